What follows belongs to an exercise in optimizing a design on an open flow for small area and a short achievable clock period; a production flow would make more cautious choices. RTL that was checked went through simulation tests only; none was proved equivalent to the original. Order is by start time. A run may have started before the one above it ended, and the first run may already hold edits. The series may have gaps, and a smaller design here may also do less where the tests do not look. No functional check of the RTL was part of runs 3 to 5. No activity file was given, so power comes from the tool's default toggle rates.

--- config.mk ---
export PLATFORM = sky130hd
export DESIGN_NAME = qch_device_mc
export DESIGN_NICKNAME = qch_device_mc
export VERILOG_FILES = /design/flow/design.v
export SDC_FILE = /design/flow/constraint.sdc
export NUM_CORES = 4
export LEC_CHECK = 0
export CAP_MARGIN = 20
export CORE_MARGIN = 2
export CORE_UTILIZATION = 50
export PLACE_DENSITY = 0.6
export SLEW_MARGIN = 20
--- constraint.sdc ---
create_clock -name core_clock -period 6.0 [get_ports {clk}]
set_input_delay 1.2000 -clock core_clock [delete_from_list [all_inputs] [get_ports {clk}]]
set_output_delay 1.2000 -clock core_clock [all_outputs]
set_load 0.01 [all_outputs]
--- design.v ---
package qch_pkg;
  typedef enum logic [2:0] {
    Q_RUN,
    Q_REQUEST,
    Q_STOPPED,
    Q_EXIT,
    Q_DENIED,
    Q_CONTINUE
  } qch_state_t;
  localparam int QCH_SYNC_STAGES = 2;
endpackage
module dff2_sync #(
  parameter logic RST_VAL = 1'b1
) (
  input  logic clk,
  input  logic rst_n,
  input  logic d,
  output logic q
);
  logic meta;
  always_ff @(posedge clk or negedge rst_n) begin
    if (!rst_n) begin
      meta <= RST_VAL;
      q    <= RST_VAL;
    end else begin
      meta <= d;
      q    <= meta;
    end
  end
endmodule
module qch_sync_fifo #(
  parameter int DW    = 8,
  parameter int ASIZE = 6
) (
  input  logic          clk,
  input  logic          rst_n,
  input  logic          wr_en,
  input  logic [DW-1:0] wr_data,
  input  logic          rd_en,
  output logic [DW-1:0] rd_data,
  output logic          full,
  output logic          empty
);
  localparam int DEPTH = 1 << ASIZE;
  logic [DW-1:0] mem [DEPTH];
  logic [ASIZE:0] wptr;
  logic [ASIZE:0] rptr;
  logic           do_wr;
  logic           do_rd;
  assign empty = (wptr == rptr);
  assign full  = (wptr[ASIZE] != rptr[ASIZE]) && (wptr[ASIZE-1:0] == rptr[ASIZE-1:0]);
  assign do_wr = wr_en & ~full;
  assign do_rd = rd_en & ~empty;
  always_ff @(posedge clk) begin
    if (do_wr) begin
      mem[wptr[ASIZE-1:0]] <= wr_data;
    end
  end
  always_ff @(posedge clk or negedge rst_n) begin
    if (!rst_n) begin
      wptr    <= '0;
      rptr    <= '0;
      rd_data <= '0;
    end else begin
      if (do_wr) begin
        wptr <= wptr + (ASIZE+1)'(1);
      end
      if (do_rd) begin
        rptr    <= rptr + (ASIZE+1)'(1);
        rd_data <= mem[rptr[ASIZE-1:0]];
      end
    end
  end
endmodule
module qch_device_mc #(
  parameter int NCH          = 4,
  parameter int DW           = 8,
  parameter int ASIZE        = 6,
  parameter int IDLE_HOLD    = 8,
  parameter int DENY_TIMEOUT = 256
) (
  input  logic              clk,
  input  logic              reset_n,
  input  logic              if_wakeup_i,
  input  logic [NCH-1:0]    wr_valid_i,
  input  logic [NCH*DW-1:0] wr_payload_i,
  output logic [NCH-1:0]    wr_ready_o,
  input  logic [NCH-1:0]    rd_valid_i,
  output logic [NCH*DW-1:0] rd_payload_o,
  output logic [NCH-1:0]    rd_empty_o,
  output logic [NCH-1:0]    wr_flush_o,
  input  logic [NCH-1:0]    wr_done_i,
  input  logic              qreqn_i,
  output logic              qacceptn_o,
  output logic              qdeny_o,
  output logic              qactive_o
);
  localparam int CW = (IDLE_HOLD > 0) ? $clog2(IDLE_HOLD + 1) : 1;
  qch_pkg::qch_state_t     state_q;
  qch_pkg::qch_state_t     state_d;
  logic           qreqn_s;
  logic [NCH-1:0] full;
  logic [NCH-1:0] empty;
  logic [NCH-1:0] wr_acc;
  logic [NCH-1:0] flush_q;
  logic [NCH-1:0] flush_done_q;
  logic           wr_open;
  logic           accept_cond;
  logic           deny_cond;
  logic           timeout;
  logic           activity;
  logic           act_q;
  logic [CW-1:0]  hold_cnt;
  dff2_sync #(.RST_VAL(1'b1)) u_qreqn_sync (
    .clk   (clk),
    .rst_n (reset_n),
    .d     (qreqn_i),
    .q     (qreqn_s)
  );
  assign wr_open    = !((state_q == qch_pkg::Q_STOPPED) || (state_q == qch_pkg::Q_EXIT));
  assign wr_ready_o = ~full & {NCH{wr_open}};
  assign wr_acc     = wr_valid_i & wr_ready_o;
  assign rd_empty_o = empty;
  assign wr_flush_o = flush_q;
  for (genvar g = 0; g < NCH; g++) begin : g_ch
    qch_sync_fifo #(.DW(DW), .ASIZE(ASIZE)) u_fifo (
      .clk     (clk),
      .rst_n   (reset_n),
      .wr_en   (wr_acc[g]),
      .wr_data (wr_payload_i[g*DW +: DW]),
      .rd_en   (rd_valid_i[g]),
      .rd_data (rd_payload_o[g*DW +: DW]),
      .full    (full[g]),
      .empty   (empty[g])
    );
  end
  logic unused_cfg;
  assign unused_cfg = |DENY_TIMEOUT;
  assign timeout    = 1'b0;
  assign accept_cond = (&flush_done_q) & (&empty) & ~(|wr_valid_i) & ~(|rd_valid_i) & ~if_wakeup_i;
  assign deny_cond   = if_wakeup_i | (|wr_acc) | timeout;
  always_ff @(posedge clk or negedge reset_n) begin
    if (!reset_n) begin
      state_q <= qch_pkg::Q_RUN;
    end else begin
      state_q <= state_d;
    end
  end
  always_comb begin
    state_d    = state_q;
    qacceptn_o = 1'b1;
    qdeny_o    = 1'b0;
    case (state_q)
      qch_pkg::Q_RUN:      if (!qreqn_s) state_d = qch_pkg::Q_REQUEST;
      qch_pkg::Q_REQUEST: begin
        if (deny_cond)        state_d = qch_pkg::Q_DENIED;
        else if (accept_cond) state_d = qch_pkg::Q_STOPPED;
      end
      qch_pkg::Q_STOPPED: begin
        qacceptn_o = 1'b0;
        if (qreqn_s) state_d = qch_pkg::Q_EXIT;
      end
      qch_pkg::Q_EXIT:     state_d = qch_pkg::Q_RUN;
      qch_pkg::Q_DENIED: begin
        qdeny_o = 1'b1;
        if (qreqn_s) state_d = qch_pkg::Q_CONTINUE;
      end
      qch_pkg::Q_CONTINUE: state_d = qch_pkg::Q_RUN;
      default:    state_d = qch_pkg::Q_RUN;
    endcase
  end
  always_ff @(posedge clk or negedge reset_n) begin
    if (!reset_n) begin
      flush_q      <= '0;
      flush_done_q <= '0;
    end else if (state_q != qch_pkg::Q_REQUEST) begin
      flush_q      <= (state_d == qch_pkg::Q_REQUEST) ? '1 : '0;
      flush_done_q <= '0;
    end else if (state_d != qch_pkg::Q_REQUEST) begin
      flush_q      <= '0;
      flush_done_q <= '0;
    end else begin
      flush_q      <= flush_q & ~wr_done_i;
      flush_done_q <= flush_done_q | wr_done_i;
    end
  end
  assign activity = (|wr_valid_i) | (|rd_valid_i) | ~(&empty);
  always_ff @(posedge clk or negedge reset_n) begin
    if (!reset_n) begin
      act_q    <= 1'b0;
      hold_cnt <= '0;
    end else if (activity) begin
      act_q    <= 1'b1;
      hold_cnt <= CW'(IDLE_HOLD);
    end else if (hold_cnt != '0) begin
      hold_cnt <= hold_cnt - CW'(1);
    end else begin
      act_q <= 1'b0;
    end
  end
  assign qactive_o = if_wakeup_i | act_q;
endmodule
--- run.sh ---
#!/bin/bash
# synth_recipe.tcl (not shown) runs the flow's synth.tcl, then flattens the netlist and writes it again
# the make line also repeats each setting of config.mk as NAME=value (left out here)
make -C /OpenROAD-flow-scripts/flow DESIGN_CONFIG=/design/flow/config.mk WORK_HOME=/design/flow/orfs CLKGATE_MAP_FILE= SYNTH_SCRIPT=/design/flow/synth_recipe.tcl finish
==> results of run 1 <==
[sequential cells by signal, summed over array words and instances (netlist names)]
name / cells
g_ch.u_fifo.mem: 2048
g_ch.u_fifo.rd_data: 32
g_ch.u_fifo.rptr: 28
g_ch.u_fifo.wptr: 28
flush_done_q: 4
flush_q: 4
hold_cnt: 4
state_q: 3
act_q: 1
u_qreqn_sync.meta: 1
u_qreqn_sync.q: 1
[cell type report]
type	instances	area [sq um]
tap	2218	2775
clock buffer	257	5714
fill	12710	74040
antenna	2	5.005
clock inverter	142	1704
multi-input combinational	1832	19020
sequential	2154	64200
timing repair buffer	168	1395
inverter	14	52.55
[worst reg2reg max path, delay by kind of cell, from the launching register on]
kind             cells  cell delay (ns)
AO/OA/AOI/OAI        1             0.57
AND/OR/NAND/NOR      4             2.15
flip-flops           1             0.96
XOR/XNOR             1             0.18
[cells by family after synthesis]
kind of cell | Yosys count
AO/OA/AOI/OAI | 414
AND/OR/NAND/NOR | 662
multiplexers | 670
XOR/XNOR | 76
flip-flops | 2154
adder cells (fa/ha/maj) | 10
buffers and inverters | 275
[path summary, 6_finish.rpt]
check                           slack, ns  cells past startpoint                         to
worst max-delay path                 1.01                      6              wr_ready_o[3]
worst min-delay path                 0.36                      0             u_qreqn_sync.q
worst max register to register       1.77                      6  g_ch[3].u_fifo.mem[33][6]
worst min register to register       0.36                      0             u_qreqn_sync.q
max in group asynchronous            4.39                      2     g_ch[0].u_fifo.rptr[1]
min in group asynchronous            0.37                      1  g_ch[1].u_fifo.rd_data[2]
[layer usage]
| metal | routed length (um) | GRT usage | vias up |
|---|---|---|---|
| met5 | 0 | 0 | - |
| met2 | 96220 | 0.3674 | 1619 |
| met1 | 88560 | 0.3509 | 22170 |
| met4 | 4911 | 0.06317 | 0 |
| li1 | - | - | 17730 |
| met3 | 13260 | 0.03375 | 286 |
[power by group through the flow]
stage | logic, mW | clock network, mW | registers [mW]
6_report | 11.5 | 14.0 | 18.5
4_1_cts | 11.6 | 14.2 | 18.5
3_5_place_dp | 11.6 | 0 | 18.8
2_1_floorplan | 8.66 | 0 | 17.8
5_1_grt | 12.2 | 14.8 | 18.6
3_3_place_gp | 11.5 | 0 | 18.8
[layout by cell type (no fill, tap or decap), types with 34 or more instances in the layout]
master and instances:
sky130_fd_sc_hd__o21ai_0 45, sky130_fd_sc_hd__clkdlybuf4s50_1 61, sky130_fd_sc_hd__buf_4 85, sky130_fd_sc_hd__edfxtp_1 2048, sky130_fd_sc_hd__nand2_1 101, sky130_fd_sc_hd__a22oi_1 74, sky130_fd_sc_hd__o22ai_1 37, sky130_fd_sc_hd__xnor2_1 44
sky130_fd_sc_hd__bufinv_16 36, sky130_fd_sc_hd__clkinv_2 50, sky130_fd_sc_hd__a21oi_1 55, sky130_fd_sc_hd__o221ai_1 34, sky130_fd_sc_hd__clkbuf_16 220, sky130_fd_sc_hd__mux2i_1 228, sky130_fd_sc_hd__nor2_1 324, sky130_fd_sc_hd__dfrtp_1 93
sky130_fd_sc_hd__nand3_1 66, sky130_fd_sc_hd__a211oi_1 51, sky130_fd_sc_hd__mux4_2 413
[metrics by stage]
step / total power [mW] / setup slack [ns] / instances / instance area [sq um]
final: 44.00 / 1.010 / 6787 / 94860
after detailed placement: 30.32 / 1.032 / 6386 / 87440
after floorplan: 26.48 / 3.082 / 4261 / 84710
after global routing: 45.57 / 0.8681 / 6786 / 94860
after CTS: 44.26 / 0.8124 / 6785 / 94860
after global placement: 30.25 / 1.141 / 6386 / 87430
==> metrics list, run 1 <==
- Top delay family on crit path: simple AND/OR/NAND/NOR gates
* Ranking of synthesized cells by area: sky130_fd_sc_hd__edfxtp_1 (73%), sky130_fd_sc_hd__mux4_2 (11%), sky130_fd_sc_hd__dfrtp_1 (3.1%), sky130_fd_sc_hd__mux2i_1 (2.7%), sky130_fd_sc_hd__nor2_1 (1.4%)
- Before antenna repair, the detailed router went through 6 iterations.
* CP endpoint kind: output port
- Of the total power, registers draw 0.420.
* Total count of max-transition violations in the final report: 0
- Multiplexer fraction of the synthesized cell area: 0.1425
- Accumulated negative setup slack: 0 ns
* Utilization of the core after routing: 0.5616
- Floorplan die width: 415.6 um
- Simple-Gate Fraction of Synth Area: 0.03700
- Top-level port count: 95
- Congestion Overflow GR: 0
- After synthesis, the largest family of logic cells by area is multiplexers.
- Total wire length: 203000 um
- Average detailed-routed wire length per instance: roughly 30 um
- Sequential share of the synthesized area: 0.7573
- Share of total power in combinational logic: 0.262
- H-tree depth: 4
* TritonCTS buffer count: 213
* Delay contributed by the slowest stage of the critical path: 0.96 ns
- In this run the standard cell core region covers 168900 sq um.
- Worst flop-to-flop path startpoint: g_ch[3].u_fifo.rptr[1]
- The first global-routing pass estimated 297300 um of wire.
- Total leakage power: ~30 nW
* CP max FO: 49
- Post-Syn Area: approximately 85000 sq um
* Mean instance size in the synthesized netlist: 19.88 sq um
- Counting every instance in the synthesized netlist gives 4261.
- Counting every sink on the clock net gives roughly 2200.
- Total of cells resized after clock tree synthesis: 0
- The initial utilization of the core area, before any placement, comes to 0.5015.
- Startpoint of the lowest-slack hold path: u_qreqn_sync.meta
- Pin count of the biggest net entering global routing: roughly 110
- Summed over all nets, the switching power comes to 13.53 mW.
- Critical-path cell with the highest stage delay: sky130_fd_sc_hd__dfrtp_4
- RSZ-0062 raised after global routing: no
* DRC violation count after routing: 0
* Via count of the first global-routing pass: between 40000 and 50000
- Measured against its own limit, the worst slew margin works out to 0.2065.
- Power per cell area: 463.8 nW/um^2
* Number of buffers and inverters on the critical path: 2
* Maximum clock frequency: 200.4 MHz
- Most used standard cell by instance count after synthesis: sky130_fd_sc_hd__edfxtp_1
- Critical Path, Cell by Cell: xnor2_1 -> nand4_1 -> buf_4 -> nor3_1 -> nor2_1 -> clkdlybuf4s50_1
* Final hold violation count: 0
* Hold Buf Count CTS: 0
- Clock transition at the registers of the reported paths: 0.06 ns
- Adder and majority cell fraction of the synthesized area: 0.001477
- # nets final: 4441
- Average vias per placed instance: 6.159
* Worst setup path class: reg -> out
- Endpoint arrival time on the critical path: between 3 and 4 ns
- After clock tree synthesis, the setup repair step added 0 buffers.
- Post-detailed-placement half-perimeter wirelength: 119700 um
* Die outline area: 172700 sq um
- Of the total synthesized cell area, the portion taken by XOR and XNOR cells is 0.007946.
* Sw Share: 0.3075
* Gpl congestion: 0.8103
- Across the run, the number of max-cap violations was 0.
- Slew at the pin with the worst max-slew slack: 1.187 ns
- Of the cells placed in the final design, the portion with a size suffix greater than 1 is 0.2043.
- CTS Root Buffer Type: sky130_fd_sc_hd__clkbuf_16
- For the final database, setup skew stands at 0.03127 ns.
- At the worst endpoint, the required time is 4.80 ns.
* Buffers added on ports: 94
- Synthesis inferred 2154 register bits.
- The worst-case IR drop observed on VDD is ~320 uV.
- Worst Hold Margin: 0.3579 ns
- Yosys warns: 3
- Setup violations remaining at the end of the flow were counted as 0.
- Die height: between 400 and 500 um
* Critical path launch point type: flip-flop
- Number of nets with antenna violations after routing: 0
* Fraction of registers with async set or reset after synthesis: 0.04921
* Clock tree from TritonCTS: built
- For the worst-skew pair, the clock arrives at the later sink with an insertion delay of 0.84 ns.
- Ranking of synthesized cells by instance count: sky130_fd_sc_hd__edfxtp_1 (2048), sky130_fd_sc_hd__mux4_2 (413), sky130_fd_sc_hd__nor2_1 (325)
- Run status: timing/DRC/antenna clean
* Dominant register cell in the synthesized netlist: sky130_fd_sc_hd__edfxtp_1
* Count of flip-flops with a built-in enable after synthesis: 2048
- CP Launch Point: g_ch[3].u_fifo.rptr[1]
- The share of total power dissipated in the clock network is 0.319.
- Iter 0 DRT Violations: around 4800
- The internal portion of the total power is ~30 mW.
- Counting along the longest clock path gives a buffer depth of 3.
- The tightest min-delay check is of the reg -> reg type.
* Initial antenna violation count: 2
- Area share of the largest cell type after synthesis: 0.7260
* Row Count: 151
- Summed over all instances, the cell type with the most area after synthesis is sky130_fd_sc_hd__edfxtp_1.
- The clock period could shrink to 4.990 ns.
- Post-route clock period utilization: 0.8316
- In the global route stage, overall resource usage came out at 0.2352.
- Compared with the post-synthesis result, the final layout area differs by 11.98%.
* Complex-gate fraction of the synthesized area: 0.03534
* Unique cell type count in the Yosys netlist: 73
- Total number of vias: between 40000 and 50000
==> run 2: changes to the inputs <==
==> design.v (replaced) <==
package qch_pkg;
  localparam int QCH_SYNC_STAGES = 2;
endpackage
module dff2_sync #(
  parameter logic RST_VAL = 1'b1
) (
  input  logic clk,
  input  logic rst_n,
  input  logic d,
  output logic q
);
  logic meta;
  always_ff @(posedge clk or negedge rst_n) begin
    if (!rst_n) begin
      meta <= RST_VAL;
      q    <= RST_VAL;
    end else begin
      meta <= d;
      q    <= meta;
    end
  end
endmodule
module qch_ao222n (
  input  logic [2:0] a,
  input  logic [2:0] b,
  output logic       y
);
  assign y = ~((a[0] & b[0]) | (a[1] & b[1]) | (a[2] & b[2]));
endmodule
module qch_sync_fifo #(
  parameter int DW    = 8,
  parameter int ASIZE = 6
) (
  input  logic          clk,
  input  logic          rst_n,
  input  logic          wr_en,     
  input  logic [DW-1:0] wr_data,
  input  logic          rd_en,
  output logic [DW-1:0] rd_data,
  output logic          full_d,    
  output logic          empty
);
  localparam int DEPTH = 1 << ASIZE;
  localparam int HALF  = ASIZE / 2;
  localparam int NLO   = 1 << HALF;
  localparam int NHI   = 1 << (ASIZE - HALF);
  localparam int NIN   = DEPTH + 1;             
  localparam int NG    = (NIN + 2) / 3;         
  logic [DW-1:0]    mem [DEPTH];
  logic [ASIZE-1:0] wptr;
  logic [ASIZE-1:0] rptr;
  logic [ASIZE-1:0] wptr_inc;
  logic [ASIZE-1:0] rptr_inc;
  logic             full;
  logic             empty_d;
  logic             do_rd;
  logic [NLO-1:0]   wlo;
  logic [NHI-1:0]   whi;
  logic [NLO-1:0]   rlo;
  logic [NHI-1:0]   rhi;
  logic [DEPTH-1:0] we;
  logic [NG*3-1:0]  rsel;
  logic [DW-1:0]    rd_next;
  assign do_rd    = rd_en & ~empty;
  assign wptr_inc = wptr + ASIZE'(1);
  assign rptr_inc = rptr + ASIZE'(1);
  assign empty_d = ~wr_en & (do_rd ? (rptr_inc == wptr) : empty);
  assign full_d  = ~do_rd & (wr_en ? (wptr_inc == rptr) : full);
  always_ff @(posedge clk or negedge rst_n) begin
    if (!rst_n) begin
      wptr  <= '0;
      rptr  <= '0;
      full  <= 1'b0;
      empty <= 1'b1;
    end else begin
      wptr  <= wptr + ASIZE'(wr_en);
      rptr  <= rptr + ASIZE'(do_rd);
      full  <= full_d;
      empty <= empty_d;
    end
  end
  for (genvar j = 0; j < NLO; j++) begin : g_lo
    assign wlo[j] = wr_en & (wptr[HALF-1:0] == HALF'(j));
    assign rlo[j] = do_rd & (rptr[HALF-1:0] == HALF'(j));
  end
  for (genvar k = 0; k < NHI; k++) begin : g_hi
    assign whi[k] = (wptr[ASIZE-1:HALF] == (ASIZE-HALF)'(k));
    assign rhi[k] = (rptr[ASIZE-1:HALF] == (ASIZE-HALF)'(k));
  end
  for (genvar i = 0; i < DEPTH; i++) begin : g_ent
    assign we[i]   = wlo[i % NLO] & whi[i / NLO];
    assign rsel[i] = rlo[i % NLO] & rhi[i / NLO];
    always_ff @(posedge clk) begin
      if (we[i]) begin
        mem[i] <= wr_data;
      end
    end
  end
  assign rsel[DEPTH] = ~do_rd;
  for (genvar i = DEPTH + 1; i < NG * 3; i++) begin : g_pad
    assign rsel[i] = 1'b0;
  end
  for (genvar b = 0; b < DW; b++) begin : g_bit
    logic [NG*3-1:0] col;
    logic [NG-1:0]   grp_n;
    for (genvar i = 0; i < DEPTH; i++) begin : g_col
      assign col[i] = mem[i][b];
    end
    assign col[DEPTH] = rd_data[b];
    for (genvar i = DEPTH + 1; i < NG * 3; i++) begin : g_colpad
      assign col[i] = 1'b0;
    end
    for (genvar g = 0; g < NG; g++) begin : g_grp
      qch_ao222n u_ao (
        .a (col[g*3 +: 3]),
        .b (rsel[g*3 +: 3]),
        .y (grp_n[g])
      );
    end
    assign rd_next[b] = ~&grp_n;
  end
  always_ff @(posedge clk or negedge rst_n) begin
    if (!rst_n) begin
      rd_data <= '0;
    end else begin
      rd_data <= rd_next;
    end
  end
endmodule
module qch_device_mc #(
  parameter int NCH          = 4,
  parameter int DW           = 8,
  parameter int ASIZE        = 6,
  parameter int IDLE_HOLD    = 8,
  parameter int DENY_TIMEOUT = 256
) (
  input  logic              clk,
  input  logic              reset_n,
  input  logic              if_wakeup_i,
  input  logic [NCH-1:0]    wr_valid_i,
  input  logic [NCH*DW-1:0] wr_payload_i,
  output logic [NCH-1:0]    wr_ready_o,
  input  logic [NCH-1:0]    rd_valid_i,
  output logic [NCH*DW-1:0] rd_payload_o,
  output logic [NCH-1:0]    rd_empty_o,
  output logic [NCH-1:0]    wr_flush_o,
  input  logic [NCH-1:0]    wr_done_i,
  input  logic              qreqn_i,
  output logic              qacceptn_o,
  output logic              qdeny_o,
  output logic              qactive_o
);
  localparam int CW = (IDLE_HOLD > 0) ? $clog2(IDLE_HOLD + 1) : 1;
  logic           s_run;
  logic           s_req;
  logic           s_stop_n;
  logic           s_exit;
  logic           s_den;
  logic           s_cont;
  logic           qreqn_s;
  logic [NCH-1:0] full_d;
  logic [NCH-1:0] empty;
  logic [NCH-1:0] wr_acc;
  logic [NCH-1:0] wrdy_q;
  logic [NCH-1:0] flush_q;
  logic           accept_cond;
  logic           deny_cond;
  logic           go_req;
  logic           go_den;
  logic           go_stop;
  logic           open_d;
  logic           activity;
  logic           act_q;
  logic [CW-1:0]  hold_cnt;
  dff2_sync #(.RST_VAL(1'b1)) u_qreqn_sync (
    .clk   (clk),
    .rst_n (reset_n),
    .d     (qreqn_i),
    .q     (qreqn_s)
  );
  assign wr_ready_o = wrdy_q;
  assign wr_acc     = wr_valid_i & wrdy_q;
  assign rd_empty_o = empty;
  assign wr_flush_o = flush_q;
  for (genvar g = 0; g < NCH; g++) begin : g_ch
    qch_sync_fifo #(.DW(DW), .ASIZE(ASIZE)) u_fifo (
      .clk     (clk),
      .rst_n   (reset_n),
      .wr_en   (wr_acc[g]),
      .wr_data (wr_payload_i[g*DW +: DW]),
      .rd_en   (rd_valid_i[g]),
      .rd_data (rd_payload_o[g*DW +: DW]),
      .full_d  (full_d[g]),
      .empty   (empty[g])
    );
  end
  logic unused_cfg;
  assign unused_cfg = |DENY_TIMEOUT;
  assign accept_cond = ~(|flush_q) & (&empty) & ~(|wr_valid_i) & ~(|rd_valid_i) & ~if_wakeup_i;
  assign deny_cond   = if_wakeup_i | (|wr_acc);
  assign go_req  = s_run & ~qreqn_s;
  assign go_den  = s_req & deny_cond;
  assign go_stop = s_req & ~deny_cond & accept_cond;
  assign open_d  = ~go_stop & s_stop_n;
  always_ff @(posedge clk or negedge reset_n) begin
    if (!reset_n) begin
      s_run    <= 1'b1;
      s_req    <= 1'b0;
      s_stop_n <= 1'b1;
      s_exit   <= 1'b0;
      s_den    <= 1'b0;
      s_cont   <= 1'b0;
      wrdy_q   <= '1;
      flush_q  <= '0;
    end else begin
      s_run    <= (s_run & qreqn_s) | s_exit | s_cont;
      s_req    <= go_req | (s_req & ~go_den & ~go_stop);
      s_stop_n <= ~(go_stop | (~s_stop_n & ~qreqn_s));
      s_exit   <= ~s_stop_n & qreqn_s;
      s_den    <= go_den | (s_den & ~qreqn_s);
      s_cont   <= s_den & qreqn_s;
      wrdy_q   <= ~full_d & {NCH{open_d}};
      if (go_req) begin
        flush_q <= '1;
      end else if (go_den | go_stop) begin
        flush_q <= '0;
      end else begin
        flush_q <= flush_q & ~(wr_done_i & {NCH{s_req}});
      end
    end
  end
  assign qacceptn_o = s_stop_n;
  assign qdeny_o    = s_den;
  assign activity = (|wr_valid_i) | (|rd_valid_i) | ~(&empty);
  always_ff @(posedge clk or negedge reset_n) begin
    if (!reset_n) begin
      act_q    <= 1'b0;
      hold_cnt <= '0;
    end else if (activity) begin
      act_q    <= 1'b1;
      hold_cnt <= CW'(IDLE_HOLD);
    end else if (hold_cnt != '0) begin
      hold_cnt <= hold_cnt - CW'(1);
    end else begin
      act_q <= 1'b0;
    end
  end
  assign qactive_o = if_wakeup_i | act_q;
endmodule
--- a/config.mk
+++ b/config.mk
@@ -10,3 +10,4 @@
 export CORE_UTILIZATION = 50
 export PLACE_DENSITY = 0.6
 export SLEW_MARGIN = 20
+export SYNTH_HIERARCHICAL = 1
==> metrics list, run 2 <==
* Count of clock tree sinks: 2157 (+0.14%)
* Die outline area: 160900 sq um (-6.9%)
- Worst setup path class: in -> reg
- Slew at the pin with the worst max-slew slack: 0.9465 ns (-0.2403 ns)
- Average detailed-routed wire length per instance: 29.62 um (-0.96%)
- Unique cell type count in the Yosys netlist: 47 (-36%)
- Buffers added on ports: 94 (unchanged)
- The final critical path time including I/O delays and setup was 4.519 ns (-0.4711 ns).
* Reg2reg setup slack: 1.92 ns (+0.15 ns)
- Number of iterations in the first detailed-routing pass: 14 (+8)
- Utilization of the core after routing: 0.5690 (+0.007405)
* Floorplan die width: 401.1 um (-3.5%)
- The maximum number of pins on one net before global-route repair was 71 (-37%).
* Commonest non-fill, non-tap cell in the layout: sky130_fd_sc_hd__edfxtp_1
* Hold Buf Count CTS: 0 (unchanged)
- The number of vias per cell after detailed routing is 6.525 (+6.0%).
- Total of cells resized after clock tree synthesis: 0 (unchanged)
- The arrival time reported for the critical path endpoint was 5.18 ns (+1.39 ns).
* Count of flip-flops with a built-in enable after synthesis: 2048 (unchanged)
* Power per cell area: 405.3 nW/um^2 (-13%)
* Fraction of registers with async set or reset after synthesis: 0.05053 (+0.001322)
- The final setup slack of the worst path was 1.481 ns (+0.4711 ns).
- The top-area cell type share of the netlist area is 0.7800 (+0.05399).
* Total leakage power: 27.67 nW (-8.6%)
* Ranking of synthesized cells by area: sky130_fd_sc_hd__edfxtp_1 (78%), sky130_fd_sc_hd__a222oi_1 (8.9%), sky130_fd_sc_hd__dfrtp_1 (3.1%), sky130_fd_sc_hd__nor2_1 (2.6%), sky130_fd_sc_hd__nand4_1 (1.3%)
- The path class of the tightest hold or removal check is reg -> reg.
- Design Area, Final: 88990 sq um (-6.2%)
* Commonest cells after routing, fill and taps aside: sky130_fd_sc_hd__edfxtp_1 (2048), sky130_fd_sc_hd__a222oi_1 (705), sky130_fd_sc_hd__nor2_1 (556)
* H-tree depth: 4 (unchanged)
* CTS Root Buffer Type: sky130_fd_sc_hd__clkbuf_16
- The worst setup path is launched from a primary input.
- Ranking of synthesized cells by instance count: sky130_fd_sc_hd__edfxtp_1 (2048), sky130_fd_sc_hd__a222oi_1 (705), sky130_fd_sc_hd__nor2_1 (556)
* Critical path required time: 6.66 ns (+1.86 ns)
* Area growth from synthesis to layout: 12.86%
* Post-synthesis instance total: 4184 (-1.8%)
* Maximum clock frequency: 221.3 MHz (+10%)
* Wire length of the first global-routing pass: 290800 um (-2.2%)
- Total routing resource utilization after global routing: 0.2432 (+0.007981)
* # nets final: 4613 (+3.9%)
- The via count of the routed design is 43990 (+5.3%).
- The maximum clock path buffer count is 3 (unchanged).
* Initial cell density of the core: 0.5042 (+0.002644)
* Post-route clock period utilization: 0.7531 (-0.07851)
- Setup repair after global routing left no endpoint under its margin.
- Biggest area consumer among synthesized cells: sky130_fd_sc_hd__edfxtp_1
* Largest voltage drop on the vdd net: 308.0 uV (-4.3%)
- Sum of internal, switching and leakage power: 36.07 mW (-18%)
- Sequential share of the synthesized area: 0.8147 (+0.05743)
- Accumulated negative setup slack: 0 ns (unchanged)
- Final setup violation count: 0 (unchanged)
- Post-Syn Area: 78850 sq um (-6.9%)
* Post-detailed-placement half-perimeter wirelength: 124500 um (+4.0%)
* Top-level port count: 95 (unchanged)
* Dominant register cell in the synthesized netlist: sky130_fd_sc_hd__edfxtp_1
- The number of design-rule violations left by the first detailed-router iteration was 7812 (+61%).
- The average cell area after synthesis was 18.85 sq um (-5.2%).
- The run finished with no timing, DRC or antenna violations.
- Post-CTS repair timing setup buffer count: 0 (unchanged)
* Register bit count reported by yosys: 2157 (+0.14%)
- The fraction of final layout cells with drive strength greater than 1 was 0.09332 (-0.1110).
- The max-slew headroom at the worst pin came to 0.3667 (+0.1602).
- Yosys warns: 10 (+7)
* Most used standard cell by instance count after synthesis: sky130_fd_sc_hd__edfxtp_1
* DRC violation count after routing: 0 (unchanged)
- Core footprint: 156400 sq um (-7.4%)
- Total count of max-transition violations in the final report: 0 (unchanged)
- The number of antenna violations at the first check in global routing was 3 (+1).
- Clock tree from TritonCTS: built
- Congestion Overflow GR: 0 (unchanged)
- Reported max-cap violation count: 0 (unchanged)
* Via count of the first global-routing pass: 43320 (+2.9%)
- Total wire length: 199700 um (-1.6%)
- The clock transition time at the flip-flop clock pins of the worst setup and hold paths came to 0.06 ns (about the same).
- The final hold violation count is 0 (unchanged).
- The number of flip-flops in the largest register came to 2048 (unchanged).
* Skew-Pair Late Insertion Delay: 0.83 ns (about the same)
- Post-detailed-placement cell area: 82080 sq um (-6.1%)
- The number of buffers added by the clock tree synthesis step is 209 (-1.9%).
* Die height: 401.1 um (-3.5%)
* CP max FO: 11 (-78%)
- CP endpoint kind: flip-flop
* Worst setup timing slack at the placement stage: 0.8015 ns (-0.2308 ns)
- Row Count: 145 (-4.0%)
- The global placement routability congestion is 0.8870 (+9.5%).
* Worst clock skew: 0.02722 ns (-0.004055 ns)
* Number of nets with antenna violations after routing: 0 (unchanged)
run 2: changes by cell type after synthesis, moves of 54 or more:
cell | previous run | this run
sky130_fd_sc_hd__buf_2 | 83 | 28
sky130_fd_sc_hd__mux4_2 | 413 | 0
sky130_fd_sc_hd__nor2_1 | 325 | 556
sky130_fd_sc_hd__nand4_1 | 24 | 168
sky130_fd_sc_hd__mux2i_1 | 228 | 0
sky130_fd_sc_hd__a22oi_1 | 74 | 0
sky130_fd_sc_hd__a222oi_1 | 0 | 705
sky130_fd_sc_hd__clkbuf_1 | 77 | 0
sky130_fd_sc_hd__ha_1 | 10 | 66
sky130_fd_sc_hd__a21oi_1 | 55 | 1
run 2: logic make-up (layout without fill, tap and decap cells):
group	count (synthesis)	in the layout	synth area share
buffers and inverters	136	575	0.01073
muxes	1	1	0.0001428
AOI/OAI and AO/OA	727	727	0.09164
and+or+nand+nor	1004	1004	0.06087
other	4	65	0.0001904
DFF	2157	2157	0.8147
adders and majority gates	66	66	0.01047
xor gates and xnor gates	89	89	0.01122
run 2: modules after synthesis, one instance, submodules excluded, excerpt:
| module | cell area (sq um) | cells inside |
|---|---|---|
| qch_ao222n | 10.01 | 1 |
| qch_device_mc | 902.1 | 78 |
run 2: routing by layer:
metal | GRT usage | share of wire | up-vias
met4 | 0.06819 | 0.026 | 2
met1 | 0.3470 | 0.41 | 22440
li1 | - | - | 18850
met3 | 0.04521 | 0.093 | 355
met5 | 0 | 0.000040 | -
met2 | 0.3862 | 0.48 | 2350
run 2: layout make-up:
class	count	area (sq um)
clock inverters	131	1285
inverters	40	150.1
diodes	1	2.502
multi-input cells	1951	13990
repair buffers	140	1127
flip-flops and latches	2157	64240
clock buffers	264	5620
fillers	11830	67400
well taps	2058	2575
run 2: per-stage QoR:
step	instances	hold WS, ns
finish	6742	0.3465
global route	6741	0.3460
CTS	6741	0.3484
detailed placement	6346	0.3469
global placement	6346	0.3466
floorplan	4244	0.3452
run 2: where the power goes:
group / leakage [nW] / switching [mW] / total, mW / internal (mW)
sequential: 19.7 / 0.820 / 18.1 / 17.3
combinational: 4.59 / 3.33 / 4.85 / 1.52
clock: 3.38 / 5.51 / 13.1 / 7.58
run 2: path summary, 6_finish.rpt:
| path | startpoint | to | depth (start not counted) |
|---|---|---|---|
| hold / removal | u_qreqn_sync.meta | u_qreqn_sync.q | 0 |
| hold reg to reg | u_qreqn_sync.meta | u_qreqn_sync.q | 0 |
| min in group asynchronous | reset_n | g_ch[0].u_fifo.rd_data[2] | 1 |
| setup reg to reg | g_ch[0].u_fifo.empty | g_ch[0].u_fifo.rd_data[6] | 9 |
| setup / recovery | rd_valid_i[0] | g_ch[0].u_fifo.rd_data[6] | 10 |
| max in group asynchronous | reset_n | g_ch[3].u_fifo.rd_data[5] | 2 |
run 2: critical path, cell delays in order:
cell and delay (ns):
sky130_fd_sc_hd__clkdlybuf4s50_1 0.59, sky130_fd_sc_hd__nor2b_1 0.36, sky130_fd_sc_hd__inv_2 0.28, sky130_fd_sc_hd__nor2_2 0.07
sky130_fd_sc_hd__nand2_1 0.53, sky130_fd_sc_hd__nor2_1 0.31, sky130_fd_sc_hd__a222oi_1 0.60, sky130_fd_sc_hd__nand4_1 0.20
sky130_fd_sc_hd__nor4_1 0.84, sky130_fd_sc_hd__nand4_1 0.16
==> run 3: changes to the inputs <==
--- a/design.v
+++ b/design.v
@@ -44,8 +44,8 @@
   localparam int HALF  = ASIZE / 2;
   localparam int NLO   = 1 << HALF;
   localparam int NHI   = 1 << (ASIZE - HALF);
-  localparam int NIN   = DEPTH + 1;             
-  localparam int NG    = (NIN + 2) / 3;         
+  localparam int NG    = DEPTH / 3;             
+  localparam int NR    = DEPTH - NG * 3;        
   logic [DW-1:0]    mem [DEPTH];
   logic [ASIZE-1:0] wptr;
   logic [ASIZE-1:0] rptr;
@@ -59,7 +59,7 @@
   logic [NLO-1:0]   rlo;
   logic [NHI-1:0]   rhi;
   logic [DEPTH-1:0] we;
-  logic [NG*3-1:0]  rsel;
+  logic [DEPTH-1:0] rsel;
   logic [DW-1:0]    rd_next;
   assign do_rd    = rd_en & ~empty;
   assign wptr_inc = wptr + ASIZE'(1);
@@ -81,7 +81,7 @@
   end
   for (genvar j = 0; j < NLO; j++) begin : g_lo
     assign wlo[j] = wr_en & (wptr[HALF-1:0] == HALF'(j));
-    assign rlo[j] = do_rd & (rptr[HALF-1:0] == HALF'(j));
+    assign rlo[j] = (rptr[HALF-1:0] == HALF'(j));
   end
   for (genvar k = 0; k < NHI; k++) begin : g_hi
     assign whi[k] = (wptr[ASIZE-1:HALF] == (ASIZE-HALF)'(k));
@@ -96,19 +96,11 @@
       end
     end
   end
-  assign rsel[DEPTH] = ~do_rd;
-  for (genvar i = DEPTH + 1; i < NG * 3; i++) begin : g_pad
-    assign rsel[i] = 1'b0;
-  end
   for (genvar b = 0; b < DW; b++) begin : g_bit
-    logic [NG*3-1:0] col;
-    logic [NG-1:0]   grp_n;
+    logic [DEPTH-1:0] col;
+    logic [NG+NR-1:0] grp_n;
     for (genvar i = 0; i < DEPTH; i++) begin : g_col
       assign col[i] = mem[i][b];
-    end
-    assign col[DEPTH] = rd_data[b];
-    for (genvar i = DEPTH + 1; i < NG * 3; i++) begin : g_colpad
-      assign col[i] = 1'b0;
     end
     for (genvar g = 0; g < NG; g++) begin : g_grp
       qch_ao222n u_ao (
@@ -117,12 +109,15 @@
         .y (grp_n[g])
       );
     end
+    for (genvar r = 0; r < NR; r++) begin : g_rem
+      assign grp_n[NG+r] = ~(col[NG*3+r] & rsel[NG*3+r]);
+    end
     assign rd_next[b] = ~&grp_n;
   end
   always_ff @(posedge clk or negedge rst_n) begin
     if (!rst_n) begin
       rd_data <= '0;
-    end else begin
+    end else if (do_rd) begin
       rd_data <= rd_next;
     end
   end
--- a/config.mk
+++ b/config.mk
@@ -9,5 +9,6 @@
 export CORE_MARGIN = 2
 export CORE_UTILIZATION = 50
 export PLACE_DENSITY = 0.6
+export SETUP_SLACK_MARGIN = 3.1
 export SLEW_MARGIN = 20
 export SYNTH_HIERARCHICAL = 1
==> metrics list, run 3 <==
- The worst setup timing slack at the placement stage was 1.695 ns (+0.8934 ns).
* Post-detailed-placement half-perimeter wirelength: 125000 um (+0.40%)
- Wire length of the first global-routing pass: 303600 um (+4.4%)
* Die height: 401.3 um (about the same)
- Initial antenna violation count: 3 (unchanged)
* Via count of the first global-routing pass: 44620 (+3.0%)
- Biggest area consumer among synthesized cells: sky130_fd_sc_hd__edfxtp_1
* Worst flop-to-flop path startpoint: g_ch[2].u_fifo.rptr[1]
- Max transition margin: 0.3219 (-0.04476)
* Critical path required time: 6.69 ns (+0.03 ns)
- Proportion of layout cells with a drive suffix above 1: 0.2329 (+0.1396)
- Largest voltage drop on the vdd net: 336.0 uV (+9.1%)
* Hold-critical path endpoint: u_qreqn_sync.q
* Total wire length: 209900 um (+5.1%)
* Endpoint arrival time on the critical path: 3.77 ns (-1.41 ns)
- Seq pwr share: 0.449 (-0.054)
* Number of iterations in the first detailed-routing pass: 17 (+3)
- Sw Share: 0.2995 (+0.03165)
- The global-route usage over all layers is 0.2559 (+0.01276).
* Top-level port count: 95 (unchanged)
- Reported max-cap violation count: 0 (unchanged)
- Dominant register cell in the synthesized netlist: sky130_fd_sc_hd__edfxtp_1
- The final number of max-transition violations is 0 (unchanged).
* Final worst setup slack: 2.912 ns (+1.431 ns)
- The setup slack of the most critical reg-to-reg path was 2.91 ns (+0.99 ns).
- Total number of vias: 45310 (+3.0%)
* Post-Syn Area: 78940 sq um (+0.11%)
- Row Count: 145 (unchanged)
* Yosys warns: 10 (unchanged)
- CTS Root Buffer Type: sky130_fd_sc_hd__clkbuf_16
- The power dissipated by switching net loads is 12.03 mW (+25%).
- Unique cell type count in the Yosys netlist: 49 (+4.3%)
* Ranking of synthesized cells by instance count: sky130_fd_sc_hd__edfxtp_1 (2048), sky130_fd_sc_hd__a222oi_1 (673), sky130_fd_sc_hd__nor2_1 (616)
* Critical R2R Capture: g_ch[2].u_fifo.rd_data[0]
- H-tree depth: 4 (unchanged)
- DRC violation count after routing: 0 (unchanged)
- TritonCTS built the clock tree.
* Worst clock skew: 0.02718 ns (-0.00004160 ns)
* # nets final: 4742 (+2.8%)
- The most critical setup path has its startpoint at g_ch[2].u_fifo.rptr[1].
- The flip-flop and latch count after synthesis came to 2157 (unchanged).
- TritonCTS buffer count: 209 (unchanged)
- The number of cells traversed by the worst hold path came to 0 (unchanged).
* Clock transition at the registers of the reported paths: 0.07 ns (about the same)
- Number of nets with antenna violations after routing: 0 (unchanged)
- The maximum clock path buffer count is 3 (unchanged).
- The top-area cell type share of the netlist area came to 0.7791 (-0.0008901).
- The count of flip-flops with a built-in enable after synthesis was 2048 (unchanged).
- Run status: timing/DRC/antenna clean
* Area growth from synthesis to layout: 18.16%
- Ranked by total cell area, the synthesized netlist is headed by sky130_fd_sc_hd__edfxtp_1 (78%), sky130_fd_sc_hd__a222oi_1 (8.5%), sky130_fd_sc_hd__dfrtp_1 (3.1%), sky130_fd_sc_hd__nor2_1 (2.9%), sky130_fd_sc_hd__ha_1 (1.0%).
* Minimum period implied by the final worst setup slack: 3.088 ns (-1.431 ns)
- The remaining global-route overflow is 0 (unchanged).
* Pin count of the biggest net entering global routing: 65 (-8.5%)
* Fraction of registers with async set or reset after synthesis: 0.05053 (unchanged)
- The post-route clock period utilization was 0.5146 (-0.2385).
- The min-delay analysis places its worst path in the category reg -> reg.
- sky130_fd_sc_hd__edfxtp_1 is the most common cell in the netlist.
- Depth of the worst register-to-register path: 10 (+1)
- The sequential share of the synthesized area was 0.8138 (-0.0009298).
- By startpoint and endpoint, the worst setup path is classified as reg -> reg.
- The maximum clock frequency came to 323.8 MHz (+46%).
- Final hold violation count: 0 (unchanged)
* Gpl congestion: 0.8938 (+0.77%)
- Relative contribution of the clock network to total power: 0.325 (-0.038)
* Iter 0 DRT Violations: 9067 (+16%)
- Startpoint of the lowest-slack hold path: u_qreqn_sync.meta
* Slew at the pin with the worst max-slew slack: 1.014 ns (+0.06780 ns)
* Core footprint: 156600 sq um (+0.12%)
- Mean instance size in the synthesized netlist: 18.78 sq um (-0.36%)
- CP endpoint kind: flip-flop
* Total leakage power: 29.20 nW (+5.5%)
- Commonest cells after routing, fill and taps aside: sky130_fd_sc_hd__edfxtp_1 (2048), sky130_fd_sc_hd__a222oi_1 (673), sky130_fd_sc_hd__nor2_1 (315)
* Flip-flop count of the largest register after layout: 2048 (unchanged)
* CP max FO: 8 (-3)
- The detail-routed net length per standard cell is 30.56 um (+3.2%).
- The worst setup path is launched from a flip-flop.
- Setup repair after global routing could not meet its margin everywhere.
- The number of vias per cell after detailed routing came to 6.597 (+1.1%).
- Hold Buf Count CTS: 0 (unchanged)
- The number of endpoints failing setup at the final stage was 0 (unchanged).
- The initial standard-cell utilization of the core came to 0.5042 (about the same).
- The power density over the cells came to 430.7 nW/um^2 (+6.3%).
- The synthesized instance count was 4204 (+0.48%).
- Internal power contribution: 28.14 mW (+6.6%)
* Floorplan die width: 401.3 um (about the same)
* Accumulated negative setup slack: 0 ns (unchanged)
- Die outline area: 161100 sq um (+0.11%)
- Buffers added on ports: 94 (unchanged)
* Commonest non-fill, non-tap cell in the layout: sky130_fd_sc_hd__edfxtp_1
* Share of total power in combinational logic: 0.226 (+0.091)
- Skew-Pair Late Insertion Delay: 0.82 ns (about the same)
- Count of clock tree sinks: 2157 (unchanged)
-- run 3: changes by cell type in the layout (fill, tap and decap cells not counted), sizes merged, moves of 36 or more --
cell	previous run	this run
nor2	560	620
buf	79	222
nor4	36	0
nand3	66	118
conb	64	0
dlygate4sd2	0	37
clkdlybuf4s50	61	13
-- run 3: how the worst max path moves through the flow --
stage	to	slack, ns
4_1_cts	g_ch[3].u_fifo.mem[40][0]	2.73
6_report	g_ch[2].u_fifo.rd_data[0]	2.91
3_5_place_dp	g_ch[1].u_fifo.mem[13][2]	1.69
2_1_floorplan	g_ch[0].u_fifo.mem[48][0]	3.25
3_3_place_gp	g_ch[1].u_fifo.mem[21][4]	1.72
5_1_grt	g_ch[2].u_fifo.rd_data[4]	2.88
-- run 3: power by group through the flow --
stage	clock, mW	sequential (mW)	combinational (mW)
2_1_floorplan	0	18.0	3.85
3_3_place_gp	0	18.4	6.45
3_5_place_dp	0	18.4	6.50
4_1_cts	13.2	18.0	8.50
5_1_grt	13.9	18.1	9.47
6_report	13.1	18.0	9.07
-- run 3: Yosys stat by module (local to each module, per instance), excerpt --
module,times used,flip-flops and latches,area (sq um),cells inside
qch_device_mc,1,19,902.1,78
qch_ao222n,672,0,10.01,1
-- run 3: what timing repair did --
item,4_1_cts,5_1_grt
setup endpoints to repair,2078,1837
setup buffers,147,21
pin swaps,237,123
gates resized for setup,585,213
-- run 3: area by class of cell --
type	count	area (sq um)
Antenna cell	2	5.005
Clock buffer	276	5834
Clock inverter	115	1057
Fill cell	11340	63290
Inverter	48	256.5
Multi-Input combinational cell	1935	16840
Sequential cell	2157	64280
Tap cell	2058	2575
Timing Repair Buffer	277	2431
-- run 3: stage by stage --
stage | instance area [sq um] | instances | util | hold WS, ns | power (mW)
final | 93280 | 6868 | 0.5957 | 0.3562 | 40.17
after global routing | 93270 | 6866 | 0.5957 | 0.3623 | 41.44
after CTS | 92250 | 6845 | 0.5892 | 0.3573 | 39.78
after detailed placement | 82160 | 6307 | 0.5247 | 0.3487 | 24.90
after global placement | 82160 | 6307 | 0.5247 | 0.3461 | 24.83
after floorplan | 78940 | 4204 | - | 0.3452 | 21.81
-- run 3: logic make-up after synthesis --
| kind of cell | after synthesis | synth area share |
|---|---|---|
| buffers and inverters | 112 | 0.006720 |
| AO/OA/AOI/OAI | 727 | 0.09394 |
| adder cells (fa/ha/maj) | 66 | 0.01046 |
| XOR/XNOR | 89 | 0.01026 |
| multiplexers | 1 | 0.0001426 |
| AND/OR/NAND/NOR | 1052 | 0.06467 |
| flip-flops | 2157 | 0.8138 |
-- run 3: per-layer routing --
layer	global-route usage	vias to the layer above	wire [um]
met1	0.3732	22910	84460
met2	0.3970	2853	97610
met5	0	-	0
li1	-	19170	-
met3	0.04374	383	21790
met4	0.07951	0	5989
-- run 3: worst max-delay path, cell delays in order, from the launching register on --
cell and delay, ns:
sky130_fd_sc_hd__dfrtp_2 0.46, sky130_fd_sc_hd__ha_4 0.21, sky130_fd_sc_hd__ha_4 0.17, sky130_fd_sc_hd__clkinvlp_4 0.14
sky130_fd_sc_hd__buf_12 0.13, sky130_fd_sc_hd__nor2_4 0.06, sky130_fd_sc_hd__a222oi_1 0.49, sky130_fd_sc_hd__nand4_1 0.31
sky130_fd_sc_hd__or4_4 0.64, sky130_fd_sc_hd__a2111oi_4 0.27, sky130_fd_sc_hd__nor2_1 0.07
==> run 4: changes to the inputs <==
--- a/design.v
+++ b/design.v
@@ -80,7 +80,7 @@
     end
   end
   for (genvar j = 0; j < NLO; j++) begin : g_lo
-    assign wlo[j] = wr_en & (wptr[HALF-1:0] == HALF'(j));
+    assign wlo[j] = ~full & (wptr[HALF-1:0] == HALF'(j));
     assign rlo[j] = (rptr[HALF-1:0] == HALF'(j));
   end
   for (genvar k = 0; k < NHI; k++) begin : g_hi
==> metrics list, run 4 <==
* Post-Syn Area: 79010 sq um (about the same)
- Ranked by total cell area, the synthesized netlist is headed by sky130_fd_sc_hd__edfxtp_1 (78%), sky130_fd_sc_hd__a222oi_1 (8.5%), sky130_fd_sc_hd__dfrtp_1 (3.1%), sky130_fd_sc_hd__nor2_1 (2.9%), sky130_fd_sc_hd__ha_1 (1.0%).
- Die outline area: 161200 sq um (about the same)
- Via count of the first global-routing pass: 44270 (-0.79%)
* CP endpoint kind: flip-flop
* Area share of the largest cell type after synthesis: 0.7784 (about the same)
* Average vias per placed instance: 6.574 (-0.35%)
- The cell family contributing the most delay on the critical path is simple AND/OR/NAND/NOR gates.
* Area of the multi-input gates: 15720 sq um (-6.7%)
* Hold Buf Count CTS: 0 (unchanged)
- The final routed DRC violation total came to 0 (unchanged).
* Post-detailed-placement half-perimeter wirelength: 128200 um (+2.5%)
- The cell area reported after detailed placement is 82280 sq um (+0.15%).
- Total routing resource utilization after global routing: 0.2547 (-0.001241)
- Final setup violation count: 0 (unchanged)
- Largest voltage drop on the vdd net: 303.2 uV (-9.8%)
- The clock transition time at the flip-flop clock pins of the worst setup and hold paths is 0.06 ns (about the same).
- The average cell area after synthesis was 18.76 sq um (-0.10%).
- Post-synthesis instance total: 4212 (+0.19%)
- Initial cell density of the core: 0.5046 (about the same)
- Minimum period implied by the final worst setup slack: 3.089 ns (+0.0007000 ns)
- Critical path launch point type: flip-flop
- The height of the die came to 401.5 um (about the same).
* Sequential share of the synthesized area: 0.8131 (about the same)
- Proportion of layout cells with a drive suffix above 1: 0.1875 (-0.04547)
- The biggest cell delay along the critical path came to 0.63 ns (about the same).
* Max transition margin: 0.3390 (+0.01705)
- The core area came to 156600 sq um (unchanged).
- The accumulated negative setup slack is 0 ns (unchanged).
- Most used standard cell by instance count after synthesis: sky130_fd_sc_hd__edfxtp_1
* Endpoint arrival time on the critical path: 3.79 ns (+0.02 ns)
- The library cells used most frequently in the layout, excluding fill and tap cells, are sky130_fd_sc_hd__edfxtp_1 (2048), sky130_fd_sc_hd__a222oi_1 (673), sky130_fd_sc_hd__nor2_1 (520).
* Critical path required time: 6.70 ns (about the same)
* TritonCTS buffer count: 208 (-0.48%)
- The antenna violation net count after detailed routing came to 0 (unchanged).
- The highest fanout seen on the critical path is 8 (unchanged).
* RSZ-0062 raised after global routing: yes
* Tightest Hold Check Type: reg -> reg
* Count of flip-flops with a built-in enable after synthesis: 2048 (unchanged)
* Area used by sequential logic in the layout: 64290 sq um (about the same)
- The number of design-rule violations left by the first detailed-router iteration was 7856 (-13%).
- Count of clock tree sinks: 2157 (unchanged)
- The final number of max-transition violations came to 0 (unchanged).
- The global-route wire length before repair was 303300 um (-0.12%).
- The number of fillers in the final layout came to 11500 (+1.4%).
- H-tree depth: 4 (unchanged)
- Slew at the pin with the worst max-slew slack: 0.9879 ns (-0.02638 ns)
* Floorplan die width: 401.5 um (about the same)
- The maximum clock path buffer count is 3 (unchanged).
- Critical Path, Cell by Cell: ha_4 -> ha_4 -> clkinvlp_4 -> buf_4 -> buf_12 -> nor2_4 -> a222oi_1 -> nand4_2 -> or4_4 -> a2111oi_4 -> nor2_1
* Pin count of the biggest net entering global routing: 74 (+14%)
- Power per cell area: 445.3 nW/um^2 (+3.4%)
* Design Area, Final: 92260 sq um (-1.1%)
- sky130_fd_sc_hd__edfxtp_1 takes more of the synthesized area than any other cell.
- The async set-reset flop share out of synthesis came to 0.05053 (unchanged).
* Gpl congestion: 0.8924 (-0.16%)
- Yosys warns: 10 (unchanged)
* Run status: timing/DRC/antenna clean
- The via count of the routed design was 45250 (-0.14%).
- Number of buffers and inverters on the critical path: 3 (+1)
- Area growth from synthesis to layout: 16.77%
* Dominant register cell in the synthesized netlist: sky130_fd_sc_hd__edfxtp_1
* Number of iterations in the first detailed-routing pass: 14 (-3)
* Reported max-cap violation count: 0 (unchanged)
- Register bit count reported by yosys: 2157 (unchanged)
- The final hold violation count came to 0 (unchanged).
- Flip-flop count of the largest register after layout: 2048 (unchanged)
- The cell that appears most often on the critical path is sky130_fd_sc_hd__ha_4.
* Average detailed-routed wire length per instance: 30.34 um (-0.71%)
* Buffers added on ports: 94 (unchanged)
- Total leakage power: 29.21 nW (about the same)
- Congestion Overflow GR: 0 (unchanged)
- The worst-case clock skew was 0.02334 ns (-0.003837 ns).
* Ranking of synthesized cells by instance count: sky130_fd_sc_hd__edfxtp_1 (2048), sky130_fd_sc_hd__a222oi_1 (673), sky130_fd_sc_hd__nor2_1 (620)
* Worst setup path class: reg -> reg
* Total wire length: 208800 um (-0.50%)
* Critical-path cell with the highest stage delay: sky130_fd_sc_hd__or4_4
- The top-level I/O count is 95 (unchanged).
- Post-route clock period utilization: 0.5148 (about the same)
- Skew-Pair Late Insertion Delay: 0.82 ns (about the same)
- Row Count: 145 (unchanged)
- Initial antenna violation count: 9 (+6)
- The post-layout net count came to 4751 (+0.19%).
* Maximum clock frequency: 323.8 MHz (about the same)
* Commonest non-fill, non-tap cell in the layout: sky130_fd_sc_hd__edfxtp_1
- Unique cell type count in the Yosys netlist: 49 (unchanged)
* CTS Root Buffer Type: sky130_fd_sc_hd__clkbuf_16
* Clock tree from TritonCTS: built
-- run 4: changes by cell type after synthesis, sizes merged --
cell,delta
nand3,-12
nand2b,+8
buf,+4
clkbuf,+4
nor2,+4
nor2b,-4
or3b,+4
-- run 4: cells by family after synthesis --
| logic type | count (synthesis) | synth area share |
|---|---|---|
| buffers and inverters | 120 | 0.007158 |
| AOI/OAI and AO/OA | 727 | 0.09386 |
| muxes | 1 | 0.0001425 |
| and+or+nand+nor | 1052 | 0.06505 |
| DFF | 2157 | 0.8131 |
| xor gates and xnor gates | 89 | 0.01025 |
| adders and majority gates | 66 | 0.01045 |
-- run 4: cell type report --
| type | instances | share of cell area |
|---|---|---|
| Antenna cell | 3 | 0.00008137 |
| Timing Repair Buffer | 287 | 0.02605 |
| Clock inverter | 131 | 0.01599 |
| Inverter | 48 | 0.002780 |
| Multi-Input combinational cell | 1935 | 0.1703 |
| Clock buffer | 264 | 0.06001 |
| Sequential cell | 2157 | 0.6968 |
| Tap cell | 2058 | 0.02791 |
-- run 4: repair_timing --
| item | in CTS | in global routing |
|---|---|---|
| setup buffers | 130 | 30 |
| setup endpoints to repair | 79 | 34 |
| cloned | 0 | 0 |
| pin swaps | 220 | 142 |
| gates resized for setup | 415 | 60 |
-- run 4: final timing paths --
check	from	endpoint	slack, ns	cells after the start
max in group asynchronous	reset_n	flush_q[1]	4.32	2
worst min register to register	u_qreqn_sync.meta	u_qreqn_sync.q	0.40	0
worst min-delay path	u_qreqn_sync.meta	u_qreqn_sync.q	0.40	0
worst max-delay path	g_ch[3].u_fifo.rptr[1]	g_ch[3].u_fifo.rd_data[5]	2.91	11
worst max register to register	g_ch[3].u_fifo.rptr[1]	g_ch[3].u_fifo.rd_data[5]	2.91	11
min in group asynchronous	reset_n	g_ch[0].u_fifo.rd_data[6]	0.43	1
-- run 4: per-stage QoR --
| step | cells | hold WS (ns) | power, mW | setup slack (ns) | utilization |
|---|---|---|---|---|---|
| after floorplan | 4212 | 0.3452 | 22.66 | 3.294 | - |
| after global placement | 6325 | 0.3802 | 25.90 | 2.315 | 0.5255 |
| after detailed placement | 6325 | 0.3801 | 26.00 | 2.291 | 0.5255 |
| after CTS | 6850 | 0.3902 | 40.75 | 2.943 | 0.5857 |
| after global routing | 6880 | 0.3865 | 42.38 | 2.966 | 0.5892 |
| final | 6883 | 0.3951 | 41.08 | 2.911 | 0.5892 |
-- run 4: per-module statistics from Yosys (local to each module, per instance), a selection --
module / times used / cell area [sq um] / flip-flops and latches
qch_ao222n: 672 / 10.01 / 0
qch_device_mc: 1 / 902.1 / 19
-- run 4: per-layer routing --
layer | routed length (um) | global-route usage
met1 | 86240 | 0.3714
met2 | 97500 | 0.3964
met3 | 19550 | 0.04700
met4 | 5519 | 0.06971
met5 | 13 | 0
-- run 4: power breakdown --
| group | switching, mW | internal [mW] | total (mW) | leakage (nW) |
|---|---|---|---|---|
| sequential | 0.887 | 17.9 | 18.7 | 19.7 |
| combinational | 5.91 | 3.16 | 9.08 | 6.12 |
| clock | 5.58 | 7.68 | 13.3 | 3.40 |
| total | 12.4 | 28.7 | 41.1 | 29.2 |
==> run 5: changes to the inputs <==
--- a/config.mk
+++ b/config.mk
@@ -8,6 +8,8 @@
 export CAP_MARGIN = 20
 export CORE_MARGIN = 2
 export CORE_UTILIZATION = 50
+export CTS_CLUSTER_DIAMETER = 120
+export CTS_CLUSTER_SIZE = 30
 export PLACE_DENSITY = 0.6
 export SETUP_SLACK_MARGIN = 3.1
 export SLEW_MARGIN = 20
==> metrics list, run 5 <==
- The flow ran to the end and the layout has no timing, DRC or antenna violations.
- STA classifies the critical path startpoint as a flip-flop.
- The maximum number of pins on one net before global-route repair came to 74 (unchanged).
* H-tree depth: 3 (-1)
- Maximum clock frequency: 331.5 MHz (+2.4%)
* Complex-gate fraction of the synthesized area: 0.09386 (unchanged)
- Area growth from synthesis to layout: 10.89%
- TritonCTS buffer count: 82 (-61%)
- The final routed DRC violation total came to 0 (unchanged).
- The final number of max-transition violations is 0 (unchanged).
- The arithmetic-cell share of the synthesized area counting full adders, half adders and majority gates is 0.01045 (unchanged).
- Average detailed-routed wire length per instance: 31.02 um (+2.3%)
* Clock transition at the registers of the reported paths: 0.12 ns (+0.06 ns)
* Sequential share of the synthesized area: 0.8131 (unchanged)
* Worst setup path class: reg -> reg
* Total routing resource utilization after global routing: 0.2497 (-0.005048)
* Post-route clock period utilization: 0.5027 (-0.01204)
- Die height: 401.5 um (unchanged)
- Skew-Pair Late Insertion Delay: 0.74 ns (-0.08 ns)
- The tightest min-delay check is of the reg -> reg type.
- The number of fillers in the final layout is 11960 (+4.0%).
* Placed cell count: 6325 (unchanged)
* Critical-path cell with the highest stage delay: sky130_fd_sc_hd__or4_4
- Commonest non-fill, non-tap cell in the layout: sky130_fd_sc_hd__edfxtp_1
- Unique cell type count in the Yosys netlist: 49 (unchanged)
- CP endpoint kind: flip-flop
- Initial antenna violation count: 8 (-1)
* Mean instance size in the synthesized netlist: 18.76 sq um (unchanged)
* Initial cell density of the core: 0.5046 (unchanged)
* Multiplexer fraction of the synthesized cell area: 0.0001425 (unchanged)
* Iter 0 DRT Violations: 7574 (-3.6%)
- The biggest area contributor in the post-synthesis netlist is sky130_fd_sc_hd__edfxtp_1.
- The max-slew headroom at the worst pin was 0.3411 (+0.002158).
- The required time at the endpoint of the critical path is 6.62 ns (-0.08 ns).
- The placed wire-length estimate came to 128200 um (unchanged).
* Count of clock tree sinks: 2157 (unchanged)
- Ranking of synthesized cells by instance count: sky130_fd_sc_hd__edfxtp_1 (2048), sky130_fd_sc_hd__a222oi_1 (673), sky130_fd_sc_hd__nor2_1 (620)
- Core footprint: 156600 sq um (unchanged)
* Non-filler instance count after layout: 6630 (-3.7%)
- The arrival time reported for the critical path endpoint was 3.64 ns (-0.15 ns).
* Average vias per placed instance: 6.674 (+1.5%)
- Clock tree from TritonCTS: built
- Final hold violation count: 0 (unchanged)
- Fraction of synthesized cell area in xor and xnor cells: 0.01025 (unchanged)
- Reported max-cap violation count: 0 (unchanged)
* Number of iterations in the first detailed-routing pass: 14 (unchanged)
* Delay contributed by the slowest stage of the critical path: 0.63 ns (about the same)
- The count of flip-flops with a built-in enable after synthesis was 2048 (unchanged).
* Combinational family with the most area after synthesis: compound AO/OA/AOI/OAI gates
- The via count of the routed design was 44250 (-2.2%).
- Die outline area: 161200 sq um (unchanged)
- The highest fanout seen on the critical path is 8 (unchanged).
* Most used standard cell by instance count after synthesis: sky130_fd_sc_hd__edfxtp_1
- The worst-case clock skew is 0.03200 ns (+0.008661 ns).
- Setup repair after global routing could not meet its margin everywhere.
- The die span in x was 401.5 um (unchanged).
* Area share of the largest cell type after synthesis: 0.7784 (unchanged)
- Hold Buf Count CTS: 0 (unchanged)
* Congestion Overflow GR: 0 (unchanged)
- The global-route wire length before repair was 297500 um (-1.9%).
- Via count of the first global-routing pass: 43000 (-2.9%)
- The post-layout net count was 4617 (-2.8%).
- Number of nets with antenna violations after routing: 0 (unchanged)
* Row Count: 145 (unchanged)
- The final routed wirelength across all metal layers is 205700 um (-1.5%).
* Post-Syn Area: 79010 sq um (unchanged)
- The simple-gate area share of the yosys netlist was 0.06505 (unchanged).
* Yosys warns: 10 (unchanged)
* Fraction of registers with async set or reset after synthesis: 0.05053 (unchanged)
* Gpl congestion: 0.8924 (unchanged)
* Power per cell area: 397.3 nW/um^2 (-11%)
- The flip-flop and latch count after synthesis is 2157 (unchanged).
- Final setup violation count: 0 (unchanged)
* Accumulated negative setup slack: 0 ns (unchanged)
- The leakage power summed over all cells was 26.94 nW (-7.8%).
* Most numerous cell on the critical path: sky130_fd_sc_hd__ha_4
* Top-level port count: 95 (unchanged)
- The worst setup timing slack at the placement stage is 2.291 ns (unchanged).
- The synthesized instance count was 4212 (unchanged).
- The number of flip-flops in the largest register is 2048 (unchanged).
* Utilization of the core after routing: 0.5596 (-0.02966)
- Proportion of layout cells with a drive suffix above 1: 0.1459 (-0.04155)
* Slew at the pin with the worst max-slew slack: 0.9847 ns (-0.003226 ns)
- CTS Root Buffer Type: sky130_fd_sc_hd__clkbuf_16
- Buffers added on ports: 94 (unchanged)
- Minimum period implied by the final worst setup slack: 3.016 ns (-0.07221 ns)
- Largest buffer count on any clock path: 3 (unchanged)
* Commonest cells after routing, fill and taps aside: sky130_fd_sc_hd__edfxtp_1 (2048), sky130_fd_sc_hd__a222oi_1 (673), sky130_fd_sc_hd__nor2_1 (525)
* Dominant register cell in the synthesized netlist: sky130_fd_sc_hd__edfxtp_1
* Ranking of synthesized cells by area: sky130_fd_sc_hd__edfxtp_1 (78%), sky130_fd_sc_hd__a222oi_1 (8.5%), sky130_fd_sc_hd__dfrtp_1 (3.1%), sky130_fd_sc_hd__nor2_1 (2.9%), sky130_fd_sc_hd__ha_1 (1.0%)
- The final setup slack of the worst path was 2.984 ns (+0.07221 ns).
- Walking the worst path, the cells encountered are ha_4 -> buf_12 -> ha_4 -> inv_12 -> nor2_4 -> a222oi_1 -> nand4_1 -> or4_4 -> a2111oi_4 -> nor2_1.
- The worst voltage drop across the vdd grid came to 247.4 uV (-18%).
run 5: cell types whose count changed in the layout (fill, tap and decap cells not counted), sizes merged:
cell	delta
buf	-14
bufinv	-26
clkbuf	-115
clkdlybuf4s15	+2
clkinv	-93
clkinvlp	-8
diode	-2
dlygate4sd2	+2
dlymetal6s2s	+1
run 5: cells by family (layout without fill, tap and decap cells):
logic type      after synthesis  after routing
flops                      2157           2157
simple gates               1052           1052
compound gates              727            727
buf+inv                     120            479
xor+xnor                     89             89
fa+ha+maj                    66             66
mux                           1              1
other cells                   0              1
run 5: per-layer routing:
metal,track usage,vias to the layer above,routed length (um)
li1,-,18730,-
met2,0.3904,2244,96560
met3,0.03430,305,17790
met5,0,-,23
met1,0.3707,22970,85360
met4,0.06806,4,5965
run 5: Yosys stat by module, one instance, submodules excluded, excerpt:
module         cell area, sq um  cells inside  times used  flops+latches
qch_ao222n                10.01             1         672              0
qch_device_mc             902.1            78           1             19
run 5: cell type report:
type,count,area [sq um],area share
Clock buffer,148,2385,0.02722
Sequential cell,2157,64290,0.7338
Timing Repair Buffer,279,2356,0.02689
Inverter,48,259.0,0.002956
Antenna cell,1,2.502,0.00002856
Tap cell,2058,2575,0.02939
Multi-Input combinational cell,1935,15700,0.1792
Clock inverter,4,46.29,0.0005284
run 5: final timing paths:
check	from	endpoint	slack, ns	depth (start not counted)
max	g_ch[3].u_fifo.rptr[1]	g_ch[3].u_fifo.rd_data[3]	2.98	10
max in group asynchronous	reset_n	flush_q[1]	4.24	2
min reg2reg	s_exit	s_run	0.43	1
min in group asynchronous	reset_n	g_ch[0].u_fifo.rd_data[6]	0.48	1
max reg2reg	g_ch[3].u_fifo.rptr[1]	g_ch[3].u_fifo.rd_data[3]	2.98	10
min	s_exit	s_run	0.43	1
run 5: power breakdown:
part	switching, mW	total [mW]	leakage [nW]	internal, mW
logic	5.87	9.00	6.09	3.13
registers	0.884	18.7	19.7	17.8
clock network	4.34	7.11	1.16	2.76
total	11.1	34.8	26.9	23.7
run 5: metrics by stage:
step / total power, mW / hold WS (ns) / area (sq um)
after floorplan: 22.66 / 0.3452 / 79010
after global placement: 25.90 / 0.3802 / 82280
after detailed placement: 26.00 / 0.3801 / 82280
after CTS: 34.54 / 0.4269 / 87170
after global routing: 35.95 / 0.4330 / 87610
final: 34.81 / 0.4301 / 87610
run 5: timing repair:
item | CTS | global route
gates resized for setup | 396 | 59
pin swaps | 238 | 128
setup buffers | 131 | 21
setup endpoints to repair | 79 | 41
run 5: worst max-delay path: cells and delay by family, from the launching register on:
family,cells,cell delay [ns]
fa+ha+maj,2,0.37
flops,1,0.47
buf+inv,2,0.19
simple gates,4,1.04
compound gates,2,0.82
==> run 6: changes to the inputs <==
--- a/design.v
+++ b/design.v
@@ -51,6 +51,7 @@
   logic [ASIZE-1:0] rptr;
   logic [ASIZE-1:0] wptr_inc;
   logic [ASIZE-1:0] rptr_inc;
+  logic [ASIZE-1:0] rptr_d;
   logic             full;
   logic             empty_d;
   logic             do_rd;
@@ -64,6 +65,7 @@
   assign do_rd    = rd_en & ~empty;
   assign wptr_inc = wptr + ASIZE'(1);
   assign rptr_inc = rptr + ASIZE'(1);
+  assign rptr_d   = do_rd ? rptr_inc : rptr;
   assign empty_d = ~wr_en & (do_rd ? (rptr_inc == wptr) : empty);
   assign full_d  = ~do_rd & (wr_en ? (wptr_inc == rptr) : full);
   always_ff @(posedge clk or negedge rst_n) begin
@@ -74,18 +76,29 @@
       empty <= 1'b1;
     end else begin
       wptr  <= wptr + ASIZE'(wr_en);
-      rptr  <= rptr + ASIZE'(do_rd);
+      rptr  <= rptr_d;
       full  <= full_d;
       empty <= empty_d;
     end
   end
   for (genvar j = 0; j < NLO; j++) begin : g_lo
     assign wlo[j] = ~full & (wptr[HALF-1:0] == HALF'(j));
-    assign rlo[j] = (rptr[HALF-1:0] == HALF'(j));
   end
   for (genvar k = 0; k < NHI; k++) begin : g_hi
     assign whi[k] = (wptr[ASIZE-1:HALF] == (ASIZE-HALF)'(k));
-    assign rhi[k] = (rptr[ASIZE-1:HALF] == (ASIZE-HALF)'(k));
+  end
+  always_ff @(posedge clk or negedge rst_n) begin
+    if (!rst_n) begin
+      rlo <= NLO'(1);
+      rhi <= NHI'(1);
+    end else begin
+      for (int j = 0; j < NLO; j++) begin
+        rlo[j] <= (rptr_d[HALF-1:0] == HALF'(j));
+      end
+      for (int k = 0; k < NHI; k++) begin
+        rhi[k] <= (rptr_d[ASIZE-1:HALF] == (ASIZE-HALF)'(k));
+      end
+    end
   end
   for (genvar i = 0; i < DEPTH; i++) begin : g_ent
     assign we[i]   = wlo[i % NLO] & whi[i / NLO];
==> metrics list, run 6 <==
* Most used standard cell by instance count after synthesis: sky130_fd_sc_hd__edfxtp_1
* Reg2reg setup slack: 3.18 ns (+0.20 ns)
- Design Area, Final: 86290 sq um (-1.5%)
* Number of nets with antenna violations after routing: 0 (unchanged)
- The maximum number of pins on one net before global-route repair came to 96 (+30%).
- The remaining global-route overflow came to 0 (unchanged).
- The final routed wirelength across all metal layers is 198000 um (-3.7%).
* Biggest area consumer among synthesized cells: sky130_fd_sc_hd__edfxtp_1
- The post-route clock period utilization was 0.4907 (-0.01200).
* Initial antenna violation count: 7 (-1)
* Average detailed-routed wire length per instance: 30.06 um (-3.1%)
- The overall power was 32.95 mW (-5.4%).
- DRC violation count after routing: 0 (unchanged)
* Relative contribution of the clock network to total power: 0.220 (+0.016)
* RSZ-0062 raised after global routing: yes
* Final worst setup slack: 3.056 ns (+0.07202 ns)
* Die height: 404.9 um (+0.85%)
* Final hold violation count: 0 (unchanged)
- Total count of max-transition violations in the final report: 0 (unchanged)
- Count of clock tree sinks: 2221 (+3.0%)
* Worst setup timing slack at the placement stage: 2.201 ns (-0.08935 ns)
* Total routing resource utilization after global routing: 0.2392 (-0.01043)
- Capture point of the worst path: qactive_o
- Fraction of registers with async set or reset after synthesis: 0.07789 (+0.02736)
- The via count of the first global-routing pass was 42190 (-1.9%).
- Worst clock skew: 0.02151 ns (-0.01049 ns)
- Largest voltage drop on the vdd net: 233.5 uV (-5.6%)
- Worst setup path class: in -> out
- Slew at the pin with the worst max-slew slack: 0.9026 ns (-0.08208 ns)
- Register bit count reported by yosys: 2221 (+3.0%)
- TritonCTS buffer count: 84 (+2.4%)
* Run status: timing/DRC/antenna clean
* Accumulated negative setup slack: 0 ns (unchanged)
- The number of endpoints failing setup at the final stage was 0 (unchanged).
- The top-area cell type share of the netlist area is 0.7651 (-0.01323).
* Area growth from synthesis to layout: 7.359%
* Placed cell count: 6421 (+1.5%)
- Top-level port count: 95 (unchanged)
- Total leakage power: 27.01 nW (+0.28%)
- The synthesized instance count came to 4264 (+1.2%).
- Row Count: 147 (+1.4%)
* Wire length of the first global-routing pass: 288600 um (-3.0%)
* Largest buffer count on any clock path: 3 (unchanged)
- The average cell area after synthesis came to 18.85 sq um (+0.49%).
* Commonest non-fill, non-tap cell in the layout: sky130_fd_sc_hd__edfxtp_1
- Core footprint: 160000 sq um (+2.2%)
- The internal power contribution is 22.96 mW (-3.2%).
* Unique cell type count in the Yosys netlist: 45 (-8.2%)
- The highest fanout seen on the critical path came to 3 (-5).
- Minimum period implied by the final worst setup slack: 2.944 ns (-0.07202 ns)
- Ranking of synthesized cells by area: sky130_fd_sc_hd__edfxtp_1 (77%), sky130_fd_sc_hd__a222oi_1 (8.4%), sky130_fd_sc_hd__dfrtp_1 (4.8%), sky130_fd_sc_hd__and2_1 (2.0%), sky130_fd_sc_hd__nor2_1 (1.7%)
- Tightest Hold Check Type: reg -> reg
- CP Launch Point: if_wakeup_i
- Worst flop-to-flop path startpoint: g_ch[0].u_fifo.rlo[1]
* Critical path launch point type: primary input
- The number of buffers added on ports was 94 (unchanged).
- Floorplan die width: 404.9 um (+0.85%)
- The power dissipated by switching net loads is 9.987 mW (-10%).
* CTS Root Buffer Type: sky130_fd_sc_hd__clkbuf_16
- The worst-case reg-to-reg path depth was 5 (-5).
* Flip-flop count of the largest register after layout: 2048 (unchanged)
* Proportion of layout cells with a drive suffix above 1: 0.05131 (-0.09461)
- Seq pwr share: 0.598 (+0.061)
- Worst Hold Margin: 0.3625 ns (-0.06763 ns)
- Maximum clock frequency: 339.6 MHz (+2.4%)
- H-tree depth: 3 (unchanged)
- The number of hold buffers added after CTS came to 0 (unchanged).
- Critical path required time: 4.80 ns (-1.82 ns)
- Clock tree from TritonCTS: built
- The via count of the routed design came to 43110 (-2.6%).
* Die outline area: 164000 sq um (+1.7%)
- Endpoint arrival time on the critical path: 1.74 ns (-1.90 ns)
- The power density over the cells is 381.8 nW/um^2 (-3.9%).
* Non-filler instance count after layout: 6588 (-0.63%)
* Iter 0 DRT Violations: 7321 (-3.3%)
- The max-slew headroom at the worst pin came to 0.3983 (+0.05715).
- Critical R2R Capture: g_ch[0].u_fifo.rd_data[0]
- Clock transition at the registers of the reported paths: 0.11 ns (about the same)
- Commonest cells after routing, fill and taps aside: sky130_fd_sc_hd__edfxtp_1 (2048), sky130_fd_sc_hd__a222oi_1 (673), sky130_fd_sc_hd__nor2_1 (360)
- Share of total power in combinational logic: 0.183 (-0.076)
* Post-detailed-placement cell area: 83800 sq um (+1.9%)
- The final antenna diode count was 0 (-1).
* Skew-Pair Late Insertion Delay: 0.73 ns (about the same)
- The fraction of power spent switching nets was 0.3031 (-0.01558).
- The count of flip-flops with a built-in enable after synthesis is 2048 (unchanged).
* Post-Syn Area: 80380 sq um (+1.7%)
- Average vias per placed instance: 6.543 (-2.0%)
- Post-detailed-placement half-perimeter wirelength: 122100 um (-4.8%)
* Utilization of the core after routing: 0.5393 (-0.02033)
* Reported max-cap violation count: 0 (unchanged)
* CP endpoint kind: output port
* Ranking of synthesized cells by instance count: sky130_fd_sc_hd__edfxtp_1 (2048), sky130_fd_sc_hd__a222oi_1 (673), sky130_fd_sc_hd__nor2_1 (360)
- Yosys warns: 10 (unchanged)
* Fill cell total of the finished layout: 12580 (+5.1%)
- The post-layout net count was 4519 (-2.1%).
* Gpl congestion: 0.8178 (-8.4%)
* Sequential share of the synthesized area: 0.8193 (+0.006228)
- Initial cell density of the core: 0.5023 (-0.002332)
- Dominant register cell in the synthesized netlist: sky130_fd_sc_hd__edfxtp_1
- Number of iterations in the first detailed-routing pass: 15 (+1)
run 6: cells by family after synthesis:
family                     after synthesis  share of synthesized area
muxes                                    5                  0.0007005
and+or+nand+nor                       1044                    0.06700
AOI/OAI and AO/OA                      759                    0.09152
DFF                                   2221                     0.8193
buffers and inverters                  100                   0.004981
xor gates and xnor gates                97                    0.01057
adders and majority gates               38                   0.005915
run 6: layout make-up:
cell class	instances	area (sq um)	area share
multi-input cells	1943	14130	0.1637
repair buffers	143	1074	0.01244
well taps	2086	2610	0.03025
flip-flops and latches	2221	65870	0.7633
clock buffers	151	2417	0.02801
clock inverters	4	41.29	0.0004785
inverters	40	150.1	0.001740
run 6: per-module statistics from Yosys (local to each module, per instance), excerpt:
| module | cells inside | cell area, sq um |
|---|---|---|
| qch_device_mc | 78 | 902.1 |
| qch_ao222n | 1 | 10.01 |
run 6: how the worst min path moves through the flow:
stage                           start        endpoint  depth (start not counted)
floorplan           u_qreqn_sync.meta  u_qreqn_sync.q                          0
global placement    u_qreqn_sync.meta  u_qreqn_sync.q                          0
detailed placement  u_qreqn_sync.meta  u_qreqn_sync.q                          0
CTS                 u_qreqn_sync.meta  u_qreqn_sync.q                          0
global route        u_qreqn_sync.meta  u_qreqn_sync.q                          0
finish              u_qreqn_sync.meta  u_qreqn_sync.q                          0
run 6: power groups by stage:
stage / clock network [mW] / logic, mW / registers (mW)
after detailed placement: 0 / 6.02 / 20.1
after CTS: 7.39 / 6.02 / 19.7
after floorplan: 0 / 3.56 / 19.2
after global placement: 0 / 5.97 / 20.0
final: 7.24 / 6.02 / 19.7
after global routing: 7.88 / 6.47 / 19.8
run 6: layer usage:
layer / global-route usage / vias to the layer above / share of wire
met5: 0 / - / 0
met4: 0.04144 / 0 / 0.014
met3: 0.02925 / 149 / 0.083
met2: 0.3811 / 1934 / 0.48
met1: 0.3617 / 22370 / 0.43
li1: - / 18650 / -
run 6: timing repair:
item | 4_1_cts | 5_1_grt
gates resized for setup | 72 | 3
endpoints found under the setup margin | 54 | 12
endpoints found under the hold margin | 0 | 0
setup buffers | 12 | 0
run 6: worst max-delay path, cell delays in order:
cell and delay [ns]:
sky130_fd_sc_hd__clkbuf_2 0.11, sky130_fd_sc_hd__or2_2 0.29, sky130_fd_sc_hd__buf_2 0.14
==> run 7: changes to the inputs <==
--- a/design.v
+++ b/design.v
@@ -178,7 +178,7 @@
   logic           go_stop;
   logic           open_d;
   logic           activity;
-  logic           act_q;
+  logic           act_n;      
   logic [CW-1:0]  hold_cnt;
   dff2_sync #(.RST_VAL(1'b1)) u_qreqn_sync (
     .clk   (clk),
@@ -242,16 +242,16 @@
   assign activity = (|wr_valid_i) | (|rd_valid_i) | ~(&empty);
   always_ff @(posedge clk or negedge reset_n) begin
     if (!reset_n) begin
-      act_q    <= 1'b0;
+      act_n    <= 1'b1;
       hold_cnt <= '0;
     end else if (activity) begin
-      act_q    <= 1'b1;
+      act_n    <= 1'b0;
       hold_cnt <= CW'(IDLE_HOLD);
     end else if (hold_cnt != '0) begin
       hold_cnt <= hold_cnt - CW'(1);
     end else begin
-      act_q <= 1'b0;
-    end
-  end
-  assign qactive_o = if_wakeup_i | act_q;
-endmodule
+      act_n <= 1'b1;
+    end
+  end
+  assign qactive_o = if_wakeup_i | ~act_n;
+endmodule
==> metrics list, run 7 <==
- Run status: timing/DRC/antenna clean
- The largest individual stage delay along the critical path comes from the cell sky130_fd_sc_hd__nor4_1.
- Minimum period implied by the final worst setup slack: 2.886 ns (-0.05807 ns)
- The area of the mapped netlist was 80370 sq um (about the same).
- In the synthesized netlist the dominant register cell turns out to be sky130_fd_sc_hd__edfxtp_1.
- The transition at the pin with the smallest max-transition slack is 0.9761 ns (+0.07353 ns).
* CTS Root Buffer Type: sky130_fd_sc_hd__clkbuf_16
- Post-synthesis instance total: 4270 (+0.14%)
- The number of endpoints failing setup at the final stage was 0 (unchanged).
- TritonCTS built the clock tree.
* Buffers added on ports: 94 (unchanged)
* Worst Hold Margin: 0.2971 ns (-0.06536 ns)
* Critical path launch point type: flip-flop
* Critical path required time: 6.58 ns (+1.78 ns)
* Initial antenna violation count: 11 (+4)
- Worst setup timing slack at the placement stage: 2.435 ns (+0.2332 ns)
- The antenna violation net count after detailed routing came to 0 (unchanged).
- The number of flip-flops in the largest register was 2048 (unchanged).
- Reported max-cap violation count: 0 (unchanged)
- Depth of the worst register-to-register path: 5 (unchanged)
* Gpl congestion: 0.8393 (+2.6%)
* Via count of the first global-routing pass: 42300 (+0.25%)
* Unique cell type count in the Yosys netlist: 44 (-2.2%)
- DRC violation count after routing: 0 (unchanged)
- Row Count: 147 (unchanged)
- Design Area, Final: 86310 sq um (about the same)
* TritonCTS buffer count: 84 (unchanged)
* Post-detailed-placement cell area: 83790 sq um (about the same)
- CP Launch Point: g_ch[3].u_fifo.rlo[2]
* Area growth from synthesis to layout: 7.390% (about the same)
- Sequential share of the synthesized area: 0.8194 (about the same)
- The first-pass iteration count of the detailed router came to 11 (-4).
- In the post-synthesis netlist, the cell with the most instances is sky130_fd_sc_hd__edfxtp_1.
* Area share of the largest cell type after synthesis: 0.7652 (about the same)
- The final hold violation count is 0 (unchanged).
- The synthesized design spends more area on one cell type than any other, namely sky130_fd_sc_hd__edfxtp_1.
- Hold Buf Count CTS: 0 (unchanged)
* Iter 0 DRT Violations: 7122 (-2.7%)
- Post-detailed-placement half-perimeter wirelength: 121700 um (-0.27%)
- Die outline area: 164000 sq um (about the same)
* Congestion Overflow GR: 0 (unchanged)
* Skew-Pair Late Insertion Delay: 0.73 ns (about the same)
* Delay contributed by the slowest stage of the critical path: 0.79 ns (+0.50 ns)
- The maximum number of pins on one net before global-route repair is 158 (+65%).
- The average cell area after synthesis is 18.82 sq um (-0.15%).
- The total number of yosys warnings is 10 (unchanged).
* Sum of internal, switching and leakage power: 32.92 mW (about the same)
- Uppermost metal layer occupied by signal nets: met5
- The tightest min-delay check is of the in -> async type.
- The final routed wirelength across all metal layers was 197000 um (-0.52%).
- Setup repair after global routing left no endpoint under its margin.
- CP endpoint kind: flip-flop
- Die height: 404.9 um (about the same)
* Total count of max-transition violations in the final report: 0 (unchanged)
- After synthesis, the cell types taking the most area are sky130_fd_sc_hd__edfxtp_1 (77%), sky130_fd_sc_hd__a222oi_1 (8.4%), sky130_fd_sc_hd__dfrtp_1 (4.7%), sky130_fd_sc_hd__and2_1 (2.0%), sky130_fd_sc_hd__nor2_1 (1.7%).
* Final worst setup slack: 3.114 ns (+0.05807 ns)
* Total routing resource utilization after global routing: 0.2379 (-0.001317)
- The number of vias per cell after detailed routing came to 6.508 (-0.53%).
- The critical path goes through and2_1 -> a222oi_1 -> nand4_1 -> nor4_1 -> a31oi_1.
- Worst flop-to-flop path startpoint: g_ch[3].u_fifo.rlo[2]
- Core footprint: 160000 sq um (unchanged)
- Floorplan die width: 404.9 um (about the same)
* Ranking of synthesized cells by instance count: sky130_fd_sc_hd__edfxtp_1 (2048), sky130_fd_sc_hd__a222oi_1 (673), sky130_fd_sc_hd__nor2_1 (357)
- The number of clock sinks seen by CTS is 2221 (unchanged).
- Max transition margin: 0.3493 (-0.04902)
* Fill cell total of the finished layout: 12560 (-0.14%)
* Fraction of registers with async set or reset after synthesis: 0.07789 (unchanged)
- Worst setup path class: reg -> reg
- Initial cell density of the core: 0.5023 (about the same)
* Largest voltage drop on the vdd net: 284.4 uV (+22%)
- # nets final: 4517 (-0.044%)
- The count of flip-flops with a built-in enable after synthesis is 2048 (unchanged).
* Wire length of the first global-routing pass: 286700 um (-0.66%)
- The power density over the cells is 381.5 nW/um^2 (about the same).
- Length of routed met3 wiring: 15590 um (-5.5%)
* Worst clock skew: 0.03168 ns (+0.01017 ns)
- Leaving out fill and tap cells, the most frequent cell in the layout is sky130_fd_sc_hd__edfxtp_1.
- Total leakage power: 27.03 nW (about the same)
- Accumulated negative setup slack: 0 ns (unchanged)
* Metal2 WL: 95070 um (+0.59%)
- Average detailed-routed wire length per instance: 29.87 um (-0.61%)
- The setup slack of the most critical reg-to-reg path was 3.11 ns (-0.07 ns).
- Commonest cells after routing, fill and taps aside: sky130_fd_sc_hd__edfxtp_1 (2048), sky130_fd_sc_hd__a222oi_1 (673), sky130_fd_sc_hd__nor2_1 (357)
- Placed cell count: 6424 (+0.047%)
- The number of H-tree levels is 3 (unchanged).
- Register bit count reported by yosys: 2221 (unchanged)
- The clock transition time at the flip-flop clock pins of the worst setup and hold paths was 0.11 ns (about the same).
* Post-route clock period utilization: 0.4810 (-0.009678)
- Proportion of layout cells with a drive suffix above 1: 0.04952 (-0.001788)
* Critical R2R Capture: g_ch[3].u_fifo.rd_data[5]
* Endpoint arrival time on the critical path: 3.47 ns (+1.73 ns)
- The final cell utilization of the core is 0.5394 (about the same).
* Total number of vias: 42920 (-0.44%)
* Non-filler instance count after layout: 6594 (+0.091%)
- Maximum clock frequency: 346.5 MHz (+2.0%)
- The top-level I/O count was 95 (unchanged).
- CP max FO: 8 (+5)
* Detailed-routing wirelength on met1: 81630 um (-3.1%)
* Largest buffer count on any clock path: 3 (unchanged)
run 7: critical path: cells and delay by family (launching register included):
family | cells | cell delay, ns
flops | 1 | 0.58
simple gates | 3 | 1.43
compound gates | 2 | 0.73
run 7: worst max-delay path by stage:
stage | endpoint | depth (start not counted) | slack (ns)
after floorplan | qactive_o | 1 | 3.44
after CTS | qactive_o | 3 | 2.90
after global placement | wrdy_q[0] | 7 | 2.45
after detailed placement | wrdy_q[0] | 7 | 2.43
final | g_ch[3].u_fifo.rd_data[5] | 5 | 3.11
after global routing | g_ch[3].u_fifo.rd_data[4] | 5 | 3.11
run 7: cell families (layout without fill, tap and decap cells):
group,after synthesis,in the layout,synth area share
mux,4,4,0.0005604
xor+xnor,97,97,0.01057
buf+inv,104,337,0.005169
simple gates,1042,1042,0.06698
fa+ha+maj,37,37,0.005760
compound gates,765,765,0.09156
other cells,0,5,0
flops,2221,2221,0.8194
run 7: modules after synthesis (local to each module, per instance), a selection:
module | copies in the design | cells | flip-flops and latches | area [sq um]
qch_device_mc | 1 | 84 | 19 | 894.6
qch_ao222n | 672 | 1 | 0 | 10.01
run 7: final cells by class:
cell class | count | area (sq um) | share of cell area
inverters | 44 | 165.2 | 0.001914
diodes | 5 | 12.51 | 0.0001450
clock buffers | 151 | 2427 | 0.02812
flip-flops and latches | 2221 | 65860 | 0.7630
multi-input cells | 1945 | 14110 | 0.1635
clock inverters | 6 | 82.58 | 0.0009568
repair buffers | 136 | 1041 | 0.01206
well taps | 2086 | 2610 | 0.03024
run 7: repair_timing:
action | 4_1_cts | 5_1_grt
setup endpoints to repair | 46 | 6
setup buffers | 8 | 0
gates resized for setup | 72 | 7
run 7: power breakdown:
part	switching [mW]	leakage, nW	internal [mW]
logic	4.23	5.27	1.79
registers	1.28	20.6	18.4
clock network	4.46	1.19	2.82
run 7: routing by layer:
metal	global-route usage	vias to the layer above
met2	0.3834	1872
met4	0.05492	6
met1	0.3459	22150
met5	0	-
li1	-	18670
met3	0.03474	225
==> run 8: changes to the inputs <==
--- a/design.v
+++ b/design.v
@@ -57,8 +57,8 @@
   logic             do_rd;
   logic [NLO-1:0]   wlo;
   logic [NHI-1:0]   whi;
-  logic [NLO-1:0]   rlo;
-  logic [NHI-1:0]   rhi;
+  logic [NLO-1:0]   rlo_n;     
+  logic [NHI-1:0]   rhi_n;
   logic [DEPTH-1:0] we;
   logic [DEPTH-1:0] rsel;
   logic [DW-1:0]    rd_next;
@@ -89,20 +89,20 @@
   end
   always_ff @(posedge clk or negedge rst_n) begin
     if (!rst_n) begin
-      rlo <= NLO'(1);
-      rhi <= NHI'(1);
+      rlo_n <= ~NLO'(1);
+      rhi_n <= ~NHI'(1);
     end else begin
       for (int j = 0; j < NLO; j++) begin
-        rlo[j] <= (rptr_d[HALF-1:0] == HALF'(j));
+        rlo_n[j] <= (rptr_d[HALF-1:0] != HALF'(j));
       end
       for (int k = 0; k < NHI; k++) begin
-        rhi[k] <= (rptr_d[ASIZE-1:HALF] == (ASIZE-HALF)'(k));
+        rhi_n[k] <= (rptr_d[ASIZE-1:HALF] != (ASIZE-HALF)'(k));
       end
     end
   end
   for (genvar i = 0; i < DEPTH; i++) begin : g_ent
     assign we[i]   = wlo[i % NLO] & whi[i / NLO];
-    assign rsel[i] = rlo[i % NLO] & rhi[i / NLO];
+    assign rsel[i] = ~(rlo_n[i % NLO] | rhi_n[i / NLO]);
     always_ff @(posedge clk) begin
       if (we[i]) begin
         mem[i] <= wr_data;
--- a/config.mk
+++ b/config.mk
@@ -11,6 +11,6 @@
 export CTS_CLUSTER_DIAMETER = 120
 export CTS_CLUSTER_SIZE = 30
 export PLACE_DENSITY = 0.6
-export SETUP_SLACK_MARGIN = 3.1
+export SETUP_SLACK_MARGIN = 3.2
 export SLEW_MARGIN = 20
 export SYNTH_HIERARCHICAL = 1
==> metrics list, run 8 <==
- The final routed wirelength across all metal layers is 196000 um (-0.50%).
- The worst setup path is of the reg -> reg kind.
- DRC violation count after routing: 0 (unchanged)
* CP endpoint kind: flip-flop
- The number of clock sinks seen by CTS came to 2221 (unchanged).
- Largest voltage drop on the vdd net: 272.2 uV (-4.3%)
- Register bit count reported by yosys: 2221 (unchanged)
- The count of cell types in the netlist was 52 (+18%).
- The average cell area after synthesis was 18.41 sq um (-2.2%).
- The final number of max-transition violations was 0 (unchanged).
- CP max FO: 8 (unchanged)
- Flip-flop count of the largest register after layout: 2048 (unchanged)
- The cell area reported after detailed placement was 83480 sq um (-0.37%).
- Sum of internal, switching and leakage power: 32.95 mW (about the same)
- Die height: 404.8 um (about the same)
- Slew at the pin with the worst max-slew slack: 1.016 ns (+0.04022 ns)
- Power per cell area: 383.3 nW/um^2 (+0.48%)
- Seq pwr share: 0.601 (+0.005)
* Non-filler instance count after layout: 6627 (+0.50%)
- The remaining global-route overflow was 0 (unchanged).
- The met3 usage in global routing is 0.03138 (-0.003355).
- The worst-case clock skew is 0.02681 ns (-0.004867 ns).
- Skew-Pair Late Insertion Delay: 0.73 ns (about the same)
- The max-slew headroom at the worst pin came to 0.3224 (-0.02682).
* Switching power: 10.09 mW (+1.3%)
- The required time at the endpoint of the critical path was 6.59 ns (about the same).
- The clock transition time at the flip-flop clock pins of the worst setup and hold paths came to 0.11 ns (about the same).
* Total routing resource utilization after global routing: 0.2351 (-0.002784)
* Accumulated negative setup slack: 0 ns (unchanged)
- Largest buffer count on any clock path: 3 (unchanged)
- Buffers added on ports: 94 (unchanged)
* Critical path launch point type: flip-flop
- The number of design-rule violations left by the first detailed-router iteration came to 7500 (+5.3%).
* Minimum period implied by the final worst setup slack: 2.794 ns (-0.09271 ns)
* Number of iterations in the first detailed-routing pass: 12 (+1)
- Maximum clock frequency: 358.0 MHz (+3.3%)
* Biggest area consumer among synthesized cells: sky130_fd_sc_hd__edfxtp_1
- The most used flip-flop cell after synthesis is sky130_fd_sc_hd__edfxtp_1.
- Internal power contribution: 22.86 mW (-0.45%)
* Run status: timing/DRC/antenna clean
- Core footprint: 160000 sq um (unchanged)
* Final hold violation count: 0 (unchanged)
- The post-layout net count came to 4555 (+0.84%).
- The detail-routed net length per standard cell was 29.58 um (-0.99%).
* Met2 GRT Util: 0.3688 (-0.01466)
* Clock tree from TritonCTS: built
- The count of flip-flops with a built-in enable after synthesis was 2048 (unchanged).
- Proportion of layout cells with a drive suffix above 1: 0.05818 (+0.008653)
- Endpoint arrival time on the critical path: 3.38 ns (-0.09 ns)
* Total leakage power: 26.46 nW (-2.1%)
- Number of nets with antenna violations after routing: 0 (unchanged)
* Placed cell count: 6458 (+0.53%)
* Fraction of registers with async set or reset after synthesis: 0.07789 (unchanged)
* Ranking of synthesized cells by instance count: sky130_fd_sc_hd__edfxtp_1 (2048), sky130_fd_sc_hd__a222oi_1 (673), sky130_fd_sc_hd__nor2_1 (589)
* Floorplan die width: 404.8 um (about the same)
* TritonCTS buffer count: 84 (unchanged)
- Most used routing layer: met2
- Final setup violation count: 0 (unchanged)
- The number of vias per cell after detailed routing came to 6.572 (+0.97%).
- The global placement routability congestion is 0.8247 (-1.7%).
- The placed wire-length estimate is 121700 um (about the same).
* Ranking of synthesized cells by area: sky130_fd_sc_hd__edfxtp_1 (77%), sky130_fd_sc_hd__a222oi_1 (8.4%), sky130_fd_sc_hd__dfrtp_1 (4.7%), sky130_fd_sc_hd__nor2_1 (2.8%), sky130_fd_sc_hd__nand4_1 (1.0%)
- Area growth from synthesis to layout: 7.034%
- RSZ-0062 raised after global routing: yes
* Met1 usage: 0.3512 (+0.005309)
- Wire length of the first global-routing pass: 283900 um (-0.97%)
- The tree is rooted in a sky130_fd_sc_hd__clkbuf_16.
- The fraction of power spent switching nets was 0.3061 (+0.003611).
- Leaving out fill and tap cells, the most frequent cell in the layout is sky130_fd_sc_hd__edfxtp_1.
* Post-Syn Area: 80310 sq um (about the same)
- The via count of the first global-routing pass was 42210 (-0.21%).
* Row Count: 147 (unchanged)
- Die outline area: 163800 sq um (about the same)
- Initial cell density of the core: 0.5019 (about the same)
* Reported max-cap violation count: 0 (unchanged)
- The via count of the routed design is 43550 (+1.5%).
- Initial antenna violation count: 5 (-6)
- Utilization of the core after routing: 0.5372 (-0.002190)
* Yosys warns: 10 (unchanged)
* Post-synthesis instance total: 4362 (+2.2%)
- The maximum number of pins on one net before global-route repair was 160 (+1.3%).
- The clock network power share is 0.218 (-0.003).
* Share of total power in combinational logic: 0.182 (about the same)
- The top-area cell type share of the netlist area was 0.7658 (about the same).
- Post-route clock period utilization: 0.4656 (-0.01545)
- In this run the worst hold path is classified as in -> async.
* Design Area, Final: 85960 sq um (-0.41%)
- Commonest cells after routing, fill and taps aside: sky130_fd_sc_hd__edfxtp_1 (2048), sky130_fd_sc_hd__a222oi_1 (673), sky130_fd_sc_hd__nor2_1 (589)
- Sequential share of the synthesized area: 0.8200 (about the same)
- Top-level port count: 95 (unchanged)
- The number of H-tree levels is 3 (unchanged).
- Most used standard cell by instance count after synthesis: sky130_fd_sc_hd__edfxtp_1
run 8: cell count changes after synthesis, sizes merged, moves of 8 or more:
cell	before	now
nor3	37	9
or3b	8	0
a211oi	33	45
or3	6	14
nand3	64	100
nand2	78	106
and2	261	13
nor2	357	589
nand2b	26	18
xnor2	69	41
buf	20	32
clkbuf	40	88
mux2i	0	8
xor2	28	36
run 8: final timing paths:
| check | startpoint | endpoint | slack, ns | cells after the start |
|---|---|---|---|---|
| worst min register to register | u_qreqn_sync.meta | u_qreqn_sync.q | 0.35 | 0 |
| worst max register to register | g_ch[2].u_fifo.rlo_n[5] | g_ch[2].u_fifo.rd_data[0] | 3.21 | 5 |
| worst min-delay path | reset_n | g_ch[1].u_fifo.rd_data[0] | 0.30 | 1 |
| max in group asynchronous | reset_n | g_ch[0].u_fifo.rd_data[3] | 4.42 | 2 |
| worst max-delay path | g_ch[2].u_fifo.rlo_n[5] | g_ch[2].u_fifo.rd_data[0] | 3.21 | 5 |
| min in group core_clock | u_qreqn_sync.meta | u_qreqn_sync.q | 0.35 | 0 |
run 8: cell type report:
| class | instances | area [sq um] |
|---|---|---|
| fillers | 12570 | 74060 |
| flip-flops and latches | 2221 | 65880 |
| multi-input cells | 1969 | 13740 |
| well taps | 2086 | 2610 |
| clock buffers | 150 | 2371 |
| repair buffers | 142 | 1091 |
| inverters | 52 | 200.2 |
| clock inverters | 4 | 56.30 |
| diodes | 3 | 7.507 |
run 8: layer usage:
| layer | wire [um] | up-vias |
|---|---|---|
| met5 | 128 | - |
| met4 | 4449 | 6 |
| met3 | 15700 | 213 |
| met2 | 92670 | 1916 |
| met1 | 83060 | 22620 |
| li1 | - | 18800 |
run 8: cells by family after synthesis:
kind of cell,Yosys count,share of synthesized area
simple gates,1046,0.05955
fa+ha+maj,37,0.005765
flops,2221,0.8200
xor+xnor,77,0.009145
compound gates,801,0.09549
mux,8,0.0009972
buf+inv,172,0.009036
run 8: what timing repair did:
item / in CTS / in global routing
endpoints found under the setup margin: 58 / 11
setup buffers: 12 / 0
hold buffers: 0 / 0
pin swaps: 0 / 0
resized for setup: 99 / 10
run 8: per-stage QoR:
step           setup slack (ns)  hold slack (ns)
6_report                  3.206           0.3006
5_1_grt                   3.168           0.2811
4_1_cts                   3.096           0.2534
3_5_place_dp              2.375           0.3478
3_3_place_gp              2.375           0.3484
2_1_floorplan             3.441           0.3452
run 8: Yosys stat by module, one instance, submodules excluded, excerpt:
module / cells / flops+latches / cell area, sq um / times used
qch_ao222n: 1 / 0 / 10.01 / 672
qch_device_mc: 84 / 19 / 894.6 / 1
run 8: power groups by stage:
stage                     logic, mW  clock network (mW)  registers, mW
final                          5.98                7.17           19.8
after global placement         5.96                   0           20.1
after global routing           6.44                7.80           19.9
after CTS                      5.99                7.31           19.8
after detailed placement       6.02                   0           20.1
after floorplan                3.91                   0           19.1
run 8: worst max-delay path, cell delays in order, from the launching register on:
cell and delay [ns]:
sky130_fd_sc_hd__dfrtp_1 0.83, sky130_fd_sc_hd__nor2_1 0.34, sky130_fd_sc_hd__a222oi_1 0.51, sky130_fd_sc_hd__nand4_1 0.26
sky130_fd_sc_hd__nor4_1 0.56, sky130_fd_sc_hd__a31oi_1 0.15
==> run 9: changes to the inputs <==
--- a/design.v
+++ b/design.v
@@ -26,6 +26,42 @@
   output logic       y
 );
   assign y = ~((a[0] & b[0]) | (a[1] & b[1]) | (a[2] & b[2]));
+endmodule
+module qch_ao9 (
+  input  logic [8:0] a,
+  input  logic [8:0] b,
+  output logic       y
+);
+  logic [2:0] part_n;
+  for (genvar g = 0; g < 3; g++) begin : g_part
+    qch_ao222n u_ao (
+      .a (a[g*3 +: 3]),
+      .b (b[g*3 +: 3]),
+      .y (part_n[g])
+    );
+  end
+  assign y = ~&part_n;
+endmodule
+module qch_nor2 (
+  input  logic a,
+  input  logic b,
+  output logic y
+);
+  assign y = ~(a | b);
+endmodule
+module qch_or8 (
+  input  logic [7:0] a,
+  output logic       y
+);
+  logic [3:0] pair_n;
+  for (genvar g = 0; g < 4; g++) begin : g_pair
+    qch_nor2 u_nor (
+      .a (a[2*g]),
+      .b (a[2*g+1]),
+      .y (pair_n[g])
+    );
+  end
+  assign y = ~&pair_n;
 endmodule
 module qch_sync_fifo #(
   parameter int DW    = 8,
@@ -44,8 +80,8 @@
   localparam int HALF  = ASIZE / 2;
   localparam int NLO   = 1 << HALF;
   localparam int NHI   = 1 << (ASIZE - HALF);
-  localparam int NG    = DEPTH / 3;             
-  localparam int NR    = DEPTH - NG * 3;        
+  localparam int NG    = 7;                     
+  localparam int NR    = DEPTH - NG * 9;        
   logic [DW-1:0]    mem [DEPTH];
   logic [ASIZE-1:0] wptr;
   logic [ASIZE-1:0] rptr;
@@ -111,21 +147,24 @@
   end
   for (genvar b = 0; b < DW; b++) begin : g_bit
     logic [DEPTH-1:0] col;
-    logic [NG+NR-1:0] grp_n;
+    logic [NG+NR-1:0] grp;
     for (genvar i = 0; i < DEPTH; i++) begin : g_col
       assign col[i] = mem[i][b];
     end
     for (genvar g = 0; g < NG; g++) begin : g_grp
-      qch_ao222n u_ao (
-        .a (col[g*3 +: 3]),
-        .b (rsel[g*3 +: 3]),
-        .y (grp_n[g])
+      qch_ao9 u_ao (
+        .a (col[g*9 +: 9]),
+        .b (rsel[g*9 +: 9]),
+        .y (grp[g])
       );
     end
     for (genvar r = 0; r < NR; r++) begin : g_rem
-      assign grp_n[NG+r] = ~(col[NG*3+r] & rsel[NG*3+r]);
-    end
-    assign rd_next[b] = ~&grp_n;
+      assign grp[NG+r] = col[NG*9+r] & rsel[NG*9+r];
+    end
+    qch_or8 u_or (
+      .a (grp),
+      .y (rd_next[b])
+    );
   end
   always_ff @(posedge clk or negedge rst_n) begin
     if (!rst_n) begin
--- a/config.mk
+++ b/config.mk
@@ -11,6 +11,6 @@
 export CTS_CLUSTER_DIAMETER = 120
 export CTS_CLUSTER_SIZE = 30
 export PLACE_DENSITY = 0.6
-export SETUP_SLACK_MARGIN = 3.2
+export SETUP_SLACK_MARGIN = 3.25
 export SLEW_MARGIN = 20
 export SYNTH_HIERARCHICAL = 1
==> metrics list, run 9 <==
- The sequential share of the synthesized area was 0.8163 (-0.003764).
- The highest fanout seen on the critical path is 2 (-6).
- The placed wire-length estimate came to 119600 um (-1.8%).
- Total number of vias: 44080 (+1.2%)
* Switching power: 9.958 mW (-1.3%)
- The arrival time reported for the critical path endpoint was 1.57 ns (-1.81 ns).
- Average detailed-routed wire length per instance: 28.16 um (-4.8%)
- Yosys warns: 10 (unchanged)
- Setup repair after global routing could not meet its margin everywhere.
- The power density over the cells was 378.6 nW/um^2 (-1.2%).
* Wire length of the first global-routing pass: 284600 um (+0.25%)
- The top-area cell type share of the netlist area came to 0.7623 (-0.003515).
- The average cell area after synthesis came to 17.72 sq um (-3.8%).
* Worst flop-to-flop path startpoint: g_ch[1].u_fifo.rlo_n[4]
- Worst Hold Margin: 0.3613 ns (+0.06064 ns)
- Slew at the pin with the worst max-slew slack: 1.025 ns (+0.008447 ns)
* TritonCTS buffer count: 84 (unchanged)
- Most used standard cell by instance count after synthesis: sky130_fd_sc_hd__edfxtp_1
- The required time at the endpoint of the critical path was 4.80 ns (-1.79 ns).
- The leakage power summed over all cells is 27.22 nW (+2.9%).
- Hold-critical path endpoint: u_qreqn_sync.q
- The flow ran to the end and the layout has no timing, DRC or antenna violations.
- Largest buffer count on any clock path: 3 (unchanged)
* Ranking of synthesized cells by instance count: sky130_fd_sc_hd__edfxtp_1 (2048), sky130_fd_sc_hd__nor2_1 (701), sky130_fd_sc_hd__a222oi_1 (673)
- The number of hold buffers added after CTS is 0 (unchanged).
- Leaving out fill and tap cells, the most frequent cell in the layout is sky130_fd_sc_hd__edfxtp_1.
- Startpoint of the lowest-slack hold path: u_qreqn_sync.meta
- Iter 0 DRT Violations: 7155 (-4.6%)
- CP endpoint kind: output port
- The critical path is of the reg -> out type.
- Number of buffers and inverters on the critical path: 1 (+1)
* Critical Path, Cell by Cell: buf_6
- Top delay family on crit path: flip-flops
- The antenna violation net count after detailed routing was 0 (unchanged).
* Total wire length: 194300 um (-0.89%)
- Critical-path cell with the highest stage delay: sky130_fd_sc_hd__dfstp_2
* CTS Root Buffer Type: sky130_fd_sc_hd__clkbuf_16
- Total routing resource utilization after global routing: 0.2331 (-0.001997)
- Number of diodes added for antenna fixing: 0 (-3)
- Delay contributed by the slowest stage of the critical path: 0.69 ns (-0.14 ns)
* Post-route clock period utilization: 0.4617 (-0.003935)
- Core footprint: 160400 sq um (+0.23%)
- The clock network power share is 0.221 (+0.003).
* Ranking of synthesized cells by area: sky130_fd_sc_hd__edfxtp_1 (76%), sky130_fd_sc_hd__a222oi_1 (8.3%), sky130_fd_sc_hd__dfrtp_1 (4.7%), sky130_fd_sc_hd__nor2_1 (3.3%), sky130_fd_sc_hd__nand3_1 (1.8%)
- Clock tree from TritonCTS: built
- Congestion Overflow GR: 0 (unchanged)
- Fraction of registers with async set or reset after synthesis: 0.07789 (unchanged)
- The die span in x came to 405.7 um (+0.23%).
- The number of clock sinks seen by CTS was 2221 (unchanged).
- Critical R2R Capture: g_ch[1].u_fifo.rd_data[3]
- The global placement routability congestion was 0.8267 (+0.24%).
* Reg2reg setup slack: 3.33 ns (+0.12 ns)
- Share of total power in combinational logic: 0.179 (-0.003)
- Commonest cells after routing, fill and taps aside: sky130_fd_sc_hd__edfxtp_1 (2048), sky130_fd_sc_hd__nor2_1 (698), sky130_fd_sc_hd__a222oi_1 (673)
- Dominant register cell in the synthesized netlist: sky130_fd_sc_hd__edfxtp_1
- The initial standard-cell utilization of the core came to 0.5030 (+0.001158).
- Minimum period implied by the final worst setup slack: 2.770 ns (-0.02361 ns)
- Maximum clock frequency: 361.0 MHz (+0.85%)
- The register share of total power was 0.600 (about the same).
- The post-layout net count was 4751 (+4.3%).
* Count of flip-flops with a built-in enable after synthesis: 2048 (unchanged)
* Final hold violation count: 0 (unchanged)
- Initial antenna violation count: 3 (-2)
- Unique cell type count in the Yosys netlist: 43 (-17%)
- The area of the mapped netlist is 80680 sq um (+0.46%).
- The final routed DRC violation total came to 0 (unchanged).
* Clock transition at the registers of the reported paths: 0.11 ns (about the same)
- Skew-Pair Late Insertion Delay: 0.73 ns (about the same)
- Critical path launch point type: flip-flop
- The synthesized design spends more area on one cell type than any other, namely sky130_fd_sc_hd__edfxtp_1.
* Tightest Hold Check Type: reg -> reg
- Reported max-cap violation count: 0 (unchanged)
* Depth of the worst register-to-register path: 7 (+2)
- The max-slew headroom at the worst pin was 0.3143 (-0.008155).
- The maximum number of pins on one net before global-route repair was 69 (-57%).
- The worst voltage drop across the vdd grid is 267.0 uV (-1.9%).
- Number of stages on the worst hold path: 0
- Die outline area: 164600 sq um (+0.45%)
- The number of flip-flops in the largest register is 2048 (unchanged).
- Top-level port count: 95 (unchanged)
- Row Count: 147 (unchanged)
- The via count of the first global-routing pass is 43000 (+1.9%).
* Average vias per placed instance: 6.390 (-2.8%)
* Worst clock skew: 0.02625 ns (-0.0005646 ns)
- The number of H-tree levels was 3 (unchanged).
- The internal power contribution is 22.79 mW (-0.31%).
* Sw Share: 0.3041 (-0.002055)
* Buffers added on ports: 94 (unchanged)
* Register bit count reported by yosys: 2221 (unchanged)
- The fraction of final layout cells with drive strength greater than 1 is 0.04939 (-0.008787).
- The synthesized instance count came to 4554 (+4.4%).
- Die height: 405.7 um (+0.23%)
- Final setup violation count: 0 (unchanged)
- The first-pass iteration count of the detailed router came to 14 (+2).
* Sum of internal, switching and leakage power: 32.75 mW (-0.60%)
* Accumulated negative setup slack: 0 ns (unchanged)
* Total count of max-transition violations in the final report: 0 (unchanged)
* Area growth from synthesis to layout: 7.205%
run 9: cell type report:
class | instances | area (sq um)
fillers | 12790 | 73890
multi-input cells | 2169 | 14200
clock buffers | 151 | 2396
flip-flops and latches | 2221 | 65870
repair buffers | 138 | 1045
clock inverters | 7 | 90.09
inverters | 52 | 195.2
well taps | 2160 | 2703
run 9: modules after synthesis (local to each module, per instance), a selection:
module	times used	flip-flops and latches	area, sq um
qch_ao222n	672	0	10.01
qch_ao9	224	0	5.005
qch_device_mc	1	19	894.6
qch_nor2	128	0	3.754
qch_or8	32	0	6.256
run 9: layer usage:
metal,up-vias,GRT usage,wire [um]
met2,1981,0.3741,93110
met4,0,0.05824,4312
li1,19210,-,-
met1,22670,0.3422,81210
met5,-,0,0
met3,213,0.02859,15620
run 9: kinds of logic (layout without fill, tap and decap cells):
kind of cell,count (synthesis),in the layout,share of synthesized area
xor gates and xnor gates,81,81,0.009165
DFF,2221,2221,0.8163
and+or+nand+nor,1322,1322,0.07143
adders and majority gates,37,37,0.005738
AOI/OAI and AO/OA,725,725,0.08854
muxes,4,4,0.0004963
buffers and inverters,164,348,0.008375
run 9: what timing repair did:
| item | CTS | global route |
|---|---|---|
| pin swaps | 1 | 2 |
| endpoints found under the setup margin | 69 | 85 |
| setup buffers | 9 | 1 |
| gates cloned | 0 | 0 |
| gates resized for setup | 102 | 11 |
run 9: worst max path at each step:
stage	to	cells past startpoint	startpoint
final	rd_empty_o[3]	1	g_ch[3].u_fifo.empty
after global routing	g_ch[1].u_fifo.mem[44][3]	4	g_ch[1].u_fifo.wptr[2]
after CTS	qactive_o	3	if_wakeup_i
after detailed placement	wrdy_q[1]	7	rd_valid_i[1]
after global placement	wrdy_q[1]	7	rd_valid_i[1]
after floorplan	qactive_o	1	if_wakeup_i
run 9: power by group through the flow:
stage	clock network (mW)	registers, mW	logic [mW]
global route	7.92	19.8	6.34
global placement	0	19.9	5.80
detailed placement	0	20.0	5.86
finish	7.25	19.6	5.86
CTS	7.43	19.6	5.84
floorplan	0	19.1	3.79
run 9: stage by stage:
| step | area, sq um | utilization | setup WS [ns] | instances |
|---|---|---|---|---|
| CTS | 86460 | 0.5391 | 3.083 | 6897 |
| global route | 86490 | 0.5393 | 3.163 | 6898 |
| global placement | 83940 | 0.5234 | 2.027 | 6730 |
| detailed placement | 83940 | 0.5234 | 2.003 | 6730 |
| finish | 86490 | 0.5393 | 3.230 | 6898 |
| floorplan | 80680 | - | 3.441 | 4554 |
==> run 10: changes to the inputs <==
--- a/config.mk
+++ b/config.mk
@@ -7,10 +7,10 @@
 export LEC_CHECK = 0
 export CAP_MARGIN = 20
 export CORE_MARGIN = 2
-export CORE_UTILIZATION = 50
+export CORE_UTILIZATION = 62
 export CTS_CLUSTER_DIAMETER = 120
 export CTS_CLUSTER_SIZE = 30
-export PLACE_DENSITY = 0.6
+export PLACE_DENSITY = 0.7
 export SETUP_SLACK_MARGIN = 3.25
 export SLEW_MARGIN = 20
 export SYNTH_HIERARCHICAL = 1
==> metrics list, run 10 <==
- STA classifies the critical path endpoint as an output port.
- Worst flop-to-flop path startpoint: g_ch[2].u_fifo.wptr[1]
* Minimum period implied by the final worst setup slack: 2.846 ns (+0.07612 ns)
- The die span in x came to 364.7 um (-10%).
- Buffers added on ports: 94 (unchanged)
- Worst setup path class: in -> out
* Tightest Hold Check Type: reg -> reg
* Reg2reg setup slack: 3.36 ns (+0.03 ns)
- The total number of yosys warnings is 10 (unchanged).
* Sequential share of the synthesized area: 0.8163 (unchanged)
- The number of hold buffers added after CTS was 0 (unchanged).
- Run status: timing/DRC/antenna clean
- The initial standard-cell utilization of the core came to 0.6239 (+0.1208).
* Final hold violation count: 0 (unchanged)
- Mean instance size in the synthesized netlist: 17.72 sq um (unchanged)
- Power per cell area: 378.8 nW/um^2 (about the same)
* Top-level port count: 95 (unchanged)
- Count of clock tree sinks: 2221 (unchanged)
- Depth of the worst register-to-register path: 4 (-3)
* Skew-Pair Late Insertion Delay: 0.72 ns (about the same)
* Post-detailed-placement cell area: 83360 sq um (-0.69%)
* Number of iterations in the first detailed-routing pass: 12 (-2)
* Reported max-cap violation count: 0 (unchanged)
- Area share of the largest cell type after synthesis: 0.7623 (unchanged)
- Number of nets with antenna violations after routing: 0 (unchanged)
- Unique cell type count in the Yosys netlist: 43 (unchanged)
* Pin count of the biggest net entering global routing: 69 (unchanged)
- The placed wire-length estimate is 116300 um (-2.8%).
- Iter 0 DRT Violations: 8506 (+19%)
* Accumulated negative setup slack: 0 ns (unchanged)
- Slew at the pin with the worst max-slew slack: 1.079 ns (+0.05392 ns)
* Biggest area consumer among synthesized cells: sky130_fd_sc_hd__edfxtp_1
- The global-route usage over all layers is 0.2787 (+0.04554).
- The area of the die was 133000 sq um (-19%).
- Via count of the first global-routing pass: 42740 (-0.59%)
* Row Count: 132 (-10%)
- # nets final: 4743 (-0.17%)
- DRC violation count after routing: 0 (unchanged)
- CTS Root Buffer Type: sky130_fd_sc_hd__clkbuf_16
- For this run, the leading register cell type out of synthesis is sky130_fd_sc_hd__edfxtp_1.
- Average detailed-routed wire length per instance: 28.90 um (+2.6%)
- The worst-case clock skew is 0.04467 ns (+0.01842 ns).
- Most used routing layer: met2
* Worst Hold Margin: 0.3544 ns (-0.006896 ns)
* TritonCTS buffer count: 84 (unchanged)
- The number of H-tree levels is 3 (unchanged).
* Fraction of registers with async set or reset after synthesis: 0.07789 (unchanged)
* Clock tree from TritonCTS: built
* Met3 Resource Use GR: 0.04519 (+0.01659)
* Congestion Overflow GR: 0 (unchanged)
- Flip-flop count of the largest register after layout: 2048 (unchanged)
* Critical R2R Capture: g_ch[2].u_fifo.mem[27][1]
- The via count of the routed design was 44490 (+0.92%).
* Largest buffer count on any clock path: 3 (unchanged)
- The max-slew headroom at the worst pin was 0.2809 (-0.03342).
- Critical path launch point type: primary input
- Post-synthesis instance total: 4554 (unchanged)
* Post-route clock period utilization: 0.4743 (+0.01269)
- Core footprint: 129300 sq um (-19%)
* Capture point of the worst path: qactive_o
- Leaving out fill and tap cells, the most frequent cell in the layout is sky130_fd_sc_hd__edfxtp_1.
* Clock transition at the registers of the reported paths: 0.11 ns (about the same)
- The final routed wirelength across all metal layers is 186800 um (-3.8%).
- Design Area, Final: 85910 sq um (-0.68%)
- Proportion of layout cells with a drive suffix above 1: 0.04534 (-0.004049)
* Average vias per placed instance: 6.882 (+7.7%)
- The commonest cells after synthesis are sky130_fd_sc_hd__edfxtp_1 (2048), sky130_fd_sc_hd__nor2_1 (701), sky130_fd_sc_hd__a222oi_1 (673).
* Most used standard cell by instance count after synthesis: sky130_fd_sc_hd__edfxtp_1
- Final setup violation count: 0 (unchanged)
- Critical path required time: 4.80 ns (about the same)
- The met2 track demand over resource is 0.4369 (+0.06274).
- Count of flip-flops with a built-in enable after synthesis: 2048 (unchanged)
- The highest fanout seen on the critical path was 2 (unchanged).
* Post-Syn Area: 80680 sq um (unchanged)
- Die height: 364.7 um (-10%)
- Total leakage power: 27.19 nW (about the same)
- Total count of max-transition violations in the final report: 0 (unchanged)
* Ranking of synthesized cells by area: sky130_fd_sc_hd__edfxtp_1 (76%), sky130_fd_sc_hd__a222oi_1 (8.3%), sky130_fd_sc_hd__dfrtp_1 (4.7%), sky130_fd_sc_hd__nor2_1 (3.3%), sky130_fd_sc_hd__nand3_1 (1.8%)
* Largest voltage drop on the vdd net: 300.6 uV (+13%)
- The arrival time reported for the critical path endpoint is 1.65 ns (+0.08 ns).
* Register bit count reported by yosys: 2221 (unchanged)
- Initial antenna violation count: 6 (+3)
* RSZ-0062 raised after global routing: yes
- The global-route wire length before repair came to 273700 um (-3.9%).
- CP Launch Point: if_wakeup_i
* Maximum clock frequency: 351.4 MHz (-2.7%)
- Gpl congestion: 0.9243 (+12%)
* Area growth from synthesis to layout: 6.481%
- The global-route met1 utilization is 0.4090 (+0.06674).
* Commonest cells after routing, fill and taps aside: sky130_fd_sc_hd__edfxtp_1 (2048), sky130_fd_sc_hd__nor2_1 (701), sky130_fd_sc_hd__a222oi_1 (673)
run 10: cell count changes in the layout (fill, tap and decap cells not counted), moves of 4 or more:
cell / change
sky130_fd_sc_hd__dlygate4sd2_1: +4
sky130_fd_sc_hd__clkbuf_1: -7
sky130_fd_sc_hd__clkdlybuf4s15_1: -4
sky130_fd_sc_hd__buf_2: -11
sky130_fd_sc_hd__dfrtp_1: +5
sky130_fd_sc_hd__inv_6: -5
sky130_fd_sc_hd__dfrtp_2: -5
run 10: cells by family after synthesis:
logic type | Yosys count | synth area share
and+or+nand+nor | 1322 | 0.07143
DFF | 2221 | 0.8163
muxes | 4 | 0.0004963
buffers and inverters | 164 | 0.008375
adders and majority gates | 37 | 0.005738
xor gates and xnor gates | 81 | 0.009165
AOI/OAI and AO/OA | 725 | 0.08854
run 10: critical path, stage by stage:
cell                              delay [ns]
sky130_fd_sc_hd__clkdlybuf4s15_1        0.19
sky130_fd_sc_hd__nand2b_4               0.14
sky130_fd_sc_hd__buf_6                  0.12
run 10: power by group:
part	switching, mW	internal, mW	total (mW)	leakage (nW)
registers	1.29	18.3	19.6	20.4
logic	4.12	1.65	5.77	5.64
clock network	4.32	2.83	7.15	1.18
total	9.73	22.8	32.5	27.2
run 10: metal layers:
layer	vias up	share of wire
met1	22540	0.39
met5	-	0.00049
met4	8	0.030
met3	277	0.10
li1	19190	-
met2	2470	0.47
run 10: layout make-up:
cell class,count,area [sq um]
Fill cell,8705,43410
Clock buffer,147,2445
Tap cell,1742,2180
Sequential cell,2221,65860
Timing Repair Buffer,130,1016
Clock inverter,1,30.03
Inverter,52,195.2
Antenna cell,2,5.005
Multi-Input combinational cell,2169,14180
run 10: what timing repair did:
| action | 4_1_cts | 5_1_grt |
|---|---|---|
| setup endpoints to repair | 80 | 23 |
| resized for setup | 98 | 7 |
| setup buffers | 8 | 2 |
run 10: worst min path at each step:
stage,start,endpoint,slack [ns],depth (start not counted)
floorplan,u_qreqn_sync.meta,u_qreqn_sync.q,0.35,0
global placement,u_qreqn_sync.meta,u_qreqn_sync.q,0.35,0
detailed placement,u_qreqn_sync.meta,u_qreqn_sync.q,0.35,0
CTS,u_qreqn_sync.meta,u_qreqn_sync.q,0.36,0
global route,u_qreqn_sync.meta,u_qreqn_sync.q,0.36,0
finish,u_qreqn_sync.meta,u_qreqn_sync.q,0.35,0
run 10: through the flow:
stage	std cells	setup WS, ns	power, mW	utilization
floorplan	4554	3.441	22.88	-
global placement	6304	2.389	25.55	0.6446
detailed placement	6304	2.321	25.68	0.6446
CTS	6460	3.070	32.54	0.6638
global route	6462	3.120	33.72	0.6643
finish	6464	3.154	32.54	0.6643
run 10: Yosys stat by module, one instance, submodules excluded, excerpt:
module / copies in the design / flip-flops and latches
qch_device_mc: 1 / 19
qch_ao222n: 672 / 0
qch_or8: 32 / 0
qch_ao9: 224 / 0
qch_nor2: 128 / 0
==> run 11: changes to the inputs <==
==> flow/run.sh (new file) <==
#!/bin/bash
set -e
cp standard.sh standard_sh.log
echo 'export BUFFER_PORTS_ARGS = -buffer_cell sky130_fd_sc_hd__buf_2' >> config.mk
bash standard.sh > standard.log 2>&1
==> standard.sh (new file) <==
#!/bin/bash
# synth_recipe.tcl (not shown) runs the flow's synth.tcl, then flattens the netlist and writes it again
# the make line also repeats each setting of config.mk as NAME=value (left out here)
make -C /OpenROAD-flow-scripts/flow DESIGN_CONFIG=/design/flow/config.mk WORK_HOME=/design/flow/orfs CLKGATE_MAP_FILE= SYNTH_SCRIPT=/design/flow/synth_recipe.tcl "${@:-finish}"
--- a/config.mk
+++ b/config.mk
@@ -7,10 +7,11 @@
 export LEC_CHECK = 0
 export CAP_MARGIN = 20
 export CORE_MARGIN = 2
-export CORE_UTILIZATION = 62
+export CORE_UTILIZATION = 50
 export CTS_CLUSTER_DIAMETER = 120
 export CTS_CLUSTER_SIZE = 30
-export PLACE_DENSITY = 0.7
+export PLACE_DENSITY = 0.6
 export SETUP_SLACK_MARGIN = 3.25
 export SLEW_MARGIN = 20
 export SYNTH_HIERARCHICAL = 1
+export BUFFER_PORTS_ARGS = -buffer_cell sky130_fd_sc_hd__buf_2
removed: run.sh
==> metrics list, run 11 <==
- The required time at the endpoint of the critical path came to 4.80 ns (about the same).
- The fraction of final layout cells with drive strength greater than 1 came to 0.05603 (+0.01069).
* Worst setup path class: reg -> out
- Max transition margin: 0.3635 (+0.08260)
- Commonest non-fill, non-tap cell in the layout: sky130_fd_sc_hd__edfxtp_1
- Biggest area consumer among synthesized cells: sky130_fd_sc_hd__edfxtp_1
- Multiplexer fraction of the synthesized cell area: 0.0004963 (unchanged)
* Dominant register cell in the synthesized netlist: sky130_fd_sc_hd__edfxtp_1
* Ranking of synthesized cells by instance count: sky130_fd_sc_hd__edfxtp_1 (2048), sky130_fd_sc_hd__nor2_1 (701), sky130_fd_sc_hd__a222oi_1 (673)
- Pin count of the biggest net entering global routing: 77 (+12%)
* Post-synthesis instance total: 4554 (unchanged)
- Setup repair after global routing could not meet its margin everywhere.
- Worst clock skew: 0.04005 ns (-0.004613 ns)
- Among cell families on the critical path, the largest total delay comes from flip-flops.
- The biggest cell delay along the critical path came to 0.68 ns (+0.49 ns).
- Core footprint: 160400 sq um (+24%)
- Startpoint of the lowest-slack hold path: u_qreqn_sync.meta
* Number of stages on the worst hold path: 0 (unchanged)
- The run finished with no timing, DRC or antenna violations.
- Area growth from synthesis to layout: 6.870%
* Power per cell area: 378.5 nW/um^2 (about the same)
- Top-level port count: 95 (unchanged)
* Commonest cells after routing, fill and taps aside: sky130_fd_sc_hd__edfxtp_1 (2048), sky130_fd_sc_hd__nor2_1 (700), sky130_fd_sc_hd__a222oi_1 (673)
- Initial antenna violation count: 6 (unchanged)
* Reg2reg setup slack: 3.32 ns (-0.04 ns)
* CP endpoint kind: output port
- The global-route wire length before repair came to 283000 um (+3.4%).
* Post-detailed-placement half-perimeter wirelength: 119300 um (+2.6%)
- H-tree depth: 3 (unchanged)
- The final cell utilization of the core was 0.5376 (-0.1267).
* Hold Buf Count CTS: 0 (unchanged)
- The final hold violation count came to 0 (unchanged).
- Maximum clock frequency: 364.6 MHz (+3.8%)
- The count of cell types in the netlist came to 43 (unchanged).
* Most used routing layer: met2
- The global placement routability congestion is 0.8552 (-7.5%).
- Traced cell by cell, the critical path runs through buf_6.
- Die outline area: 164600 sq um (+24%)
- The met3 usage in global routing is 0.03013 (-0.01506).
- Ranked by total cell area, the synthesized netlist is headed by sky130_fd_sc_hd__edfxtp_1 (76%), sky130_fd_sc_hd__a222oi_1 (8.3%), sky130_fd_sc_hd__dfrtp_1 (4.7%), sky130_fd_sc_hd__nor2_1 (3.3%), sky130_fd_sc_hd__nand3_1 (1.8%).
- Flip-flop count of the largest register after layout: 2048 (unchanged)
- Count of flip-flops with a built-in enable after synthesis: 2048 (unchanged)
* Hold-critical path endpoint: u_qreqn_sync.q
* Number of buffers and inverters on the critical path: 1 (-1)
- Tightest Hold Check Type: reg -> reg
- Final setup violation count: 0 (unchanged)
- Iter 0 DRT Violations: 6892 (-19%)
- Total leakage power: 27.14 nW (-0.20%)
* Initial cell density of the core: 0.5030 (-0.1208)
* # nets final: 4743 (unchanged)
- The arrival time reported for the critical path endpoint came to 1.54 ns (-0.11 ns).
* Mean instance size in the synthesized netlist: 17.72 sq um (unchanged)
- The tree is rooted in a sky130_fd_sc_hd__clkbuf_16.
- Critical R2R Capture: g_ch[1].u_fifo.mem[39][7]
- Number of nets with antenna violations after routing: 0 (unchanged)
* Die height: 405.7 um (+11%)
- Register bit count reported by yosys: 2221 (unchanged)
- The detail-routed net length per standard cell is 27.99 um (-3.2%).
- Worst setup timing slack at the placement stage: 2.785 ns (+0.4636 ns)
* Total number of vias: 43850 (-1.4%)
- The global-route met1 utilization is 0.3415 (-0.06748).
- The accumulated negative setup slack was 0 ns (unchanged).
- The compound-cell area share of the yosys netlist was 0.08854 (unchanged).
* Non-filler instance count after layout: 6890 (+6.6%)
- CP max FO: 2 (unchanged)
- The final critical path time including I/O delays and setup was 2.743 ns (-0.1035 ns).
- The met2 track demand over resource is 0.3689 (-0.06795).
- Skew-Pair Late Insertion Delay: 0.75 ns (+0.03 ns)
* Total wire length: 192900 um (+3.2%)
* DRC violation count after routing: 0 (unchanged)
- Buffers added on ports: 94 (unchanged)
* Slew at the pin with the worst max-slew slack: 0.9528 ns (-0.1259 ns)
- Floorplan die width: 405.7 um (+11%)
* Fraction of registers with async set or reset after synthesis: 0.07789 (unchanged)
- Via count of the first global-routing pass: 42930 (+0.43%)
* Worst Hold Margin: 0.3631 ns (+0.008780 ns)
- The number of clock sinks seen by CTS came to 2221 (unchanged).
- The final setup slack of the worst path was 3.257 ns (+0.1035 ns).
- The sequential share of the synthesized area came to 0.8163 (unchanged).
* Critical path launch point type: flip-flop
* Largest voltage drop on the vdd net: 313.6 uV (+4.3%)
- Area share of the largest cell type after synthesis: 0.7623 (unchanged)
* Total count of max-transition violations in the final report: 0 (unchanged)
- Average vias per placed instance: 6.364 (-7.5%)
- Critical-path cell with the highest stage delay: sky130_fd_sc_hd__dfstp_2
- Post-Syn Area: 80680 sq um (unchanged)
- Number of iterations in the first detailed-routing pass: 14 (+2)
- The clock transition time at the flip-flop clock pins of the worst setup and hold paths was 0.11 ns (about the same).
- The number of cell rows is 147 (+11%).
- Total routing resource utilization after global routing: 0.2317 (-0.04698)
- Placed cell count: 6727 (+6.7%)
- Number of diodes added for antenna fixing: 0 (-2)
- The parity-gate share of the synthesized area counting xor and xnor cells came to 0.009165 (unchanged).
- Adder and majority cell fraction of the synthesized area: 0.005738 (unchanged)
- Most used standard cell by instance count after synthesis: sky130_fd_sc_hd__edfxtp_1
- Depth of the worst register-to-register path: 4 (unchanged)
- The total number of yosys warnings was 10 (unchanged).
- TritonCTS built the clock tree.
- TritonCTS buffer count: 84 (unchanged)
* Worst flop-to-flop path startpoint: g_ch[1].u_fifo.wptr[1]
- The maximum clock path buffer count was 3 (unchanged).
- The remaining global-route overflow is 0 (unchanged).
- The simple-gate area share of the yosys netlist is 0.07143 (unchanged).
- The post-route clock period utilization came to 0.4571 (-0.01725).
- Combinational family with the most area after synthesis: compound AO/OA/AOI/OAI gates
- Reported max-cap violation count: 0 (unchanged)
-- run 11: cell counts after synthesis --
No cell type changed its count.
-- run 11: area by class of cell --
type                    instances  area, sq um
clock buffers                 153         2426
clock inverters                 5        80.08
multi-input cells            2169        14160
inverters                      52        195.2
fillers                     12890        74160
repair buffers                130        797.0
flip-flops and latches       2221        65860
well taps                    2160         2703
-- run 11: worst max-delay path by stage --
stage / from / to / slack [ns] / cells after the start
after floorplan: if_wakeup_i / qactive_o / 3.44 / 1
after global placement: rd_valid_i[1] / wrdy_q[1] / 2.82 / 7
after detailed placement: rd_valid_i[3] / g_ch[3].u_fifo.rhi_n[6] / 2.78 / 6
after CTS: g_ch[1].u_fifo.empty / rd_empty_o[1] / 3.18 / 1
after global routing: g_ch[1].u_fifo.empty / rd_empty_o[1] / 3.21 / 1
final: wrdy_q[3] / wr_ready_o[3] / 3.26 / 1
-- run 11: where the power goes --
part           switching [mW]  total (mW)  internal (mW)
Sequential               1.27        19.6           18.3
Clock                    4.44        7.25           2.81
Combinational            4.17        5.77           1.60
Total                    9.88        32.6           22.8
-- run 11: timing repair --
action / CTS / global route
gates resized for setup: 6 / 6
gates cloned: 0 / 0
setup buffers: 5 / 0
setup endpoints to repair: 7 / 15
-- run 11: routing by layer --
layer	wire length, um	vias to the layer above
met5	36	-
met4	4379	6
met3	14760	223
met2	91960	1796
met1	81740	22620
li1	-	19200
-- run 11: logic make-up (layout without fill, tap and decap cells) --
| group | Yosys count | count (layout) |
|---|---|---|
| flops | 2221 | 2221 |
| simple gates | 1322 | 1322 |
| compound gates | 725 | 725 |
| buf+inv | 164 | 340 |
| xor+xnor | 81 | 81 |
| fa+ha+maj | 37 | 37 |
| mux | 4 | 4 |
-- run 11: modules after synthesis, one instance, submodules excluded, excerpt --
module         copies in the design  flops+latches
qch_ao222n                      672              0
qch_nor2                        128              0
qch_ao9                         224              0
qch_or8                          32              0
qch_device_mc                     1             19
-- run 11: metrics by stage --
stage | cell area, sq um | power, mW
floorplan | 80680 | 22.88
global placement | 83610 | 25.59
detailed placement | 83610 | 25.67
CTS | 86190 | 32.78
global route | 86220 | 33.91
finish | 86220 | 32.63
==> run 12: changes to the inputs <==
--- a/design.v
+++ b/design.v
@@ -90,6 +90,7 @@
   logic [ASIZE-1:0] rptr_d;
   logic             full;
   logic             empty_d;
+  logic             filled;    
   logic             do_rd;
   logic [NLO-1:0]   wlo;
   logic [NHI-1:0]   whi;
@@ -98,7 +99,8 @@
   logic [DEPTH-1:0] we;
   logic [DEPTH-1:0] rsel;
   logic [DW-1:0]    rd_next;
-  assign do_rd    = rd_en & ~empty;
+  assign empty    = ~filled;
+  assign do_rd    = rd_en & filled;
   assign wptr_inc = wptr + ASIZE'(1);
   assign rptr_inc = rptr + ASIZE'(1);
   assign rptr_d   = do_rd ? rptr_inc : rptr;
@@ -109,12 +111,12 @@
       wptr  <= '0;
       rptr  <= '0;
       full  <= 1'b0;
-      empty <= 1'b1;
+      filled <= 1'b0;
     end else begin
       wptr  <= wptr + ASIZE'(wr_en);
       rptr  <= rptr_d;
       full  <= full_d;
-      empty <= empty_d;
+      filled <= ~empty_d;
     end
   end
   for (genvar j = 0; j < NLO; j++) begin : g_lo
@@ -200,7 +202,7 @@
   localparam int CW = (IDLE_HOLD > 0) ? $clog2(IDLE_HOLD + 1) : 1;
   logic           s_run;
   logic           s_req;
-  logic           s_stop_n;
+  logic           s_stop;
   logic           s_exit;
   logic           s_den;
   logic           s_cont;
@@ -208,7 +210,7 @@
   logic [NCH-1:0] full_d;
   logic [NCH-1:0] empty;
   logic [NCH-1:0] wr_acc;
-  logic [NCH-1:0] wrdy_q;
+  logic [NCH-1:0] wblk_q;     
   logic [NCH-1:0] flush_q;
   logic           accept_cond;
   logic           deny_cond;
@@ -225,8 +227,8 @@
     .d     (qreqn_i),
     .q     (qreqn_s)
   );
-  assign wr_ready_o = wrdy_q;
-  assign wr_acc     = wr_valid_i & wrdy_q;
+  assign wr_ready_o = ~wblk_q;
+  assign wr_acc     = wr_valid_i & ~wblk_q;
   assign rd_empty_o = empty;
   assign wr_flush_o = flush_q;
   for (genvar g = 0; g < NCH; g++) begin : g_ch
@@ -248,25 +250,25 @@
   assign go_req  = s_run & ~qreqn_s;
   assign go_den  = s_req & deny_cond;
   assign go_stop = s_req & ~deny_cond & accept_cond;
-  assign open_d  = ~go_stop & s_stop_n;
+  assign open_d  = ~go_stop & ~s_stop;
   always_ff @(posedge clk or negedge reset_n) begin
     if (!reset_n) begin
       s_run    <= 1'b1;
       s_req    <= 1'b0;
-      s_stop_n <= 1'b1;
+      s_stop   <= 1'b0;
       s_exit   <= 1'b0;
       s_den    <= 1'b0;
       s_cont   <= 1'b0;
-      wrdy_q   <= '1;
+      wblk_q   <= '0;
       flush_q  <= '0;
     end else begin
       s_run    <= (s_run & qreqn_s) | s_exit | s_cont;
       s_req    <= go_req | (s_req & ~go_den & ~go_stop);
-      s_stop_n <= ~(go_stop | (~s_stop_n & ~qreqn_s));
-      s_exit   <= ~s_stop_n & qreqn_s;
+      s_stop   <= go_stop | (s_stop & ~qreqn_s);
+      s_exit   <= s_stop & qreqn_s;
       s_den    <= go_den | (s_den & ~qreqn_s);
       s_cont   <= s_den & qreqn_s;
-      wrdy_q   <= ~full_d & {NCH{open_d}};
+      wblk_q   <= full_d | {NCH{~open_d}};
       if (go_req) begin
         flush_q <= '1;
       end else if (go_den | go_stop) begin
@@ -276,7 +278,7 @@
       end
     end
   end
-  assign qacceptn_o = s_stop_n;
+  assign qacceptn_o = ~s_stop;
   assign qdeny_o    = s_den;
   assign activity = (|wr_valid_i) | (|rd_valid_i) | ~(&empty);
   always_ff @(posedge clk or negedge reset_n) begin
==> run.sh (new file) <==
#!/bin/bash
# synth_recipe.tcl (not shown) runs the flow's synth.tcl, then flattens the netlist and writes it again
# the make line also repeats each setting of config.mk as NAME=value (left out here)
make -C /OpenROAD-flow-scripts/flow DESIGN_CONFIG=/design/flow/config.mk WORK_HOME=/design/flow/orfs CLKGATE_MAP_FILE= SYNTH_SCRIPT=/design/flow/synth_recipe.tcl finish
--- a/config.mk
+++ b/config.mk
@@ -14,4 +14,3 @@
 export SETUP_SLACK_MARGIN = 3.25
 export SLEW_MARGIN = 20
 export SYNTH_HIERARCHICAL = 1
-export BUFFER_PORTS_ARGS = -buffer_cell sky130_fd_sc_hd__buf_2
removed: flow/run.sh
removed: standard.sh
==> metrics list, run 12 <==
- The run finished with no timing, DRC or antenna violations.
* Worst clock skew: 0.02174 ns (-0.01832 ns)
- The setup slack of the most critical reg-to-reg path is 3.23 ns (-0.09 ns).
* Area of the multi-input gates: 14370 sq um (+1.5%)
- The number of design-rule violations left by the first detailed-router iteration was 7228 (+4.9%).
- Critical path launch point type: primary input
- Of all cell types, the one taking the most synthesized area is sky130_fd_sc_hd__edfxtp_1.
* Number of nets with antenna violations after routing: 0 (unchanged)
- Final hold violation count: 0 (unchanged)
* Core footprint: 160600 sq um (+0.11%)
- The placed wire-length estimate was 120800 um (+1.3%).
- The worst-case reg-to-reg path depth came to 4 (unchanged).
- The post-route clock period utilization was 0.4660 (+0.008918).
- The via count of the first global-routing pass was 42840 (-0.20%).
- Largest buffer count on any clock path: 3 (unchanged)
- Gpl congestion: 0.8342 (-2.5%)
* Reported max-cap violation count: 0 (unchanged)
* Area share of the largest cell type after synthesis: 0.7606 (-0.001663)
* TritonCTS buffer count: 84 (unchanged)
* Hold Buf Count CTS: 0 (unchanged)
- Clock transition at the registers of the reported paths: 0.11 ns (about the same)
- The number of antenna violations at the first check in global routing was 6 (unchanged).
- Maximum clock frequency: 357.6 MHz (-1.9%)
- Top-level port count: 95 (unchanged)
- The critical path in this run is classified as in -> out.
- The worst voltage drop across the vdd grid is 274.3 uV (-13%).
* Die outline area: 164900 sq um (+0.22%)
* Initial cell density of the core: 0.5036 (+0.0005225)
- sky130_fd_sc_hd__edfxtp_1 is the most common cell in the netlist.
- Count of clock tree sinks: 2221 (unchanged)
* Ranking of synthesized cells by instance count: sky130_fd_sc_hd__edfxtp_1 (2048), sky130_fd_sc_hd__nor2_1 (679), sky130_fd_sc_hd__a222oi_1 (672)
- The accumulated negative setup slack came to 0 ns (unchanged).
* Critical path required time: 4.80 ns (about the same)
- Final worst setup slack: 3.204 ns (-0.05351 ns)
- Average vias per placed instance: 6.440 (+1.2%)
- The tightest min-delay check is of the in -> async type.
- The max-slew headroom at the worst pin was 0.2970 (-0.06651).
- Dominant register cell in the synthesized netlist: sky130_fd_sc_hd__edfxtp_1
- TritonCTS built the clock tree.
- The clock network latency to the later pin of the worst-skew pair came to 0.73 ns (-0.02 ns).
* Minimum period implied by the final worst setup slack: 2.796 ns (+0.05351 ns)
* Ranking of synthesized cells by area: sky130_fd_sc_hd__edfxtp_1 (76%), sky130_fd_sc_hd__a222oi_1 (8.3%), sky130_fd_sc_hd__dfrtp_1 (5.0%), sky130_fd_sc_hd__nor2_1 (3.2%), sky130_fd_sc_hd__nand3_1 (1.8%)
- The first-pass iteration count of the detailed router was 11 (-3).
- Total wire length: 197000 um (+2.2%)
* DRC violation count after routing: 0 (unchanged)
* Buffers added on ports: 94 (unchanged)
- Yosys warns: 10 (unchanged)
- Leaving out fill and tap cells, the most frequent cell in the layout is sky130_fd_sc_hd__edfxtp_1.
- The transition at the pin with the smallest max-transition slack was 1.055 ns (+0.1017 ns).
- The number of cell rows came to 147 (unchanged).
* Post-Syn Area: 80860 sq um (+0.22%)
- The post-layout net count came to 4678 (-1.4%).
- The sequential share of the synthesized area was 0.8143 (-0.001920).
- The sequential standard cell area is 65870 sq um (about the same).
* Post-synthesis instance total: 4499 (-1.2%)
- CP endpoint kind: output port
* Average detailed-routed wire length per instance: 28.86 um (+3.1%)
- Pin count of the biggest net entering global routing: 153 (+99%)
- Total leakage power: 27.11 nW (about the same)
- Power per cell area: 376.1 nW/um^2 (-0.61%)
- Total count of max-transition violations in the final report: 0 (unchanged)
- CP max FO: 7 (+5)
- Total routing resource utilization after global routing: 0.2349 (+0.003221)
* Worst setup timing slack at the placement stage: 2.209 ns (-0.5759 ns)
- Flip-flop count of the largest register after layout: 2048 (unchanged)
* Mean instance size in the synthesized netlist: 17.97 sq um (+1.4%)
- The count of flip-flops with a built-in enable after synthesis came to 2048 (unchanged).
* Congestion Overflow GR: 0 (unchanged)
- Unique cell type count in the Yosys netlist: 50 (+16%)
- Setup repair after global routing could not meet its margin everywhere.
- The tree is rooted in a sky130_fd_sc_hd__clkbuf_16.
* H-tree depth: 3 (unchanged)
- The fraction of final layout cells with drive strength greater than 1 was 0.06498 (+0.008954).
- The library cells used most frequently in the layout, excluding fill and tap cells, are sky130_fd_sc_hd__edfxtp_1 (2048), sky130_fd_sc_hd__a222oi_1 (672), sky130_fd_sc_hd__nor2_1 (655).
- Fraction of registers with async set or reset after synthesis: 0.07789 (unchanged)
- The arrival time reported for the critical path endpoint is 1.60 ns (+0.06 ns).
- Critical R2R Capture: g_ch[2].u_fifo.mem[36][6]
- Final setup violation count: 0 (unchanged)
- The startpoint identified for the worst register-to-register timing path is g_ch[2].u_fifo.wptr[2].
- Area growth from synthesis to layout: 7.177%
- The global-route wire length before repair was 285200 um (+0.78%).
- The flip-flop and latch count after synthesis was 2221 (unchanged).
* Fill cell total of the finished layout: 12660 (-1.8%)
- The die span in x is 406.1 um (+0.11%).
* Total number of vias: 43970 (+0.28%)
- The height of the die is 406.1 um (+0.11%).
==> run 12: how the worst max path moves through the flow <==
stage          cells past startpoint        end           from  slack (ns)
2_1_floorplan                      2  qactive_o    if_wakeup_i        3.45
3_3_place_gp                       5      s_req  wr_valid_i[0]        2.23
3_5_place_dp                       5      s_req  rd_valid_i[2]        2.21
4_1_cts                            2  qactive_o          act_n        3.04
5_1_grt                            4  qactive_o    if_wakeup_i        3.16
6_report                           4  qactive_o    if_wakeup_i        3.20
==> run 12: per-module statistics from Yosys, one instance, submodules excluded, a selection <==
module	flops+latches	area (sq um)
qch_device_mc	19	850.8
qch_ao222n	0	10.01
qch_or8	0	6.256
qch_ao9	0	5.005
qch_nor2	0	3.754
==> run 12: cells by family after synthesis <==
| logic type | after synthesis | share of synthesized area |
|---|---|---|
| compound gates | 745 | 0.08971 |
| buf+inv | 170 | 0.009006 |
| xor+xnor | 89 | 0.01001 |
| fa+ha+maj | 37 | 0.005726 |
| simple gates | 1201 | 0.06626 |
| flops | 2221 | 0.8143 |
| mux | 36 | 0.004952 |
==> run 12: report_power, final <==
group          switching [mW]  total [mW]  internal [mW]
sequential               1.40        19.7           18.3
combinational            3.88        5.55           1.67
clock                    4.46        7.31           2.85
total                    9.73        32.6           22.9
==> run 12: routing by layer <==
| layer | vias to the layer above | share of wire | global-route usage |
|---|---|---|---|
| li1 | 19100 | - | - |
| met1 | 22650 | 0.41 | 0.3412 |
| met2 | 1938 | 0.47 | 0.3703 |
| met3 | 270 | 0.088 | 0.04197 |
| met4 | 8 | 0.026 | 0.05961 |
| met5 | - | 0.00026 | 0 |
==> run 12: critical path, cell delays in order <==
cell,delay [ns]
sky130_fd_sc_hd__buf_2,0.15
sky130_fd_sc_hd__inv_2,0.05
sky130_fd_sc_hd__nand2_1,0.07
sky130_fd_sc_hd__clkbuf_2,0.13
==> run 12: area by class of cell <==
class	instances	share of cell area
multi-input cells	2108	0.1658
well taps	2160	0.03119
clock inverters	3	0.0004332
flip-flops and latches	2221	0.7602
repair buffers	132	0.01180
clock buffers	153	0.02847
inverters	46	0.002021
diodes	4	0.0001155
==> run 12: timing repair <==
item	in CTS	in global routing
setup buffers	6	2
cloned	0	0
resized for setup	91	53
setup endpoints to repair	54	199
==> run 12: through the flow <==
| step | cell area [sq um] | total power, mW | utilization | std cells | hold slack (ns) |
|---|---|---|---|---|---|
| detailed placement | 84030 | 25.66 | 0.5233 | 6659 | 0.3498 |
| floorplan | 80860 | 22.83 | - | 4499 | 0.3452 |
| CTS | 86550 | 32.72 | 0.5390 | 6821 | 0.2658 |
| global route | 86650 | 33.82 | 0.5396 | 6823 | 0.2835 |
| finish | 86660 | 32.60 | 0.5397 | 6827 | 0.3183 |
| global placement | 84030 | 25.56 | 0.5233 | 6659 | 0.3487 |
==> run 13: changes to the inputs <==
==> flow/run.sh (new file) <==
#!/bin/bash
set -e
cp standard.sh standard_sh.log
echo 'export BUFFER_PORTS_ARGS = -buffer_cell sky130_fd_sc_hd__buf_2' >> config.mk
bash standard.sh > standard.log 2>&1
==> standard.sh (new file) <==
#!/bin/bash
# synth_recipe.tcl (not shown) runs the flow's synth.tcl, then flattens the netlist and writes it again
# the make line also repeats each setting of config.mk as NAME=value (left out here)
make -C /OpenROAD-flow-scripts/flow DESIGN_CONFIG=/design/flow/config.mk WORK_HOME=/design/flow/orfs CLKGATE_MAP_FILE= SYNTH_SCRIPT=/design/flow/synth_recipe.tcl "${@:-finish}"
--- a/config.mk
+++ b/config.mk
@@ -14,3 +14,4 @@
 export SETUP_SLACK_MARGIN = 3.25
 export SLEW_MARGIN = 20
 export SYNTH_HIERARCHICAL = 1
+export BUFFER_PORTS_ARGS = -buffer_cell sky130_fd_sc_hd__buf_2
removed: run.sh
==> metrics list, run 13 <==
* Seq pwr share: 0.608 (+0.002)
- Critical path launch point type: primary input
- Skew-Pair Late Insertion Delay: 0.72 ns (about the same)
- The total instance count after detailed placement came to 6661 (+0.030%).
* Fill cell total of the finished layout: 12680 (+0.11%)
- Final worst setup slack: 3.235 ns (+0.03100 ns)
- Post-detailed-placement half-perimeter wirelength: 120000 um (-0.63%)
- The remaining global-route overflow is 0 (unchanged).
* Commonest cells after routing, fill and taps aside: sky130_fd_sc_hd__edfxtp_1 (2048), sky130_fd_sc_hd__a222oi_1 (672), sky130_fd_sc_hd__nor2_1 (668)
* Floorplan die width: 406.1 um (unchanged)
- Clock tree from TritonCTS: built
* Largest voltage drop on the vdd net: 212.1 uV (-23%)
* Average detailed-routed wire length per instance: 28.75 um (-0.36%)
- The transition at the pin with the smallest max-transition slack is 1.061 ns (+0.006302 ns).
- Number of iterations in the first detailed-routing pass: 14 (+3)
- The via count of the routed design is 44020 (+0.13%).
* Area of the multi-input gates: 14320 sq um (-0.35%)
- Commonest non-fill, non-tap cell in the layout: sky130_fd_sc_hd__edfxtp_1
- The area growth from synthesis to layout is 6.786%.
* Total leakage power: 27.03 nW (-0.28%)
* Largest buffer count on any clock path: 3 (unchanged)
* Top-level port count: 95 (unchanged)
* Flip-flop count of the largest register after layout: 2048 (unchanged)
* Count of clock tree sinks: 2221 (unchanged)
* Share of total power in combinational logic: 0.168 (-0.002)
- Post-Syn Area: 80860 sq um (unchanged)
- The average cell area after synthesis came to 17.97 sq um (unchanged).
- The worst setup path is of the in -> reg kind.
- The worst setup timing slack at the placement stage was 2.489 ns (+0.2800 ns).
* Pin count of the biggest net entering global routing: 155 (+1.3%)
* Die outline area: 164900 sq um (unchanged)
* Total count of max-transition violations in the final report: 0 (unchanged)
- Average vias per placed instance: 6.454 (+0.22%)
* Power per cell area: 376.1 nW/um^2 (about the same)
- The number of design-rule violations left by the first detailed-router iteration was 7695 (+6.5%).
* Area share of the largest cell type after synthesis: 0.7606 (unchanged)
- The count of flip-flops with a built-in enable after synthesis was 2048 (unchanged).
- The number of endpoints failing setup at the final stage was 0 (unchanged).
- The final non-filler cell total came to 6821 (-0.088%).
* Run status: timing/DRC/antenna clean
- The count of cell types in the netlist is 50 (unchanged).
* Max transition margin: 0.2928 (-0.004201)
- Post-detailed-placement cell area: 83740 sq um (-0.35%)
- Register bit count reported by yosys: 2221 (unchanged)
* Clock transition at the registers of the reported paths: 0.11 ns (about the same)
- The fraction of final layout cells with drive strength greater than 1 came to 0.06848 (+0.003505).
- The core area is 160600 sq um (unchanged).
- Internal power contribution: 22.81 mW (-0.25%)
- The accumulated negative setup slack came to 0 ns (unchanged).
- Most used standard cell by instance count after synthesis: sky130_fd_sc_hd__edfxtp_1
- The sequential share of the synthesized area is 0.8143 (unchanged).
- Minimum period implied by the final worst setup slack: 2.765 ns (-0.03100 ns)
- Reported max-cap violation count: 0 (unchanged)
* Ranking of synthesized cells by area: sky130_fd_sc_hd__edfxtp_1 (76%), sky130_fd_sc_hd__a222oi_1 (8.3%), sky130_fd_sc_hd__dfrtp_1 (5.0%), sky130_fd_sc_hd__nor2_1 (3.2%), sky130_fd_sc_hd__nand3_1 (1.8%)
- TritonCTS buffer count: 84 (unchanged)
- Tightest Hold Check Type: in -> async
- The sequential standard cell area was 65860 sq um (about the same).
* Row Count: 147 (unchanged)
- Switching power: 9.662 mW (-0.70%)
* Via count of the first global-routing pass: 42850 (+0.026%)
- CTS Root Buffer Type: sky130_fd_sc_hd__clkbuf_16
* Post-synthesis instance total: 4499 (unchanged)
* Initial antenna violation count: 4 (-2)
* Worst clock skew: 0.02562 ns (+0.003885 ns)
- CP endpoint kind: flip-flop
- The final design instance area without fill is 86340 sq um (-0.37%).
- Total routing resource utilization after global routing: 0.2341 (-0.0008558)
- The post-layout net count was 4674 (-0.086%).
- The maximum clock frequency came to 361.6 MHz (+1.1%).
- The final hold violation count is 0 (unchanged).
* Total wire length: 196100 um (-0.45%)
- The arrival time reported for the critical path endpoint was 3.38 ns (+1.78 ns).
- Biggest area consumer among synthesized cells: sky130_fd_sc_hd__edfxtp_1
- Ranking of synthesized cells by instance count: sky130_fd_sc_hd__edfxtp_1 (2048), sky130_fd_sc_hd__nor2_1 (679), sky130_fd_sc_hd__a222oi_1 (672)
* Dominant register cell in the synthesized netlist: sky130_fd_sc_hd__edfxtp_1
* Relative contribution of the clock network to total power: 0.224 (about the same)
* Initial cell density of the core: 0.5036 (unchanged)
- Fraction of registers with async set or reset after synthesis: 0.07789 (unchanged)
* Number of nets with antenna violations after routing: 0 (unchanged)
- Gpl congestion: 0.8272 (-0.84%)
* Critical path required time: 6.61 ns (+1.81 ns)
* Post-route clock period utilization: 0.4609 (-0.005167)
- The highest fanout seen on the critical path was 6 (-1).
- The height of the die is 406.1 um (unchanged).
- DRC violation count after routing: 0 (unchanged)
- Worst Hold Margin: 0.3217 ns (+0.003389 ns)
- H-tree depth: 3 (unchanged)
- Yosys warns: 10 (unchanged)
- The global-route wire length before repair is 285300 um (about the same).
- RSZ-0062 raised after global routing: yes
* Buffers added on ports: 94 (unchanged)
- The fraction of power spent switching nets was 0.2976 (-0.0009568).
run 13: cell counts after synthesis:
Identical to the previous run, type by type.
run 13: worst paths after layout:
| check | startpoint | to | slack, ns | depth (start not counted) |
|---|---|---|---|---|
| worst max-delay path | rd_valid_i[2] | s_req | 3.23 | 5 |
| worst min-delay path | reset_n | g_ch[0].u_fifo.rd_data[2] | 0.32 | 1 |
| worst max register to register | g_ch[3].u_fifo.rlo_n[7] | g_ch[3].u_fifo.rd_data[0] | 3.26 | 6 |
| worst min register to register | u_qreqn_sync.meta | u_qreqn_sync.q | 0.37 | 0 |
| max in group asynchronous | reset_n | g_ch[3].u_fifo.rlo_n[2] | 4.40 | 2 |
| min in group core_clock | u_qreqn_sync.meta | u_qreqn_sync.q | 0.37 | 0 |
run 13: Yosys stat by module, one instance, submodules excluded, a selection:
module         area (sq um)  flip-flops and latches  cells  copies in the design
qch_ao9               5.005                       0      1                   224
qch_nor2              3.754                       0      1                   128
qch_ao222n            10.01                       0      1                   672
qch_or8               6.256                       0      1                    32
qch_device_mc         850.8                      19     81                     1
run 13: worst max-delay path: stages:
cell                       delay (ns)
sky130_fd_sc_hd__buf_2           0.16
sky130_fd_sc_hd__nor4bb_1        0.81
sky130_fd_sc_hd__nand3_1         0.44
sky130_fd_sc_hd__or3_4           0.51
sky130_fd_sc_hd__a41o_1          0.25
run 13: stage by stage:
stage,power [mW],utilization
CTS,32.62,0.5372
detailed placement,25.49,0.5215
finish,32.47,0.5377
floorplan,22.83,-
global placement,25.39,0.5215
global route,33.71,0.5377
run 13: timing repair:
action | CTS | global route
hold buffers | 0 | 0
cloned | 0 | 0
endpoints found under the setup margin | 3 | 133
setup buffers | 1 | 1
pin swaps | 0 | 1
gates resized for setup | 6 | 30
run 13: final cells by class:
cell class | count | area share
Clock buffer | 153 | 0.02858
Tap cell | 2160 | 0.03130
Multi-Input combinational cell | 2108 | 0.1659
Clock inverter | 2 | 0.0004202
Sequential cell | 2221 | 0.7628
Inverter | 46 | 0.002029
Antenna cell | 3 | 0.00008695
Timing Repair Buffer | 128 | 0.008970
run 13: power groups by stage:
stage | clock network (mW) | logic [mW] | registers (mW)
final | 7.29 | 5.45 | 19.7
after global routing | 7.94 | 5.92 | 19.9
after CTS | 7.45 | 5.45 | 19.7
after detailed placement | 0 | 5.43 | 20.1
after global placement | 0 | 5.36 | 20.0
after floorplan | 0 | 3.76 | 19.1
run 13: cells by family after synthesis:
| kind of cell | Yosys count | share of synthesized area |
|---|---|---|
| adder cells (fa/ha/maj) | 37 | 0.005726 |
| AND/OR/NAND/NOR | 1201 | 0.06626 |
| multiplexers | 36 | 0.004952 |
| buffers and inverters | 170 | 0.009006 |
| flip-flops | 2221 | 0.8143 |
| XOR/XNOR | 89 | 0.01001 |
| AO/OA/AOI/OAI | 745 | 0.08971 |
run 13: per-layer routing:
metal	vias to the layer above	part of all wire	track usage
li1	19080	-	-
met5	-	0.00011	0
met1	22710	0.41	0.3410
met4	4	0.023	0.05328
met2	1989	0.48	0.3737
met3	240	0.087	0.03788
==> run 14: changes to the inputs <==
==> design.v: back to that of run 9 <==
--- a/config.mk
+++ b/config.mk
@@ -11,7 +11,7 @@
 export CTS_CLUSTER_DIAMETER = 120
 export CTS_CLUSTER_SIZE = 30
 export PLACE_DENSITY = 0.6
-export SETUP_SLACK_MARGIN = 3.25
+export SETUP_SLACK_MARGIN = 3.4
 export SLEW_MARGIN = 20
 export SYNTH_HIERARCHICAL = 1
 export BUFFER_PORTS_ARGS = -buffer_cell sky130_fd_sc_hd__buf_2
==> metrics list, run 14 <==
- Run status: timing/DRC/antenna clean
- Post-Syn Area: 80680 sq um (-0.22%)
- Slew at the pin with the worst max-slew slack: 1.009 ns (-0.05229 ns)
- The final number of max-transition violations came to 0 (unchanged).
- Total routing resource utilization after global routing: 0.2319 (-0.002147)
- The placed wire-length estimate came to 119300 um (-0.60%).
- Top-level port count: 95 (unchanged)
- The sequential share of the synthesized area is 0.8163 (+0.001920).
- Commonest non-fill, non-tap cell in the layout: sky130_fd_sc_hd__edfxtp_1
- Critical Path, Cell by Cell: buf_6
- Fraction of synthesized cell area in xor and xnor cells: 0.009165 (-0.0008466)
- Die height: 405.7 um (-0.11%)
- The average cell area after synthesis came to 17.72 sq um (-1.4%).
* DRC violation count after routing: 0 (unchanged)
- The register share of total power came to 0.599 (-0.009).
- Count of flip-flops with a built-in enable after synthesis: 2048 (unchanged)
- The final setup slack of the worst path is 3.244 ns (+0.009380 ns).
- The top-area cell type share of the netlist area was 0.7623 (+0.001663).
- The count of cell types in the netlist is 43 (-14%).
- The fraction of final layout cells with drive strength greater than 1 is 0.08045 (+0.01196).
- Critical path launch point type: flip-flop
- The antenna violation net count after detailed routing was 0 (unchanged).
- The worst voltage drop across the vdd grid is 313.3 uV (+48%).
- Average vias per placed instance: 6.383 (-1.1%)
- Power per cell area: 378.4 nW/um^2 (+0.63%)
* Post-route clock period utilization: 0.4593 (-0.001563)
* Clock transition at the registers of the reported paths: 0.11 ns (about the same)
- The maximum clock frequency is 362.9 MHz (+0.34%).
- Pin count of the biggest net entering global routing: 77 (-50%)
- Final setup violation count: 0 (unchanged)
* Critical-path cell with the highest stage delay: sky130_fd_sc_hd__dfstp_2
- The async set-reset flop share out of synthesis came to 0.07789 (unchanged).
* Internal power contribution: 22.79 mW (about the same)
- Final hold violation count: 0 (unchanged)
* CP max FO: 2 (-4)
- The number of clock sinks seen by CTS was 2221 (unchanged).
- The setup path with the least slack is of type reg -> out.
* # nets final: 4749 (+1.6%)
* Accumulated negative setup slack: 0 ns (unchanged)
* Biggest area consumer among synthesized cells: sky130_fd_sc_hd__edfxtp_1
- Fill cell total of the finished layout: 12850 (+1.4%)
* Via count of the first global-routing pass: 42980 (+0.29%)
- Ranking of synthesized cells by instance count: sky130_fd_sc_hd__edfxtp_1 (2048), sky130_fd_sc_hd__nor2_1 (701), sky130_fd_sc_hd__a222oi_1 (673)
- The final critical path time including I/O delays and setup came to 2.756 ns (-0.009380 ns).
* Multiplexer fraction of the synthesized cell area: 0.0004963 (-0.004456)
- The remaining global-route overflow came to 0 (unchanged).
- In the post-synthesis netlist, the biggest area contributors are sky130_fd_sc_hd__edfxtp_1 (76%), sky130_fd_sc_hd__a222oi_1 (8.3%), sky130_fd_sc_hd__dfrtp_1 (4.7%), sky130_fd_sc_hd__nor2_1 (3.3%), sky130_fd_sc_hd__nand3_1 (1.8%).
- The first-pass iteration count of the detailed router came to 10 (-4).
* Number of buffers and inverters on the critical path: 1 (unchanged)
- Switching power: 9.967 mW (+3.2%)
* Most used standard cell by instance count after synthesis: sky130_fd_sc_hd__edfxtp_1
- Tightest Hold Check Type: reg -> reg
* RSZ-0062 raised after global routing: yes
* Total number of vias: 44020 (-0.014%)
- Sw Share: 0.3043 (+0.006697)
* Endpoint arrival time on the critical path: 1.56 ns (-1.82 ns)
- CP endpoint kind: output port
- The number of cell rows came to 147 (unchanged).
- Simple-Gate Fraction of Synth Area: 0.07143 (+0.005170)
- The worst setup timing slack at the placement stage came to 2.785 ns (+0.2960 ns).
- Register bit count reported by yosys: 2221 (unchanged)
- The global-route wire length before repair is 283300 um (-0.70%).
- Relative contribution of the clock network to total power: 0.221 (-0.003)
* Delay contributed by the slowest stage of the critical path: 0.68 ns (-0.13 ns)
- By area, the combinational part of the netlist is dominated by compound AO/OA/AOI/OAI gates.
* Die outline area: 164600 sq um (-0.22%)
- Worst clock skew: 0.04054 ns (+0.01492 ns)
- The required time at the endpoint of the critical path came to 4.80 ns (-1.81 ns).
- The number of design-rule violations left by the first detailed-router iteration was 6921 (-10%).
- Worst Hold Margin: 0.3625 ns (+0.04080 ns)
- The final antenna diode count is 0 (-3).
* Initial cell density of the core: 0.5030 (-0.0005225)
- Commonest cells after routing, fill and taps aside: sky130_fd_sc_hd__edfxtp_1 (2048), sky130_fd_sc_hd__a222oi_1 (673), sky130_fd_sc_hd__nor2_1 (605)
- Buffers added on ports: 94 (unchanged)
- The number of buffers added by the clock tree synthesis step was 84 (unchanged).
- The core area was 160400 sq um (-0.11%).
- Yosys warns: 10 (unchanged)
* Share of total power in combinational logic: 0.180 (+0.012)
- In this design, the largest share of critical-path delay is due to flip-flops.
* Floorplan die width: 405.7 um (-0.11%)
* Area growth from synthesis to layout: 7.286%
- Adder and majority cell fraction of the synthesized area: 0.005738 (+0.00001252)
- Dominant register cell in the synthesized netlist: sky130_fd_sc_hd__edfxtp_1
* Complex-gate fraction of the synthesized area: 0.08854 (-0.001169)
* Post-synthesis instance total: 4554 (+1.2%)
- Initial antenna violation count: 6 (+2)
* Flip-flop count of the largest register after layout: 2048 (unchanged)
- Max transition margin: 0.3276 (+0.03486)
* Clock tree from TritonCTS: built
- The clock network latency to the later pin of the worst-skew pair was 0.75 ns (+0.03 ns).
- Gpl congestion: 0.8552 (+3.4%)
- Largest buffer count on any clock path: 3 (unchanged)
- H-tree depth: 3 (unchanged)
- The final routed wirelength across all metal layers was 193200 um (-1.5%).
- Reported max-cap violation count: 0 (unchanged)
* CTS Root Buffer Type: sky130_fd_sc_hd__clkbuf_16
- The number of hold buffers added after CTS was 0 (unchanged).
- The detail-routed net length per standard cell came to 28.02 um (-2.6%).
* Total leakage power: 27.16 nW (+0.45%)
run 14: cell types whose count changed in the layout (fill, tap and decap cells not counted), sizes merged, moves of 12 or more:
cell and change:
nand2 +108, mux2 -32, nor2 +18, xor2 -16
and2 +15, o22ai -13, a211oi -12
run 14: timing repair:
item                                    CTS  global route
resized for setup                        18           110
pin swaps                                 0             0
setup buffers                            11             0
endpoints found under the setup margin   25           769
run 14: power groups by stage:
stage | logic, mW | clock network [mW] | registers [mW]
floorplan | 3.79 | 0 | 19.1
global placement | 5.67 | 0 | 19.9
detailed placement | 5.73 | 0 | 19.9
CTS | 5.79 | 7.42 | 19.6
global route | 6.39 | 7.92 | 19.7
finish | 5.89 | 7.25 | 19.6
run 14: per-stage QoR:
stage / power, mW / instances / area (sq um) / utilization
after CTS: 32.81 / 6896 / 86280 / 0.5380
after floorplan: 22.88 / 4554 / 80680 / -
after global routing: 34.04 / 6896 / 86560 / 0.5397
after global placement: 25.59 / 6727 / 83610 / 0.5213
after detailed placement: 25.67 / 6727 / 83610 / 0.5213
final: 32.76 / 6896 / 86560 / 0.5397
run 14: path summary, 6_finish.rpt:
| check | cells after the start | slack [ns] | startpoint | to |
|---|---|---|---|---|
| max | 1 | 3.24 | g_ch[3].u_fifo.empty | rd_empty_o[3] |
| min | 0 | 0.36 | u_qreqn_sync.meta | u_qreqn_sync.q |
| max reg2reg | 4 | 3.38 | g_ch[3].u_fifo.wptr[1] | g_ch[3].u_fifo.mem[35][1] |
| min reg2reg | 0 | 0.36 | u_qreqn_sync.meta | u_qreqn_sync.q |
| max in group asynchronous | 2 | 4.46 | reset_n | g_ch[2].u_fifo.rlo_n[3] |
| min in group asynchronous | 1 | 0.42 | reset_n | g_ch[0].u_fifo.rd_data[1] |
run 14: cells by family after synthesis:
| kind of cell | after synthesis |
|---|---|
| and+or+nand+nor | 1322 |
| buffers and inverters | 164 |
| muxes | 4 |
| DFF | 2221 |
| xor gates and xnor gates | 81 |
| adders and majority gates | 37 |
| AOI/OAI and AO/OA | 725 |
run 14: final cells by class:
class                           instances  area (sq um)  area share
Multi-Input combinational cell       2169         14400      0.1664
Inverter                               52         195.2    0.002255
Clock inverter                          5         80.08   0.0009251
Sequential cell                      2221         65880      0.7611
Timing Repair Buffer                  136         874.6     0.01010
Clock buffer                          153          2426     0.02803
Tap cell                             2160          2703     0.03122
run 14: layer usage:
metal / routed length [um] / track usage / up-vias
li1: - / - / 19210
met3: 15170 / 0.03056 / 220
met4: 4270 / 0.05785 / 6
met1: 81870 / 0.3413 / 22730
met2: 91860 / 0.3695 / 1854
met5: 36 / 0 / -
run 14: Yosys stat by module (local to each module, per instance), a selection:
module | cells inside | times used | cell area [sq um] | flops+latches
qch_device_mc | 84 | 1 | 894.6 | 19
qch_ao222n | 1 | 672 | 10.01 | 0
qch_or8 | 1 | 32 | 6.256 | 0
qch_ao9 | 1 | 224 | 5.005 | 0
qch_nor2 | 1 | 128 | 3.754 | 0
==> run 15: changes to the inputs <==
==> design.v: back to that of run 12 <==
==> metrics list, run 15 <==
- Ranking of synthesized cells by instance count: sky130_fd_sc_hd__edfxtp_1 (2048), sky130_fd_sc_hd__nor2_1 (679), sky130_fd_sc_hd__a222oi_1 (672)
* Congestion Overflow GR: 0 (unchanged)
- Skew-Pair Late Insertion Delay: 0.73 ns (-0.02 ns)
* RSZ-0062 raised after global routing: yes
- Clock tree from TritonCTS: built
- Post-detailed-placement half-perimeter wirelength: 120000 um (+0.61%)
- Biggest area consumer among synthesized cells: sky130_fd_sc_hd__edfxtp_1
- Top-level port count: 95 (unchanged)
- The number of max-cap violations is 0 (unchanged).
- The total number of yosys warnings came to 10 (unchanged).
- The final number of max-transition violations was 0 (unchanged).
* Ranking of synthesized cells by area: sky130_fd_sc_hd__edfxtp_1 (76%), sky130_fd_sc_hd__a222oi_1 (8.3%), sky130_fd_sc_hd__dfrtp_1 (5.0%), sky130_fd_sc_hd__nor2_1 (3.2%), sky130_fd_sc_hd__nand3_1 (1.8%)
- Worst setup path class: in -> out
- sky130_fd_sc_hd__edfxtp_1 is the most common cell in the netlist.
* Clock transition at the registers of the reported paths: 0.11 ns (about the same)
- The library cell used most frequently in the layout, excluding fill and tap cells, is sky130_fd_sc_hd__edfxtp_1.
- Depth of the worst register-to-register path: 4 (unchanged)
- The first-pass iteration count of the detailed router is 13 (+3).
* Total number of vias: 44010 (-0.011%)
- The number of buffers added on ports is 94 (unchanged).
- The transition at the pin with the smallest max-transition slack is 1.096 ns (+0.08760 ns).
- Dominant register cell in the synthesized netlist: sky130_fd_sc_hd__edfxtp_1
* Largest buffer count on any clock path: 3 (unchanged)
- The detail-routed net length per standard cell was 28.74 um (+2.6%).
- Worst flop-to-flop path startpoint: g_ch[3].u_fifo.wptr[1]
- Fraction of registers with async set or reset after synthesis: 0.07789 (unchanged)
- The number of endpoints failing setup at the final stage came to 0 (unchanged).
- The required time at the endpoint of the critical path is 4.80 ns (about the same).
* Largest voltage drop on the vdd net: 215.3 uV (-31%)
* Via count of the first global-routing pass: 42860 (-0.27%)
* Count of flip-flops with a built-in enable after synthesis: 2048 (unchanged)
- Combinational family with the most area after synthesis: compound AO/OA/AOI/OAI gates
- The post-route clock period utilization was 0.4588 (-0.0005167).
* Fraction of synthesized cell area in xor and xnor cells: 0.01001 (+0.0008466)
- # nets final: 4681 (-1.4%)
- Number of nets with antenna violations after routing: 0 (unchanged)
* Wire length of the first global-routing pass: 285500 um (+0.77%)
* TritonCTS buffer count: 84 (unchanged)
* Critical R2R Capture: g_ch[3].u_fifo.mem[35][4]
- The global placement routability congestion came to 0.8272 (-3.3%).
* Initial cell density of the core: 0.5036 (+0.0005225)
- Maximum clock frequency: 363.3 MHz (+0.11%)
- Pin count of the biggest net entering global routing: 155 (+100%)
- The flow ran to the end and the layout has no timing, DRC or antenna violations.
- Mean instance size in the synthesized netlist: 17.97 sq um (+1.4%)
* Total routing resource utilization after global routing: 0.2342 (+0.002297)
- The number of cell rows was 147 (unchanged).
- Proportion of layout cells with a drive suffix above 1: 0.1025 (+0.02202)
- The accumulated negative setup slack came to 0 ns (unchanged).
- STA classifies the critical path endpoint as an output port.
- CP max FO: 7 (+5)
- Total wire length: 196200 um (+1.6%)
* Power per cell area: 376.1 nW/um^2 (-0.61%)
* Core footprint: 160600 sq um (+0.11%)
- The proportion of synthesized area in mux cells came to 0.004952 (+0.004456).
- The final routed DRC violation total came to 0 (unchanged).
* Die height: 406.1 um (+0.11%)
- The sequential share of the synthesized area is 0.8143 (-0.001920).
* Simple-Gate Fraction of Synth Area: 0.06626 (-0.005170)
- Minimum period implied by the final worst setup slack: 2.753 ns (-0.003100 ns)
- Count of clock tree sinks: 2221 (unchanged)
* Commonest cells after routing, fill and taps aside: sky130_fd_sc_hd__edfxtp_1 (2048), sky130_fd_sc_hd__a222oi_1 (672), sky130_fd_sc_hd__nor2_1 (546)
- The flip-flop and latch count after synthesis is 2221 (unchanged).
- Complex-gate fraction of the synthesized area: 0.08971 (+0.001169)
* Area share of the largest cell type after synthesis: 0.7606 (-0.001663)
- The setup slack of the most critical reg-to-reg path is 3.29 ns (-0.09 ns).
- CTS Root Buffer Type: sky130_fd_sc_hd__clkbuf_16
- Total leakage power: 27.05 nW (-0.39%)
- Iter 0 DRT Violations: 7572 (+9.4%)
* Post-synthesis instance total: 4499 (-1.2%)
* Post-Syn Area: 80860 sq um (+0.22%)
- Worst clock skew: 0.02974 ns (-0.01080 ns)
- Unique cell type count in the Yosys netlist: 50 (+16%)
- The area of the die was 164900 sq um (+0.22%).
- The arithmetic-cell share of the synthesized area counting full adders, half adders and majority gates was 0.005726 (-0.00001252).
* Area growth from synthesis to layout: 7.361% (about the same)
- Final hold violation count: 0 (unchanged)
- The final cell utilization of the core came to 0.5406 (+0.0009400).
- Max transition margin: 0.2692 (-0.05840)
- The worst setup path is launched from a primary input.
- Endpoint arrival time on the critical path: 1.55 ns (about the same)
* Average vias per placed instance: 6.447 (+1.0%)
- The number of H-tree levels was 3 (unchanged).
- Tightest Hold Check Type: in -> async
* Flip-flop count of the largest register after layout: 2048 (unchanged)
* Floorplan die width: 406.1 um (+0.11%)
- The number of antenna violations at the first check in global routing came to 4 (-2).
-- run 15: changes by cell type after synthesis, moves of 15 or more --
cell / delta
sky130_fd_sc_hd__nand2_1: -112
sky130_fd_sc_hd__nor2_1: -22
sky130_fd_sc_hd__xor2_1: +16
sky130_fd_sc_hd__and2_1: -15
sky130_fd_sc_hd__mux2_2: +32
-- run 15: cell families after synthesis --
kind of cell,Yosys count
buffers and inverters,170
adder cells (fa/ha/maj),37
flip-flops,2221
AO/OA/AOI/OAI,745
XOR/XNOR,89
AND/OR/NAND/NOR,1201
multiplexers,36
-- run 15: timing repair --
action,in CTS,in global routing
pin swaps,1,3
setup buffers,7,2
hold buffers,0,0
setup endpoints to repair,187,1054
endpoints found under the hold margin,0,0
gates resized for setup,67,133
-- run 15: metrics by stage --
stage	area, sq um	worst slack, ns	hold slack, ns	cells	power, mW
finish	86810	3.247	0.3177	6827	32.65
global route	86800	3.202	0.2835	6825	33.88
CTS	86450	3.209	0.2758	6823	32.67
detailed placement	83740	2.489	0.3507	6661	25.49
global placement	83740	2.540	0.3557	6661	25.39
floorplan	80860	3.454	0.3452	4499	22.83
-- run 15: modules after synthesis (local to each module, per instance), excerpt --
module	copies in the design	cells inside	cell area (sq um)
qch_or8	32	1	6.256
qch_nor2	128	1	3.754
qch_ao9	224	1	5.005
qch_device_mc	1	81	850.8
qch_ao222n	672	1	10.01
-- run 15: routing by layer --
metal / share of wire / up-vias / GRT usage
li1: - / 19100 / -
met1: 0.41 / 22740 / 0.3411
met2: 0.48 / 1930 / 0.3739
met3: 0.083 / 236 / 0.03788
met4: 0.023 / 4 / 0.05348
met5: 0.00011 / - / 0
-- run 15: how the worst max path moves through the flow --
| stage | startpoint | endpoint | slack, ns |
|---|---|---|---|
| finish | if_wakeup_i | qactive_o | 3.25 |
| global route | g_ch[3].u_fifo.wptr[1] | g_ch[3].u_fifo.mem[27][1] | 3.20 |
| CTS | act_n | qactive_o | 3.21 |
| detailed placement | wr_valid_i[0] | s_req | 2.49 |
| global placement | rd_valid_i[2] | s_req | 2.54 |
| floorplan | if_wakeup_i | qactive_o | 3.45 |
-- run 15: layout make-up --
cell class | instances | area, sq um
well taps | 2160 | 2703
multi-input cells | 2108 | 14640
fillers | 12630 | 73760
repair buffers | 135 | 882.1
flip-flops and latches | 2221 | 65890
clock inverters | 2 | 36.28
diodes | 2 | 5.005
clock buffers | 153 | 2467
inverters | 46 | 175.2
-- run 15: report_power, final --
group	leakage, nW	total (mW)	switching [mW]	internal [mW]
Combinational	5.50	5.63	3.97	1.67
Clock	1.19	7.29	4.44	2.85
Sequential	20.4	19.7	1.38	18.3
Total	27.0	32.7	9.79	22.9
-- run 15: critical path: stages --
cell	delay, ns
sky130_fd_sc_hd__buf_6	0.11
sky130_fd_sc_hd__inv_2	0.05
sky130_fd_sc_hd__nand2_2	0.06
sky130_fd_sc_hd__buf_6	0.12

==> static timing again, ports no longer ideal <==
The results above use ideal ports. As a check the final layouts listed here were re-extracted and re-timed, cells and wires unchanged.
Step 1: set_driving_cell puts a clkbuf_16 on clk and a buf_2 on each other input, an assumption about the parent block.
Step 2 adds t to the input delays and takes it off the output delays; t is the mean of the earliest and latest rising clock arrival at the registers after step 1. Input paths then give back, and output paths get back, about the clock's delay inside the block.
Slacks: ideal / step 1 / step 2; pairs: ideal / step 1.
run | t (ns) | slack for setup (ns) | worst setup path at the end | latest minus earliest clock arrival (ns) | worst slew at a driven data input, ns
run 1 | 0.903 | 1.010 / 0.934 / 1.015 | input to register | 0.031 / 0.031 | 0.13
run 2 | 0.894 | 1.481 / 1.539 / 0.645 | input to register | 0.040 / 0.040 | 0.08
run 3 | 0.885 | 2.912 / 2.912 / 2.157 | input to register | 0.032 / 0.033 | 0.18
run 4 | 0.896 | 2.911 / 2.911 / 2.316 | input to register | 0.030 / 0.030 | 0.17
run 5 | 0.797 | 2.984 / 2.984 / 2.468 | input to register | 0.038 / 0.038 | 0.16
run 6 | 0.790 | 3.056 / 3.033 / 2.409 | input to register | 0.028 / 0.028 | 0.09
run 7 | 0.799 | 3.114 / 3.104 / 2.352 | input to register | 0.044 / 0.044 | 0.17
run 8 | 0.792 | 3.206 / 3.136 / 2.567 | input to register | 0.032 / 0.032 | 0.16
run 9 | 0.806 | 3.230 / 3.147 / 2.577 | input to register | 0.039 / 0.039 | 0.08
run 10 | 0.782 | 3.154 / 3.130 / 2.634 | input to register | 0.057 / 0.057 | 0.18
run 11 | 0.808 | 3.257 / 3.175 / 2.769 | input to register | 0.040 / 0.041 | 0.08
run 12 | 0.798 | 3.204 / 3.171 / 2.407 | input to register | 0.030 / 0.030 | 0.18
run 13 | 0.785 | 3.235 / 3.182 / 2.431 | input to register | 0.032 / 0.032 | 0.16
run 14 | 0.809 | 3.244 / 3.162 / 2.919 | input to register | 0.041 / 0.041 | 0.07
run 15 | 0.788 | 3.247 / 3.191 / 2.641 | input to register | 0.039 / 0.039 | 0.16
After both steps every run listed still meets setup and hold. The setup slack of run 2, which loses most, moves by +0.058 ns with the drivers and by -0.836 ns with both steps.
